This is an optimization exercise on Yosys and OpenROAD, whose aim is small area and few clock cycles per item, not a production implementation. Where RTL was checked, it was by simulation tests only, not by an equivalence proof against the original. Order is by start time. A run may have started before the one above it ended, and the first run may already hold edits. Not every run is shown, and edits may drop behaviour that the tests do not exercise. For runs 4, 7 and 8, only the layout was checked, not whether the RTL still works. Power and IR drop assume default switching activity.

## run.sh

```bash
#!/bin/bash
# synth_recipe.tcl (not shown) runs the flow's synth.tcl, then flattens the netlist and writes it again
# the make line also repeats each setting of config.mk as NAME=value (left out here)
make -C /OpenROAD-flow-scripts/flow DESIGN_CONFIG=/design/flow/config.mk WORK_HOME=/design/flow/orfs CLKGATE_MAP_FILE= SYNTH_SCRIPT=/design/flow/synth_recipe.tcl finish
```

## config.mk

```make
export PLATFORM = sky130hd
export DESIGN_NAME = stable_priority_queue
export DESIGN_NICKNAME = stable_priority_queue
export VERILOG_FILES = /design/flow/design.v
export SDC_FILE = /design/flow/constraint.sdc
export NUM_CORES = 4
export LEC_CHECK = 0
export CAP_MARGIN = 20
export CORE_MARGIN = 2
export CORE_UTILIZATION = 40
export SLEW_MARGIN = 20
```

## constraint.sdc

```tcl
create_clock -name core_clock -period 3.5 [get_ports {clk}]
set_input_delay 0.7000 -clock core_clock [delete_from_list [all_inputs] [get_ports {clk}]]
set_output_delay 0.7000 -clock core_clock [all_outputs]
set_load 0.01 [all_outputs]
```

## design.v

```verilog
package spq_pkg;
  localparam int SPQ_DEPTH         = 16;
  localparam int SPQ_PAYLOAD_BITS  = 32;
  localparam int SPQ_PRIORITY_BITS = 8;
  typedef enum logic {
    OP_ENQ = 1'b0,
    OP_DEQ = 1'b1
  } spq_op_t;
  typedef enum logic [1:0] {
    ST_DONE  = 2'd0,
    ST_EMPTY = 2'd1,
    ST_FULL  = 2'd2
  } spq_status_t;
  typedef struct packed {
    logic enq;
    logic deq;
  } spq_ctl_t;
endpackage
module spq_cell
#(
  parameter int PAYLOAD_BITS  = spq_pkg::SPQ_PAYLOAD_BITS,
  parameter int PRIORITY_BITS = spq_pkg::SPQ_PRIORITY_BITS
) (
  input  logic                            clk,
  input  spq_pkg::spq_ctl_t               ctl,
  input  logic                            occupied,
  input  logic [PAYLOAD_BITS-1:0]         new_payload,
  input  logic signed [PRIORITY_BITS-1:0] new_prio,
  input  logic                            left_keep,
  input  logic [PAYLOAD_BITS-1:0]         left_payload,
  input  logic signed [PRIORITY_BITS-1:0] left_prio,
  input  logic [PAYLOAD_BITS-1:0]         right_payload,
  input  logic signed [PRIORITY_BITS-1:0] right_prio,
  output logic                            keep,
  output logic [PAYLOAD_BITS-1:0]         payload,
  output logic signed [PRIORITY_BITS-1:0] prio
);
  logic [PAYLOAD_BITS-1:0]         payload_r, payload_nxt;
  logic signed [PRIORITY_BITS-1:0] prio_r, prio_nxt;
  assign keep = occupied && (prio_r >= new_prio);
  always_comb begin
    payload_nxt = payload_r;
    prio_nxt    = prio_r;
    if (ctl.enq && !keep) begin
      if (left_keep) begin
        payload_nxt = new_payload;
        prio_nxt    = new_prio;
      end else begin
        payload_nxt = left_payload;
        prio_nxt    = left_prio;
      end
    end else if (ctl.deq) begin
      payload_nxt = right_payload;
      prio_nxt    = right_prio;
    end
  end
  always_ff @(posedge clk) begin
    payload_r <= payload_nxt;
    prio_r    <= prio_nxt;
  end
  assign payload = payload_r;
  assign prio    = prio_r;
endmodule
module stable_priority_queue
#(
  parameter int DEPTH         = spq_pkg::SPQ_DEPTH,
  parameter int PAYLOAD_BITS  = spq_pkg::SPQ_PAYLOAD_BITS,
  parameter int PRIORITY_BITS = spq_pkg::SPQ_PRIORITY_BITS,
  parameter int CNT_W         = $clog2(DEPTH + 1)
) (
  input  logic                            clk,
  input  logic                            rst_n,
  input  logic                            in_valid,
  output logic                            in_ready,
  input  logic                            in_opcode,
  input  logic [PAYLOAD_BITS-1:0]         in_payload,
  input  logic signed [PRIORITY_BITS-1:0] in_priority,
  output logic                            out_valid,
  input  logic                            out_ready,
  output logic [1:0]                      out_status,
  output logic [PAYLOAD_BITS-1:0]         out_item,
  output logic [CNT_W-1:0]                out_occupancy
);
  logic [CNT_W-1:0]        count_r, count_nxt;
  logic                    out_valid_r;
  logic [1:0]              status_r, status_nxt;
  logic [PAYLOAD_BITS-1:0] item_r, item_nxt;
  logic [CNT_W-1:0]        occ_r;
  logic     fire, full, empty, is_deq;
  spq_pkg::spq_ctl_t ctl;
  logic [PAYLOAD_BITS-1:0]         pay_w  [DEPTH];
  logic signed [PRIORITY_BITS-1:0] prio_w [DEPTH];
  logic                            keep_w [DEPTH];
  assign in_ready    = !out_valid_r || out_ready;
  assign fire        = in_valid && in_ready;
  assign full        = (count_r == CNT_W'(DEPTH));
  assign empty       = (count_r == '0);
  assign is_deq      = (in_opcode == spq_pkg::OP_DEQ);
  assign ctl.enq     = fire && !is_deq && !full;
  assign ctl.deq     = fire && is_deq && !empty;
  for (genvar i = 0; i < DEPTH; i++) begin : g_cell
    logic                            lkeep;
    logic [PAYLOAD_BITS-1:0]         lpay, rpay;
    logic signed [PRIORITY_BITS-1:0] lprio, rprio;
    if (i == 0) begin : g_head
      assign lkeep = 1'b1;
      assign lpay  = in_payload;
      assign lprio = in_priority;
    end else begin : g_body
      assign lkeep = keep_w[i-1];
      assign lpay  = pay_w[i-1];
      assign lprio = prio_w[i-1];
    end
    if (i == DEPTH - 1) begin : g_tail
      assign rpay  = pay_w[i];
      assign rprio = prio_w[i];
    end else begin : g_inner
      assign rpay  = pay_w[i+1];
      assign rprio = prio_w[i+1];
    end
    spq_cell #(
      .PAYLOAD_BITS  (PAYLOAD_BITS),
      .PRIORITY_BITS (PRIORITY_BITS)
    ) u_cell (
      .clk           (clk),
      .ctl           (ctl),
      .occupied      (CNT_W'(i) < count_r),
      .new_payload   (in_payload),
      .new_prio      (in_priority),
      .left_keep     (lkeep),
      .left_payload  (lpay),
      .left_prio     (lprio),
      .right_payload (rpay),
      .right_prio    (rprio),
      .keep          (keep_w[i]),
      .payload       (pay_w[i]),
      .prio          (prio_w[i])
    );
  end
  always_comb begin
    count_nxt  = count_r;
    status_nxt = spq_pkg::ST_DONE;
    item_nxt   = '0;
    if (ctl.enq) begin
      count_nxt = count_r + CNT_W'(1);
    end else if (ctl.deq) begin
      count_nxt = count_r - CNT_W'(1);
      item_nxt  = pay_w[0];
    end else if (is_deq) begin
      status_nxt = spq_pkg::ST_EMPTY;
    end else begin
      status_nxt = spq_pkg::ST_FULL;
    end
  end
  always_ff @(posedge clk) begin
    if (!rst_n) begin
      count_r     <= '0;
      out_valid_r <= 1'b0;
    end else begin
      if (fire) begin
        count_r     <= count_nxt;
        out_valid_r <= 1'b1;
      end else if (out_ready) begin
        out_valid_r <= 1'b0;
      end
    end
    if (fire) begin
      status_r <= status_nxt;
      item_r   <= item_nxt;
      occ_r    <= count_nxt;
    end
  end
  assign out_valid     = out_valid_r;
  assign out_status    = status_r;
  assign out_item      = item_r;
  assign out_occupancy = occ_r;
endmodule
```

==> notes.md, run 1 <==
synthesized flop and latch total=685; mux contribution to synthesized area=0.171; non-filler instance count after layout=4758; vias in the first global route=27500; Placeable Area=0.0935 mm²; via/cell ratio=5.88; Worst slew margin=0.390; post-synthesis sequential area ratio=0.542; Die X=312 µm; combinational share of power=0.231; Final Hold Vio Count=0; max incr delay on CP=0.52 ns; Syn Inst Count=3290; Mapped Area=0.0378 mm²; PD cells=555 mW/mm²; Synth warnings=5; placed cell count=4614; clock slew at the register clock pins of the worst setup and hold paths=0.06 ns; clk latency of the worst-skew pair=0.65 ns; IO Count=86; Port Buffer Count=85; static leakage=16.4 nW; CTS root buf=clkbuf_16; Clock Sinks=685; post-synthesis share of cell area spent on full adders, half adders and majority gates=0.0433; global-route wire length before repair=179000 µm; Buf/Inv on CP=4; total CTS buffers=79; Row Count=112; setup TNS=0 ns; asr flop ratio synth=0; hold crit path type=reg2reg; crit path kind=in2reg; DRC violations left=0; first-pass iteration count of the detailed router=7; die area=0.0971 mm²; simple-gate area share of the yosys netlist=0.0915; PostCTS Resize Cnt=0; Area Overhead vs Synth=19.6%; CP Capture Type=register; switching part of the total=0.302; Yosys cell types=57; routed len/inst=25.1 µm; top cells by area, synth=edfxtp_1, mux2_2, mux2i_1, ha_1, o21ai_0; Routed WL=119000 µm; Startpoint Class=input port; # fillers=8410; CP max FO=16; ANT nets after route=0; Setup Skew=0.0297 ns; largest family of logic cells by synthesized area=multiplexers; Chip Height=312 µm; max-slew violations=0; XOR/XNOR share of the synthesized area=0.000694; minimum clock period=3.32 ns; period utilization=0.950; Least-Margin Pin Slew=0.912 ns; Crit-path slowest cell=a2111oi_0; GRT Residual Overflow=0; Pint=0.0175 W; # nets final=3617; initial drt markers=2707; clock power share=0.328; Synth Flop Type=edfxtp_1; CP arrival=3.70 ns; Hold Buf Count CTS=0; most used cell, CP=mux2_2; top-area cell type share of the netlist area=0.539; Crit path max-delay family=compound AO/OA/AOI/OAI gates; worst path required time=3.88 ns; peak supply drop=0.393 mV; gpl congestion=0.874; GRT Overall Usage=0.241; Post-synth EDFFs=679; status=finished clean; area leader, netlist=edfxtp_1; Max Clock Freq=0.301 GHz; Max clock buf depth=3; initial antenna violation count=4; post-CTS setup buffers=0; pin count of the biggest net entering global routing=51; part of the power in registers=0.441; number of max-cap violations=0; Via Count=28000; initial core utilization=0.405; post-synthesis compound-gate area fraction=0.114; syn_nets=3466; syn avg cell area=11.5 µm²; CTS tree=built; # H-tree levels=3; RSZ-0062 raised after global routing=false; worst-path cell chain=clkdlybuf4s50_1 > buf_4 > inv_12 > ha_1 > a21o_1 > a2111oi_0 > o31ai_1 > nand2_2 > buf_12 > mux2_2 > mux2_2; Area after DPL=0.0427 mm²; NetSw=0.00758 W; final instance area=0.0452 mm²; share of cells above drive strength 1=0.227; setup violators final=0; placed wire-length estimate=81100 µm
==> synth_stat cells, types with 3 or more instances <==
library cell / number
a21oi_4: 3
o211ai_1: 6
o2111ai_1: 3
a2111oi_0: 9
and4_1: 5
inv_1: 43
buf_4: 12
clkbuf_1: 171
nand2b_1: 17
mux2i_1: 248
nand3_1: 167
mux2_2: 334
nand2_1: 222
nor3_1: 6
ha_1: 131
o21ai_1: 6
o31ai_1: 3
o21ai_0: 297
nor2b_1: 5
or2_2: 11
a21oi_1: 142
mux2_1: 19
buf_2: 101
dfxtp_1: 6
a211o_1: 3
nand4_1: 10
o21a_1: 4
a21o_1: 26
o22ai_1: 42
a211oi_1: 5
nor2_1: 306
and2_1: 41
a31oi_1: 170
edfxtp_1: 679
a21oi_2: 4
==> registers in the layout, indices dropped and copies added (netlist names) <==
| register | count |
|---|---|
| count_r | 5 |
| g_cell.u_cell.payload_r | 512 |
| g_cell.u_cell.prio_r | 128 |
| item_r | 32 |
| occ_r | 5 |
| out_valid_r | 1 |
| status_r | 2 |
==> path summary, 6_finish.rpt <==
check,cells after the start,slack [ns],start,to
worst min-delay path,1,0.54,g_cell[0].u_cell.payload_r[30],item_r[30]
worst max-delay path,11,0.18,in_priority[5],g_cell[14].u_cell.payload_r[7]
worst min register to register,1,0.54,g_cell[0].u_cell.payload_r[30],item_r[30]
worst max register to register,10,0.43,g_cell[11].u_cell.prio_r[0],g_cell[12].u_cell.payload_r[16]
==> cell families (layout without fill, tap and decap cells) <==
group,after synthesis,in the layout
simple gates,796,796
compound gates,744,744
flops,685,685
mux,601,601
buf+inv,330,542
fa+ha+maj,131,131
xor+xnor,3,3
other cells,0,2
==> routing by layer <==
layer / routed length, µm / vias to the layer above / track usage
met5: 0 / - / 0
met4: 2810 / 0 / 0.0607
met3: 7790 / 149 / 0.0361
met2: 54900 / 1027 / 0.388
met1: 53700 / 14100 / 0.341
li1: - / 12700 / -
==> power by group through the flow <==
stage / Sequential [W] / Clock, W / Combinational (W)
after global placement: 0.0112 / 0 / 0.00563
after CTS: 0.0111 / 0.00838 / 0.00576
after floorplan: 0.0109 / 0 / 0.00341
after detailed placement: 0.0112 / 0 / 0.00574
after global routing: 0.0112 / 0.00867 / 0.00625
final: 0.0111 / 0.00824 / 0.00581
==> cell type report <==
cell class                 instances  area, µm²  share of cell area
clock inverter                    44        442             0.00976
tap                             1254       1570              0.0347
inverter                          44        230             0.00509
timing repair buffer             356       4140              0.0914
clock buffer                      98       2070              0.0457
multi-input combinational       2275      16300               0.360
antenna                            2       5.00            0.000111
sequential                       685      20500               0.453
==> worst reg2reg max path: stages (launching register included) <==
cell and delay, ns:
edfxtp_1 0.43, inv_1 0.08, ha_1 0.21, nand2b_1 0.15
a2111oi_0 0.62, buf_4 0.21, o31a_1 0.28, nor2_4 0.11
buf_12 0.17, mux2_2 0.29, mux2_2 0.26
==> placed cells by master (no fill, tap or decap), types with 18 or more instances in the layout <==
| cell | instances |
|---|---|
| edfxtp_1 | 679 |
| mux2_2 | 334 |
| nor2_1 | 300 |
| o21ai_0 | 294 |
| mux2i_1 | 248 |
| nand2_1 | 213 |
| buf_4 | 171 |
| nand3_1 | 167 |
| a31oi_1 | 167 |
| a21oi_1 | 140 |
| ha_1 | 127 |
| buf_12 | 100 |
| clkdlybuf4s50_1 | 85 |
| clkbuf_16 | 80 |
| o22ai_1 | 42 |
| and2_1 | 41 |
| inv_1 | 34 |
| a21o_1 | 26 |
| mux2_1 | 19 |
| clkinv_2 | 18 |
| clkbuf_1 | 18 |
==> stage by stage <==
| step | utilization | setup slack (ns) | hold slack [ns] | power (W) |
|---|---|---|---|---|
| 2_1_floorplan | - | 0.0130 | 0.515 | 0.0143 |
| 3_3_place_gp | 0.457 | -0.441 | 0.526 | 0.0168 |
| 3_5_place_dp | 0.457 | -0.439 | 0.531 | 0.0170 |
| 4_1_cts | 0.484 | 0.212 | 0.541 | 0.0252 |
| 5_1_grt | 0.484 | 0.00352 | 0.556 | 0.0261 |
| 6_report | 0.484 | 0.175 | 0.541 | 0.0251 |
Testbench counts, summed over its fixed seeds: cycles 24,008, items 24,000.
==> run 2: changes to the inputs <==
==> design.v (replaced) <==
package spq_pkg;
  localparam int SPQ_DEPTH         = 16;
  localparam int SPQ_PAYLOAD_BITS  = 32;
  localparam int SPQ_PRIORITY_BITS = 8;
  typedef enum logic {
    OP_ENQ = 1'b0,
    OP_DEQ = 1'b1
  } spq_op_t;
  typedef enum logic [1:0] {
    ST_DONE  = 2'd0,
    ST_EMPTY = 2'd1,
    ST_FULL  = 2'd2
  } spq_status_t;
  typedef struct packed {
    logic enq;
    logic deq;
  } spq_ctl_t;
endpackage
module spq_cell
#(
  parameter int W = spq_pkg::SPQ_PAYLOAD_BITS + spq_pkg::SPQ_PRIORITY_BITS
) (
  input  logic         clk,
  input  logic         sel_hold,
  input  logic         sel_new,
  input  logic         sel_left,
  input  logic         sel_right,
  input  logic [W-1:0] new_data,
  input  logic [W-1:0] left_data,
  input  logic [W-1:0] right_data,
  output logic [W-1:0] data
);
  logic [W-1:0] data_r;
  always_ff @(posedge clk) begin
    data_r <= ({W{sel_hold}}  & data_r)
            | ({W{sel_new}}   & new_data)
            | ({W{sel_left}}  & left_data)
            | ({W{sel_right}} & right_data);
  end
  assign data = data_r;
endmodule
module stable_priority_queue
#(
  parameter int DEPTH         = spq_pkg::SPQ_DEPTH,
  parameter int PAYLOAD_BITS  = spq_pkg::SPQ_PAYLOAD_BITS,
  parameter int PRIORITY_BITS = spq_pkg::SPQ_PRIORITY_BITS,
  parameter int CNT_W         = $clog2(DEPTH + 1)
) (
  input  logic                            clk,
  input  logic                            rst_n,
  input  logic                            in_valid,
  output logic                            in_ready,
  input  logic                            in_opcode,
  input  logic [PAYLOAD_BITS-1:0]         in_payload,
  input  logic signed [PRIORITY_BITS-1:0] in_priority,
  output logic                            out_valid,
  input  logic                            out_ready,
  output logic [1:0]                      out_status,
  output logic [PAYLOAD_BITS-1:0]         out_item,
  output logic [CNT_W-1:0]                out_occupancy
);
  localparam int W = PAYLOAD_BITS + PRIORITY_BITS;
  logic [CNT_W-1:0] count_r;
  logic             out_valid_r;
  logic             pend_r;
  logic [1:0]       status_r;
  logic fire, is_deq, full, empty, enq_ok, deq_ok, pop;
  logic [W-1:0]             slot   [DEPTH];
  logic [PRIORITY_BITS-1:0] key    [DEPTH];
  logic [DEPTH:0]           keep;
  logic [DEPTH:0]           stay;
  logic [W-1:0]             new_data;
  logic [PRIORITY_BITS-1:0] new_key;
  assign in_ready = !out_valid_r || out_ready;
  assign fire     = in_valid && in_ready;
  assign is_deq   = (in_opcode == spq_pkg::OP_DEQ);
  assign full     = (count_r == CNT_W'(DEPTH));
  assign empty    = (count_r == '0);
  assign enq_ok   = fire && !is_deq && !full;
  assign deq_ok   = fire && is_deq && !empty;
  assign pop      = pend_r && out_ready;
  assign new_key  = {~in_priority[PRIORITY_BITS-1], in_priority[PRIORITY_BITS-2:0]};
  assign new_data = {new_key, in_payload};
  for (genvar i = 0; i < DEPTH; i++) begin : g_keep
    logic ge, eq;
    assign key[i] = slot[i][W-1:PAYLOAD_BITS];
    always_comb begin
      ge = 1'b1;
      for (int b = 0; b < PRIORITY_BITS; b++) begin
        ge = (key[i][b] & ~new_key[b]) | ((key[i][b] | ~new_key[b]) & ge);
      end
    end
    assign keep[i] = occ[i] && ge;
  end
  assign keep[DEPTH] = 1'b0;
  logic [DEPTH-1:0] occ;
  always_comb begin
    for (int i = 0; i < DEPTH; i++) begin
      logic gt, eq;
      gt = 1'b0;
      eq = 1'b1;
      for (int b = 0; b < CNT_W; b++) begin
        if (((i >> b) & 1) == 1) begin
          gt = count_r[b] & gt;
          eq = count_r[b] & eq;
        end else begin
          gt = count_r[b] | gt;
          eq = ~count_r[b] & eq;
        end
      end
      occ[i] = gt | (pend_r & eq);
    end
  end
  always_comb begin
    for (int j = 0; j < DEPTH; j++) stay[j] = pop ? keep[j+1] : keep[j];
    stay[DEPTH] = 1'b0;
  end
  for (genvar i = 0; i < DEPTH; i++) begin : g_cell
    logic prev_stay;
    logic s_hold, s_new, s_left, s_right;
    logic [W-1:0] ldat, rdat;
    if (i == 0) begin : g_head
      assign prev_stay = 1'b1;
      assign ldat      = new_data;
    end else begin : g_body
      assign prev_stay = stay[i-1];
      assign ldat      = slot[i-1];
    end
    if (i == DEPTH - 1) begin : g_tail
      assign rdat = slot[i];
    end else begin : g_inner
      assign rdat = slot[i+1];
    end
    always_comb begin
      s_hold  = 1'b0;
      s_new   = 1'b0;
      s_left  = 1'b0;
      s_right = 1'b0;
      if (enq_ok) begin
        if (stay[i])        begin s_right = pop; s_hold = !pop; end
        else if (prev_stay) s_new = 1'b1;
        else                begin s_hold = pop; s_left = !pop; end
      end else begin
        s_right = pop;
        s_hold  = !pop;
      end
    end
    spq_cell #(.W(W)) u_cell (
      .clk        (clk),
      .sel_hold   (s_hold),
      .sel_new    (s_new),
      .sel_left   (s_left),
      .sel_right  (s_right),
      .new_data   (new_data),
      .left_data  (ldat),
      .right_data (rdat),
      .data       (slot[i])
    );
  end
  always_ff @(posedge clk) begin
    if (!rst_n) begin
      count_r     <= '0;
      out_valid_r <= 1'b0;
      pend_r      <= 1'b0;
    end else begin
      if (fire) begin
        out_valid_r <= 1'b1;
        pend_r      <= deq_ok;
        if (enq_ok)      count_r <= count_r + CNT_W'(1);
        else if (deq_ok) count_r <= count_r - CNT_W'(1);
      end else if (out_ready) begin
        out_valid_r <= 1'b0;
        pend_r      <= 1'b0;
      end
    end
    if (fire) begin
      if (enq_ok || deq_ok) status_r <= spq_pkg::ST_DONE;
      else if (is_deq)      status_r <= spq_pkg::ST_EMPTY;
      else                  status_r <= spq_pkg::ST_FULL;
    end
  end
  assign out_valid     = out_valid_r;
  assign out_status    = status_r;
  assign out_item      = slot[0][PAYLOAD_BITS-1:0] & {PAYLOAD_BITS{pend_r}};
  assign out_occupancy = count_r;
endmodule
==> run 2 against run 1 <==
Still clean on timing, DRC and antenna. Sequential power grew 23%. Total power increased by 22%. Final area is 18% lower. Cell count down 9.9%. Count of clock-buffer cells in the layout increased by 6. Flip-flop and latch count is 36 lower. Critical path depth is 4 higher. Combinational power increased by 56%. Clock power decreased by 4.0%. Hold slack lost 0.082 ns. Non-clock buffer count is 10 higher.
==> notes.md, run 2 <==
status=finished clean (unchanged); CP arrival=3.89 ns (was 3.70 ns); initial antenna violation count=6 (was 4); routed len/inst=31.1 µm (was 25.1 µm); Synth warnings=5 (unchanged); Final Hold Vio Count=0 (unchanged); Post-synth EDFFs=2 (was 679); asr flop ratio synth=0 (unchanged); ant diodes=0 (was 2); part of the power in registers=0.446 (was 0.441); area leader, netlist=dfxtp_1 (was edfxtp_1); initial core utilization=0.402 (was 0.405); Area after DPL=0.0346 mm² (was 0.0427 mm²); via/cell ratio=7.13 (was 5.88); commonest non-fill, non-tap cell in the layout=dfxtp_1 (was edfxtp_1); period utilization=0.952 (was 0.950); clock power share=0.258 (was 0.328); post-synthesis sequential area ratio=0.437 (was 0.542); Least-Margin Pin Slew=0.955 ns (was 0.912 ns); crit path kind=in2reg (unchanged); syn_nets=3220 (was 3466); max incr delay on CP=0.48 ns (was 0.52 ns); final instance area=0.0370 mm² (was 0.0452 mm²); static leakage=14.0 nW (was 16.4 nW); number of max-cap violations=0 (unchanged); CTS tree=built (unchanged); max-slew violations=0 (unchanged); clock slew at the register clock pins of the worst setup and hold paths=0.06 ns (about the same); CP Capture Type=register (unchanged); Routed WL=133000 µm (was 119000 µm); Chip Height=277 µm (was 312 µm); Max Clock Freq=0.300 GHz (was 0.301 GHz); share of cells above drive strength 1=0.144 (was 0.227); NetSw=0.0110 W (was 0.00758 W); global-route wire length before repair=195000 µm (was 179000 µm); most used cell, CP=buf_4 (was mux2_2); Hold Buf Count CTS=0 (unchanged); gpl congestion=0.924 (was 0.874); IO Count=86 (unchanged); Via Count=30600 (was 28000); Die X=277 µm (was 312 µm); post-CTS setup buffers=0 (unchanged); Post-synth top cells=dfxtp_1, nand2_1, a22o_1 (was edfxtp_1, mux2_2, nor2_1); Synth Flop Type=dfxtp_1 (was edfxtp_1); setup violators final=0 (unchanged); peak supply drop=0.312 mV (was 0.393 mV); Row Count=100 (was 112); vias in the first global route=29800 (was 27500); syn avg cell area=9.40 µm² (was 11.5 µm²); Clock Sinks=649 (was 685); Max clock buf depth=3 (unchanged); Syn Inst Count=3171 (was 3290); GRT Residual Overflow=0 (unchanged); Crit-path slowest cell=clkdlybuf4s50_1 (was a2111oi_0); largest registers=g_cell.u_cell.data_r x640, count_r x5, status_r x2 (was g_cell.u_cell.payload_r x512, g_cell.u_cell.prio_r x128, item_r x32); Placeable Area=0.0741 mm² (was 0.0935 mm²); hold slack=0.458 ns (was 0.541 ns); synthesized flop and latch total=649 (was 685); worst-path cell chain=clkdlybuf4s50_1 > buf_4 > buf_4 > buf_12 > nand2b_1 > maj3_1 > o21ai_1 > a21oi_1 > o22a_1 > buf_4 > nor3_2 > buf_4 > buf_12 > a22o_1 > a221o_1 (was clkdlybuf4s50_1 > buf_4 > inv_12 > ha_1 > a21o_1 > a2111oi_0 > o31ai_1 > nand2_2 > buf_12 > mux2_2 > mux2_2); PD cells=827 mW/mm² (was 555 mW/mm²); RSZ-0062 raised after global routing=false (unchanged); ANT nets after route=0 (unchanged); most frequent cells in the layout=dfxtp_1, nand2_1, a22o_1, a221o_1, a222oi_1 (was edfxtp_1, mux2_2, nor2_1, o21ai_0, mux2i_1); largest register by flop count=g_cell.u_cell.data_r (was g_cell.u_cell.payload_r); Worst slew margin=0.359 (was 0.390); die area=0.0767 mm² (was 0.0971 mm²); GRT Overall Usage=0.334 (was 0.241); Setup Skew=0.0329 ns (was 0.0297 ns); top-area cell type share of the netlist area=0.435 (was 0.539); Port Buffer Count=85 (unchanged); total CTS buffers=71 (was 79); Mapped Area=0.0298 mm² (was 0.0378 mm²); minimum clock period=3.33 ns (was 3.32 ns); Startpoint Class=input port (unchanged); clk latency of the worst-skew pair=0.62 ns (was 0.65 ns); pin count of the biggest net entering global routing=38 (was 51); DRC violations left=0 (unchanged); # fillers=6646 (was 8410); Yosys cell types=78 (was 57); hold crit path type=reg2reg (unchanged); Pint=0.0196 W (was 0.0175 W); CP max FO=14 (was 16); # H-tree levels=3 (unchanged); initial drt markers=4760 (was 2707); switching part of the total=0.359 (was 0.302); placed wire-length estimate=86900 µm (was 81100 µm); count leader, synth=dfxtp_1 (was edfxtp_1); # nets final=3310 (was 3617); CTS root buf=clkbuf_16 (unchanged); Area Overhead vs Synth=24.2% (was 19.6%); top cells by area, synth=dfxtp_1, a22o_1, a221o_1, a222oi_1, nand2_1 (was edfxtp_1, mux2_2, mux2i_1, ha_1, o21ai_0); worst path required time=4.06 ns (was 3.88 ns); first-pass iteration count of the detailed router=14 (was 7); Largest register FFs=640 (was 512); combinational share of power=0.296 (was 0.231)
[run 2: cell types whose count changed after synthesis, moves of 149 or more]
cell / change
a222oi_1: +211
mux2i_1: -242
nor2_1: -264
a31oi_1: -160
nand3_1: -149
edfxtp_1: -677
a22oi_1: +173
a221o_1: +238
dfxtp_1: +641
mux2_2: -331
a22o_1: +283
[run 2: final cells by class]
type / count / area (µm²) / area share
flip-flops and latches: 649 / 13000 / 0.351
repair buffers: 366 / 4540 / 0.122
well taps: 969 / 1210 / 0.0327
multi-input cells: 2090 / 15500 / 0.420
clock buffers: 104 / 2090 / 0.0565
inverters: 83 / 312 / 0.00841
clock inverters: 24 / 332 / 0.00895
[run 2: power by group through the flow]
stage          Clock (W)  Combinational [W]  Sequential (W)
6_report         0.00791            0.00906          0.0137
3_3_place_gp           0            0.00853          0.0135
2_1_floorplan          0            0.00571          0.0125
5_1_grt          0.00821            0.00967          0.0140
4_1_cts          0.00793            0.00888          0.0135
3_5_place_dp           0            0.00884          0.0136
[run 2: what timing repair did]
action / in CTS / in global routing
endpoints found under the hold margin: 0 / 0
gates resized for setup: 0 / 1
endpoints found under the setup margin: 0 / 2
[run 2: routing by layer]
metal / global-route usage / wire length, µm / vias to the layer above / part of all wire
met4: 0.168 / 6600 / 6 / 0.050
li1: - / - / 12800 / -
met1: 0.419 / 50100 / 15000 / 0.38
met2: 0.533 / 60300 / 2242 / 0.45
met3: 0.0837 / 16100 / 479 / 0.12
met5: 0 / 42 / - / 0.00032
[run 2: worst paths after layout]
kind                                                 start                            to  slack [ns]  cells past startpoint
worst max-delay path                        in_priority[5]  g_cell[12].u_cell.data_r[31]        0.17                     15
worst min-delay path            g_cell[2].u_cell.data_r[6]    g_cell[2].u_cell.data_r[6]        0.46                      2
worst max register to register                  count_r[3]   g_cell[3].u_cell.data_r[11]        0.35                     10
worst min register to register  g_cell[2].u_cell.data_r[6]    g_cell[2].u_cell.data_r[6]        0.46                      2
[run 2: kinds of logic after synthesis]
logic type	synth area share
mux	0.00315
compound gates	0.390
xor+xnor	0.000882
flops	0.437
fa+ha+maj	0.0142
simple gates	0.0943
buf+inv	0.0606
[run 2: critical path, delay by kind of cell]
family,cells,cell delay (ns)
and+or+nand+nor,2,0.47
AOI/OAI and AO/OA,5,0.72
adders and majority gates,1,0.35
buffers and inverters,7,1.63
[run 2: through the flow]
stage          std cells   util  worst slack, ns  TNS [ns]  power, W
2_1_floorplan       3171      -            0.129         0    0.0182
3_3_place_gp        4157  0.467           -0.406   -128.38    0.0220
3_5_place_dp        4157  0.467           -0.389   -130.96    0.0225
4_1_cts             4285  0.500            0.170         0    0.0303
5_1_grt             4285  0.500           0.0769         0    0.0319
6_report            4285  0.500            0.169         0    0.0306
Testbench counts for the RTL of run 2, summed over its fixed seeds: cycles 24,008, items 24,000.
==> run 3: changes to the inputs <==
--- a/config.mk
+++ b/config.mk
@@ -7,5 +7,5 @@
 export LEC_CHECK = 0
-export CAP_MARGIN = 20
+export CAP_MARGIN = 0
 export CORE_MARGIN = 2
-export CORE_UTILIZATION = 40
-export SLEW_MARGIN = 20
+export CORE_UTILIZATION = 65
+export SLEW_MARGIN = 0
==> run 3 against run 2 <==
Still clean. Routed wire length shrank 2.3%. Global-route usage grew 20 points. Critical path depth shrank 4. First-iteration DRC count grew 60%. Final area shrank 1.4%. Critical path type unchanged. Highest routed layer unchanged.
==> notes.md, run 3 <==
post-synthesis sequential area ratio=0.437 (unchanged); syn_nets=3220 (unchanged); R2R depth=9 (was 10); minimum clock period=3.36 ns (was 3.33 ns); Post-synth EDFFs=2 (unchanged); via/cell ratio=8.27 (was 7.13); hold crit path type=reg2reg (unchanged); IO Count=86 (unchanged); Largest register FFs=640 (unchanged); most frequent cells in the layout=dfxtp_1, nand2_1, a22o_1, a221o_1, a222oi_1 (unchanged); Hold Buf Count CTS=0 (unchanged); Synth Flop Type=dfxtp_1 (unchanged); pin count of the biggest net entering global routing=55 (was 38); CP max FO=22 (was 14); first-pass iteration count of the detailed router=14 (unchanged); commonest non-fill, non-tap cell in the layout=dfxtp_1 (unchanged); # H-tree levels=3 (unchanged); count leader, synth=dfxtp_1 (unchanged); Chip Height=218 µm (was 277 µm); Final Hold Vio Count=0 (unchanged); crit path from=in_priority[0] (was in_priority[5]); non-filler instance count after layout=3921 (was 4285); period utilization=0.961 (was 0.952); worst-path cell chain=clkdlybuf4s50_1 > buf_4 > nand2b_1 > maj3_2 > maj3_2 > o2111a_1 > or2_1 > o21a_2 > buf_12 > a222oi_1 > o21ai_0 (was clkdlybuf4s50_1 > buf_4 > buf_4 > buf_12 > nand2b_1 > maj3_1 > o21ai_1 > a21oi_1 > o22a_1 > buf_4 > nor3_2 > buf_4 > buf_12 > a22o_1 > a221o_1); placed wire-length estimate=81700 µm (was 86900 µm); Synth warnings=5 (unchanged); Syn Inst Count=3171 (unchanged); Crit path max-delay family=compound AO/OA/AOI/OAI gates (was buffers and inverters); CP arrival=3.85 ns (was 3.89 ns); Port Buffer Count=85 (unchanged); max-slew violations=0 (unchanged); PostCTS Resize Cnt=0 (unchanged); ANT nets after route=0 (unchanged); total CTS buffers=67 (was 71); PD cells=839 mW/mm² (was 827 mW/mm²); crit path kind=in2reg (unchanged); initial core utilization=0.658 (was 0.402); Crit-path slowest cell=clkdlybuf4s50_1 (unchanged); Tot Pwr=0.0306 W (about the same); Startpoint Class=input port (unchanged); asr flop ratio synth=0 (unchanged); reg-to-reg slack, setup=0.37 ns (was 0.35 ns); worst setup path end=g_cell[3].u_cell.data_r[12] (was g_cell[12].u_cell.data_r[31]); top-area cell type share of the netlist area=0.435 (unchanged); CTS root buf=clkbuf_16 (unchanged); CTS tree=built (unchanged); Least-Margin Pin Slew=0.972 ns (was 0.955 ns); initial antenna violation count=5 (was 6); Area Overhead vs Synth=22.5% (was 24.2%); static leakage=14.0 nW (about the same); peak supply drop=0.674 mV (was 0.312 mV); Worst slew margin=0.350 (was 0.359); syn avg cell area=9.40 µm² (unchanged); Mapped Area=0.0298 mm² (unchanged); area leader, netlist=dfxtp_1 (unchanged); Max clock buf depth=3 (unchanged); gpl congestion=0.984 (was 0.924); Routed WL=130000 µm (was 133000 µm); Placeable Area=0.0453 mm² (was 0.0741 mm²); Buf/Inv on CP=3 (was 7); most used cell, CP=maj3_2 (was buf_4); GRT Residual Overflow=0 (unchanged); end of the worst register-to-register path=g_cell[3].u_cell.data_r[12] (was g_cell[3].u_cell.data_r[11]); Setup Skew=0.0460 ns (was 0.0329 ns); status=finished clean (unchanged); synthesized flop and latch total=649 (unchanged); # fillers=2811 (was 6646); Yosys cell types=78 (unchanged); worst reg2reg path startpoint=count_r[3] (unchanged); RSZ-0062 raised after global routing=false (unchanged); vias in the first global route=32100 (was 29800); Post-synth top cells=dfxtp_1, nand2_1, a22o_1 (unchanged); post-CTS setup buffers=0 (unchanged); top cells by area, synth=dfxtp_1, a22o_1, a221o_1, a222oi_1, nand2_1 (unchanged); clock slew at the register clock pins of the worst setup and hold paths=0.06 ns (about the same); # nets final=3316 (was 3310); worst path required time=3.98 ns (was 4.06 ns); die area=0.0476 mm² (was 0.0767 mm²); placed cell count=3798 (was 4157); clk latency of the worst-skew pair=0.64 ns (was 0.62 ns); largest register by flop count=g_cell.u_cell.data_r (unchanged); Via Count=32400 (was 30600); share of cells above drive strength 1=0.145 (was 0.144); setup violators final=0 (unchanged); critical path depth=11 (was 15); global-route wire length before repair=193000 µm (was 195000 µm); max incr delay on CP=0.55 ns (was 0.48 ns); GRT Overall Usage=0.531 (was 0.334); Row Count=78 (was 100); DRC violations left=0 (unchanged); number of max-cap violations=0 (unchanged); largest registers=g_cell.u_cell.data_r x640, count_r x5, status_r x2 (unchanged); initial drt markers=7627 (was 4760); CP Capture Type=register (unchanged); Clock Sinks=649 (unchanged); Die X=218 µm (was 277 µm); routed len/inst=33.2 µm (was 31.1 µm); Max Clock Freq=0.297 GHz (was 0.300 GHz)
## run 3: cell count changes in the layout (fill, tap and decap cells not counted), moves of 2 or more
| cell | before | now |
|---|---|---|
| clkinv_2 | 13 | 7 |
| clkbuf_16 | 72 | 67 |
| clkbuf_8 | 17 | 14 |
| bufinv_16 | 7 | 5 |
| inv_6 | 0 | 4 |
| buf_4 | 155 | 165 |
| diode_2 | 0 | 3 |
## run 3: where the power goes
part	total (W)	internal [W]	switching (W)	leakage, nW
Combinational	0.00936	0.00441	0.00495	7.53
Sequential	0.0138	0.0106	0.00322	5.33
Clock	0.00750	0.00426	0.00325	1.11
## run 3: cell families (layout without fill, tap and decap cells)
family | after synthesis | count (layout) | synth area share
simple gates | 609 | 609 | 0.0943
other cells | 0 | 3 | 0
buf+inv | 432 | 579 | 0.0606
fa+ha+maj | 40 | 40 | 0.0142
xor+xnor | 3 | 3 | 0.000882
mux | 9 | 9 | 0.00315
flops | 649 | 649 | 0.437
compound gates | 1429 | 1429 | 0.390
## run 3: cell type report
class | count | area (µm²) | area share
diodes | 3 | 7.51 | 0.000206
clock buffers | 96 | 1930 | 0.0527
multi-input cells | 2090 | 15500 | 0.426
well taps | 600 | 751 | 0.0206
repair buffers | 376 | 4610 | 0.126
clock inverters | 24 | 338 | 0.00925
flip-flops and latches | 649 | 13000 | 0.356
inverters | 83 | 312 | 0.00853
## run 3: routing by layer
metal  GRT usage  up-vias  wire length, µm
met5           0        -               95
met4       0.364       10            11000
met3       0.207     1107            22300
met2       0.775     3395            53900
met1       0.645    15100            42700
li1            -    12800                -
## run 3: worst register-to-register path, stage by stage (launching register included)
cell and delay (ns):
dfxtp_1 0.45, nor3_1 0.47, nand2b_1 0.30, o21ai_0 0.14, o21ai_0 0.13, a21oi_1 0.26, mux2_2 0.42, buf_12 0.18
a222oi_1 0.47, o21ai_0 0.18
## run 3: worst min-delay path by stage
stage	start	end	slack (ns)	cells after the start
finish	g_cell[2].u_cell.data_r[22]	g_cell[2].u_cell.data_r[22]	0.46	2
global route	g_cell[2].u_cell.data_r[19]	g_cell[2].u_cell.data_r[19]	0.48	2
CTS	g_cell[2].u_cell.data_r[13]	g_cell[2].u_cell.data_r[13]	0.46	2
detailed placement	g_cell[2].u_cell.data_r[21]	g_cell[2].u_cell.data_r[21]	0.45	2
global placement	g_cell[2].u_cell.data_r[6]	g_cell[2].u_cell.data_r[6]	0.44	2
floorplan	g_cell[2].u_cell.data_r[10]	g_cell[2].u_cell.data_r[10]	0.43	2
## run 3: metrics by stage
stage / setup slack (ns) / hold slack (ns) / util / cell area, µm² / TNS, ns
finish: 0.135 / 0.465 / 0.806 / 36500 / 0
global route: 0.0862 / 0.476 / 0.806 / 36500 / 0
CTS: 0.229 / 0.461 / 0.806 / 36500 / 0
detailed placement: -0.360 / 0.451 / 0.756 / 34200 / -147.97
global placement: -0.308 / 0.440 / 0.756 / 34200 / -118.48
floorplan: 0.129 / 0.431 / - / 29800 / 0
==> run 4: changes to the inputs <==
--- a/design.v
+++ b/design.v
@@ -20,9 +20,10 @@
 #(
-  parameter int W = spq_pkg::SPQ_PAYLOAD_BITS + spq_pkg::SPQ_PRIORITY_BITS
+  parameter int W    = spq_pkg::SPQ_PAYLOAD_BITS + spq_pkg::SPQ_PRIORITY_BITS,
+  parameter int KIND = 0    
 ) (
   input  logic         clk,
-  input  logic         sel_hold,
-  input  logic         sel_new,
-  input  logic         sel_left,
-  input  logic         sel_right,
+  input  logic         skip_hold,
+  input  logic         skip_new,
+  input  logic         skip_left,
+  input  logic         skip_right,
   input  logic [W-1:0] new_data,
@@ -32,10 +33,50 @@
 );
-  logic [W-1:0] data_r;
+  logic [W-1:0] data_r, data_nxt;
+  for (genvar b = 0; b < W; b++) begin : g_bit
+    if (KIND == 1) begin : g_head
+      spq_pick3 u_pick (
+        .skip_a (skip_hold),  .a_bit (data_r[b]),
+        .skip_b (skip_new),   .b_bit (new_data[b]),
+        .skip_c (skip_right), .c_bit (right_data[b]),
+        .bit_nxt (data_nxt[b])
+      );
+    end else if (KIND == 2) begin : g_tail
+      spq_pick3 u_pick (
+        .skip_a (skip_hold),  .a_bit (data_r[b]),
+        .skip_b (skip_new),   .b_bit (new_data[b]),
+        .skip_c (skip_left),  .c_bit (left_data[b]),
+        .bit_nxt (data_nxt[b])
+      );
+    end else begin : g_inner
+      spq_pick4 u_pick (
+        .skip_a (skip_hold),  .a_bit (data_r[b]),
+        .skip_b (skip_new),   .b_bit (new_data[b]),
+        .skip_c (skip_left),  .c_bit (left_data[b]),
+        .skip_d (skip_right), .d_bit (right_data[b]),
+        .bit_nxt (data_nxt[b])
+      );
+    end
+  end
   always_ff @(posedge clk) begin
-    data_r <= ({W{sel_hold}}  & data_r)
-            | ({W{sel_new}}   & new_data)
-            | ({W{sel_left}}  & left_data)
-            | ({W{sel_right}} & right_data);
+    data_r <= data_nxt;
   end
   assign data = data_r;
+endmodule
+module spq_pick4 (
+  input  logic skip_a, a_bit,
+  input  logic skip_b, b_bit,
+  input  logic skip_c, c_bit,
+  input  logic skip_d, d_bit,
+  output logic bit_nxt
+);
+  assign bit_nxt = (skip_a | a_bit) & (skip_b | b_bit)
+                 & (skip_c | c_bit) & (skip_d | d_bit);
+endmodule
+module spq_pick3 (
+  input  logic skip_a, a_bit,
+  input  logic skip_b, b_bit,
+  input  logic skip_c, c_bit,
+  output logic bit_nxt
+);
+  assign bit_nxt = (skip_a | a_bit) & (skip_b | b_bit) & (skip_c | c_bit);
 endmodule
@@ -67,4 +108,4 @@
   logic fire, is_deq, full, empty, enq_ok, deq_ok, pop;
-  logic [W-1:0]             slot   [DEPTH];
-  logic [PRIORITY_BITS-1:0] key    [DEPTH];
+  logic [W-1:0]             slot [DEPTH];
+  logic [DEPTH-1:0]         occ;
   logic [DEPTH:0]           keep;
@@ -83,15 +124,2 @@
   assign new_data = {new_key, in_payload};
-  for (genvar i = 0; i < DEPTH; i++) begin : g_keep
-    logic ge, eq;
-    assign key[i] = slot[i][W-1:PAYLOAD_BITS];
-    always_comb begin
-      ge = 1'b1;
-      for (int b = 0; b < PRIORITY_BITS; b++) begin
-        ge = (key[i][b] & ~new_key[b]) | ((key[i][b] | ~new_key[b]) & ge);
-      end
-    end
-    assign keep[i] = occ[i] && ge;
-  end
-  assign keep[DEPTH] = 1'b0;
-  logic [DEPTH-1:0] occ;
   always_comb begin
@@ -113,2 +141,13 @@
   end
+  for (genvar i = 0; i < DEPTH; i++) begin : g_keep
+    logic ge;
+    always_comb begin
+      ge = 1'b1;
+      for (int k = 0; k < PRIORITY_BITS; k++)
+        ge = (slot[i][PAYLOAD_BITS+k] & ~new_key[k])
+           | ((slot[i][PAYLOAD_BITS+k] | ~new_key[k]) & ge);
+    end
+    assign keep[i] = occ[i] & ge;
+  end
+  assign keep[DEPTH] = 1'b0;
   always_comb begin
@@ -119,3 +158,3 @@
     logic prev_stay;
-    logic s_hold, s_new, s_left, s_right;
+    logic k_hold, k_new, k_left, k_right;
     logic [W-1:0] ldat, rdat;
@@ -133,22 +172,23 @@
     end
+    logic moved;    
     always_comb begin
-      s_hold  = 1'b0;
-      s_new   = 1'b0;
-      s_left  = 1'b0;
-      s_right = 1'b0;
-      if (enq_ok) begin
-        if (stay[i])        begin s_right = pop; s_hold = !pop; end
-        else if (prev_stay) s_new = 1'b1;
-        else                begin s_hold = pop; s_left = !pop; end
-      end else begin
-        s_right = pop;
-        s_hold  = !pop;
+      moved   = enq_ok && !stay[i];
+      k_new   = !(moved && prev_stay);
+      k_right = !(pop && !moved);
+      k_left  = !(!pop && moved && !prev_stay);
+      k_hold  = !((!pop && !moved) || (pop && moved && !prev_stay));
+      if (i == DEPTH - 1) begin
+        k_hold  = k_hold && k_right;
+        k_right = 1'b1;
       end
     end
-    spq_cell #(.W(W)) u_cell (
+    spq_cell #(
+      .W    (W),
+      .KIND ((i == 0) ? 1 : ((i == DEPTH - 1) ? 2 : 0))
+    ) u_cell (
       .clk        (clk),
-      .sel_hold   (s_hold),
-      .sel_new    (s_new),
-      .sel_left   (s_left),
-      .sel_right  (s_right),
+      .skip_hold  (k_hold),
+      .skip_new   (k_new),
+      .skip_left  (k_left),
+      .skip_right (k_right),
       .new_data   (new_data),
==> flow/run.sh (new file) <==
#!/bin/bash
# The standard layout, with two changes:
# - clock tree synthesis clusters up to 30 flip-flops per leaf buffer and adds
#   no dummy loads;
# - the port buffers are buf_2 cells.
# The full make output is kept in standard.log in this folder; ORFS keeps each
# step's log under orfs/logs/.
set -euo pipefail
export CTS_ARGS="-sink_clustering_enable -repair_clock_nets -dont_use_dummy_load -sink_clustering_size 30 -sink_clustering_max_diameter 80"
export BUFFER_PORTS_ARGS="-buffer_cell sky130_fd_sc_hd__buf_2"
bash standard.sh > standard.log 2>&1
==> standard.sh (new file) <==
#!/bin/bash
# synth_recipe.tcl (not shown) runs the flow's synth.tcl, then flattens the netlist and writes it again
# the make line also repeats each setting of config.mk as NAME=value (left out here)
make -C /OpenROAD-flow-scripts/flow DESIGN_CONFIG=/design/flow/config.mk WORK_HOME=/design/flow/orfs CLKGATE_MAP_FILE= SYNTH_SCRIPT=/design/flow/synth_recipe.tcl "${@:-finish}"
--- a/config.mk
+++ b/config.mk
@@ -7,5 +7,7 @@
 export LEC_CHECK = 0
-export CAP_MARGIN = 0
+export CAP_MARGIN = 20
 export CORE_MARGIN = 2
-export CORE_UTILIZATION = 65
-export SLEW_MARGIN = 0
+export CORE_UTILIZATION = 60
+export GPL_TIMING_DRIVEN = 0
+export SLEW_MARGIN = 20
+export SYNTH_HIERARCHICAL = 1
removed: run.sh
==> run 4 against run 3 <==
Cell count up 0.94%. Final area down 14%. Clock power down 43%. Flip-flop and latch count unchanged. Sequential power up 3%. The layout now fails its checks (negative setup slack). Utilization down 9.3 points. Highest routed layer is now met4. Critical path type unchanged. Largest cell class unchanged.
==> notes.md, run 4 <==
worst-path cell chain=buf_4 > clkinvlp_4 > buf_2 > o211ai_1 > o31a_1 > a311oi_1 > o32a_1 > o21a_1 > a211oi_4 > buf_8 > nor2_1 > nor2_1 (was clkdlybuf4s50_1 > buf_4 > nand2b_1 > maj3_2 > maj3_2 > o2111a_1 > or2_1 > o21a_2 > buf_12 > a222oi_1 > o21ai_0); Area Overhead vs Synth=17.5% (was 22.5%); ANT nets after route=0 (unchanged); Buf/Inv on CP=4 (was 3); Setup Skew=0.0609 ns (was 0.0460 ns); Placeable Area=0.0442 mm² (was 0.0453 mm²); syn avg cell area=8.55 µm² (was 9.40 µm²); placed wire-length estimate=65500 µm (was 81700 µm); pin count of the biggest net entering global routing=41 (was 55); Max clock buf depth=3 (unchanged); commonest non-fill, non-tap cell in the layout=o22ai_1 (was dfxtp_1); max incr delay on CP=0.72 ns (was 0.55 ns); R2R depth=9 (unchanged); worst reg2reg path startpoint=pend_r (was count_r[3]); share of cells above drive strength 1=0.110 (was 0.145); Pint=0.0174 W (was 0.0192 W); largest register by flop count=g_cell.u_cell.data_r (unchanged); Row Count=77 (was 78); peak supply drop=0.555 mV (was 0.674 mV); Clock Sinks=649 (unchanged); Hold Buf Count CTS=0 (unchanged); Final Hold Vio Count=0 (unchanged); Synth warnings=11 (was 5); Largest register FFs=640 (unchanged); Worst Hold Path Cells=3 (was 2); Least-Margin Pin Slew=1.18 ns (was 0.972 ns); IO Count=86 (unchanged); Port Buffer Count=84 (was 85); combinational share of power=0.367 (was 0.306); dpl ws=-1.38 ns (was -0.360 ns); Die X=215 µm (was 218 µm); # nets final=3416 (was 3316); Startpoint Class=input port (unchanged); hold slack=0.431 ns (was 0.465 ns); CP max FO=18 (was 22); Layout Check Fails=negative setup slack; Mapped Area=0.0268 mm² (was 0.0298 mm²); min-delay src=in_valid (was g_cell[2].u_cell.data_r[22]); vias in the first global route=26500 (was 32100); initial core utilization=0.607 (was 0.658); hold crit path type=in2reg (was reg2reg); routed len/inst=24.8 µm (was 33.2 µm); CP arrival=4.01 ns (was 3.85 ns); initial drt markers=4216 (was 7627); first-pass iteration count of the detailed router=9 (was 14); Worst slew margin=0.210 (was 0.350); Crit path max-delay family=compound AO/OA/AOI/OAI gates (unchanged); crit path from=in_priority[3] (was in_priority[0]); largest registers=g_cell.u_cell.data_r x640, count_r x5, status_r x2 (unchanged); Util after Layout=0.713 (was 0.806); initial antenna violation count=1 (was 5); gpl congestion=0.994 (was 0.984); status=complete, but fails checks (was finished clean); Chip Height=215 µm (was 218 µm); clock slew at the register clock pins of the worst setup and hold paths=0.08 ns (was 0.06 ns); critical path depth=12 (was 11); setup violators final=20 (was 0); final worst slack=-0.0421 ns (was 0.135 ns); clock power share=0.145 (was 0.245); Tot Pwr=0.0292 W (was 0.0306 W); part of the power in registers=0.487 (was 0.450); Routed WL=98000 µm (was 130000 µm); CP Capture Type=register (unchanged); GRT Residual Overflow=0 (unchanged); worst path required time=3.97 ns (was 3.98 ns); number of max-cap violations=0 (unchanged); GRT Overall Usage=0.394 (was 0.531); most frequent cells in the layout=o22ai_1, nor2_1, dfxtp_1, buf_2, buf_4 (was dfxtp_1, nand2_1, a22o_1, a221o_1, a222oi_1); CTS root buf=clkbuf_16 (unchanged); total CTS buffers=36 (was 67); # H-tree levels=2 (was 3); CTS tree=built (unchanged); NetSw=0.0117 W (was 0.0114 W); global-route wire length before repair=148000 µm (was 193000 µm); crit path kind=in2reg (unchanged); syn_nets=3186 (was 3220); period utilization=1.01 (was 0.961); die area=0.0464 mm² (was 0.0476 mm²); Syn Inst Count=3137 (was 3171); static leakage=11.1 nW (was 14.0 nW); Via Count=28800 (was 32400); clk latency of the worst-skew pair=0.60 ns (was 0.64 ns); PD cells=925 mW/mm² (was 839 mW/mm²); DRC violations left=0 (unchanged); minimum clock period=3.54 ns (was 3.36 ns); most used cell, CP=nor2_1 (was maj3_2); max-slew violations=0 (unchanged); via/cell ratio=7.28 (was 8.27); Max Clock Freq=0.282 GHz (was 0.297 GHz); switching part of the total=0.402 (was 0.373); Crit-path slowest cell=a211oi_4 (was clkdlybuf4s50_1)
==> run 4: cell count changes in the layout (fill, tap and decap cells not counted), sizes merged, moves of 85 or more <==
cell	before	now
clkdlybuf4s50	85	0
a22o	285	3
nand2	358	57
o22ai	13	1211
a222oi	211	6
o21ai	225	34
nor2	42	761
a221o	238	3
a22oi	175	7
buf	291	193
o211ai	119	13
==> run 4: power groups by stage <==
stage          combinational, W  sequential (W)  clock (W)
4_1_cts                  0.0101          0.0140    0.00423
6_report                 0.0107          0.0142    0.00424
3_5_place_dp            0.00969          0.0142          0
3_3_place_gp            0.00845          0.0140          0
2_1_floorplan           0.00703          0.0129          0
5_1_grt                  0.0116          0.0146    0.00447
==> run 4: routing by layer <==
layer,track usage,wire [µm],vias to the layer above
met5,0,0,-
met4,0.147,3680,0
met3,0.0820,11600,319
met2,0.595,42400,2019
met1,0.556,40300,13600
li1,-,-,12900
==> run 4: area by class of cell <==
class / instances / area (µm²)
diodes: 1 / 2.50
well taps: 592 / 741
inverters: 31 / 124
plain buffers: 39 / 206
clock buffers: 36 / 901
multi-input cells: 2428 / 14500
fillers: 3371 / 12700
flip-flops and latches: 649 / 13000
repair buffers: 181 / 2090
repair inverters: 1 / 5.00
==> run 4: final timing paths <==
check	to	slack, ns
min reg2reg	g_cell[13].u_cell.data_r[19]	0.47
max reg2reg	g_cell[3].u_cell.data_r[24]	0.05
min	out_valid_r	0.43
max	g_cell[15].u_cell.data_r[19]	-0.04
==> run 4: tightest hold or removal path, delay by kind of cell <==
| kind | cells | cell delay [ns] |
|---|---|---|
| buffers and inverters | 2 | 0.15 |
| AO/OA/AOI/OAI | 1 | 0.09 |
==> run 4: metrics by stage <==
stage,instances,cell area [µm²],TNS [ns]
5_1_grt,3958,31500,-0.539
6_report,3958,31500,-0.257
3_3_place_gp,3813,28200,-1054.64
4_1_cts,3927,31100,0
3_5_place_dp,3869,29800,-623.52
2_1_floorplan,3137,27000,-21.95
==> run 4: what timing repair did <==
item / 4_1_cts / 5_1_grt
endpoints found under the setup margin: 641 / 521
resized for setup: 49 / 48
pin swaps: 6 / 16
setup buffers: 15 / 26
gates cloned: 7 / 4
==> run 5: changes to the inputs <==
--- a/design.v
+++ b/design.v
@@ -24,6 +24,7 @@
   input  logic         clk,
-  input  logic         skip_hold,
-  input  logic         skip_new,
-  input  logic         skip_left,
-  input  logic         skip_right,
+  input  logic         enq,         
+  input  logic         pop,         
+  input  logic         keep_prev,   
+  input  logic         keep_here,   
+  input  logic         keep_next,   
   input  logic [W-1:0] new_data,
@@ -33,2 +34,17 @@
 );
+  logic stay, prev_stay, moved;
+  logic skip_hold, skip_new, skip_left, skip_right;
+  always_comb begin
+    stay      = pop ? keep_next : keep_here;
+    prev_stay = (KIND == 1) ? 1'b1 : (pop ? keep_here : keep_prev);
+    moved     = enq && !stay;
+    skip_new   = !(moved && prev_stay);
+    skip_right = !(pop && !moved);
+    skip_left  = !(!pop && moved && !prev_stay);
+    skip_hold  = !((!pop && !moved) || (pop && moved && !prev_stay));
+    if (KIND == 2) begin
+      skip_hold  = skip_hold && skip_right;
+      skip_right = 1'b1;
+    end
+  end
   logic [W-1:0] data_r, data_nxt;
@@ -111,3 +127,2 @@
   logic [DEPTH:0]           keep;
-  logic [DEPTH:0]           stay;
   logic [W-1:0]             new_data;
@@ -152,16 +167,11 @@
   assign keep[DEPTH] = 1'b0;
-  always_comb begin
-    for (int j = 0; j < DEPTH; j++) stay[j] = pop ? keep[j+1] : keep[j];
-    stay[DEPTH] = 1'b0;
-  end
   for (genvar i = 0; i < DEPTH; i++) begin : g_cell
-    logic prev_stay;
-    logic k_hold, k_new, k_left, k_right;
     logic [W-1:0] ldat, rdat;
+    logic         kprev;
     if (i == 0) begin : g_head
-      assign prev_stay = 1'b1;
-      assign ldat      = new_data;
+      assign kprev = 1'b1;
+      assign ldat  = new_data;
     end else begin : g_body
-      assign prev_stay = stay[i-1];
-      assign ldat      = slot[i-1];
+      assign kprev = keep[i-1];
+      assign ldat  = slot[i-1];
     end
@@ -171,14 +181,2 @@
       assign rdat = slot[i+1];
-    end
-    logic moved;    
-    always_comb begin
-      moved   = enq_ok && !stay[i];
-      k_new   = !(moved && prev_stay);
-      k_right = !(pop && !moved);
-      k_left  = !(!pop && moved && !prev_stay);
-      k_hold  = !((!pop && !moved) || (pop && moved && !prev_stay));
-      if (i == DEPTH - 1) begin
-        k_hold  = k_hold && k_right;
-        k_right = 1'b1;
-      end
     end
@@ -189,6 +187,7 @@
       .clk        (clk),
-      .skip_hold  (k_hold),
-      .skip_new   (k_new),
-      .skip_left  (k_left),
-      .skip_right (k_right),
+      .enq        (enq_ok),
+      .pop        (pop),
+      .keep_prev  (kprev),
+      .keep_here  (keep[i]),
+      .keep_next  (keep[i+1]),
       .new_data   (new_data),
==> run.sh (new file) <==
#!/bin/bash
# synth_recipe.tcl (not shown) runs the flow's synth.tcl, then flattens the netlist and writes it again
# the make line also repeats each setting of config.mk as NAME=value (left out here)
make -C /OpenROAD-flow-scripts/flow DESIGN_CONFIG=/design/flow/config.mk WORK_HOME=/design/flow/orfs CLKGATE_MAP_FILE= SYNTH_SCRIPT=/design/flow/synth_recipe.tcl finish
--- a/config.mk
+++ b/config.mk
@@ -9,4 +9,7 @@
 export CORE_MARGIN = 2
-export CORE_UTILIZATION = 60
+export CORE_UTILIZATION = 55
+export CTS_CLUSTER_DIAMETER = 60
+export CTS_CLUSTER_SIZE = 20
 export GPL_TIMING_DRIVEN = 0
+export SETUP_SLACK_MARGIN = 0.2
 export SLEW_MARGIN = 20
removed: flow/run.sh
removed: standard.sh
==> run 5 against run 4 <==
Synthesized cell count shrank 1.1%. First-iteration DRC count decreased by 29%. Worst setup slack improved by 0.29 ns. The run now finishes clean. Highest routed layer unchanged. Fmax increased by 8.9%.
==> notes.md, run 5 <==
status=finished clean (was complete, but fails checks); initial drt markers=2979 (was 4216); setup violators final=0 (was 20); min-delay src=g_cell[15].u_cell.data_r[12] (was in_valid); die area=0.0504 mm² (was 0.0464 mm²); Max Clock Freq=0.307 GHz (was 0.282 GHz); CTS tree=built (unchanged); Clock Sinks=649 (unchanged); worst path required time=4.03 ns (was 3.97 ns); Synth warnings=11 (unchanged); Hold Buf Count CTS=0 (unchanged); pin count of the biggest net entering global routing=59 (was 41); Area Overhead vs Synth=18.0% (was 17.5%); vias in the first global route=25400 (was 26500); GRT Overall Usage=0.339 (was 0.394); Row Count=80 (was 77); clk latency of the worst-skew pair=0.60 ns (about the same); first-pass iteration count of the detailed router=8 (was 9); syn avg cell area=8.61 µm² (was 8.55 µm²); IO Count=86 (unchanged); Syn Inst Count=3103 (was 3137); Worst slew margin=0.405 (was 0.210); Worst Hold Path Cells=2 (was 3); largest register by flop count=g_cell.u_cell.data_r (unchanged); Final Hold Vio Count=0 (unchanged); Routed WL=88500 µm (was 98000 µm); Placeable Area=0.0478 mm² (was 0.0442 mm²); period utilization=0.929 (was 1.01); most frequent cells in the layout=o22ai_1, nor2_1, dfxtp_1, clkdlybuf4s50_1, nand2b_1 (was o22ai_1, nor2_1, dfxtp_1, buf_2, buf_4); crit path from=in_priority[7] (was in_priority[3]); DRC violations left=0 (unchanged); Startpoint Class=input port (unchanged); commonest non-fill, non-tap cell in the layout=o22ai_1 (unchanged); Hold EP=g_cell[15].u_cell.data_r[12] (was out_valid_r); CP Capture Type=register (unchanged); max-slew violations=0 (unchanged); Tot Pwr=0.0309 W (was 0.0292 W); minimum clock period=3.25 ns (was 3.54 ns); hold crit path type=reg2reg (was in2reg); dpl ws=-2.03 ns (was -1.38 ns); Port Buffer Count=84 (unchanged); global-route wire length before repair=140000 µm (was 148000 µm); routed len/inst=22.5 µm (was 24.8 µm); crit path kind=in2reg (unchanged); GRT Residual Overflow=0 (unchanged); worst reg2reg path startpoint=count_r[3] (was pend_r); CP max FO=26 (was 18); share of cells above drive strength 1=0.0828 (was 0.110); initial core utilization=0.558 (was 0.607); number of max-cap violations=0 (unchanged); via/cell ratio=6.97 (was 7.28); static leakage=10.8 nW (was 11.1 nW); Mapped Area=0.0267 mm² (was 0.0268 mm²); Via Count=27300 (was 28800); Chip Height=224 µm (was 215 µm); Setup Skew=0.0188 ns (was 0.0609 ns); final worst slack=0.247 ns (was -0.0421 ns); # H-tree levels=2 (unchanged); initial antenna violation count=1 (unchanged); clock slew at the register clock pins of the worst setup and hold paths=0.07 ns (was 0.08 ns); PD cells=981 mW/mm² (was 925 mW/mm²); Least-Margin Pin Slew=0.890 ns (was 1.18 ns); reg-to-reg slack, setup=0.32 ns (was 0.05 ns); Die X=224 µm (was 215 µm); CP arrival=3.78 ns (was 4.01 ns); end of the worst register-to-register path=g_cell[3].u_cell.data_r[12] (was g_cell[3].u_cell.data_r[24]); CTS root buf=clkbuf_16 (unchanged); peak supply drop=0.572 mV (was 0.555 mV); placed wire-length estimate=61300 µm (was 65500 µm); # nets final=3331 (was 3416); syn_nets=3152 (was 3186); ANT nets after route=0 (unchanged); total CTS buffers=46 (was 36); RSZ-0062 raised after global routing=true; gpl congestion=0.895 (was 0.994); Max clock buf depth=3 (unchanged); R2R depth=11 (was 9); Largest register FFs=640 (unchanged); largest registers=g_cell.u_cell.data_r x640, count_r x5, status_r x2 (unchanged)
[run 5: cell types whose count changed in the layout (fill, tap and decap cells not counted), moves of 9 or more]
cell             change
inv_1               +13
clkdlybuf4s50_1     +77
nand2b_1            +18
buf_16              -13
o32a_4              +11
maj3_2              +12
buf_4               -36
mux2_4              +10
buf_2               -85
clkbuf_16           +11
nor2b_4             +13
nand3_1              -9
[run 5: critical path: stages]
cell and delay [ns]:
clkbuf_1 0.39, clkbuf_1 0.65, nand2_1 0.20, a221oi_4 0.63, nand2b_1 0.24, o32a_2 0.42
buf_12 0.25, o22ai_1 0.10, nor2_1 0.15
[run 5: metal layers]
metal / wire (µm) / vias up / track usage / part of all wire
li1: - / 12600 / - / -
met1: 39800 / 13100 / 0.500 / 0.45
met2: 38400 / 1461 / 0.516 / 0.43
met3: 8480 / 128 / 0.0530 / 0.096
met4: 1790 / 0 / 0.0861 / 0.020
met5: 0 / - / 0 / 0
[run 5: timing repair]
action,CTS,global route
gates cloned,0,3
hold endpoints to repair,0,0
resized for setup,74,40
endpoints found under the setup margin,660,624
pin swaps,3,3
setup buffers,8,2
[run 5: worst max path at each step]
stage / to / slack (ns) / depth (start not counted)
after floorplan: g_cell[9].u_cell.data_r[0] / -0.92 / 10
after global placement: g_cell[2].u_cell.data_r[10] / -4.86 / 10
after detailed placement: g_cell[12].u_cell.data_r[19] / -2.03 / 12
after CTS: g_cell[1].u_cell.data_r[18] / 0.20 / 12
after global routing: g_cell[15].u_cell.data_r[17] / 0.20 / 11
final: g_cell[3].u_cell.data_r[12] / 0.25 / 9
[run 5: power breakdown]
| part | switching [W] | internal, W | total (W) |
|---|---|---|---|
| combinational | 0.00604 | 0.00499 | 0.0110 |
| clock | 0.00279 | 0.00278 | 0.00557 |
| sequential | 0.00341 | 0.0109 | 0.0143 |
| total | 0.0122 | 0.0187 | 0.0309 |
[run 5: final cells by class]
cell class                      instances  area (µm²)
Buffer                                 29         190
Clock inverter                         21         259
Inverter                               44         190
Antenna cell                            1        2.50
Sequential cell                       649       13000
Multi-Input combinational cell       2384       14100
Fill cell                            3984       16300
Clock buffer                           54        1250
Tap cell                              615         769
Timing Repair Buffer                  128        1750
[run 5: per-stage QoR]
| stage | hold slack (ns) | util | area (µm²) | setup TNS (ns) | cells |
|---|---|---|---|---|---|
| 2_1_floorplan | 0.455 | - | 26800 | -492.22 | 3103 |
| 6_report | 0.488 | 0.659 | 31500 | 0 | 3925 |
| 4_1_cts | 0.491 | 0.655 | 31300 | 0 | 3919 |
| 5_1_grt | 0.507 | 0.659 | 31500 | 0 | 3925 |
| 3_5_place_dp | 0.474 | 0.617 | 29500 | -1074.57 | 3836 |
| 3_3_place_gp | 0.465 | 0.594 | 28400 | -2433.83 | 3802 |
Testbench counts for the RTL of run 5, summed over its fixed seeds: cycles 24,008, items 24,000.
==> run 6: changes to the inputs <==
==> flow/run.sh (new file) <==
#!/bin/bash
# The standard layout, with two changes:
# - clock tree synthesis clusters up to 20 flip-flops per leaf buffer and adds
#   no dummy loads;
# - the port buffers are buf_2 cells.
# The full make output is kept in standard.log in this folder; ORFS keeps each
# step's log under orfs/logs/.
set -euo pipefail
export CTS_ARGS="-sink_clustering_enable -repair_clock_nets -dont_use_dummy_load -sink_clustering_size 20 -sink_clustering_max_diameter 60"
export BUFFER_PORTS_ARGS="-buffer_cell sky130_fd_sc_hd__buf_2"
bash standard.sh > standard.log 2>&1
==> standard.sh (new file) <==
#!/bin/bash
# synth_recipe.tcl (not shown) runs the flow's synth.tcl, then flattens the netlist and writes it again
# the make line also repeats each setting of config.mk as NAME=value (left out here)
make -C /OpenROAD-flow-scripts/flow DESIGN_CONFIG=/design/flow/config.mk WORK_HOME=/design/flow/orfs CLKGATE_MAP_FILE= SYNTH_SCRIPT=/design/flow/synth_recipe.tcl "${@:-finish}"
--- a/config.mk
+++ b/config.mk
@@ -10,4 +10,2 @@
 export CORE_UTILIZATION = 55
-export CTS_CLUSTER_DIAMETER = 60
-export CTS_CLUSTER_SIZE = 20
 export GPL_TIMING_DRIVEN = 0
removed: run.sh
==> run 6 against run 5 <==
Clock power decreased by 13%. Combinational power about the same. Worst setup slack improved by 0.027 ns. Fmax increased by 0.85%. Register-to-register slack got worse by 0.05 ns. First-iteration DRC count increased by 5.0%. Utilization decreased by 1.6 points. Final area decreased by 2.4%. Clock skew increased by 0.050 ns. Flip-flop and latch count unchanged. Critical path depth increased by 3. Critical endpoint is now g_cell[15].u_cell.data_r[26]. Highest routed layer unchanged.
==> notes.md, run 6 <==
status=finished clean (unchanged); Area Overhead vs Synth=15.1% (was 18.0%); NetSw=0.0119 W (was 0.0122 W); Syn Inst Count=3103 (unchanged); initial core utilization=0.558 (unchanged); clock slew at the register clock pins of the worst setup and hold paths=0.07 ns (about the same); clk latency of the worst-skew pair=0.62 ns (was 0.60 ns); most frequent cells in the layout=o22ai_1, nor2_1, dfxtp_1, buf_2, nand2b_1 (was o22ai_1, nor2_1, dfxtp_1, clkdlybuf4s50_1, nand2b_1); routed len/inst=22.5 µm (about the same); Max Clock Freq=0.310 GHz (was 0.307 GHz); GRT Residual Overflow=0 (unchanged); worst-path cell chain=buf_2 > and3_1 > a31oi_1 > a211oi_1 > o211ai_1 > o211ai_1 > and3b_1 > o21ai_4 > buf_16 > buf_16 > o22ai_1 > nor2_1 (was clkbuf_1 > clkbuf_1 > nand2_1 > a221oi_4 > nand2b_1 > o32a_2 > buf_12 > o22ai_1 > nor2_1); CTS tree=built (unchanged); # nets final=3328 (was 3331); part of the power in registers=0.477 (was 0.463); IO Count=86 (unchanged); Crit path max-delay family=compound AO/OA/AOI/OAI gates (was buffers and inverters); initial drt markers=3128 (was 2979); static leakage=10.7 nW (was 10.8 nW); commonest non-fill, non-tap cell in the layout=o22ai_1 (unchanged); Max clock buf depth=3 (unchanged); hold slack=0.363 ns (was 0.488 ns); minimum clock period=3.23 ns (was 3.25 ns); Hold Buf Count CTS=0 (unchanged); peak supply drop=0.628 mV (was 0.572 mV); worst path required time=4.01 ns (was 4.03 ns); Tot Pwr=0.0300 W (was 0.0309 W); Setup Skew=0.0689 ns (was 0.0188 ns); share of cells above drive strength 1=0.0955 (was 0.0828); Synth warnings=11 (unchanged); Least-Margin Pin Slew=0.816 ns (was 0.890 ns); sequential cell area=0.0130 mm² (unchanged); CTS root buf=clkbuf_16 (unchanged); Largest register FFs=640 (unchanged); setup TNS=0 ns (unchanged); CP max FO=19 (was 26); Chip Height=224 µm (unchanged); combinational share of power=0.361 (was 0.357); Die X=224 µm (unchanged); multi-input logic area=0.0140 mm² (was 0.0141 mm²); largest registers=g_cell.u_cell.data_r x640, count_r x5, status_r x2 (unchanged); # fillers=3976 (was 3984); Row Count=80 (unchanged); Pint=0.0181 W (was 0.0187 W); first-pass iteration count of the detailed router=5 (was 8); CP Capture Type=register (unchanged); die area=0.0504 mm² (unchanged); DRC violations left=0 (unchanged); switching part of the total=0.396 (about the same); initial antenna violation count=2 (was 1); Buf/Inv on CP=3 (unchanged); pin count of the biggest net entering global routing=59 (unchanged); gpl congestion=0.903 (was 0.895); Crit-path slowest cell=a31oi_1 (was clkbuf_1); max-slew violations=0 (unchanged); Routed WL=87500 µm (was 88500 µm); syn avg cell area=8.61 µm² (unchanged); via/cell ratio=6.89 (was 6.97); ANT nets after route=0 (unchanged); dpl ws=-1.21 ns (was -2.03 ns); Mapped Area=0.0267 mm² (unchanged); PD cells=977 mW/mm² (was 981 mW/mm²); max incr delay on CP=0.62 ns (was 0.65 ns); crit path kind=reg2reg (was in2reg); final worst slack=0.274 ns (was 0.247 ns); global-route wire length before repair=139000 µm (was 140000 µm); RSZ-0062 raised after global routing=true (unchanged); placed wire-length estimate=62100 µm (was 61300 µm); Final Hold Vio Count=0 (unchanged); syn_nets=3152 (unchanged); period utilization=0.922 (was 0.929); Placeable Area=0.0478 mm² (unchanged); Clock Sinks=649 (unchanged); clock power share=0.162 (was 0.180); vias in the first global route=25000 (was 25400); # H-tree levels=2 (unchanged); setup violators final=0 (unchanged); GRT Overall Usage=0.337 (was 0.339); largest register by flop count=g_cell.u_cell.data_r (unchanged); CP arrival=3.74 ns (was 3.78 ns); number of max-cap violations=0 (unchanged); total CTS buffers=47 (was 46); Via Count=26800 (was 27300); Port Buffer Count=84 (unchanged); Worst slew margin=0.454 (was 0.405); Startpoint Class=register (was input port); hold crit path type=in2reg (was reg2reg)
==> run 6: per-layer routing <==
layer	share of wire	global-route usage	wire length, µm	vias to the layer above
met5	0	0	0	-
met2	0.43	0.512	37800	1371
met1	0.46	0.507	40000	12800
met4	0.017	0.0795	1510	0
li1	-	-	-	12500
met3	0.093	0.0461	8150	131
==> run 6: path summary, 6_finish.rpt <==
kind                                start                            to  slack (ns)  cells after the start
max                            count_r[0]  g_cell[15].u_cell.data_r[26]        0.27                     12
min                              in_valid                   out_valid_r        0.36                      3
max reg2reg                    count_r[0]  g_cell[15].u_cell.data_r[26]        0.27                     12
min reg2reg  g_cell[15].u_cell.data_r[27]  g_cell[14].u_cell.data_r[27]        0.48                      2
==> run 6: what timing repair did <==
action / in CTS / in global routing
setup buffers: 1 / 3
gates cloned: 0 / 0
pin swaps: 0 / 2
endpoints found under the setup margin: 640 / 525
gates resized for setup: 31 / 31
==> run 6: through the flow <==
step | util | std cells | instance area [µm²]
5_1_grt | 0.643 | 3894 | 30800
4_1_cts | 0.638 | 3889 | 30500
3_5_place_dp | 0.611 | 3841 | 29200
6_report | 0.643 | 3894 | 30800
2_1_floorplan | - | 3103 | 26800
3_3_place_gp | 0.585 | 3802 | 28000
==> run 6: area by class of cell <==
cell class	count	area share
tap	615	0.0250
antenna	2	0.000163
timing repair buffer	127	0.0466
buffer	29	0.00598
inverter	44	0.00606
clock buffer	47	0.0382
multi-input combinational	2381	0.455
sequential	649	0.423
==> run 6: power by group through the flow <==
stage,clock (W),combinational (W),sequential (W)
6_report,0.00487,0.0108,0.0143
5_1_grt,0.00519,0.0119,0.0148
4_1_cts,0.00491,0.0105,0.0142
3_5_place_dp,0,0.0103,0.0144
3_3_place_gp,0,0.00936,0.0142
2_1_floorplan,0,0.00777,0.0131
==> run 6: tightest hold or removal path, cell delays in order <==
cell,delay (ns)
buf_2,0.10
inv_1,0.04
a21boi_0,0.06
==> run 7: changes to the inputs <==
--- a/design.v
+++ b/design.v
@@ -24,4 +24,6 @@
   input  logic         clk,
-  input  logic         enq,         
-  input  logic         pop,         
+  input  logic         m_enq,       
+  input  logic         m_both,      
+  input  logic         m_pop,       
+  input  logic         m_idle,      
   input  logic         keep_prev,   
@@ -34,16 +36,18 @@
 );
-  logic stay, prev_stay, moved;
-  logic skip_hold, skip_new, skip_left, skip_right;
-  always_comb begin
-    stay      = pop ? keep_next : keep_here;
-    prev_stay = (KIND == 1) ? 1'b1 : (pop ? keep_here : keep_prev);
-    moved     = enq && !stay;
-    skip_new   = !(moved && prev_stay);
-    skip_right = !(pop && !moved);
-    skip_left  = !(!pop && moved && !prev_stay);
-    skip_hold  = !((!pop && !moved) || (pop && moved && !prev_stay));
-    if (KIND == 2) begin
-      skip_hold  = skip_hold && skip_right;
-      skip_right = 1'b1;
-    end
+  localparam int NDRV = 1;
+  logic [NDRV-1:0] skip_hold, skip_new, skip_left, skip_right;
+  for (genvar d = 0; d < NDRV; d++) begin : g_drv
+    spq_sel #(.KIND(KIND)) u_sel (
+      .m_enq      (m_enq),
+      .m_both     (m_both),
+      .m_pop      (m_pop),
+      .m_idle     (m_idle),
+      .keep_prev  (keep_prev),
+      .keep_here  (keep_here),
+      .keep_next  (keep_next),
+      .skip_hold  (skip_hold[d]),
+      .skip_new   (skip_new[d]),
+      .skip_left  (skip_left[d]),
+      .skip_right (skip_right[d])
+    );
   end
@@ -51,7 +55,8 @@
   for (genvar b = 0; b < W; b++) begin : g_bit
+    localparam int D = b * NDRV / W;
     if (KIND == 1) begin : g_head
       spq_pick3 u_pick (
-        .skip_a (skip_hold),  .a_bit (data_r[b]),
-        .skip_b (skip_new),   .b_bit (new_data[b]),
-        .skip_c (skip_right), .c_bit (right_data[b]),
+        .skip_a (skip_hold[D]),  .a_bit (data_r[b]),
+        .skip_b (skip_new[D]),   .b_bit (new_data[b]),
+        .skip_c (skip_right[D]), .c_bit (right_data[b]),
         .bit_nxt (data_nxt[b])
@@ -60,5 +65,5 @@
       spq_pick3 u_pick (
-        .skip_a (skip_hold),  .a_bit (data_r[b]),
-        .skip_b (skip_new),   .b_bit (new_data[b]),
-        .skip_c (skip_left),  .c_bit (left_data[b]),
+        .skip_a (skip_hold[D]),  .a_bit (data_r[b]),
+        .skip_b (skip_new[D]),   .b_bit (new_data[b]),
+        .skip_c (skip_left[D]),  .c_bit (left_data[b]),
         .bit_nxt (data_nxt[b])
@@ -67,6 +72,6 @@
       spq_pick4 u_pick (
-        .skip_a (skip_hold),  .a_bit (data_r[b]),
-        .skip_b (skip_new),   .b_bit (new_data[b]),
-        .skip_c (skip_left),  .c_bit (left_data[b]),
-        .skip_d (skip_right), .d_bit (right_data[b]),
+        .skip_a (skip_hold[D]),  .a_bit (data_r[b]),
+        .skip_b (skip_new[D]),   .b_bit (new_data[b]),
+        .skip_c (skip_left[D]),  .c_bit (left_data[b]),
+        .skip_d (skip_right[D]), .d_bit (right_data[b]),
         .bit_nxt (data_nxt[b])
@@ -79,2 +84,34 @@
   assign data = data_r;
+endmodule
+module spq_sel
+#(
+  parameter int KIND = 0    
+) (
+  input  logic m_enq,
+  input  logic m_both,
+  input  logic m_pop,
+  input  logic m_idle,
+  input  logic keep_prev,
+  input  logic keep_here,
+  input  logic keep_next,
+  output logic skip_hold,
+  output logic skip_new,
+  output logic skip_left,
+  output logic skip_right
+);
+  logic kp, kb, kn;
+  assign kp = (KIND == 1) ? 1'b1 : keep_prev;
+  assign kb = (KIND == 1) ? 1'b1 : keep_here;
+  assign kn = (KIND == 2) ? 1'b0 : keep_next;
+  always_comb begin
+    skip_new   = !((m_enq && kp && !keep_here) || (m_both && kb && !kn));
+    skip_left  = !(m_enq && !kp);
+    if (KIND == 2) begin
+      skip_right = 1'b1;
+      skip_hold  = !(m_idle || m_pop || ((keep_here && m_enq) || (!kb && m_both)));
+    end else begin
+      skip_right = !(m_pop || (m_both && kn));
+      skip_hold  = !(m_idle || ((keep_here && m_enq) || (!kb && m_both)));
+    end
+  end
 endmodule
@@ -137,2 +174,7 @@
   assign pop      = pend_r && out_ready;
+  logic m_enq, m_both, m_pop, m_idle;
+  assign m_enq  = enq_ok && !pop;
+  assign m_both = enq_ok && pop;
+  assign m_pop  = !enq_ok && pop;
+  assign m_idle = !enq_ok && !pop;
   assign new_key  = {~in_priority[PRIORITY_BITS-1], in_priority[PRIORITY_BITS-2:0]};
@@ -187,4 +229,6 @@
       .clk        (clk),
-      .enq        (enq_ok),
-      .pop        (pop),
+      .m_enq      (m_enq),
+      .m_both     (m_both),
+      .m_pop      (m_pop),
+      .m_idle     (m_idle),
       .keep_prev  (kprev),
==> run 7 against run 6 <==
Cell count rose by 1.5%. Flip-flop and latch count did not move. Count of clock-buffer cells in the layout fell by 1. Critical path type is now in2reg. Largest cell class unchanged. Highest routed layer unchanged.
==> notes.md, run 7 <==
status=finished clean (unchanged); Final Hold Vio Count=0 (unchanged); final worst slack=0.253 ns (was 0.274 ns); max incr delay on CP=0.49 ns (was 0.62 ns); RSZ-0062 raised after global routing=false (was true); commonest non-fill, non-tap cell in the layout=o22ai_1 (unchanged); Max clock buf depth=3 (unchanged); Via Count=27500 (was 26800); # H-tree levels=2 (unchanged); initial antenna violation count=2 (unchanged); clock slew at the register clock pins of the worst setup and hold paths=0.07 ns (about the same); via/cell ratio=6.97 (was 6.89); Worst slew margin=0.442 (was 0.454); Row Count=80 (unchanged); gpl congestion=0.905 (was 0.903); IO Count=86 (unchanged); CTS root buf=clkbuf_16 (unchanged); clk latency of the worst-skew pair=0.62 ns (about the same); ANT nets after route=0 (unchanged); Synth warnings=14 (was 11); Max Clock Freq=0.308 GHz (was 0.310 GHz); syn_nets=3116 (was 3152); largest register by flop count=g_cell.u_cell.data_r (unchanged); pin count of the biggest net entering global routing=41 (was 59); worst path required time=4.02 ns (was 4.01 ns); placed wire-length estimate=64400 µm (was 62100 µm); die area=0.0498 mm² (was 0.0504 mm²); DRC violations left=0 (unchanged); Crit-path slowest cell=nor2_1 (was a31oi_1); syn avg cell area=8.61 µm² (about the same); number of max-cap violations=0 (unchanged); setup violators final=0 (unchanged); Syn Inst Count=3067 (was 3103); minimum clock period=3.25 ns (was 3.23 ns); GRT Overall Usage=0.350 (was 0.337); setup TNS=0 ns (unchanged); Setup Skew=0.0767 ns (was 0.0689 ns); CP max FO=21 (was 19); most frequent cells in the layout=o22ai_1, nor2_1, dfxtp_1, buf_2, buf_4 (was o22ai_1, nor2_1, dfxtp_1, buf_2, nand2b_1); Routed WL=90400 µm (was 87500 µm); largest registers=g_cell.u_cell.data_r x640, count_r x5, status_r x2 (unchanged); CP arrival=3.77 ns (was 3.74 ns); dpl ws=-1.20 ns (was -1.21 ns); static leakage=11.0 nW (was 10.7 nW); # nets final=3386 (was 3328); PD cells=908 mW/mm² (was 977 mW/mm²); total CTS buffers=46 (was 47); hold slack=0.428 ns (was 0.363 ns); Least-Margin Pin Slew=0.837 ns (was 0.816 ns); Die X=223 µm (was 224 µm); initial core utilization=0.556 (was 0.558); GRT Residual Overflow=0 (unchanged); max-slew violations=0 (unchanged); crit path kind=in2reg (was reg2reg); Clock Sinks=649 (unchanged); vias in the first global route=25300 (was 25000); period utilization=0.928 (was 0.922); share of cells above drive strength 1=0.116 (was 0.0955); Port Buffer Count=84 (unchanged); Chip Height=223 µm (was 224 µm); Startpoint Class=input port (was register); Largest register FFs=640 (unchanged); worst-path cell chain=clkbuf_4 > clkbuf_1 > nor2_1 > a21oi_1 > a2bb2oi_1 > a221oi_2 > buf_2 > nor2b_1 > a211oi_4 > buf_6 > buf_6 > o22ai_1 > nor2_1 (was buf_2 > and3_1 > a31oi_1 > a211oi_1 > o211ai_1 > o211ai_1 > and3b_1 > o21ai_4 > buf_16 > buf_16 > o22ai_1 > nor2_1); hold crit path type=in2reg (unchanged); # fillers=3885 (was 3976); Util after Layout=0.662 (was 0.643); Buf/Inv on CP=5 (was 3); peak supply drop=0.572 mV (was 0.628 mV); global-route wire length before repair=142000 µm (was 139000 µm); Mapped Area=0.0264 mm² (was 0.0267 mm²); Area Overhead vs Synth=19.2% (was 15.1%); CTS tree=built (unchanged); initial drt markers=3128 (unchanged); CP Capture Type=register (unchanged); Crit path max-delay family=buffers and inverters (was compound AO/OA/AOI/OAI gates); Placeable Area=0.0475 mm² (was 0.0478 mm²); routed len/inst=22.9 µm (was 22.5 µm); first-pass iteration count of the detailed router=7 (was 5)
run 7: cell types whose count changed in the layout (fill, tap and decap cells not counted), sizes merged, moves of 8 or more:
cell    previous run  this run
o32a              14         0
a222oi             2        13
buf              133       225
inv               43        22
nand2b            53        44
a211oi             4        17
o21ai             50        27
maj3              41        31
o22a               1        16
a21oi             26        47
mux2              14         0
nor2b             28        36
run 7: layout make-up:
cell class,instances,area (µm²),share of cell area
repair buffers,221,2460,0.0782
plain buffers,27,145,0.00461
multi-input cells,2368,13800,0.440
clock buffers,46,1150,0.0366
well taps,615,769,0.0244
diodes,2,5.00,0.000159
flip-flops and latches,649,13000,0.413
inverters,24,97.6,0.00310
run 7: metal layers:
metal	GRT usage	share of wire	wire, µm
met3	0.0532	0.097	8740
met1	0.517	0.45	40500
met2	0.537	0.44	39500
met5	0	0	0
met4	0.0892	0.018	1630
run 7: what timing repair did:
| item | CTS | global route |
|---|---|---|
| pin swaps | 19 | 8 |
| hold buffers | 0 | 0 |
| endpoints found under the setup margin | 624 | 549 |
| gates cloned | 1 | 0 |
| setup buffers | 48 | 16 |
| gates resized for setup | 40 | 37 |
run 7: path summary, 6_finish.rpt:
kind	startpoint	endpoint	slack, ns	cells past startpoint
setup reg to reg	pend_r	g_cell[13].u_cell.data_r[20]	0.33	11
hold / removal	in_opcode	pend_r	0.43	3
setup / recovery	in_priority[5]	g_cell[6].u_cell.data_r[5]	0.25	13
hold reg to reg	g_cell[15].u_cell.data_r[16]	g_cell[15].u_cell.data_r[16]	0.49	2
run 7: worst min-delay path: stages:
cell     delay (ns)
buf_2          0.12
nand3_1        0.07
a21oi_1        0.06
run 7: stage by stage:
step,std cells,area [µm²],power (W)
after global placement,3766,27800,0.0217
after detailed placement,3839,29400,0.0228
after CTS,3934,31300,0.0281
final,3952,31500,0.0286
after global routing,3952,31500,0.0302
after floorplan,3067,26600,0.0193
run 7: power by group:
group	leakage [nW]	internal (W)	switching, W
combinational	5.05	0.00461	0.00503
clock	0.567	0.00232	0.00249
sequential	5.41	0.0108	0.00336
total	11.0	0.0177	0.0109
==> run 8: changes to the inputs <==
--- a/design.v
+++ b/design.v
@@ -36,3 +36,3 @@
 );
-  localparam int NDRV = 1;
+  localparam int NDRV = 2;
   logic [NDRV-1:0] skip_hold, skip_new, skip_left, skip_right;
==> flow/run.sh (replaced) <==
#!/bin/bash
# The standard layout, with two changes:
# - clock tree synthesis clusters up to 20 flip-flops per leaf buffer and adds
#   no dummy loads, using clkbuf_8 buffers;
# - the port buffers are buf_2 cells.
# The full make output is kept in standard.log in this folder; ORFS keeps each
# step's log under orfs/logs/.
set -euo pipefail
export CTS_ARGS="-sink_clustering_enable -repair_clock_nets -dont_use_dummy_load -sink_clustering_size 20 -sink_clustering_max_diameter 50 -buf_list sky130_fd_sc_hd__clkbuf_8"
export BUFFER_PORTS_ARGS="-buffer_cell sky130_fd_sc_hd__buf_2"
bash standard.sh > standard.log 2>&1
==> run 8 against run 7 <==
Flip-flop and latch count did not move. Global-route usage fell by 0.62 points. Count of clock-buffer cells in the layout rose by 12. Area after synthesis rose by 2.7%. Still clean. Largest power group unchanged. Worst setup slack got worse by 0.060 ns. Combinational power rose by 11%. Critical path type unchanged. Die area rose by 2.7%.
==> notes.md, run 8 <==
Setup Skew=0.0744 ns (was 0.0767 ns); Buf/Inv on CP=7 (was 5); switching part of the total=0.404 (was 0.381); share of cells above drive strength 1=0.134 (was 0.116); clk latency of the worst-skew pair=0.72 ns (was 0.62 ns); status=finished clean (unchanged); crit path kind=in2reg (unchanged); CTS tree=built (unchanged); worst-path cell chain=buf_2 > buf_2 > inv_2 > buf_4 > a22oi_1 > a221oi_2 > nor2_1 > o211ai_1 > buf_6 > buf_4 > nor2b_2 > a211oi_4 > buf_12 > o22ai_1 > nor2_1 (was clkbuf_4 > clkbuf_1 > nor2_1 > a21oi_1 > a2bb2oi_1 > a221oi_2 > buf_2 > nor2b_1 > a211oi_4 > buf_6 > buf_6 > o22ai_1 > nor2_1); NetSw=0.0116 W (was 0.0109 W); CP max FO=17 (was 21); GRT Overall Usage=0.344 (was 0.350); DRC violations left=0 (unchanged); final worst slack=0.192 ns (was 0.253 ns); Final Hold Vio Count=0 (unchanged); Mapped Area=0.0271 mm² (was 0.0264 mm²); IO Count=86 (unchanged); final instance area=0.0320 mm² (was 0.0315 mm²); Max Clock Freq=0.302 GHz (was 0.308 GHz); critical path depth=15 (was 13); CTS root buf=clkbuf_8 (was clkbuf_16); Die X=226 µm (was 223 µm); via/cell ratio=6.87 (was 6.97); Least-Margin Pin Slew=1.31 ns (was 0.837 ns); Synth warnings=14 (unchanged); largest register by flop count=g_cell.u_cell.data_r (unchanged); max-slew violations=0 (unchanged); Area after DPL=0.0291 mm² (was 0.0294 mm²); minimum clock period=3.31 ns (was 3.25 ns); period utilization=0.945 (was 0.928); total CTS buffers=58 (was 46); R2R depth=11 (unchanged); met2 GRT Util=0.501 (was 0.537); Row Count=81 (was 80); PD cells=899 mW/mm² (was 908 mW/mm²); setup violators final=0 (unchanged); pin count of the biggest net entering global routing=44 (was 41); largest registers=g_cell.u_cell.data_r x640, count_r x5, status_r x2 (unchanged); number of max-cap violations=0 (unchanged); Syn Inst Count=3175 (was 3067); routed len/inst=22.6 µm (was 22.9 µm); global-route wire length before repair=142000 µm (about the same); # H-tree levels=2 (unchanged); most frequent cells in the layout=o22ai_1, nor2_1, dfxtp_1, buf_2, nand2_1 (was o22ai_1, nor2_1, dfxtp_1, buf_2, buf_4); Routed WL=93500 µm (was 90400 µm); first-pass iteration count of the detailed router=8 (was 7); part of the power in registers=0.492 (was 0.494); Max clock buf depth=3 (unchanged); ANT nets after route=0 (unchanged); Pint=0.0171 W (was 0.0177 W); Startpoint Class=input port (unchanged); Crit path max-delay family=buffers and inverters (unchanged); Clock Sinks=649 (unchanged); initial drt markers=3709 (was 3128); static leakage=10.8 nW (was 11.0 nW); Placeable Area=0.0488 mm² (was 0.0475 mm²); max incr delay on CP=0.39 ns (was 0.49 ns); Largest register FFs=640 (unchanged); vias in the first global route=25500 (was 25300); initial core utilization=0.556 (about the same); GRT Residual Overflow=0 (unchanged); syn avg cell area=8.55 µm² (was 8.61 µm²); Worst Hold Path Cells=3 (unchanged); CP arrival=3.90 ns (was 3.77 ns); Chip Height=226 µm (was 223 µm); global route hottest layer=met1 (was met2); # nets final=3514 (was 3386); gpl congestion=0.918 (was 0.905); Port Buffer Count=84 (unchanged); Via Count=28400 (was 27500); initial antenna violation count=3 (was 2); dpl ws=-1.53 ns (was -1.20 ns); syn_nets=3224 (was 3116); clock power share=0.135 (was 0.168); combinational share of power=0.372 (was 0.337); Worst slew margin=0.126 (was 0.442); placed wire-length estimate=61300 µm (was 64400 µm); peak supply drop=0.538 mV (was 0.572 mV); commonest non-fill, non-tap cell in the layout=o22ai_1 (unchanged); hold crit path type=in2reg (unchanged); die area=0.0511 mm² (was 0.0498 mm²); RSZ-0062 raised after global routing=true (was false); Crit-path slowest cell=a221oi_2 (was nor2_1); CP Capture Type=register (unchanged); met3 usage=0.0536 (was 0.0532); Area Overhead vs Synth=17.9% (was 19.2%); worst path required time=4.10 ns (was 4.02 ns); clock slew at the register clock pins of the worst setup and hold paths=0.06 ns (was 0.07 ns); met1 track demand over resource=0.521 (was 0.517)
[run 8: cell types whose count changed in the layout (fill, tap and decap cells not counted), moves of 10 or more]
cell and delta:
nand2_1 +28, buf_16 -28, a21oi_2 +17, o22a_2 +14
a211oi_4 +39, clkbuf_8 +58, buf_4 +11, nand2b_2 +10
clkbuf_16 -42, nand2b_1 +10
[run 8: through the flow]
stage,std cells,setup TNS [ns],util,total power (W),hold slack [ns]
2_1_floorplan,3175,-154.08,-,0.0196,0.456
3_5_place_dp,3949,-698.86,0.596,0.0228,0.473
6_report,4130,0,0.655,0.0288,0.309
4_1_cts,4086,0,0.636,0.0278,0.273
3_3_place_gp,3923,-1074.58,0.582,0.0218,0.464
5_1_grt,4129,0,0.655,0.0304,0.304
[run 8: area by class of cell]
class	count	area [µm²]
Timing Repair Buffer	200	1800
Tap cell	664	831
Inverter	26	98.8
Sequential cell	649	13000
Antenna cell	3	7.51
Fill cell	4019	16800
Clock buffer	58	798
Multi-Input combinational cell	2503	15300
Buffer	27	138
[run 8: timing repair]
item / in CTS / in global routing
setup buffers: 59 / 27
hold buffers: 0 / 0
endpoints found under the setup margin: 643 / 640
pin swaps: 37 / 28
resized for setup: 72 / 103
cloned: 20 / 14
[run 8: worst paths after layout]
kind                                start                      endpoint  slack (ns)
max                        in_priority[1]   g_cell[5].u_cell.data_r[39]        0.19
min                              in_valid                   out_valid_r        0.31
max reg2reg                    count_r[0]   g_cell[10].u_cell.data_r[5]        0.27
min reg2reg  g_cell[15].u_cell.data_r[23]  g_cell[15].u_cell.data_r[23]        0.49
[run 8: worst reg2reg max path: stages, from the launching register on]
cell      delay [ns]
dfxtp_1         0.39
clkbuf_4        0.24
o21a_1          0.25
o21ai_0         0.26
a21oi_1         0.29
or3b_2          0.50
o21ai_4         0.24
buf_4           0.24
nand2_1         0.08
o22a_2          0.36
o22ai_1         0.19
nor2_1          0.07
[run 8: per-layer routing]
metal  vias up  share of wire
met3       167           0.11
met1     13300           0.44
met4         0          0.023
met5         -              0
li1      13200              -
met2      1801           0.43
[run 8: power by group through the flow]
stage	Clock, W	Combinational [W]	Sequential [W]
floorplan	0	0.00670	0.0129
global placement	0	0.00782	0.0140
detailed placement	0	0.00862	0.0142
CTS	0.00391	0.00988	0.0140
global route	0.00416	0.0117	0.0146
finish	0.00389	0.0107	0.0142
==> run 9: changes to the inputs <==
--- a/design.v
+++ b/design.v
@@ -24,6 +24,4 @@
   input  logic         clk,
-  input  logic         m_enq,       
-  input  logic         m_both,      
-  input  logic         m_pop,       
-  input  logic         m_idle,      
+  input  logic         enq,         
+  input  logic         pop,         
   input  logic         keep_prev,   
@@ -36,2 +34,17 @@
 );
+  logic stay, prev_stay, moved;
+  logic sel_hold, sel_new, sel_left, sel_right;
+  always_comb begin
+    stay      = pop ? keep_next : keep_here;
+    prev_stay = (KIND == 1) ? 1'b1 : (pop ? keep_here : keep_prev);
+    moved     = enq && !stay;
+    sel_new   = moved && prev_stay;
+    sel_right = pop && !moved;
+    sel_left  = !pop && moved && !prev_stay;
+    sel_hold  = (!pop && !moved) || (pop && moved && !prev_stay);
+    if (KIND == 2) begin
+      sel_hold  = sel_hold || sel_right;
+      sel_right = 1'b0;
+    end
+  end
   localparam int NDRV = 2;
@@ -39,15 +52,6 @@
   for (genvar d = 0; d < NDRV; d++) begin : g_drv
-    spq_sel #(.KIND(KIND)) u_sel (
-      .m_enq      (m_enq),
-      .m_both     (m_both),
-      .m_pop      (m_pop),
-      .m_idle     (m_idle),
-      .keep_prev  (keep_prev),
-      .keep_here  (keep_here),
-      .keep_next  (keep_next),
-      .skip_hold  (skip_hold[d]),
-      .skip_new   (skip_new[d]),
-      .skip_left  (skip_left[d]),
-      .skip_right (skip_right[d])
-    );
+    spq_not u_hold  (.a(sel_hold),  .y(skip_hold[d]));
+    spq_not u_new   (.a(sel_new),   .y(skip_new[d]));
+    spq_not u_left  (.a(sel_left),  .y(skip_left[d]));
+    spq_not u_right (.a(sel_right), .y(skip_right[d]));
   end
@@ -85,33 +89,7 @@
 endmodule
-module spq_sel
-#(
-  parameter int KIND = 0    
-) (
-  input  logic m_enq,
-  input  logic m_both,
-  input  logic m_pop,
-  input  logic m_idle,
-  input  logic keep_prev,
-  input  logic keep_here,
-  input  logic keep_next,
-  output logic skip_hold,
-  output logic skip_new,
-  output logic skip_left,
-  output logic skip_right
-);
-  logic kp, kb, kn;
-  assign kp = (KIND == 1) ? 1'b1 : keep_prev;
-  assign kb = (KIND == 1) ? 1'b1 : keep_here;
-  assign kn = (KIND == 2) ? 1'b0 : keep_next;
-  always_comb begin
-    skip_new   = !((m_enq && kp && !keep_here) || (m_both && kb && !kn));
-    skip_left  = !(m_enq && !kp);
-    if (KIND == 2) begin
-      skip_right = 1'b1;
-      skip_hold  = !(m_idle || m_pop || ((keep_here && m_enq) || (!kb && m_both)));
-    end else begin
-      skip_right = !(m_pop || (m_both && kn));
-      skip_hold  = !(m_idle || ((keep_here && m_enq) || (!kb && m_both)));
-    end
-  end
+module spq_not (
+  input  logic a,
+  output logic y
+);
+  assign y = ~a;
 endmodule
@@ -174,7 +152,2 @@
   assign pop      = pend_r && out_ready;
-  logic m_enq, m_both, m_pop, m_idle;
-  assign m_enq  = enq_ok && !pop;
-  assign m_both = enq_ok && pop;
-  assign m_pop  = !enq_ok && pop;
-  assign m_idle = !enq_ok && !pop;
   assign new_key  = {~in_priority[PRIORITY_BITS-1], in_priority[PRIORITY_BITS-2:0]};
@@ -229,6 +202,4 @@
       .clk        (clk),
-      .m_enq      (m_enq),
-      .m_both     (m_both),
-      .m_pop      (m_pop),
-      .m_idle     (m_idle),
+      .enq        (enq_ok),
+      .pop        (pop),
       .keep_prev  (kprev),
==> flow/run.sh (replaced) <==
#!/bin/bash
# The standard layout, with two changes:
# - clock tree synthesis clusters up to 20 flip-flops per leaf buffer and adds
#   no dummy loads;
# - the port buffers are buf_2 cells.
# The full make output is kept in standard.log in this folder; ORFS keeps each
# step's log under orfs/logs/.
set -euo pipefail
export CTS_ARGS="-sink_clustering_enable -repair_clock_nets -dont_use_dummy_load -sink_clustering_size 20 -sink_clustering_max_diameter 60"
export BUFFER_PORTS_ARGS="-buffer_cell sky130_fd_sc_hd__buf_2"
bash standard.sh > standard.log 2>&1
==> run 9 against run 8 <==
Still clean. Critical path depth shrank 2. Worst setup slack got worse by 0.057 ns. Total power is 2.2% higher. Clock power up 24%. First-iteration DRC count shrank 11%. Global-route usage decreased by 3.0 points. Count of clock-buffer cells in the layout is 12 lower. Non-clock buffer count is 73 lower. Utilization decreased by 2.8 points. Combinational power fell by 4%. Critical endpoint is now g_cell[6].u_cell.data_r[39].
==> notes.md, run 9 <==
Max clock buf depth=3 (unchanged); largest register by flop count=g_cell.u_cell.data_r (unchanged); PD cells=962 mW/mm² (was 899 mW/mm²); Mapped Area=0.0271 mm² (about the same); Least-Margin Pin Slew=0.941 ns (was 1.31 ns); dpl ws=-0.940 ns (was -1.53 ns); clock slew at the register clock pins of the worst setup and hold paths=0.08 ns (was 0.06 ns); placed wire-length estimate=59500 µm (was 61300 µm); max-slew violations=0 (unchanged); # nets final=3465 (was 3514); Via Count=27300 (was 28400); commonest non-fill, non-tap cell in the layout=o22ai_1 (unchanged); part of the power in registers=0.486 (was 0.492); clk latency of the worst-skew pair=0.61 ns (was 0.72 ns); peak supply drop=0.515 mV (was 0.538 mV); met3 usage=0.0459 (was 0.0536); Largest register FFs=640 (unchanged); Synth warnings=11 (was 14); IO Count=86 (unchanged); Max Clock Freq=0.297 GHz (was 0.302 GHz); final worst slack=0.135 ns (was 0.192 ns); non-filler instance count after layout=4079 (was 4130); die area=0.0511 mm² (about the same); Die X=226 µm (about the same); pin count of the biggest net entering global routing=93 (was 44); GRT Residual Overflow=0 (unchanged); hold crit path type=in2reg (unchanged); Area Overhead vs Synth=12.7% (was 17.9%); most frequent cells in the layout=o22ai_1, nor2_1, dfxtp_1, inv_1, buf_2 (was o22ai_1, nor2_1, dfxtp_1, buf_2, nand2_1); number of max-cap violations=0 (unchanged); vias in the first global route=24100 (was 25500); switching part of the total=0.396 (was 0.404); CP arrival=3.83 ns (was 3.90 ns); Tot Pwr=0.0294 W (was 0.0288 W); multi-input logic area=0.0135 mm² (was 0.0153 mm²); period utilization=0.961 (was 0.945); placed cell count=3948 (was 3949); Syn Inst Count=3200 (was 3175); initial drt markers=3316 (was 3709); sequential cell area=0.0130 mm² (about the same); Chip Height=226 µm (about the same); clock power share=0.164 (was 0.135); # H-tree levels=2 (unchanged); Hold Buf Count CTS=0 (unchanged); GRT Overall Usage=0.314 (was 0.344); CTS root buf=clkbuf_16 (was clkbuf_8); met2 GRT Util=0.457 (was 0.501); status=finished clean (unchanged); largest registers=g_cell.u_cell.data_r x640, count_r x5, status_r x2 (unchanged); Placeable Area=0.0487 mm² (was 0.0488 mm²); CP Capture Type=register (unchanged); total CTS buffers=46 (was 58); Setup Skew=0.0347 ns (was 0.0744 ns); Startpoint Class=input port (unchanged); syn_nets=3249 (was 3224); Port Buffer Count=84 (unchanged); setup violators final=0 (unchanged); RSZ-0062 raised after global routing=true (unchanged); routed len/inst=21.3 µm (was 22.6 µm); Final Hold Vio Count=0 (unchanged); CP max FO=22 (was 17); crit path kind=in2reg (unchanged); share of cells above drive strength 1=0.111 (was 0.134); NetSw=0.0116 W (about the same); ANT nets after route=0 (unchanged); global route hottest layer=met1 (unchanged); Row Count=81 (unchanged); Clock Sinks=649 (unchanged); static leakage=10.7 nW (was 10.8 nW); CTS tree=built (unchanged); Area after DPL=0.0284 mm² (was 0.0291 mm²); via/cell ratio=6.68 (was 6.87); initial core utilization=0.556 (about the same); Routed WL=86900 µm (was 93500 µm); worst path required time=3.97 ns (was 4.10 ns); initial antenna violation count=1 (was 3); combinational share of power=0.351 (was 0.372); gpl congestion=0.861 (was 0.918); DRC violations left=0 (unchanged); minimum clock period=3.36 ns (was 3.31 ns); Pint=0.0178 W (was 0.0171 W); final instance area=0.0305 mm² (was 0.0320 mm²); syn avg cell area=8.47 µm² (was 8.55 µm²); Worst slew margin=0.373 (was 0.126); met1 track demand over resource=0.486 (was 0.521); global-route wire length before repair=131000 µm (was 142000 µm); first-pass iteration count of the detailed router=6 (was 8); # fillers=4127 (was 4019)
-- run 9: timing repair --
| item | in CTS | in global routing |
|---|---|---|
| setup buffers | 18 | 23 |
| gates cloned | 11 | 32 |
| resized for setup | 73 | 134 |
| pin swaps | 2 | 2 |
| setup endpoints to repair | 640 | 640 |
-- run 9: area by class of cell --
| class | instances | share of cell area |
|---|---|---|
| inverters | 169 | 0.0247 |
| well taps | 664 | 0.0272 |
| flip-flops and latches | 649 | 0.426 |
| repair inverters | 43 | 0.0103 |
| plain buffers | 29 | 0.00545 |
| multi-input cells | 2353 | 0.442 |
| clock buffers | 46 | 0.0377 |
| repair buffers | 125 | 0.0268 |
| diodes | 1 | 0.0000819 |
-- run 9: critical path, stage by stage --
cell	delay, ns
clkbuf_4	0.31
inv_1	0.10
clkbuf_2	0.24
clkbuf_2	0.31
a22oi_1	0.25
nand3_1	0.13
o211ai_1	0.13
a21oi_2	0.14
nor4bb_1	0.60
a41o_4	0.36
clkinvlp_4	0.28
o22ai_1	0.17
nor2_1	0.08
-- run 9: final timing paths --
| kind | startpoint | to | slack [ns] | cells past startpoint |
|---|---|---|---|---|
| setup / recovery | in_priority[6] | g_cell[6].u_cell.data_r[39] | 0.14 | 13 |
| hold / removal | in_valid | out_valid_r | 0.36 | 3 |
| setup reg to reg | count_r[2] | g_cell[6].u_cell.data_r[39] | 0.26 | 8 |
| hold reg to reg | g_cell[15].u_cell.data_r[6] | g_cell[15].u_cell.data_r[6] | 0.48 | 2 |
-- run 9: metrics by stage --
step | util | hold slack (ns) | TNS, ns
detailed placement | 0.582 | 0.473 | -507.50
global placement | 0.582 | 0.464 | -474.69
global route | 0.627 | 0.380 | 0
floorplan | - | 0.456 | 0
CTS | 0.613 | 0.338 | 0
finish | 0.627 | 0.362 | 0
-- run 9: power by group through the flow --
stage	Sequential, W	Clock [W]	Combinational, W
finish	0.0143	0.00481	0.0103
detailed placement	0.0143	0	0.00938
global placement	0.0141	0	0.00882
global route	0.0147	0.00513	0.0114
CTS	0.0141	0.00486	0.00968
floorplan	0.0130	0	0.00755
-- run 9: routing by layer --
metal,vias up,share of wire
li1,12900,-
met1,12800,0.46
met2,1448,0.43
met3,149,0.090
met4,0,0.024
met5,-,0
Testbench counts for the RTL of run 9, summed over its fixed seeds: cycles 24,008, items 24,000.
==> run 10: changes to the inputs <==
==> flow/run.sh (replaced) <==
#!/bin/bash
# The standard layout, with two changes:
# - clock tree synthesis clusters up to 30 flip-flops per leaf buffer and adds
#   no dummy loads;
# - the port buffers are buf_2 cells.
# The full make output is kept in standard.log in this folder; ORFS keeps each
# step's log under orfs/logs/.
set -euo pipefail
export CTS_ARGS="-sink_clustering_enable -repair_clock_nets -dont_use_dummy_load -sink_clustering_size 30 -sink_clustering_max_diameter 80"
export BUFFER_PORTS_ARGS="-buffer_cell sky130_fd_sc_hd__buf_2"
bash standard.sh > standard.log 2>&1
--- a/config.mk
+++ b/config.mk
@@ -7,3 +7,3 @@
 export LEC_CHECK = 0
-export CAP_MARGIN = 20
+export CAP_MARGIN = 0
 export CORE_MARGIN = 2
@@ -11,4 +11,4 @@
 export GPL_TIMING_DRIVEN = 0
-export SETUP_SLACK_MARGIN = 0.2
-export SLEW_MARGIN = 20
+export SETUP_SLACK_MARGIN = 0.25
+export SLEW_MARGIN = 0
 export SYNTH_HIERARCHICAL = 1
==> run 10 against run 9 <==
Still clean. Clock power down 11%. Largest cell class unchanged. Fmax is 2.7% higher. Critical path type unchanged. First-iteration DRC count fell by 5.6%.
==> notes.md, run 10 <==
CTS root buf=clkbuf_16 (unchanged); Area Overhead vs Synth=12.7% (about the same); DRC violations left=0 (unchanged); worst-path cell chain=buf_6 > buf_4 > inv_1 > clkbuf_4 > buf_6 > o21ai_0 > a221oi_1 > o21ai_0 > a21oi_2 > nor4bb_2 > a41o_2 > buf_4 > clkinvlp_4 > o22ai_1 > nor2_1 (was clkbuf_4 > inv_1 > clkbuf_2 > clkbuf_2 > a22oi_1 > nand3_1 > o211ai_1 > a21oi_2 > nor4bb_1 > a41o_4 > clkinvlp_4 > o22ai_1 > nor2_1); PD cells=946 mW/mm² (was 962 mW/mm²); Least-Margin Pin Slew=0.819 ns (was 0.941 ns); GRT Overall Usage=0.318 (was 0.314); Largest register FFs=640 (unchanged); # H-tree levels=2 (unchanged); CP Capture Type=register (unchanged); Setup Skew=0.0498 ns (was 0.0347 ns); crit path kind=in2reg (unchanged); CP arrival=3.74 ns (was 3.83 ns); vias in the first global route=24600 (was 24100); via/cell ratio=6.72 (was 6.68); RSZ-0062 raised after global routing=true (unchanged); global route hottest layer=met1 (unchanged); share of cells above drive strength 1=0.118 (was 0.111); die area=0.0511 mm² (unchanged); Die X=226 µm (unchanged); peak supply drop=0.601 mV (was 0.515 mV); placed wire-length estimate=59600 µm (was 59500 µm); Chip Height=226 µm (unchanged); met1 track demand over resource=0.489 (was 0.486); max incr delay on CP=0.34 ns (was 0.60 ns); worst path required time=3.96 ns (was 3.97 ns); IO Count=86 (unchanged); Util after Layout=0.626 (was 0.627); most frequent cells in the layout=o22ai_1, nor2_1, dfxtp_1, buf_2, inv_1 (was o22ai_1, nor2_1, dfxtp_1, inv_1, buf_2); CP max FO=17 (was 22); Mapped Area=0.0271 mm² (unchanged); # nets final=3467 (was 3465); Max Clock Freq=0.305 GHz (was 0.297 GHz); Via Count=27400 (was 27300); initial antenna violation count=0 (was 1); total CTS buffers=37 (was 46); hold crit path type=in2reg (unchanged); Placeable Area=0.0487 mm² (unchanged); Final Hold Vio Count=0 (unchanged); Max clock buf depth=3 (unchanged); syn avg cell area=8.47 µm² (unchanged); Port Buffer Count=84 (unchanged); minimum clock period=3.28 ns (was 3.36 ns); setup violators final=0 (unchanged); Syn Inst Count=3200 (unchanged); largest register by flop count=g_cell.u_cell.data_r (unchanged); syn_nets=3249 (unchanged); status=finished clean (unchanged); global-route wire length before repair=133000 µm (was 131000 µm); # fillers=4130 (was 4127); clock slew at the register clock pins of the worst setup and hold paths=0.08 ns (about the same); Worst slew margin=0.453 (was 0.373); static leakage=10.7 nW (about the same); setup TNS=0 ns (unchanged); Clock Sinks=649 (unchanged); max-slew violations=0 (unchanged); Startpoint Class=input port (unchanged); largest registers=g_cell.u_cell.data_r x640, count_r x5, status_r x2 (unchanged); Synth warnings=11 (unchanged); pin count of the biggest net entering global routing=79 (was 93); Crit path max-delay family=compound AO/OA/AOI/OAI gates (was buffers and inverters); initial core utilization=0.556 (unchanged); GRT Residual Overflow=0 (unchanged); number of max-cap violations=0 (unchanged); met3 usage=0.0383 (was 0.0459); met2 GRT Util=0.470 (was 0.457); Crit-path slowest cell=a21oi_2 (was nor4bb_1); Routed WL=86500 µm (was 86900 µm); ant diodes=0 (was 1); first-pass iteration count of the detailed router=6 (unchanged); Buf/Inv on CP=7 (was 5); initial drt markers=3131 (was 3316); Row Count=81 (unchanged); clk latency of the worst-skew pair=0.60 ns (was 0.61 ns); commonest non-fill, non-tap cell in the layout=o22ai_1 (unchanged); gpl congestion=0.861 (unchanged); period utilization=0.936 (was 0.961); ANT nets after route=0 (unchanged); Hold Buf Count CTS=0 (unchanged); routed len/inst=21.2 µm (was 21.3 µm); CTS tree=built (unchanged)
==> run 10: timing repair <==
item	4_1_cts	5_1_grt
pin swaps	2	7
setup buffers	35	21
gates cloned	21	17
setup endpoints to repair	640	640
gates resized for setup	113	118
==> run 10: worst reg2reg max path, cell delays in order (launching register included) <==
cell,delay (ns)
dfxtp_1,0.60
clkbuf_2,0.34
inv_1,0.10
a21boi_0,0.33
o21ai_0,0.16
a31oi_2,0.37
nor4bb_1,0.31
a41o_2,0.27
buf_4,0.18
clkinvlp_4,0.19
o22ai_1,0.16
nor2_1,0.06
==> run 10: worst paths after layout <==
path	start	to	slack, ns	cells past startpoint
min	in_valid	out_valid_r	0.38	3
max	in_priority[2]	g_cell[8].u_cell.data_r[11]	0.22	15
min reg2reg	g_cell[15].u_cell.data_r[27]	g_cell[15].u_cell.data_r[27]	0.49	2
max reg2reg	count_r[2]	g_cell[10].u_cell.data_r[22]	0.35	11
==> run 10: where the power goes <==
group / switching (W) / internal, W / leakage, nW
clock network: 0.00238 / 0.00189 / 0.456
registers: 0.00340 / 0.0109 / 5.43
logic: 0.00576 / 0.00460 / 4.78
total: 0.0115 / 0.0174 / 10.7
==> run 10: cell type report <==
type | instances | area, µm² | area share
multi-input cells | 2353 | 13500 | 0.443
flip-flops and latches | 649 | 13000 | 0.426
repair buffers | 141 | 1010 | 0.0330
clock buffers | 37 | 926 | 0.0303
well taps | 664 | 831 | 0.0272
inverters | 169 | 769 | 0.0252
repair inverters | 38 | 283 | 0.00926
plain buffers | 29 | 174 | 0.00569
==> run 10: routing by layer <==
| metal | up-vias | wire (µm) |
|---|---|---|
| met5 | - | 0 |
| met4 | 0 | 1940 |
| met3 | 122 | 8080 |
| met2 | 1491 | 36900 |
| met1 | 12900 | 39500 |
| li1 | 12900 | - |
==> run 10: stage by stage <==
| stage | area [µm²] | std cells | setup slack [ns] | total power [W] | hold WS, ns |
|---|---|---|---|---|---|
| 4_1_cts | 30000 | 4042 | 0.248 | 0.0282 | 0.369 |
| 2_1_floorplan | 27100 | 3200 | 0.323 | 0.0206 | 0.456 |
| 5_1_grt | 30500 | 4080 | 0.146 | 0.0307 | 0.416 |
| 3_5_place_dp | 28400 | 3949 | -0.948 | 0.0237 | 0.473 |
| 3_3_place_gp | 28400 | 3948 | -0.919 | 0.0230 | 0.464 |
| 6_report | 30500 | 4080 | 0.223 | 0.0289 | 0.379 |
==> run 11: changes to the inputs <==
--- a/config.mk
+++ b/config.mk
@@ -9,3 +9,3 @@
 export CORE_MARGIN = 2
-export CORE_UTILIZATION = 55
+export CORE_UTILIZATION = 68
 export GPL_TIMING_DRIVEN = 0
==> run 11 against run 10 <==
Fmax rose by 0.57%. Worst setup slack gained 0.019 ns. Highest routed layer unchanged. Combinational power is essentially flat. Still clean. Non-clock buffer count shrank 3. Largest cell class unchanged.
==> notes.md, run 11 <==
Area Overhead vs Synth=11.2% (was 12.7%); initial core utilization=0.685 (was 0.556); DRC violations left=0 (unchanged); vias in the first global route=25400 (was 24600); clock slew at the register clock pins of the worst setup and hold paths=0.11 ns (was 0.08 ns); Least-Margin Pin Slew=0.780 ns (was 0.819 ns); CTS tree=built (unchanged); gpl congestion=0.927 (was 0.861); number of max-cap violations=0 (unchanged); first-pass iteration count of the detailed router=8 (was 6); Mapped Area=0.0271 mm² (unchanged); GRT Overall Usage=0.381 (was 0.318); CP max FO=17 (unchanged); final instance area=0.0301 mm² (was 0.0305 mm²); clock power share=0.131 (was 0.148); Max clock buf depth=3 (unchanged); Syn Inst Count=3200 (unchanged); static leakage=10.5 nW (was 10.7 nW); # H-tree levels=1 (was 2); Setup Skew=0.0664 ns (was 0.0498 ns); largest register by flop count=g_cell.u_cell.data_r (unchanged); worst path required time=4.01 ns (was 3.96 ns); Chip Height=204 µm (was 226 µm); pin count of the biggest net entering global routing=79 (unchanged); syn avg cell area=8.47 µm² (unchanged); CP Capture Type=register (unchanged); CP arrival=3.76 ns (was 3.74 ns); hold crit path type=in2reg (unchanged); Max Clock Freq=0.307 GHz (was 0.305 GHz); period utilization=0.931 (was 0.936); max-slew violations=0 (unchanged); crit path kind=in2reg (unchanged); total CTS buffers=29 (was 37); combinational share of power=0.369 (was 0.358); initial drt markers=3385 (was 3131); RSZ-0062 raised after global routing=true (unchanged); PD cells=949 mW/mm² (was 946 mW/mm²); setup violators final=0 (unchanged); placed wire-length estimate=57800 µm (was 59600 µm); Largest register FFs=640 (unchanged); switching part of the total=0.408 (was 0.399); Via Count=28500 (was 27400); status=finished clean (unchanged); commonest non-fill, non-tap cell in the layout=o22ai_1 (unchanged); part of the power in registers=0.499 (was 0.494); syn_nets=3249 (unchanged); via/cell ratio=7.23 (was 6.72); ANT nets after route=0 (unchanged); Port Buffer Count=84 (unchanged); Util after Layout=0.762 (was 0.626); non-filler instance count after layout=3935 (was 4080); Worst slew margin=0.480 (was 0.453); NetSw=0.0117 W (was 0.0115 W); Routed WL=86800 µm (was 86500 µm); largest registers=g_cell.u_cell.data_r x640, count_r x5, status_r x2 (unchanged); CTS root buf=clkbuf_16 (unchanged); Die X=204 µm (was 226 µm); # fillers=2736 (was 4130); Placeable Area=0.0395 mm² (was 0.0487 mm²); Startpoint Class=input port (unchanged); initial antenna violation count=1 (was 0); most frequent cells in the layout=o22ai_1, nor2_1, dfxtp_1, buf_2, inv_1 (unchanged); IO Count=86 (unchanged); global-route wire length before repair=132000 µm (was 133000 µm); GRT Residual Overflow=0 (unchanged); Row Count=73 (was 81); # nets final=3460 (was 3467); placed cell count=3810 (was 3949); clk latency of the worst-skew pair=0.64 ns (was 0.60 ns); Final Hold Vio Count=0 (unchanged); Area after DPL=0.0282 mm² (was 0.0284 mm²); routed len/inst=22.1 µm (was 21.2 µm); Hold Buf Count CTS=0 (unchanged); share of cells above drive strength 1=0.115 (was 0.118); Pint=0.0169 W (was 0.0174 W); minimum clock period=3.26 ns (was 3.28 ns); peak supply drop=0.803 mV (was 0.601 mV); Synth warnings=11 (unchanged); Clock Sinks=649 (unchanged); die area=0.0415 mm² (was 0.0511 mm²)
-- run 11: cell count changes in the layout (fill, tap and decap cells not counted), moves of 3 or more --
cell	change
buf_6	-3
clkbuf_1	+3
nor3b_2	+3
clkbuf_16	-8
o21ai_0	-3
-- run 11: timing repair --
| action | CTS | global route |
|---|---|---|
| setup endpoints to repair | 640 | 640 |
| gates cloned | 11 | 31 |
| gates resized for setup | 71 | 160 |
| setup buffers | 13 | 40 |
| pin swaps | 3 | 8 |
-- run 11: routing by layer --
layer  global-route usage  routed length [µm]  up-vias
met5                    0                   0        -
met4               0.0957                3010        0
met3               0.0550               10700      259
met2                0.584               38100     2161
met1                0.565               35000    13200
li1                     -                   -    12900
-- run 11: worst max-delay path, stage by stage --
cell        delay [ns]
buf_4             0.24
buf_6             0.22
clkinvlp_4        0.20
buf_4             0.24
a222oi_1          0.37
nand2_1           0.15
a221oi_2          0.27
a211oi_2          0.11
buf_4             0.19
nand4bb_1         0.20
o21ai_2           0.22
clkinvlp_4        0.21
buf_4             0.19
o22ai_1           0.17
nor2_1            0.07
-- run 11: area by class of cell --
cell class                 instances  area, µm²  share of cell area
buffer                            29        170             0.00564
sequential                       649      13000               0.432
tap                              525        657              0.0218
multi-input combinational       2353      13500               0.449
timing repair inverter            42        310              0.0103
antenna                            1       2.50           0.0000830
timing repair buffer             138        963              0.0320
inverter                         169        763              0.0253
clock buffer                      29        726              0.0241
-- run 11: worst paths after layout --
check,depth (start not counted),slack [ns],from,to
min,3,0.35,in_valid,out_valid_r
min reg2reg,2,0.48,g_cell[15].u_cell.data_r[20],g_cell[14].u_cell.data_r[20]
max,15,0.24,in_priority[3],g_cell[1].u_cell.data_r[10]
max reg2reg,12,0.28,count_r[4],g_cell[3].u_cell.data_r[23]
-- run 11: stage by stage --
| step | power, W | setup TNS, ns | hold WS (ns) | setup slack, ns |
|---|---|---|---|---|
| global placement | 0.0227 | -418.15 | 0.465 | -0.817 |
| global route | 0.0302 | 0 | 0.353 | 0.0746 |
| detailed placement | 0.0237 | -463.69 | 0.472 | -0.882 |
| floorplan | 0.0206 | 0 | 0.456 | 0.323 |
| CTS | 0.0275 | 0 | 0.342 | 0.237 |
| finish | 0.0286 | 0 | 0.354 | 0.242 |
-- run 11: power groups by stage --
| stage | Sequential, W | Clock [W] | Combinational, W |
|---|---|---|---|
| 2_1_floorplan | 0.0130 | 0 | 0.00755 |
| 3_3_place_gp | 0.0140 | 0 | 0.00874 |
| 3_5_place_dp | 0.0143 | 0 | 0.00942 |
| 4_1_cts | 0.0141 | 0.00373 | 0.00971 |
| 5_1_grt | 0.0147 | 0.00398 | 0.0116 |
| 6_report | 0.0143 | 0.00376 | 0.0106 |
==> run 12: changes to the inputs <==
--- a/design.v
+++ b/design.v
@@ -24,4 +24,6 @@
   input  logic         clk,
-  input  logic         enq,         
-  input  logic         pop,         
+  input  logic         m_enq,       
+  input  logic         m_both,      
+  input  logic         m_pop,       
+  input  logic         m_idle,      
   input  logic         keep_prev,   
@@ -34,17 +36,16 @@
 );
-  logic stay, prev_stay, moved;
   logic sel_hold, sel_new, sel_left, sel_right;
-  always_comb begin
-    stay      = pop ? keep_next : keep_here;
-    prev_stay = (KIND == 1) ? 1'b1 : (pop ? keep_here : keep_prev);
-    moved     = enq && !stay;
-    sel_new   = moved && prev_stay;
-    sel_right = pop && !moved;
-    sel_left  = !pop && moved && !prev_stay;
-    sel_hold  = (!pop && !moved) || (pop && moved && !prev_stay);
-    if (KIND == 2) begin
-      sel_hold  = sel_hold || sel_right;
-      sel_right = 1'b0;
-    end
-  end
+  spq_sel #(.KIND(KIND)) u_sel (
+    .m_enq      (m_enq),
+    .m_both     (m_both),
+    .m_pop      (m_pop),
+    .m_idle     (m_idle),
+    .keep_prev  (keep_prev),
+    .keep_here  (keep_here),
+    .keep_next  (keep_next),
+    .sel_hold   (sel_hold),
+    .sel_new    (sel_new),
+    .sel_left   (sel_left),
+    .sel_right  (sel_right)
+  );
   localparam int NDRV = 2;
@@ -89,2 +90,34 @@
 endmodule
+module spq_sel
+#(
+  parameter int KIND = 0    
+) (
+  input  logic m_enq,
+  input  logic m_both,
+  input  logic m_pop,
+  input  logic m_idle,
+  input  logic keep_prev,
+  input  logic keep_here,
+  input  logic keep_next,
+  output logic sel_hold,
+  output logic sel_new,
+  output logic sel_left,
+  output logic sel_right
+);
+  logic kp, kb, kn;
+  assign kp = (KIND == 1) ? 1'b1 : keep_prev;
+  assign kb = (KIND == 1) ? 1'b1 : keep_here;
+  assign kn = (KIND == 2) ? 1'b0 : keep_next;
+  always_comb begin
+    sel_new   = (m_enq && kp && !keep_here) || (m_both && kb && !kn);
+    sel_left  = m_enq && !kp;
+    if (KIND == 2) begin
+      sel_right = 1'b0;
+      sel_hold  = m_idle || m_pop || (keep_here && m_enq) || (!kb && m_both);
+    end else begin
+      sel_right = m_pop || (m_both && kn);
+      sel_hold  = m_idle || (keep_here && m_enq) || (!kb && m_both);
+    end
+  end
+endmodule
 module spq_not (
@@ -152,4 +185,9 @@
   assign pop      = pend_r && out_ready;
+  logic m_enq, m_both, m_pop, m_idle;
+  assign m_enq  = enq_ok && !pop;
+  assign m_both = enq_ok && pop;
+  assign m_pop  = !enq_ok && pop;
+  assign m_idle = !enq_ok && !pop;
   assign new_key  = {~in_priority[PRIORITY_BITS-1], in_priority[PRIORITY_BITS-2:0]};
-  assign new_data = {new_key, in_payload};
+  assign new_data = {~new_key, in_payload};
   always_comb begin
@@ -172,10 +210,10 @@
   for (genvar i = 0; i < DEPTH; i++) begin : g_keep
-    logic ge;
+    logic lt;
     always_comb begin
-      ge = 1'b1;
+      lt = 1'b0;
       for (int k = 0; k < PRIORITY_BITS; k++)
-        ge = (slot[i][PAYLOAD_BITS+k] & ~new_key[k])
-           | ((slot[i][PAYLOAD_BITS+k] | ~new_key[k]) & ge);
-    end
-    assign keep[i] = occ[i] & ge;
+        lt = (slot[i][PAYLOAD_BITS+k] & new_key[k])
+           | ((slot[i][PAYLOAD_BITS+k] | new_key[k]) & lt);
+    end
+    assign keep[i] = occ[i] & !lt;
   end
@@ -202,4 +240,6 @@
       .clk        (clk),
-      .enq        (enq_ok),
-      .pop        (pop),
+      .m_enq      (m_enq),
+      .m_both     (m_both),
+      .m_pop      (m_pop),
+      .m_idle     (m_idle),
       .keep_prev  (kprev),
--- a/config.mk
+++ b/config.mk
@@ -9,3 +9,3 @@
 export CORE_MARGIN = 2
-export CORE_UTILIZATION = 68
+export CORE_UTILIZATION = 55
 export GPL_TIMING_DRIVEN = 0
==> run 12 against run 11 <==
Count of clock-buffer cells in the layout rose by 7. Utilization fell by 13 points. Combinational power fell by 27%. Via count fell by 3.2%. Non-clock buffer count rose by 7. First-iteration DRC count rose by 6.1%. Clock power rose by 12%. Still clean on timing, DRC and antenna. Synthesized cell count fell by 0.34%. Sequential power fell by 3%. Critical path type unchanged. Total power fell by 10%.
==> notes.md, run 12 <==
combinational share of power=0.300 (was 0.369); die area=0.0504 mm² (was 0.0415 mm²); largest register by flop count=g_cell.u_cell.data_r (unchanged); switching part of the total=0.383 (was 0.408); # nets final=3463 (was 3460); Worst slew margin=0.459 (was 0.480); Placeable Area=0.0478 mm² (was 0.0395 mm²); via/cell ratio=6.84 (was 7.23); RSZ-0062 raised after global routing=true (unchanged); Max Clock Freq=0.308 GHz (was 0.307 GHz); IO Count=86 (unchanged); clock slew at the register clock pins of the worst setup and hold paths=0.10 ns (was 0.11 ns); status=finished clean (unchanged); DRC violations left=0 (unchanged); sequential cell area=0.0130 mm² (about the same); # fillers=3964 (was 2736); Routed WL=90400 µm (was 86800 µm); Final Hold Vio Count=0 (unchanged); R2R depth=11 (was 12); Largest register FFs=640 (unchanged); crit path kind=in2reg (unchanged); routed len/inst=22.5 µm (was 22.1 µm); Die X=225 µm (was 204 µm); Tot Pwr=0.0257 W (was 0.0286 W); multi-input logic area=0.0135 mm² (about the same); Via Count=27500 (was 28500); Startpoint Class=input port (unchanged); number of max-cap violations=0 (unchanged); initial drt markers=3591 (was 3385); Least-Margin Pin Slew=0.811 ns (was 0.780 ns); commonest non-fill, non-tap cell in the layout=o22ai_1 (unchanged); syn_nets=3238 (was 3249); Clock Sinks=649 (unchanged); pin count of the biggest net entering global routing=31 (was 79); reg-to-reg slack, setup=0.26 ns (was 0.28 ns); CP max FO=17 (unchanged); CP arrival=3.72 ns (was 3.76 ns); Setup Skew=0.0484 ns (was 0.0664 ns); GRT Residual Overflow=0 (unchanged); global-route wire length before repair=133000 µm (was 132000 µm); share of cells above drive strength 1=0.114 (was 0.115); hold crit path type=in2reg (unchanged); vias in the first global route=24300 (was 25400); clock power share=0.164 (was 0.131); non-filler instance count after layout=4028 (was 3935); static leakage=10.1 nW (was 10.5 nW); Row Count=80 (was 73); clk latency of the worst-skew pair=0.60 ns (was 0.64 ns); gpl congestion=0.944 (was 0.927); first-pass iteration count of the detailed router=5 (was 8); total CTS buffers=36 (was 29); NetSw=0.00984 W (was 0.0117 W); Port Buffer Count=83 (was 84); initial antenna violation count=2 (was 1); # H-tree levels=2 (was 1); worst setup path end=g_cell[14].u_cell.data_r[8] (was g_cell[1].u_cell.data_r[10]); Max clock buf depth=3 (unchanged); Synth warnings=14 (was 11); worst path required time=3.97 ns (was 4.01 ns); max-slew violations=0 (unchanged); end of the worst register-to-register path=g_cell[14].u_cell.data_r[8] (was g_cell[3].u_cell.data_r[23]); syn avg cell area=8.39 µm² (was 8.47 µm²); crit path from=in_priority[7] (was in_priority[3]); setup violators final=0 (unchanged); worst reg2reg path startpoint=count_r[2] (was count_r[4]); period utilization=0.928 (was 0.931); largest registers=g_cell.u_cell.data_r x640, count_r x5, status_r x2 (unchanged); Mapped Area=0.0268 mm² (was 0.0271 mm²); most frequent cells in the layout=o22ai_1, nor2_1, dfxtp_1, clkinvlp_4, buf_2 (was o22ai_1, nor2_1, dfxtp_1, buf_2, inv_1); Syn Inst Count=3189 (was 3200); placed wire-length estimate=59900 µm (was 57800 µm); part of the power in registers=0.536 (was 0.499); GRT Overall Usage=0.323 (was 0.381); placed cell count=3887 (was 3810); ANT nets after route=0 (unchanged); PD cells=848 mW/mm² (was 949 mW/mm²); Chip Height=225 µm (was 204 µm); CTS tree=built (unchanged); Area Overhead vs Synth=13.2% (was 11.2%); initial core utilization=0.559 (was 0.685); peak supply drop=0.510 mV (was 0.803 mV); minimum clock period=3.25 ns (was 3.26 ns); CP Capture Type=register (unchanged); Pint=0.0159 W (was 0.0169 W); CTS root buf=clkbuf_16 (unchanged)
## run 12: changes by cell type in the layout (fill, tap and decap cells not counted), moves of 15 or more
cell,before,now
a21oi_1,21,43
inv_2,56,8
nand2_1,22,46
nand2b_1,25,1
clkinvlp_4,72,94
a21o_2,0,15
## run 12: repair_timing
action,in CTS,in global routing
resized for setup,55,152
setup endpoints to repair,640,640
hold buffers,0,0
pin swaps,3,13
gates cloned,6,41
setup buffers,9,48
## run 12: layer usage
metal | part of all wire | track usage | wire length [µm]
met1 | 0.45 | 0.515 | 40400
met2 | 0.42 | 0.461 | 38400
met3 | 0.10 | 0.0459 | 9330
met4 | 0.025 | 0.0575 | 2300
met5 | 0 | 0 | 0
## run 12: power groups by stage
stage                     sequential (W)  clock, W  combinational [W]
final                             0.0138   0.00422            0.00771
after floorplan                   0.0126         0            0.00557
after global routing              0.0142   0.00451            0.00853
after global placement            0.0136         0            0.00652
after CTS                         0.0136   0.00425            0.00708
after detailed placement          0.0138         0            0.00690
## run 12: worst min-delay path by stage
stage	slack [ns]	startpoint	endpoint	cells past startpoint
floorplan	0.46	g_cell[15].u_cell.data_r[0]	g_cell[15].u_cell.data_r[0]	2
global placement	0.46	g_cell[15].u_cell.data_r[4]	g_cell[15].u_cell.data_r[4]	2
detailed placement	0.47	g_cell[15].u_cell.data_r[11]	g_cell[15].u_cell.data_r[11]	2
CTS	0.38	in_valid	out_valid_r	3
global route	0.42	rst_n	count_r[1]	2
finish	0.40	in_valid	out_valid_r	3
## run 12: worst max-delay path, stage by stage
cell and delay, ns:
clkbuf_4 0.27, buf_2 0.31, inv_1 0.20, clkbuf_2 0.36, a32oi_1 0.23, o21ai_0 0.13
a211oi_2 0.26, buf_4 0.25, nand2_1 0.12, o22ai_4 0.23, buf_4 0.19, clkinvlp_4 0.08
buf_4 0.18, o22ai_1 0.13, nor2_1 0.07
## run 12: area by class of cell
cell class              instances  area share
diodes                          1   0.0000826
flip-flops and latches        649       0.430
clock buffers                  36      0.0297
inverters                     144      0.0243
well taps                     615      0.0254
multi-input cells            2366       0.445
plain buffers                  34     0.00607
repair buffers                140      0.0292
repair inverters               43      0.0107
## run 12: per-stage QoR
stage / cell area [µm²] / setup TNS [ns] / worst slack [ns] / hold slack, ns / utilization
4_1_cts: 29200 / 0 / 0.168 / 0.381 / 0.611
2_1_floorplan: 26800 / 0 / 0.266 / 0.456 / -
3_5_place_dp: 28000 / -465.67 / -1.14 / 0.475 / 0.586
3_3_place_gp: 28000 / -401.39 / -0.990 / 0.464 / 0.585
5_1_grt: 30300 / 0 / 0.179 / 0.420 / 0.633
6_report: 30300 / 0 / 0.253 / 0.401 / 0.633
Testbench counts for the RTL of run 12, summed over its fixed seeds: cycles 24,008, items 24,000.
==> run 13: changes to the inputs <==
--- a/config.mk
+++ b/config.mk
@@ -9,3 +9,3 @@
 export CORE_MARGIN = 2
-export CORE_UTILIZATION = 55
+export CORE_UTILIZATION = 68
 export GPL_TIMING_DRIVEN = 0
==> run 13 against run 12 <==
Still clean. Critical path depth decreased by 4. Fmax down 3.0%. Area after synthesis is the same. First-iteration DRC count grew 5.4%. Count of clock-buffer cells in the layout fell by 7. Register-to-register slack worse by 0.11 ns. Largest cell class unchanged. Largest power group unchanged.
==> notes.md, run 13 <==
syn avg cell area=8.39 µm² (unchanged); hold crit path type=in2reg (unchanged); GRT Residual Overflow=0 (unchanged); placed wire-length estimate=57300 µm (was 59900 µm); Syn Inst Count=3189 (unchanged); Synth warnings=14 (unchanged); syn_nets=3238 (unchanged); static leakage=9.94 nW (was 10.1 nW); ANT nets after route=0 (unchanged); worst path required time=3.99 ns (was 3.97 ns); peak supply drop=0.577 mV (was 0.510 mV); Row Count=72 (was 80); non-filler instance count after layout=3901 (was 4028); period utilization=0.956 (was 0.928); first-pass iteration count of the detailed router=6 (was 5); # H-tree levels=1 (was 2); largest register by flop count=g_cell.u_cell.data_r (unchanged); max-slew violations=0 (unchanged); R2R depth=11 (unchanged); number of max-cap violations=0 (unchanged); clk latency of the worst-skew pair=0.62 ns (was 0.60 ns); CTS root buf=clkbuf_16 (unchanged); largest registers=g_cell.u_cell.data_r x640, count_r x5, status_r x2 (unchanged); Clock Sinks=649 (unchanged); total CTS buffers=29 (was 36); Chip Height=202 µm (was 225 µm); Placeable Area=0.0387 mm² (was 0.0478 mm²); Max Clock Freq=0.299 GHz (was 0.308 GHz); pin count of the biggest net entering global routing=31 (unchanged); share of cells above drive strength 1=0.103 (was 0.114); Least-Margin Pin Slew=0.776 ns (was 0.811 ns); vias in the first global route=25000 (was 24300); routed len/inst=22.3 µm (was 22.5 µm); initial antenna violation count=1 (was 2); gpl congestion=0.990 (was 0.944); RSZ-0062 raised after global routing=true (unchanged); Worst slew margin=0.482 (was 0.459); Worst Hold Path Cells=3 (unchanged); Mapped Area=0.0268 mm² (unchanged); CP arrival=3.84 ns (was 3.72 ns); Max clock buf depth=3 (unchanged); crit path kind=reg2reg (was in2reg); most frequent cells in the layout=o22ai_1, nor2_1, dfxtp_1, inv_1, buf_2 (was o22ai_1, nor2_1, dfxtp_1, clkinvlp_4, buf_2); Final Hold Vio Count=0 (unchanged); Die X=202 µm (was 225 µm); Startpoint Class=register (was input port); global-route wire length before repair=130000 µm (was 133000 µm); Setup Skew=0.0456 ns (was 0.0484 ns); initial drt markers=3786 (was 3591); placed cell count=3790 (was 3887); CTS tree=built (unchanged); via/cell ratio=7.25 (was 6.84); Routed WL=86900 µm (was 90400 µm); CP max FO=10 (was 17); IO Count=86 (unchanged); die area=0.0410 mm² (was 0.0504 mm²); Via Count=28300 (was 27500); minimum clock period=3.35 ns (was 3.25 ns); setup violators final=0 (unchanged); Hold Buf Count CTS=0 (unchanged); GRT Overall Usage=0.379 (was 0.323); initial core utilization=0.691 (was 0.559); clock slew at the register clock pins of the worst setup and hold paths=0.11 ns (was 0.10 ns); Port Buffer Count=83 (unchanged); DRC violations left=0 (unchanged); status=finished clean (unchanged); CP Capture Type=register (unchanged); hold slack=0.387 ns (was 0.401 ns); # nets final=3433 (was 3463); PD cells=845 mW/mm² (was 848 mW/mm²); commonest non-fill, non-tap cell in the layout=o22ai_1 (unchanged); Area Overhead vs Synth=11.1% (was 13.2%); Largest register FFs=640 (unchanged)
run 13: per-layer routing:
metal	GRT usage	share of wire	up-vias	wire length (µm)
li1	-	-	12800	-
met1	0.584	0.41	13100	35500
met2	0.557	0.43	2209	37300
met3	0.0618	0.13	201	11600
met4	0.0798	0.027	0	2380
met5	0	0	-	0
run 13: cell type report:
type | instances | area [µm²]
Fill cell | 2660 | 8990
Antenna cell | 1 | 2.50
Timing Repair inverter | 41 | 283
Sequential cell | 649 | 13000
Buffer | 34 | 185
Tap cell | 518 | 648
Multi-Input combinational cell | 2367 | 13400
Inverter | 144 | 728
Clock buffer | 29 | 726
Timing Repair Buffer | 118 | 722
run 13: repair_timing:
item | CTS | global route
gates resized for setup | 41 | 142
setup buffers | 5 | 30
gates cloned | 3 | 43
pin swaps | 3 | 13
setup endpoints to repair | 640 | 649
hold endpoints to repair | 0 | 0
run 13: stage by stage:
| step | area (µm²) | total power, W | utilization | worst slack (ns) | TNS [ns] |
|---|---|---|---|---|---|
| after floorplan | 26800 | 0.0182 | - | 0.266 | 0 |
| after global placement | 27900 | 0.0200 | 0.720 | -0.812 | -363.68 |
| after detailed placement | 27900 | 0.0206 | 0.720 | -1.01 | -444.97 |
| after CTS | 28800 | 0.0243 | 0.744 | 0.124 | 0 |
| after global routing | 29700 | 0.0265 | 0.768 | 0.0902 | 0 |
| final | 29700 | 0.0251 | 0.768 | 0.154 | 0 |
run 13: path summary, 6_finish.rpt:
kind / startpoint / slack (ns) / end
worst max-delay path: g_cell[15].u_cell.data_r[32] / 0.15 / g_cell[14].u_cell.data_r[10]
worst min-delay path: in_valid / 0.39 / out_valid_r
worst max register to register: g_cell[15].u_cell.data_r[32] / 0.15 / g_cell[14].u_cell.data_r[10]
worst min register to register: g_cell[15].u_cell.data_r[31] / 0.47 / g_cell[14].u_cell.data_r[31]
run 13: worst max-delay path, stage by stage, from the launching register on:
cell	delay (ns)
dfxtp_1	0.38
a21oi_1	0.19
o31ai_2	0.09
maj3_2	0.31
maj3_2	0.31
a221o_1	0.28
a222oi_1	0.41
buf_4	0.23
a21o_2	0.22
clkinvlp_2	0.47
o22ai_1	0.27
nor2_1	0.07
run 13: where the power goes:
group	switching, W	leakage, nW	internal [W]
sequential	0.00324	5.37	0.0105
clock	0.00224	0.357	0.00148
combinational	0.00421	4.21	0.00342
total	0.00969	9.94	0.0154
==> run 14: changes to the inputs <==
--- a/config.mk
+++ b/config.mk
@@ -9,3 +9,3 @@
 export CORE_MARGIN = 2
-export CORE_UTILIZATION = 68
+export CORE_UTILIZATION = 76
 export GPL_TIMING_DRIVEN = 0
==> run 14 against run 13 <==
Hold slack got worse by 0.0065 ns. Clock power fell by 4%. Area after synthesis did not move. Register-to-register slack got worse by 0.08 ns. Critical endpoint is now g_cell[12].u_cell.data_r[24].
==> notes.md, run 14 <==
IO Count=86 (unchanged); worst-path cell chain=clkbuf_1 > or3_1 > a31oi_2 > a2111oi_0 > or3_4 > nor2b_1 > a211o_2 > clkinvlp_4 > o22ai_1 > nor2_1 (was a21oi_1 > o31ai_2 > maj3_2 > maj3_2 > a221o_1 > a222oi_1 > buf_4 > a21o_2 > clkinvlp_2 > o22ai_1 > nor2_1); Hold Buf Count CTS=0 (unchanged); # fillers=2037 (was 2660); die area=0.0367 mm² (was 0.0410 mm²); peak supply drop=0.611 mV (was 0.577 mV); placed cell count=3727 (was 3790); # nets final=3394 (was 3433); Tot Pwr=0.0249 W (was 0.0251 W); Area Overhead vs Synth=9.08% (was 11.1%); CTS tree=built (unchanged); Buf/Inv on CP=2 (unchanged); via/cell ratio=7.52 (was 7.25); max-slew violations=0 (unchanged); initial core utilization=0.773 (was 0.691); largest register by flop count=g_cell.u_cell.data_r (unchanged); multi-input logic area=0.0133 mm² (was 0.0134 mm²); setup TNS=0 ns (unchanged); number of max-cap violations=0 (unchanged); CP max FO=10 (unchanged); gpl congestion=0.957 (was 0.990); Least-Margin Pin Slew=0.772 ns (was 0.776 ns); hold crit path type=in2reg (unchanged); hold slack=0.381 ns (was 0.387 ns); first-pass iteration count of the detailed router=9 (was 6); status=finished clean (unchanged); sequential cell area=0.0130 mm² (unchanged); clk latency of the worst-skew pair=0.61 ns (was 0.62 ns); placed wire-length estimate=56900 µm (was 57300 µm); Placeable Area=0.0346 mm² (was 0.0387 mm²); period utilization=0.979 (was 0.956); min-delay src=in_valid (unchanged); Crit-path slowest cell=a31oi_2 (was clkinvlp_2); Die X=192 µm (was 202 µm); syn avg cell area=8.39 µm² (unchanged); minimum clock period=3.43 ns (was 3.35 ns); Routed WL=83200 µm (was 86900 µm); crit path from=count_r[1] (was g_cell[15].u_cell.data_r[32]); DRC violations left=0 (unchanged); largest registers=g_cell.u_cell.data_r x640, count_r x5, status_r x2 (unchanged); # H-tree levels=1 (unchanged); Max Clock Freq=0.292 GHz (was 0.299 GHz); max incr delay on CP=0.49 ns (was 0.47 ns); routed len/inst=21.9 µm (was 22.3 µm); PD cells=852 mW/mm² (was 845 mW/mm²); Via Count=28600 (was 28300); setup violators final=0 (unchanged); Syn Inst Count=3189 (unchanged); static leakage=9.85 nW (was 9.94 nW); GRT Overall Usage=0.418 (was 0.379); Startpoint Class=register (unchanged); Largest register FFs=640 (unchanged); Crit path max-delay family=compound AO/OA/AOI/OAI gates (unchanged); clock slew at the register clock pins of the worst setup and hold paths=0.11 ns (about the same); Chip Height=192 µm (was 202 µm); Port Buffer Count=83 (unchanged); Row Count=68 (was 72); most frequent cells in the layout=o22ai_1, nor2_1, dfxtp_1, inv_1, buf_2 (unchanged); total CTS buffers=27 (was 29); RSZ-0062 raised after global routing=true (unchanged); Setup Skew=0.0430 ns (was 0.0456 ns); GRT Residual Overflow=0 (unchanged); Final Hold Vio Count=0 (unchanged); commonest non-fill, non-tap cell in the layout=o22ai_1 (unchanged); pin count of the biggest net entering global routing=31 (unchanged); non-filler instance count after layout=3799 (was 3901); Mapped Area=0.0268 mm² (unchanged); initial antenna violation count=0 (was 1); Max clock buf depth=3 (unchanged); CTS root buf=clkbuf_16 (unchanged); initial drt markers=4816 (was 3786); ANT nets after route=0 (unchanged); crit path kind=reg2reg (unchanged); syn_nets=3238 (unchanged); vias in the first global route=25400 (was 25000); Worst slew margin=0.486 (was 0.482); share of cells above drive strength 1=0.0856 (was 0.103); CP arrival=3.90 ns (was 3.84 ns); Clock Sinks=649 (unchanged); worst reg2reg path startpoint=count_r[1] (was g_cell[15].u_cell.data_r[32]); CP Capture Type=register (unchanged); global-route wire length before repair=128000 µm (was 130000 µm); worst path required time=3.97 ns (was 3.99 ns); Synth warnings=14 (unchanged)
-- run 14: worst paths after layout --
path	slack, ns	depth (start not counted)	end
max reg2reg	0.07	10	g_cell[12].u_cell.data_r[24]
min	0.38	3	out_valid_r
max	0.07	10	g_cell[12].u_cell.data_r[24]
min reg2reg	0.50	2	g_cell[15].u_cell.data_r[9]
-- run 14: area by class of cell --
cell class / instances / share of cell area
antenna: 1 / 0.0000857
buffer: 34 / 0.00583
clock buffer: 27 / 0.0231
inverter: 144 / 0.0235
multi-input combinational: 2366 / 0.457
sequential: 649 / 0.446
tap: 455 / 0.0195
timing repair buffer: 107 / 0.0218
timing repair inverter: 16 / 0.00394
-- run 14: layer usage --
| layer | vias to the layer above | wire, µm | GRT usage |
|---|---|---|---|
| li1 | 12700 | - | - |
| met1 | 13200 | 32900 | 0.626 |
| met2 | 2447 | 35500 | 0.624 |
| met3 | 234 | 12700 | 0.0815 |
| met4 | 2 | 2030 | 0.0932 |
| met5 | - | 54 | 0.0234 |
-- run 14: stage by stage --
| stage | setup WS (ns) | cell area, µm² | util |
|---|---|---|---|
| floorplan | 0.266 | 26800 | - |
| global placement | -0.704 | 27800 | 0.803 |
| detailed placement | -0.905 | 27800 | 0.803 |
| CTS | 0.231 | 28700 | 0.829 |
| global route | 0.0422 | 29200 | 0.843 |
| finish | 0.0747 | 29200 | 0.843 |
-- run 14: worst min-delay path: stages --
cell	delay (ns)
buf_2	0.13
inv_1	0.05
a21boi_0	0.07
-- run 14: where the power goes --
| part | internal, W | switching, W |
|---|---|---|
| clock network | 0.00138 | 0.00219 |
| registers | 0.0105 | 0.00326 |
| logic | 0.00334 | 0.00414 |
-- run 14: timing repair --
action,in CTS,in global routing
setup buffers,9,15
gates resized for setup,40,79
endpoints found under the hold margin,0,0
cloned,3,17
endpoints found under the setup margin,640,645
pin swaps,4,6

-- port drivers added, routing unchanged --
The flow's constraints put no driver on any port. The routed layouts listed below were extracted and timed again, unchanged, in two steps. Step 1, drivers: a clkbuf_16 drives clk and a buf_2 each remaining input, both assumed. Step 2, shift: input delay + t, output delay - t, t = (earliest + latest rising clock arrival at the registers) / 2. This alone moves slack from input paths to output paths. a / b / c = no drivers / after step 1 / after step 2; a / b = the first two.
run	t, ns	setup slack, ns	worst hold slack (ns)
run 1	0.704	0.175 / 0.218 / -0.486	0.541 / 0.541 / 0.541
run 2	0.678	0.169 / 0.106 / -0.467	0.458 / 0.458 / 0.458
run 3	0.679	0.135 / 0.122 / -0.507	0.465 / 0.465 / 0.465
run 4	0.629	-0.042 / -0.039 / -0.669	0.431 / 0.387 / 0.467
run 5	0.647	0.247 / 0.255 / -0.366	0.488 / 0.488 / 0.488
run 6	0.647	0.274 / 0.274 / -0.345	0.363 / 0.325 / 0.480
run 7	0.639	0.253 / 0.276 / -0.363	0.428 / 0.393 / 0.488
run 8	0.736	0.192 / 0.189 / -0.547	0.309 / 0.272 / 0.487
run 9	0.653	0.135 / 0.175 / -0.477	0.362 / 0.320 / 0.484
run 10	0.635	0.223 / 0.252 / -0.383	0.379 / 0.337 / 0.488
run 11	0.665	0.242 / 0.276 / -0.389	0.354 / 0.316 / 0.475
run 12	0.631	0.253 / 0.262 / -0.342	0.401 / 0.366 / 0.485
run 13	0.653	0.154 / 0.154 / -0.398	0.387 / 0.357 / 0.470
run 14	0.645	0.075 / 0.075 / -0.441	0.381 / 0.344 / 0.495
Met with ideal ports but missed after step 2: setup timing in 13 of these runs. For run 8, which loses most, drivers alone change the setup slack by -0.003 ns; drivers and shift together by -0.739 ns.
